Background: an optimization exercise with open tools, aiming at small area. Do not read the settings as production practice. RTL that was checked went through simulation tests only; none was proved equivalent to the original. Runs are listed by start time; runs that overlapped did not see each other's results, and the first one shown may already differ from the original design. The series may have gaps, and a smaller design here may also do less where the tests do not look. Only the layout flow was run in runs 3 to 8; the RTL was not checked for function there. Power figures rest on the tool's default switching activity, not on a simulated workload.

`design/flow/config.mk`:
```
export PLATFORM = sky130hd
export DESIGN_NAME = pueo_uram_readout_buffer
export DESIGN_NICKNAME = pueo_uram_readout_buffer
export VERILOG_FILES = /design/flow/design.v
export SDC_FILE = /design/flow/constraint.sdc
export NUM_CORES = 4
export LEC_CHECK = 0
export CAP_MARGIN = 20
export CORE_MARGIN = 2
export CORE_UTILIZATION = 40
export SLEW_MARGIN = 20
```
`design/flow/constraint.sdc`:
```
create_clock -name core_clock -period 5.0 [get_ports {memclk}]
set_input_delay 1.0000 -clock core_clock [delete_from_list [all_inputs] [get_ports {memclk}]]
set_output_delay 1.0000 -clock core_clock [all_outputs]
set_load 0.01 [all_outputs]
```
`design/flow/design.v`:
```
package pueo_uram_pkg;
  localparam int URAM_SAMPLES_PER_WORD = 6;
  localparam int URAM_WORD_BITS        = 72;
  localparam int URAM_READ_MARGIN      = 5;
  typedef logic [URAM_WORD_BITS-1:0] uram_word_t;
endpackage
module pueo_sync_fifo #(
  parameter int DEPTH = 16,
  parameter int WIDTH = 72
) (
  input  logic                   i_clk,
  input  logic                   i_rst,
  input  logic                   i_push,
  input  logic                   i_pop,
  input  logic [WIDTH-1:0]       i_wdata,
  output logic [WIDTH-1:0]       o_head,
  output logic [WIDTH-1:0]       o_next,
  output logic                   o_full,
  output logic                   o_empty,
  output logic [$clog2(DEPTH):0] o_count
);
  localparam int AW = $clog2(DEPTH);
  localparam int CW = AW + 1;
  logic [WIDTH-1:0] r_mem [DEPTH];
  logic [CW-1:0]    r_wptr;
  logic [CW-1:0]    r_rptr;
  logic [AW-1:0]    w_next_addr;
  always_ff @(posedge i_clk) begin
    if (i_rst) begin
      r_wptr <= '0;
      r_rptr <= '0;
    end else begin
      if (i_push) r_wptr <= r_wptr + CW'(1);
      if (i_pop)  r_rptr <= r_rptr + CW'(1);
    end
  end
  always_ff @(posedge i_clk) begin
    if (i_push) r_mem[r_wptr[AW-1:0]] <= i_wdata;
  end
  assign w_next_addr = r_rptr[AW-1:0] + AW'(1);
  assign o_head      = r_mem[r_rptr[AW-1:0]];
  assign o_next      = r_mem[w_next_addr];
  assign o_count     = r_wptr - r_rptr;
  assign o_full      = (o_count == CW'(DEPTH));
  assign o_empty     = (o_count == '0);
endmodule
module pueo_uram_readout_buffer #(
  parameter int DEPTH     = 16,
  parameter int MARGIN    = pueo_uram_pkg::URAM_READ_MARGIN,
  parameter int FRAME_LEN = 1024,
  parameter int NBIT      = 12
) (
  input  logic                                  memclk,
  input  logic                                  memclk_rst_i,
  input  logic [NBIT*pueo_uram_pkg::URAM_SAMPLES_PER_WORD-1:0] in_tdata,
  input  logic                                  in_tvalid,
  output logic                                  in_tready,
  output logic [NBIT*pueo_uram_pkg::URAM_SAMPLES_PER_WORD-1:0] m_axis_tdata,
  output logic                                  m_axis_tvalid,
  input  logic                                  m_axis_tready,
  output logic                                  m_axis_tlast,
  output logic                                  overflow_o,
  output logic                                  frame_done_o
);
  localparam int WW = NBIT * pueo_uram_pkg::URAM_SAMPLES_PER_WORD;
  localparam int CW = $clog2(DEPTH) + 1;
  localparam int FW = $clog2(FRAME_LEN);
  logic          w_full;
  logic          w_empty;
  logic [CW-1:0] w_count;
  logic [CW-1:0] w_count_kept;
  logic [CW-1:0] w_count_next;
  logic [WW-1:0] w_head;
  logic [WW-1:0] w_next;
  logic          w_push;
  logic          w_pop;
  logic          r_tvalid;
  logic [WW-1:0] r_tdata;
  logic          r_in_tready;
  logic          r_overflow;
  logic          r_frame_done;
  logic [FW-1:0] r_frame_cnt;
  pueo_sync_fifo #(
    .DEPTH (DEPTH),
    .WIDTH (WW)
  ) u_fifo (
    .i_clk   (memclk),
    .i_rst   (memclk_rst_i),
    .i_push  (w_push),
    .i_pop   (w_pop),
    .i_wdata (in_tdata),
    .o_head  (w_head),
    .o_next  (w_next),
    .o_full  (w_full),
    .o_empty (w_empty),
    .o_count (w_count)
  );
  assign w_pop        = r_tvalid && m_axis_tready && !w_empty;
  assign w_push       = in_tvalid && (!w_full || w_pop);
  assign w_count_kept = w_count - CW'(w_pop);
  assign w_count_next = w_count_kept + CW'(w_push);
  always_ff @(posedge memclk) begin
    if (memclk_rst_i) begin
      r_tvalid     <= 1'b0;
      r_in_tready  <= 1'b1;
      r_overflow   <= 1'b0;
      r_frame_done <= 1'b0;
      r_frame_cnt  <= '0;
    end else begin
      r_tvalid     <= (w_count_kept != '0);
      r_in_tready  <= (DEPTH - int'(w_count_next)) > MARGIN;
      r_frame_done <= w_pop && m_axis_tlast;
      if (in_tvalid && !w_push) r_overflow <= 1'b1;
      if (w_pop) r_frame_cnt <= r_frame_cnt + FW'(1);
    end
  end
  always_ff @(posedge memclk) begin
    r_tdata <= w_pop ? w_next : w_head;
  end
  assign in_tready     = r_in_tready;
  assign m_axis_tdata  = r_tdata;
  assign m_axis_tvalid = r_tvalid;
  assign m_axis_tlast  = r_tvalid && (r_frame_cnt == FW'(FRAME_LEN - 1));
  assign overflow_o    = r_overflow;
  assign frame_done_o  = r_frame_done;
endmodule
```
`design/flow/run.sh`:
```
#!/bin/bash
# synth_recipe.tcl (not shown) runs the flow's synth.tcl, then flattens the netlist and writes it again
# the make line also repeats each setting of config.mk as NAME=value (left out here)
make -C /OpenROAD-flow-scripts/flow DESIGN_CONFIG=/design/flow/config.mk WORK_HOME=/design/flow/orfs CLKGATE_MAP_FILE= SYNTH_SCRIPT=/design/flow/synth_recipe.tcl finish
```
==> results.toml, run 1 <==
[pwr]
swShare = 0.258
seq_power_share = 0.420
irDropWorstVdd_mv = 0.427
power_report.internal_total_mw = 21.9
switchingPower_mw = 7.62
p_comb_frac = 0.242
p_leak_nw = 19.0
p_clk_frac = 0.337
power_density_nw_per_um2 = 462

[sta]
hold_viol = 0
setup_viol = 0
setup_repair_after_global_routing_missed_its_margin = "false"
holdWs_ns = 0.479
fin_setup_tns_ns = 0
ratio_of_final_minimum_period_to_clock_period = 0.798
skew_final_ns = 0.0239
timing.fmax_ghz = 0.251
relSlewSlack = 0.272
setup_slack_ns = 1.01
timing_worst_slew_pin_value_ns = 1.09
finalCriticalPeriod_ns = 3.99
timing_max_transition_violations_final = 0

[finish]
layout-drive-gt1-share = 0.409
final_area_um2 = 64000
multi_input_gate_area_in_the_final_layout_um2 = 18200
final_nets = 2646
p_r_area_growth_vs_syn_pct = 15.4
final_cell_count_without_fillers = 4468
num-fill-cells = 11000
seq_area_um2 = 36600

[clock_tree]
cts_max_path_buffers = 3
postCtsSetupBuffers = 0
cts.root.buffer_cell = "sky130_fd_sc_hd__clkbuf_16"
cts_resized = 0
worstSkewPairLatency_ns = 0.76
tritoncts = "done"
clk_transition_reported_paths_ns = 0.06
numCtsBuffers = 137
h-tree-depth = 4
cts_hold_buffers = 0
clock_sinks = 1252

[flow_run]
cap_violations = 0

[worst_hold_path]
min_path_cells = 2
min_delay_path_class = "flip-flop to flip-flop"

[drt]
detail_route.first_pass.iterations = 7
remaining_drc_errors = 0
wire_per_inst_um = 31.9
drtIter0Drc = 3228
antenna_violating_nets_post_route = 0
via_count = 27800
avgViaCountPerCell = 6.22
postRouteWirelength_um = 143000

[critical_path]
crit_path_max_incr_delay_ns = 0.78
worst-path-buf-inv = 3
critical_setup_path_class = "flip-flop to flip-flop"
highest_net_fanout_along_the_worst_path = 62
cp_slowest_cell = "sky130_fd_sc_hd__buf_4"
critPathTopFamily = "buffers and inverters"
cp.required_ns = 5.65
timing.critical_path.cells = "buf_4 > buf_4 > buf_4 > mux4_2 > mux4_2 > mux2_2"
worst_r2r_path_depth = 6
start_kind = "flip-flop"
critPathMostFrequentCell = "sky130_fd_sc_hd__buf_4"
crit_path_dat_ns = 4.64
endpoint_kind = "flip-flop"
total_stage_count_of_the_critical_path = 6

[logic_synthesis]
seq_area_frac_synth = 0.660
netlist-cell-type-count = 38
syn_area_um2 = 55500
synthesis.area_per_instance_um2 = 23.4
synth.net_count = 2462
post_synth_inst_count = 2371
yosysWarningCount = 2
synth_seq_cells = 1252

[placed_design]
detailed_place_hpwl_um = 74100
numPortBuffers = 152
preCtsSetupSlack_ns = 1.00
post-place-cells = 4209
gpl.final_weighted_congestion = 0.760
placed_cell_area_um2 = 59500

[status]
outcome = "no timing/DRC/antenna violations"

[die]
fp.dieH_um = 376
floorplan.die_area_um2 = 142000
chipWidth_um = 376
initial_core_util = 0.403
core_um2 = 138000
num_io_pins = 153
cell_row_count = 136

[global_route]
gr-usage-all-layers = 0.203
largest_net_degree_at_the_start_of_global_routing = 89
wire_length_of_the_first_global_routing_pass_um = 208000
via_count_of_the_first_global_routing_pass = 30000
total_gr_overflow = 0
initial_antenna_violation_count = 16
[cell usage in the layout, fill, tap and decap left out, types with 11 or more instances in the layout]
master,count
sky130_fd_sc_hd__dfxtp_1,95
sky130_fd_sc_hd__clkbuf_8,12
sky130_fd_sc_hd__nand2_1,13
sky130_fd_sc_hd__buf_4,31
sky130_fd_sc_hd__mux2_2,72
sky130_fd_sc_hd__mux4_2,720
sky130_fd_sc_hd__nor2_4,12
sky130_fd_sc_hd__clkbuf_1,28
sky130_fd_sc_hd__nor2_1,27
sky130_fd_sc_hd__buf_12,34
sky130_fd_sc_hd__xor2_1,15
sky130_fd_sc_hd__edfxtp_1,1152
sky130_fd_sc_hd__clkbuf_16,140
sky130_fd_sc_hd__clkinv_2,24
sky130_fd_sc_hd__clkdlybuf4s50_1,152
sky130_fd_sc_hd__inv_1,11
sky130_fd_sc_hd__ha_1,13
sky130_fd_sc_hd__clkinv_1,19
sky130_fd_sc_hd__xnor2_1,11
[worst paths after layout]
path	start	end	slack [ns]
worst max-delay path	u_fifo.r_rptr[0]	r_tdata[20]	1.01
worst min-delay path	r_overflow	r_overflow	0.48
worst max register to register	u_fifo.r_rptr[0]	r_tdata[20]	1.01
worst min register to register	r_overflow	r_overflow	0.48
[logic make-up after synthesis]
logic type / share of synthesized area
AO/OA/AOI/OAI: 0.00189
XOR/XNOR: 0.00471
adder cells (fa/ha/maj): 0.00352
buffers and inverters: 0.0159
flip-flops: 0.660
multiplexers: 0.307
AND/OR/NAND/NOR: 0.00731
[power by group through the flow]
| stage | clock network (mW) | logic, mW | registers [mW] |
|---|---|---|---|
| after floorplan | 0 | 5.16 | 12.5 |
| after global placement | 0 | 7.18 | 12.7 |
| after detailed placement | 0 | 7.28 | 12.7 |
| after CTS | 10.2 | 7.30 | 12.4 |
| after global routing | 10.6 | 7.64 | 12.5 |
| final | 9.97 | 7.17 | 12.4 |
[Yosys cell counts (all sizes together)]
cell     count  area (um^2)
a21oi        4         20.0
or3b         1         8.76
nand3        2         10.0
o2bb2ai      1         8.76
inv         11         41.3
ha          14          175
mux4       720        16200
and4b        1         10.0
o211ai       1         7.51
nand4b       1         8.76
and2         1         6.26
and3         3         18.8
dfxtp      100         2000
mux2        72          811
a21o         1         7.51
nor3b        3         22.5
nand3b       1         7.51
fa           1         20.0
nand4        8         50.1
clkbuf      98          368
xnor2       14          130
xor2        15          131
buf         75          470
o41a         1         11.3
nand2b       4         25.0
nor2        39          146
a31oi        3         33.8
nor4         2         12.5
nand2       13         48.8
edfxtp    1152        34600
o41ai        1         16.3
nor3         6         30.0
mux2i        2         20.0
[through the flow]
step,power [mW],utilization
after floorplan,17.7,-
after global placement,19.8,0.432
after detailed placement,19.9,0.432
after CTS,30.0,0.465
after global routing,30.7,0.465
final,29.6,0.465
[tightest hold or removal path, cell delays in order (launching register included)]
cell and delay (ns):
sky130_fd_sc_hd__dfxtp_1 0.33, sky130_fd_sc_hd__a21oi_1 0.04, sky130_fd_sc_hd__nor2_1 0.07
[registers in the layout, summed over array words and instances (netlist names), named ones only]
register and cells:
u_fifo.r_mem 1152, r_tdata 72, r_frame_cnt 10, u_fifo.r_rptr 5, u_fifo.r_wptr 5, r_frame_done 1
r_in_tready 1, r_overflow 1, r_tvalid 1
[layout make-up]
type / count / area share
clock inverter: 73 / 0.0109
timing repair buffer: 218 / 0.0385
tap: 1794 / 0.0351
multi-input combinational: 935 / 0.284
antenna: 5 / 0.000195
clock buffer: 180 / 0.0589
sequential: 1252 / 0.572
inverter: 11 / 0.000645
[per-layer routing]
metal  track usage  part of all wire  vias up
met5             0           0.00045        -
met4        0.0602             0.025       10
met3        0.0370             0.066      259
met2         0.340              0.50     1273
met1         0.273              0.40    15300
li1              -                 -    11000
==> inputs of run 2 (changes only) <==
==> design/flow/design.v (replaced) <==
package pueo_uram_pkg;
  localparam int URAM_SAMPLES_PER_WORD = 6;
  localparam int URAM_WORD_BITS        = 72;
  localparam int URAM_READ_MARGIN      = 5;
  typedef logic [URAM_WORD_BITS-1:0] uram_word_t;
endpackage
module pueo_sync_fifo #(
  parameter int DEPTH = 15,
  parameter int WIDTH = 72
) (
  input  logic                   i_clk,
  input  logic                   i_push,
  input  logic [WIDTH-1:0]       i_wdata,
  input  logic [DEPTH-1:0]       i_sel,    
  input  logic                   i_hold,
  input  logic [WIDTH-1:0]       i_cur,
  output logic [WIDTH-1:0]       o_rdata
);
  logic [WIDTH-1:0] r_mem [DEPTH];
  always_ff @(posedge i_clk) begin
    if (i_push) begin
      r_mem[0] <= i_wdata;
      for (int i = 1; i < DEPTH; i++) r_mem[i] <= r_mem[i-1];
    end
  end
  always_comb begin
    o_rdata = i_hold ? i_cur : '0;
    for (int i = 0; i < DEPTH; i++)
      o_rdata = o_rdata | (i_sel[i] ? r_mem[i] : '0);
  end
endmodule
module pueo_uram_readout_buffer #(
  parameter int DEPTH     = 16,
  parameter int MARGIN    = pueo_uram_pkg::URAM_READ_MARGIN,
  parameter int FRAME_LEN = 1024,
  parameter int NBIT      = 12
) (
  input  logic                                  memclk,
  input  logic                                  memclk_rst_i,
  input  logic [NBIT*pueo_uram_pkg::URAM_SAMPLES_PER_WORD-1:0] in_tdata,
  input  logic                                  in_tvalid,
  output logic                                  in_tready,
  output logic [NBIT*pueo_uram_pkg::URAM_SAMPLES_PER_WORD-1:0] m_axis_tdata,
  output logic                                  m_axis_tvalid,
  input  logic                                  m_axis_tready,
  output logic                                  m_axis_tlast,
  output logic                                  overflow_o,
  output logic                                  frame_done_o
);
  localparam int WW = NBIT * pueo_uram_pkg::URAM_SAMPLES_PER_WORD;
  localparam int QD = DEPTH - 1;
  localparam int QW = $clog2(DEPTH);
  localparam int FW = $clog2(FRAME_LEN);
  logic          r_tvalid;
  logic [WW-1:0] r_tdata;
  logic [QW-1:0] r_qcnt;
  logic          r_in_tready;
  logic          r_overflow;
  logic          r_frame_done;
  logic [FW-1:0] r_frame_cnt;
  logic          w_pop, w_push, w_load, w_full, w_tvalid_next;
  logic [QW-1:0] w_qcnt_next;
  logic [QD-1:0] w_sel;
  logic [WW-1:0] w_rdata;
  assign w_pop         = r_tvalid && m_axis_tready;
  assign w_full        = r_tvalid && (r_qcnt == QW'(QD));
  assign w_push        = in_tvalid && (!w_full || w_pop);
  assign w_load        = (!r_tvalid || m_axis_tready) && (r_qcnt != '0);
  assign w_tvalid_next = (r_tvalid && !m_axis_tready) || (r_qcnt != '0);
  assign w_qcnt_next   = r_qcnt + QW'(w_push) - QW'(w_load);
  always_comb begin
    for (int i = 0; i < QD; i++) w_sel[i] = w_load && (r_qcnt == QW'(i + 1));
  end
  pueo_sync_fifo #(
    .DEPTH (QD),
    .WIDTH (WW)
  ) u_fifo (
    .i_clk   (memclk),
    .i_push  (w_push),
    .i_wdata (in_tdata),
    .i_sel   (w_sel),
    .i_hold  (!w_load),
    .i_cur   (r_tdata),
    .o_rdata (w_rdata)
  );
  always_ff @(posedge memclk) begin
    r_tdata <= w_rdata;
  end
  always_ff @(posedge memclk) begin
    if (memclk_rst_i) begin
      r_tvalid     <= 1'b0;
      r_qcnt       <= '0;
      r_in_tready  <= 1'b1;
      r_overflow   <= 1'b0;
      r_frame_done <= 1'b0;
      r_frame_cnt  <= '0;
    end else begin
      r_tvalid     <= w_tvalid_next;
      r_qcnt       <= w_qcnt_next;
      r_in_tready  <= (int'(w_tvalid_next) + int'(w_qcnt_next)) <= DEPTH - MARGIN - 1;
      r_frame_done <= w_pop && m_axis_tlast;
      if (in_tvalid && !w_push) r_overflow <= 1'b1;
      if (w_pop) r_frame_cnt <= r_frame_cnt + FW'(1);
    end
  end
  assign in_tready     = r_in_tready;
  assign m_axis_tdata  = r_tdata;
  assign m_axis_tvalid = r_tvalid;
  assign m_axis_tlast  = r_tvalid && (r_frame_cnt == FW'(FRAME_LEN - 1));
  assign overflow_o    = r_overflow;
  assign frame_done_o  = r_frame_done;
endmodule
==> run 2 against run 1 <==
Critical path type is now flip-flop to primary output. Die area fell by 25%. Still clean. Maximum frequency up 12%. Largest power group unchanged. First-iteration DRC count up 2.7%. Final cell count down 13%. Area after synthesis down 25%. Total power down 16%. Global-route usage decreased by 1.2 points.
==> results.toml, run 2 <==
[worst_hold_path]
min_delay_path_class = "flip-flop to flip-flop"

[finish]
mostFrequentLayoutCell = "sky130_fd_sc_hd__edfxtp_1"
flip_flop_count_of_the_largest_register_all_copies_and_words_added = 1080
final_nets = 2516
multi_input_gate_area_in_the_final_layout_um2 = 6690
p_r_area_growth_vs_syn_pct = 17.0
layout-drive-gt1-share = 0.0965
num-fill-cells = 8535
layout_common_cells = "1,080 x sky130_fd_sc_hd__edfxtp_1, 426 x sky130_fd_sc_hd__a22oi_1, 152 x sky130_fd_sc_hd__clkdlybuf4s50_1, 117 x sky130_fd_sc_hd__clkbuf_16, 108 x sky130_fd_sc_hd__nand4_1"
final_cell_count_without_fillers = 3909
seq_area_um2 = 34200
utilization_after_layout = 0.471

[critical_path]
endpoint_kind = "primary output"
crit_path_max_incr_delay_ns = 0.61
critical_setup_path_class = "flip-flop to primary output"
timing.critical_path.cells = "and4_1 > and2_1 > nand4_1 > nor2_1 > clkdlybuf4s50_1"
cp.required_ns = 4.00
start_kind = "flip-flop"
cp_slowest_cell = "sky130_fd_sc_hd__clkdlybuf4s50_1"
critPathTopFamily = "simple AND/OR/NAND/NOR gates"
crit_path_dat_ns = 2.55
worst-path-buf-inv = 1
highest_net_fanout_along_the_worst_path = 5

[drt]
via_count = 23300
detail_route.first_pass.iterations = 5
wire_per_inst_um = 26.8
postRouteWirelength_um = 105000
antenna_violating_nets_post_route = 0
drtIter0Drc = 3314
avgViaCountPerCell = 5.96
remaining_drc_errors = 0

[logic_synthesis]
synthesis.area_per_instance_um2 = 18.4
yosysTopAreaCellShare = 0.781
post_synth_inst_count = 2252
synth_seq_cells = 1170
commonest_cells_in_the_netlist = "1,080 x sky130_fd_sc_hd__edfxtp_1, 426 x sky130_fd_sc_hd__a22oi_1, 108 x sky130_fd_sc_hd__nand4_1, 90 x sky130_fd_sc_hd__dfxtp_1, 77 x sky130_fd_sc_hd__clkbuf_1"
syn_area_um2 = 41500
yosysWarningCount = 3
synthFlopType = "sky130_fd_sc_hd__edfxtp_1"
netlist-cell-type-count = 42
synth_edf_count = 1080
seq_area_frac_synth = 0.824
dominant_cell_by_count_in_the_synthesized_netlist = "sky130_fd_sc_hd__edfxtp_1"
post_synth_main_area_contributors = "sky130_fd_sc_hd__edfxtp_1 78%, sky130_fd_sc_hd__a22oi_1 7.7%, sky130_fd_sc_hd__dfxtp_1 4.3%, sky130_fd_sc_hd__nand4_1 1.6%, sky130_fd_sc_hd__a222oi_1 0.92%"
synthArstFlopShare = 0
yosys.area.top_type = "sky130_fd_sc_hd__edfxtp_1"
synth.net_count = 2339

[die]
fp.dieH_um = 326
core_um2 = 103000
initial_core_util = 0.403
cell_row_count = 118
chipWidth_um = 326
num_io_pins = 153
floorplan.die_area_um2 = 106000

[sta]
hold_viol = 0
timing_max_transition_violations_final = 0
timing.fmax_ghz = 0.281
setup_slack_ns = 1.45
ratio_of_final_minimum_period_to_clock_period = 0.711
finalCriticalPeriod_ns = 3.55
setup_viol = 0
fin_setup_tns_ns = 0
setup_repair_after_global_routing_missed_its_margin = "false"
relSlewSlack = 0.250
skew_final_ns = 0.0257
timing_worst_slew_pin_value_ns = 1.12

[global_route]
wire_length_of_the_first_global_routing_pass_um = 153000
initial_antenna_violation_count = 4
total_gr_overflow = 0
largest_net_degree_at_the_start_of_global_routing = 138
gr-usage-all-layers = 0.191
via_count_of_the_first_global_routing_pass = 23500

[pwr]
total_power_mw = 24.9
switchingPower_mw = 6.69
p_leak_nw = 15.9
seq_power_share = 0.488
irDropWorstVdd_mv = 0.356
power_report.internal_total_mw = 18.2
p_clk_frac = 0.342
p_comb_frac = 0.169
power_density_nw_per_um2 = 513
swShare = 0.269

[clock_tree]
postCtsSetupBuffers = 0
h-tree-depth = 3
clock_sinks = 1170
cts_max_path_buffers = 3
cts.root.buffer_cell = "sky130_fd_sc_hd__clkbuf_16"
cts_hold_buffers = 0
numCtsBuffers = 113
tritoncts = "done"
clk_transition_reported_paths_ns = 0.07
worstSkewPairLatency_ns = 0.68
cts_resized = 0

[placed_design]
preCtsSetupSlack_ns = 0.990
detailed_place_hpwl_um = 54900
gpl.final_weighted_congestion = 0.797
numPortBuffers = 152
post-place-cells = 3694

[status]
outcome = "no timing/DRC/antenna violations"

[flow_run]
cap_violations = 0
run 2: changes by cell type after synthesis, sizes merged, moves of 21 or more:
cell    before   now
a211o        0    35
a21oi        4    42
a222oi       0    38
a22o         0    37
a22oi        0   426
and4         0    38
clkbuf      98    77
edfxtp    1152  1080
mux2        72     2
mux4       720     0
nand2       13    44
nand3        2    41
nand4        8   108
run 2: cell type report:
cell class                      count  share of cell area
Timing Repair Buffer              209              0.0460
Antenna cell                        1           0.0000515
Tap cell                         1380              0.0355
Clock inverter                     57              0.0108
Clock buffer                      157              0.0652
Multi-Input combinational cell    931               0.138
Sequential cell                  1170               0.704
Inverter                            4            0.000309
run 2: kinds of logic after synthesis:
group,after synthesis,share of synthesized area
buffers and inverters,151,0.0180
XOR/XNOR,9,0.00190
multiplexers,2,0.000542
flip-flops,1170,0.824
AND/OR/NAND/NOR,316,0.0431
AO/OA/AOI/OAI,593,0.109
adder cells (fa/ha/maj),11,0.00349
run 2: per-stage QoR:
stage	area [um^2]	hold WS (ns)
2_1_floorplan	41600	0.420
3_3_place_gp	44900	0.429
3_5_place_dp	44900	0.433
4_1_cts	48600	0.441
5_1_grt	48600	0.446
6_report	48600	0.443
run 2: power by group through the flow:
stage	clock, mW	sequential (mW)	combinational [mW]
floorplan	0	12.5	2.23
global route	9.07	12.2	4.51
CTS	8.68	12.2	4.24
global placement	0	12.3	4.14
detailed placement	0	12.4	4.21
finish	8.53	12.2	4.22
run 2: path summary, 6_finish.rpt:
kind	startpoint	to	slack (ns)	depth (start not counted)
worst min-delay path	u_fifo.r_mem[3][21]	u_fifo.r_mem[4][21]	0.44	0
worst max register to register	r_qcnt[2]	r_in_tready	1.66	13
worst min register to register	u_fifo.r_mem[3][21]	u_fifo.r_mem[4][21]	0.44	0
worst max-delay path	r_frame_cnt[3]	m_axis_tlast	1.45	5
run 2: layer usage:
metal,up-vias,GRT usage,part of all wire
met1,12100,0.267,0.42
met2,1193,0.303,0.47
met3,199,0.0353,0.084
li1,9787,-,-
met5,-,0,0.00016
met4,4,0.0624,0.027
run 2: worst reg2reg max path: cells and delay by family, from the launching register on:
family | cells | cell delay (ns)
buffers and inverters | 1 | 0.17
AO/OA/AOI/OAI | 3 | 0.47
adder cells (fa/ha/maj) | 4 | 1.53
flip-flops | 1 | 0.37
AND/OR/NAND/NOR | 5 | 0.67
==> inputs of run 3 (changes only) <==
--- a/design/flow/design.v
+++ b/design/flow/design.v
@@ -8,25 +8,32 @@
   parameter int DEPTH = 15,
   parameter int WIDTH = 72
 ) (
-  input  logic                   i_clk,
-  input  logic                   i_push,
-  input  logic [WIDTH-1:0]       i_wdata,
-  input  logic [DEPTH-1:0]       i_sel,    
-  input  logic                   i_hold,
-  input  logic [WIDTH-1:0]       i_cur,
-  output logic [WIDTH-1:0]       o_rdata
+  input  logic [DEPTH-1:0][WIDTH:0] i_ring,
+  input  logic [DEPTH-1:0]          i_we,
+  input  logic [DEPTH-1:0]          i_we_n,
+  input  logic [WIDTH-1:0]          i_wdata,
+  output logic [DEPTH-1:0][WIDTH:0] o_ring_next
 );
-  logic [WIDTH-1:0] r_mem [DEPTH];
-  always_ff @(posedge i_clk) begin
-    if (i_push) begin
-      r_mem[0] <= i_wdata;
-      for (int i = 1; i < DEPTH; i++) r_mem[i] <= r_mem[i-1];
-    end
+  always_comb begin
+    for (int i = 0; i < DEPTH; i++)
+      o_ring_next[i] = ~(({1'b0, i_wdata} | {(WIDTH+1){i_we_n[i]}}) &
+                         (i_ring[(i + DEPTH - 1) % DEPTH] | {(WIDTH+1){i_we[i]}}));
   end
+endmodule
+module pueo_word_select #(
+  parameter int DEPTH = 15,
+  parameter int WIDTH = 73
+) (
+  input  logic [DEPTH-1:0][WIDTH-1:0] i_ring,
+  input  logic [DEPTH-1:0]            i_rsel,   
+  input  logic                        i_hold,
+  input  logic [WIDTH-1:0]            i_cur,
+  output logic [WIDTH-1:0]            o_word
+);
   always_comb begin
-    o_rdata = i_hold ? i_cur : '0;
+    o_word = i_hold ? i_cur : '0;
     for (int i = 0; i < DEPTH; i++)
-      o_rdata = o_rdata | (i_sel[i] ? r_mem[i] : '0);
+      o_word = o_word | (i_rsel[i] ? i_ring[i] : '0);
   end
 endmodule
 module pueo_uram_readout_buffer #(
@@ -51,45 +58,72 @@
   localparam int QD = DEPTH - 1;
   localparam int QW = $clog2(DEPTH);
   localparam int FW = $clog2(FRAME_LEN);
+  logic [QD-1:0][WW:0] r_ring;   
+  logic [WW:0]   r_tdata;        
   logic          r_tvalid;
-  logic [WW-1:0] r_tdata;
   logic [QW-1:0] r_qcnt;
+  logic [QW-1:0] r_wpos;
+  logic [QW-1:0] r_wpos_n;       
+  logic [QW-1:0] r_rpos;
   logic          r_in_tready;
   logic          r_overflow;
   logic          r_frame_done;
   logic [FW-1:0] r_frame_cnt;
   logic          w_pop, w_push, w_load, w_full, w_tvalid_next;
-  logic [QW-1:0] w_qcnt_next;
-  logic [QD-1:0] w_sel;
-  logic [WW-1:0] w_rdata;
+  logic [QW-1:0] w_qcnt_next, w_wpos_next;
+  logic [QD-1:0] w_we, w_we_n, w_rsel;
+  logic [QD-1:0][WW:0] w_ring_next;
+  logic [WW:0]   w_rdata;
   assign w_pop         = r_tvalid && m_axis_tready;
   assign w_full        = r_tvalid && (r_qcnt == QW'(QD));
   assign w_push        = in_tvalid && (!w_full || w_pop);
   assign w_load        = (!r_tvalid || m_axis_tready) && (r_qcnt != '0);
   assign w_tvalid_next = (r_tvalid && !m_axis_tready) || (r_qcnt != '0);
   assign w_qcnt_next   = r_qcnt + QW'(w_push) - QW'(w_load);
+  function automatic logic [QW-1:0] ring_step(input logic [QW-1:0] pos, input logic extra);
+    logic [QW:0] sum;
+    sum = {1'b0, pos} + (QW+1)'(1) + (QW+1)'(extra);
+    ring_step = (sum >= (QW+1)'(QD)) ? QW'(sum - (QW+1)'(QD)) : QW'(sum);
+  endfunction
+  assign w_wpos_next = ring_step(r_wpos, w_push);
   always_comb begin
-    for (int i = 0; i < QD; i++) w_sel[i] = w_load && (r_qcnt == QW'(i + 1));
+    for (int i = 0; i < QD; i++) begin
+      w_we[i]   = w_push && (r_wpos == QW'(i));
+      w_we_n[i] = !w_push || (r_wpos_n != ~QW'(i));
+      w_rsel[i] = w_load && (r_rpos == QW'(i));
+    end
   end
   pueo_sync_fifo #(
     .DEPTH (QD),
     .WIDTH (WW)
-  ) u_fifo (
-    .i_clk   (memclk),
-    .i_push  (w_push),
-    .i_wdata (in_tdata),
-    .i_sel   (w_sel),
-    .i_hold  (!w_load),
-    .i_cur   (r_tdata),
-    .o_rdata (w_rdata)
+  ) u_ring_next (
+    .i_ring      (r_ring),
+    .i_we        (w_we),
+    .i_we_n      (w_we_n),
+    .i_wdata     (in_tdata),
+    .o_ring_next (w_ring_next)
+  );
+  pueo_word_select #(
+    .DEPTH (QD),
+    .WIDTH (WW + 1)
+  ) u_select (
+    .i_ring (r_ring),
+    .i_rsel (w_rsel),
+    .i_hold (!w_load),
+    .i_cur  (r_tdata),
+    .o_word (w_rdata)
   );
   always_ff @(posedge memclk) begin
+    r_ring  <= w_ring_next;
     r_tdata <= w_rdata;
   end
   always_ff @(posedge memclk) begin
     if (memclk_rst_i) begin
       r_tvalid     <= 1'b0;
       r_qcnt       <= '0;
+      r_wpos       <= '0;
+      r_wpos_n     <= '1;
+      r_rpos       <= QW'(QD - 1);
       r_in_tready  <= 1'b1;
       r_overflow   <= 1'b0;
       r_frame_done <= 1'b0;
@@ -97,6 +131,9 @@
     end else begin
       r_tvalid     <= w_tvalid_next;
       r_qcnt       <= w_qcnt_next;
+      r_wpos       <= w_wpos_next;
+      r_wpos_n     <= ~w_wpos_next;
+      r_rpos       <= ring_step(r_rpos, w_load);
       r_in_tready  <= (int'(w_tvalid_next) + int'(w_qcnt_next)) <= DEPTH - MARGIN - 1;
       r_frame_done <= w_pop && m_axis_tlast;
       if (in_tvalid && !w_push) r_overflow <= 1'b1;
@@ -104,7 +141,7 @@
     end
   end
   assign in_tready     = r_in_tready;
-  assign m_axis_tdata  = r_tdata;
+  assign m_axis_tdata  = r_tdata[WW-1:0] ^ {WW{r_tdata[WW]}};
   assign m_axis_tvalid = r_tvalid;
   assign m_axis_tlast  = r_tvalid && (r_frame_cnt == FW'(FRAME_LEN - 1));
   assign overflow_o    = r_overflow;
--- a/design/flow/config.mk
+++ b/design/flow/config.mk
@@ -9,3 +9,4 @@
 export CORE_MARGIN = 2
 export CORE_UTILIZATION = 40
 export SLEW_MARGIN = 20
+export SYNTH_HIERARCHICAL = 1
==> run 3 against run 2 <==
Clock skew grew 0.0088 ns. Critical endpoint is now m_axis_tdata[13]. Area after synthesis grew 2.3%. Sequential share of layout area shrank 20 points. Wire length grew 56%.
==> results.toml, run 3 <==
[logic_synthesis]
synth_compound_gate_area_share = 0.289
synth_seq_cells = 1198
synth.net_count = 3794
synthArstFlopShare = 0
commonest_cells_in_the_netlist = "1,198 x sky130_fd_sc_hd__dfxtp_1, 1,080 x sky130_fd_sc_hd__o22ai_1, 291 x sky130_fd_sc_hd__a221oi_1, 220 x sky130_fd_sc_hd__a22o_1, 196 x sky130_fd_sc_hd__buf_6"
synthAdderAreaFrac = 0.00489
syn_area_um2 = 42500
seq_area_frac_synth = 0.564
synthFlopType = "sky130_fd_sc_hd__dfxtp_1"
post_synth_inst_count = 3702
post_synth_mux_area_share = 0.00174
netlist-cell-type-count = 58
yosys.area.top_type = "sky130_fd_sc_hd__dfxtp_1"
synthesis.area_per_instance_um2 = 11.5
synth_simple_gate_area_frac = 0.0275
dominant_combinational_cell_family_by_area_after_synthesis = "compound AO/OA/AOI/OAI gates"
yosysTopAreaCellShare = 0.564
dominant_cell_by_count_in_the_synthesized_netlist = "sky130_fd_sc_hd__dfxtp_1"
yosysWarningCount = 9
post_synth_main_area_contributors = "sky130_fd_sc_hd__dfxtp_1 56%, sky130_fd_sc_hd__o22ai_1 16%, sky130_fd_sc_hd__a221oi_1 6.0%, sky130_fd_sc_hd__buf_6 5.2%, sky130_fd_sc_hd__a22o_1 4.5%"
post_synth_xor_area_fraction = 0.0177
synth_edf_count = 0

[drt]
postRouteWirelength_um = 163000
drt-met1-wl_um = 65600
wire_per_inst_um = 31.9
detailroute.wirelength.met2_um = 71500
antenna_violating_nets_post_route = 0
via_count = 35300
avgViaCountPerCell = 6.88
remaining_drc_errors = 0
dr_wl_met3_um = 18900
drtIter0Drc = 5055
routed.top_layer = "met5"
detail_route.first_pass.iterations = 8

[finish]
final_cell_count_without_fillers = 5124
flip_flop_count_of_the_largest_register_all_copies_and_words_added = 1095
num-fill-cells = 9677
layout-drive-gt1-share = 0.118
multi_input_gate_area_in_the_final_layout_um2 = 14800
mostFrequentLayoutCell = "sky130_fd_sc_hd__dfxtp_1"
utilization_after_layout = 0.451
final_nets = 3724
p_r_area_growth_vs_syn_pct = 11.7
layout_common_cells = "1,197 x sky130_fd_sc_hd__dfxtp_1, 1,080 x sky130_fd_sc_hd__o22ai_1, 291 x sky130_fd_sc_hd__a221oi_1, 220 x sky130_fd_sc_hd__a22o_1, 152 x sky130_fd_sc_hd__clkdlybuf4s50_1"
seq_area_um2 = 24000

[clock_tree]
cts.root.buffer_cell = "sky130_fd_sc_hd__clkbuf_16"
clk_transition_reported_paths_ns = 0.07
worstSkewPairLatency_ns = 0.72
cts_resized = 0
h-tree-depth = 3
postCtsSetupBuffers = 0
cts_max_path_buffers = 3
numCtsBuffers = 115
tritoncts = "done"
cts_hold_buffers = 0
clock_sinks = 1198

[critical_path]
cp.required_ns = 4.00
highest_net_fanout_along_the_worst_path = 34
endpoint_kind = "primary output"
critical_setup_path_class = "flip-flop to primary output"
start_kind = "flip-flop"
crit_path_dat_ns = 2.97

[global_route]
gr-usage-all-layers = 0.288
via_count_of_the_first_global_routing_pass = 34100
total_gr_overflow = 0
initial_antenna_violation_count = 14
wire_length_of_the_first_global_routing_pass_um = 232000
largest_net_degree_at_the_start_of_global_routing = 74

[placed_design]
gpl.final_weighted_congestion = 0.803
post-place-cells = 4906
detailed_place_hpwl_um = 80700
preCtsSetupSlack_ns = 0.512
numPortBuffers = 152

[sta]
setup_slack_ns = 1.03
timing.fmax_ghz = 0.252
hold_viol = 0
fin_setup_tns_ns = 0
relSlewSlack = 0.284
skew_final_ns = 0.0344
finalCriticalPeriod_ns = 3.97
timing_max_transition_violations_final = 0
setup_repair_after_global_routing_missed_its_margin = "false"
setup_viol = 0
holdWs_ns = 0.423
timing_worst_slew_pin_value_ns = 1.07
ratio_of_final_minimum_period_to_clock_period = 0.794

[die]
chipWidth_um = 330
cell_row_count = 119
num_io_pins = 153
fp.dieH_um = 330
core_um2 = 105000
floorplan.die_area_um2 = 109000
initial_core_util = 0.404

[flow_run]
cap_violations = 0

[pwr]
p_clk_frac = 0.257
power_report.internal_total_mw = 24.0
power_density_nw_per_um2 = 746
irDropWorstVdd_mv = 0.544
p_leak_nw = 17.5
swShare = 0.322
p_comb_frac = 0.240
seq_power_share = 0.503
switchingPower_mw = 11.4

[status]
outcome = "no timing/DRC/antenna violations"

[worst_hold_path]
min_delay_path_class = "flip-flop to flip-flop"
[run 3: kinds of logic (layout without fill, tap and decap cells)]
group,Yosys count,after routing
muxes,7,7
DFF,1198,1198
AOI/OAI and AO/OA,1710,1710
xor gates and xnor gates,86,86
and+or+nand+nor,208,208
buffers and inverters,477,501
adders and majority gates,16,16
other,0,7
[run 3: worst paths after layout]
path                                         end   startpoint  cells after the start  slack, ns
worst max-delay path            m_axis_tdata[13]  r_tdata[72]                      3       1.03
worst min-delay path                 r_ring[140]   r_ring[67]                      1       0.42
worst max register to register       r_in_tready     r_tvalid                     13       1.58
worst min register to register       r_ring[140]   r_ring[67]                      1       0.42
[run 3: power groups by stage]
stage | registers, mW | clock network [mW] | logic (mW)
after floorplan | 16.7 | 0 | 5.71
after global placement | 17.8 | 0 | 8.12
after detailed placement | 17.8 | 0 | 8.30
after CTS | 17.7 | 9.11 | 8.35
after global routing | 18.3 | 9.50 | 9.17
final | 17.8 | 9.09 | 8.51
[run 3: cell type report]
class,count,share of cell area
multi-input combinational,2027,0.312
antenna,7,0.000369
inverter,22,0.00179
sequential,1198,0.505
clock inverter,41,0.0101
timing repair buffer,268,0.0612
clock buffer,170,0.0728
tap,1391,0.0367
[run 3: metal layers]
metal  up-vias  GRT usage
met4        16      0.136
met5         -          0
met3       537     0.0662
li1      14700          -
met2      2525      0.438
met1     17500      0.386
[run 3: worst max-delay path: stages, from the launching register on]
cell	delay (ns)
sky130_fd_sc_hd__dfxtp_4	0.93
sky130_fd_sc_hd__buf_4	0.46
sky130_fd_sc_hd__xor2_1	0.26
sky130_fd_sc_hd__clkdlybuf4s50_1	0.58
[run 3: stage by stage]
stage	cell area, um^2	power (mW)
floorplan	42500	22.4
global placement	43500	25.9
detailed placement	43500	26.1
CTS	47500	35.1
global route	47500	36.9
finish	47500	35.4
==> inputs of run 4 (changes only) <==
--- a/design/flow/design.v
+++ b/design/flow/design.v
@@ -8,32 +8,25 @@
   parameter int DEPTH = 15,
   parameter int WIDTH = 72
 ) (
-  input  logic [DEPTH-1:0][WIDTH:0] i_ring,
-  input  logic [DEPTH-1:0]          i_we,
-  input  logic [DEPTH-1:0]          i_we_n,
-  input  logic [WIDTH-1:0]          i_wdata,
-  output logic [DEPTH-1:0][WIDTH:0] o_ring_next
+  input  logic                   i_clk,
+  input  logic [DEPTH-1:0]       i_we,
+  input  logic [DEPTH-1:0]       i_we_n,
+  input  logic [WIDTH-1:0]       i_wdata,
+  input  logic [DEPTH-1:0]       i_rsel,   
+  input  logic                   i_hold,
+  input  logic [WIDTH:0]         i_cur,
+  output logic [WIDTH:0]         o_rdata   
 );
+  logic [WIDTH:0] r_ring [DEPTH];
+  always_ff @(posedge i_clk) begin
+    for (int i = 0; i < DEPTH; i++)
+      r_ring[i] <= ~(({1'b0, i_wdata} | {(WIDTH+1){i_we_n[i]}}) &
+                     (r_ring[(i + DEPTH - 1) % DEPTH] | {(WIDTH+1){i_we[i]}}));
+  end
   always_comb begin
+    o_rdata = i_hold ? i_cur : '0;
     for (int i = 0; i < DEPTH; i++)
-      o_ring_next[i] = ~(({1'b0, i_wdata} | {(WIDTH+1){i_we_n[i]}}) &
-                         (i_ring[(i + DEPTH - 1) % DEPTH] | {(WIDTH+1){i_we[i]}}));
-  end
-endmodule
-module pueo_word_select #(
-  parameter int DEPTH = 15,
-  parameter int WIDTH = 73
-) (
-  input  logic [DEPTH-1:0][WIDTH-1:0] i_ring,
-  input  logic [DEPTH-1:0]            i_rsel,   
-  input  logic                        i_hold,
-  input  logic [WIDTH-1:0]            i_cur,
-  output logic [WIDTH-1:0]            o_word
-);
-  always_comb begin
-    o_word = i_hold ? i_cur : '0;
-    for (int i = 0; i < DEPTH; i++)
-      o_word = o_word | (i_rsel[i] ? i_ring[i] : '0);
+      o_rdata = o_rdata | (i_rsel[i] ? r_ring[i] : '0);
   end
 endmodule
 module pueo_uram_readout_buffer #(
@@ -58,12 +51,11 @@
   localparam int QD = DEPTH - 1;
   localparam int QW = $clog2(DEPTH);
   localparam int FW = $clog2(FRAME_LEN);
-  logic [QD-1:0][WW:0] r_ring;   
-  logic [WW:0]   r_tdata;        
   logic          r_tvalid;
+  logic [WW:0]   r_tdata;      
   logic [QW-1:0] r_qcnt;
   logic [QW-1:0] r_wpos;
-  logic [QW-1:0] r_wpos_n;       
+  logic [QW-1:0] r_wpos_n;     
   logic [QW-1:0] r_rpos;
   logic          r_in_tready;
   logic          r_overflow;
@@ -72,7 +64,6 @@
   logic          w_pop, w_push, w_load, w_full, w_tvalid_next;
   logic [QW-1:0] w_qcnt_next, w_wpos_next;
   logic [QD-1:0] w_we, w_we_n, w_rsel;
-  logic [QD-1:0][WW:0] w_ring_next;
   logic [WW:0]   w_rdata;
   assign w_pop         = r_tvalid && m_axis_tready;
   assign w_full        = r_tvalid && (r_qcnt == QW'(QD));
@@ -96,25 +87,17 @@
   pueo_sync_fifo #(
     .DEPTH (QD),
     .WIDTH (WW)
-  ) u_ring_next (
-    .i_ring      (r_ring),
-    .i_we        (w_we),
-    .i_we_n      (w_we_n),
-    .i_wdata     (in_tdata),
-    .o_ring_next (w_ring_next)
-  );
-  pueo_word_select #(
-    .DEPTH (QD),
-    .WIDTH (WW + 1)
-  ) u_select (
-    .i_ring (r_ring),
-    .i_rsel (w_rsel),
-    .i_hold (!w_load),
-    .i_cur  (r_tdata),
-    .o_word (w_rdata)
+  ) u_fifo (
+    .i_clk   (memclk),
+    .i_we    (w_we),
+    .i_we_n  (w_we_n),
+    .i_wdata (in_tdata),
+    .i_rsel  (w_rsel),
+    .i_hold  (!w_load),
+    .i_cur   (r_tdata),
+    .o_rdata (w_rdata)
   );
   always_ff @(posedge memclk) begin
-    r_ring  <= w_ring_next;
     r_tdata <= w_rdata;
   end
   always_ff @(posedge memclk) begin
--- a/design/flow/config.mk
+++ b/design/flow/config.mk
@@ -9,4 +9,3 @@
 export CORE_MARGIN = 2
 export CORE_UTILIZATION = 40
 export SLEW_MARGIN = 20
-export SYNTH_HIERARCHICAL = 1
==> run 4 against run 3 <==
Design area increased by 5.5%. First-iteration DRC count grew 14%. Largest power group unchanged. Area after synthesis is 2.2% higher. Die area up 2.1%. Critical path type unchanged. Critical path depth unchanged. Combinational power grew 65%.
==> results.toml, run 4 <==
[logic_synthesis]
syn_area_um2 = 43400
yosys.area.top_type = "sky130_fd_sc_hd__dfxtp_1"
commonest_cells_in_the_netlist = "1,198 x sky130_fd_sc_hd__dfxtp_1, 1,122 x sky130_fd_sc_hd__o22ai_1, 225 x sky130_fd_sc_hd__clkbuf_1, 202 x sky130_fd_sc_hd__buf_2, 175 x sky130_fd_sc_hd__mux2i_1"
yosysTopAreaCellShare = 0.552
post_synth_inst_count = 4185
seq_area_frac_synth = 0.552
synthFlopType = "sky130_fd_sc_hd__dfxtp_1"
dominant_cell_by_count_in_the_synthesized_netlist = "sky130_fd_sc_hd__dfxtp_1"
synthesis.area_per_instance_um2 = 10.4
yosysWarningCount = 3
netlist-cell-type-count = 78
synthArstFlopShare = 0
synth.net_count = 4277
post_synth_main_area_contributors = "sky130_fd_sc_hd__dfxtp_1 55%, sky130_fd_sc_hd__o22ai_1 16%, sky130_fd_sc_hd__mux2i_1 4.0%, sky130_fd_sc_hd__buf_2 2.3%, sky130_fd_sc_hd__a22oi_1 2.2%"
synth_seq_cells = 1198
synth_edf_count = 0

[critical_path]
start_kind = "flip-flop"
critical_setup_path_class = "flip-flop to primary output"
crit_path_max_incr_delay_ns = 0.90
cp_slowest_cell = "sky130_fd_sc_hd__dfxtp_4"
reg_to_reg_startpoint = "r_rpos[3]"
timing.rr.end = "r_tdata[33]"
timing.critical_path.cells = "buf_4 > xor2_1 > clkdlybuf4s50_1"
worst_r2r_path_depth = 6
worst-path-buf-inv = 2
cp-startpoint = "r_tdata[72]"
endpoint_kind = "primary output"
crit_path_dat_ns = 2.97
cp.required_ns = 4.00
regToRegSetupSlack_ns = 1.40
critPathTopFamily = "buffers and inverters"
highest_net_fanout_along_the_worst_path = 32

[die]
floorplan.die_area_um2 = 111000
cell_row_count = 120
initial_core_util = 0.404
num_io_pins = 153
fp.dieH_um = 333
chipWidth_um = 333
core_um2 = 107000

[placed_design]
preCtsSetupSlack_ns = 0.876
numPortBuffers = 152
detailed_place_hpwl_um = 99200
post-place-cells = 5388
gpl.final_weighted_congestion = 0.855

[global_route]
via_count_of_the_first_global_routing_pass = 37200
grt_use_met3 = 0.0855
initial_antenna_violation_count = 12
busiest_layer = "met2"
global_route.usage.met2 = 0.488
grt_use_met1 = 0.436
gr-usage-all-layers = 0.328
wire_length_of_the_first_global_routing_pass_um = 268000
largest_net_degree_at_the_start_of_global_routing = 100
total_gr_overflow = 0

[pwr]
p_leak_nw = 18.8
irDropWorstVdd_mv = 0.398
power_density_nw_per_um2 = 817

[finish]
mostFrequentLayoutCell = "sky130_fd_sc_hd__dfxtp_1"
final_cell_count_without_fillers = 5604
layout_common_cells = "1,193 x sky130_fd_sc_hd__dfxtp_1, 1,122 x sky130_fd_sc_hd__o22ai_1, 175 x sky130_fd_sc_hd__mux2i_1, 158 x sky130_fd_sc_hd__nand2_1, 151 x sky130_fd_sc_hd__clkdlybuf4s50_1"
p_r_area_growth_vs_syn_pct = 15.4
flip_flop_count_of_the_largest_register_all_copies_and_words_added = 1095
layout-drive-gt1-share = 0.102
utilization_after_layout = 0.467
final_nets = 4196
num-fill-cells = 9952

[sta]
finalCriticalPeriod_ns = 3.97
timing_worst_slew_pin_value_ns = 1.24
setup_viol = 0
setup_repair_after_global_routing_missed_its_margin = "false"
hold_viol = 0
ratio_of_final_minimum_period_to_clock_period = 0.794
relSlewSlack = 0.173
timing.fmax_ghz = 0.252
skew_final_ns = 0.0343
setup_slack_ns = 1.03
fin_setup_tns_ns = 0
timing_max_transition_violations_final = 0

[drt]
postRouteWirelength_um = 190000
via_count = 39000
avgViaCountPerCell = 6.97
detail_route.first_pass.iterations = 7
drtIter0Drc = 5782
remaining_drc_errors = 0
antenna_violating_nets_post_route = 0
wire_per_inst_um = 33.9

[clock_tree]
cts_resized = 0
postCtsSetupBuffers = 0
h-tree-depth = 3
clock_sinks = 1198
cts_max_path_buffers = 3
cts_hold_buffers = 0
cts.root.buffer_cell = "sky130_fd_sc_hd__clkbuf_16"
numCtsBuffers = 117
worstSkewPairLatency_ns = 0.72
tritoncts = "done"
clk_transition_reported_paths_ns = 0.07

[worst_hold_path]
worst_min_delay_path_startpoint = "u_fifo.r_ring[10][72]"
min_path_cells = 1
timing.hold.worst_endpoint = "u_fifo.r_ring[11][72]"
min_delay_path_class = "flip-flop to flip-flop"

[status]
outcome = "no timing/DRC/antenna violations"

[flow_run]
cap_violations = 0
[run 4: cell count changes after synthesis, sizes merged, moves of 31 or more]
cell and delta:
a21oi +64, a221oi -251, a22o -244, a22oi +124, buf -167, clkbuf +180, mux2 +31, mux2i +171
nand2 +132, nand3 +39, nand4 -67, nor2 +72, o21ai +95, o22ai +42
[run 4: layout make-up]
class | count | area, um^2 | area share
sequential | 1198 | 24000 | 0.479
timing repair buffer | 268 | 2840 | 0.0567
clock inverter | 52 | 584 | 0.0117
antenna | 9 | 22.5 | 0.000450
inverter | 25 | 96.3 | 0.00192
tap | 1403 | 1760 | 0.0350
clock buffer | 155 | 3270 | 0.0653
multi-input combinational | 2494 | 17500 | 0.350
[run 4: how the worst max path moves through the flow]
stage	slack [ns]	to	cells past startpoint
6_report	1.03	m_axis_tdata[54]	3
5_1_grt	0.92	m_axis_tdata[52]	3
4_1_cts	0.98	m_axis_tdata[52]	3
3_5_place_dp	0.88	r_wpos_n[1]	12
3_3_place_gp	0.94	r_wpos_n[1]	12
2_1_floorplan	1.38	r_in_tready	13
[run 4: routing by layer]
metal / routed length (um) / vias up
met1: 75300 / 19300
met4: 11000 / 14
met3: 23400 / 689
li1: - / 16100
met2: 80200 / 2930
met5: 98 / -
[run 4: kinds of logic (layout without fill, tap and decap cells)]
group	after synthesis	in the layout	share of synthesized area
fa+ha+maj	16	16	0.00478
flops	1198	1198	0.552
other cells	0	9	0
simple gates	441	441	0.0500
buf+inv	493	500	0.0510
xor+xnor	84	84	0.0169
mux	234	234	0.0621
compound gates	1719	1719	0.263
[run 4: report_power, final]
part	switching [mW]	internal (mW)
Combinational	7.55	6.49
Clock	3.92	5.15
Sequential	3.26	14.5
[run 4: metrics by stage]
stage	power [mW]	hold slack, ns	area [um^2]
3_3_place_gp	31.1	0.430	46200
3_5_place_dp	31.3	0.436	46200
5_1_grt	42.4	0.445	50100
6_report	40.9	0.429	50100
4_1_cts	40.3	0.425	50100
2_1_floorplan	25.6	0.421	43400
==> inputs of run 5 (changes only) <==
==> design/flow/design.v: back to that of run 3 <==
--- a/design/flow/config.mk
+++ b/design/flow/config.mk
@@ -8,4 +8,6 @@
 export CAP_MARGIN = 20
 export CORE_MARGIN = 2
 export CORE_UTILIZATION = 40
+export CTS_BUF_LIST = sky130_fd_sc_hd__clkbuf_4
 export SLEW_MARGIN = 20
+export SYNTH_HIERARCHICAL = 1
==> run 5 against run 4 <==
Still clean. Count of clock-buffer cells in the layout grew 301. Non-clock buffer count is the same. Clock skew grew 0.064 ns. Critical path type unchanged. Largest cell class unchanged. Final cell count shrank 2.8%.
==> results.toml, run 5 <==
[clock_tree]
cts.root.buffer_cell = "sky130_fd_sc_hd__clkbuf_4"
postCtsSetupBuffers = 0
clock_sinks = 1198
h-tree-depth = 5
worstSkewPairLatency_ns = 1.17
cts_hold_buffers = 0
clk_transition_reported_paths_ns = 0.07
cts_resized = 0
cts_max_path_buffers = 4
numCtsBuffers = 317
tritoncts = "done"

[logic_synthesis]
yosysTopAreaCellShare = 0.564
post_synth_inst_count = 3702
synthFlopType = "sky130_fd_sc_hd__dfxtp_1"
post_synth_mux_area_share = 0.00174
synth_simple_gate_area_frac = 0.0275
synth_seq_cells = 1198
seq_area_frac_synth = 0.564
synthAdderAreaFrac = 0.00489
synth_edf_count = 0
synth_compound_gate_area_share = 0.289
syn_area_um2 = 42500
synthesis.area_per_instance_um2 = 11.5
dominant_combinational_cell_family_by_area_after_synthesis = "compound AO/OA/AOI/OAI gates"
synth.net_count = 3794
post_synth_xor_area_fraction = 0.0177
yosys.area.top_type = "sky130_fd_sc_hd__dfxtp_1"
dominant_cell_by_count_in_the_synthesized_netlist = "sky130_fd_sc_hd__dfxtp_1"
post_synth_main_area_contributors = "sky130_fd_sc_hd__dfxtp_1 56%, sky130_fd_sc_hd__o22ai_1 16%, sky130_fd_sc_hd__a221oi_1 6.0%, sky130_fd_sc_hd__buf_6 5.2%, sky130_fd_sc_hd__a22o_1 4.5%"
commonest_cells_in_the_netlist = "1,198 x sky130_fd_sc_hd__dfxtp_1, 1,080 x sky130_fd_sc_hd__o22ai_1, 291 x sky130_fd_sc_hd__a221oi_1, 220 x sky130_fd_sc_hd__a22o_1, 196 x sky130_fd_sc_hd__buf_6"
netlist-cell-type-count = 58
yosysWarningCount = 9
synthArstFlopShare = 0

[placed_design]
detailed_place_hpwl_um = 80700
preCtsSetupSlack_ns = 0.512
numPortBuffers = 152
gpl.final_weighted_congestion = 0.803

[finish]
num-fill-cells = 9940
p_r_area_growth_vs_syn_pct = 11.5
multi_input_gate_area_in_the_final_layout_um2 = 14800
flip_flop_count_of_the_largest_register_all_copies_and_words_added = 1095
layout_common_cells = "1,197 x sky130_fd_sc_hd__dfxtp_1, 1,080 x sky130_fd_sc_hd__o22ai_1, 456 x sky130_fd_sc_hd__clkbuf_4, 291 x sky130_fd_sc_hd__a221oi_1, 220 x sky130_fd_sc_hd__a22o_1"
utilization_after_layout = 0.450
seq_area_um2 = 24000
mostFrequentLayoutCell = "sky130_fd_sc_hd__dfxtp_1"
final_nets = 3926
layout-drive-gt1-share = 0.177

[drt]
wire_per_inst_um = 30.5
detail_route.first_pass.iterations = 6
drtIter0Drc = 5202
postRouteWirelength_um = 166000
avgViaCountPerCell = 6.75
antenna_violating_nets_post_route = 0
remaining_drc_errors = 0
via_count = 36700

[die]
chipWidth_um = 330
cell_row_count = 119
fp.dieH_um = 330
num_io_pins = 153
core_um2 = 105000
initial_core_util = 0.404
floorplan.die_area_um2 = 109000

[critical_path]
cp-startpoint = "r_tdata[72]"
highest_net_fanout_along_the_worst_path = 34
cp-endpoint = "m_axis_tdata[13]"
endpoint_kind = "primary output"
critical_setup_path_class = "flip-flop to primary output"
start_kind = "flip-flop"
cp.required_ns = 4.00
timing.rr.end = "r_in_tready"
crit_path_dat_ns = 3.44
worst_r2r_path_depth = 13
reg_to_reg_startpoint = "r_tvalid"
regToRegSetupSlack_ns = 1.56

[global_route]
total_gr_overflow = 0
largest_net_degree_at_the_start_of_global_routing = 74
wire_length_of_the_first_global_routing_pass_um = 236000
via_count_of_the_first_global_routing_pass = 35900
gr-usage-all-layers = 0.293
initial_antenna_violation_count = 16

[sta]
timing.fmax_ghz = 0.225
finalCriticalPeriod_ns = 4.44
relSlewSlack = 0.269
fin_setup_tns_ns = 0
holdWs_ns = 0.369
skew_final_ns = 0.0985
hold_viol = 0
setup_repair_after_global_routing_missed_its_margin = "false"
timing_max_transition_violations_final = 0
setup_viol = 0
timing_worst_slew_pin_value_ns = 1.10
ratio_of_final_minimum_period_to_clock_period = 0.888
setup_slack_ns = 0.560

[status]
outcome = "no timing/DRC/antenna violations"

[worst_hold_path]
min_delay_path_class = "flip-flop to flip-flop"

[pwr]
irDropWorstVdd_mv = 0.507
power_density_nw_per_um2 = 734
p_leak_nw = 17.8

[flow_run]
cap_violations = 0
==> run 5: cell count changes after synthesis, sizes merged, moves of 95 or more <==
cell,before,now
o21ai,113,18
mux2i,175,4
a22o,49,293
buf,243,410
a22oi,125,1
nand2,159,27
a221oi,41,292
clkbuf,225,45
==> run 5: area by class of cell <==
cell class | count | share of cell area
Sequential cell | 1198 | 0.506
Multi-Input combinational cell | 2027 | 0.312
Clock buffer | 456 | 0.0722
Timing Repair Buffer | 268 | 0.0613
Tap cell | 1391 | 0.0367
Clock inverter | 75 | 0.00895
Inverter | 22 | 0.00180
Antenna cell | 8 | 0.000422
==> run 5: metrics by stage <==
stage / instances / total power [mW] / area, um^2
2_1_floorplan: 3702 / 22.4 / 42500
3_3_place_gp: 4906 / 25.9 / 43500
3_5_place_dp: 4906 / 26.1 / 43500
4_1_cts: 5437 / 34.5 / 47400
5_1_grt: 5444 / 36.4 / 47400
6_report: 5445 / 34.8 / 47400
==> run 5: worst min path at each step <==
stage                     slack [ns]     endpoint          from  depth (start not counted)
after floorplan                 0.41  r_ring[874]   r_ring[801]                          1
after global placement          0.41   r_ring[47]  r_ring[1069]                          1
after detailed placement        0.42  r_ring[157]    r_ring[84]                          1
after CTS                       0.36  r_ring[715]   r_ring[642]                          1
after global routing            0.38  r_ring[708]   r_ring[635]                          1
final                           0.37  r_ring[385]   r_ring[312]                          1
==> run 5: routing by layer <==
layer	vias up	global-route usage	routed length (um)	share of wire
met5	-	0	113	0.00068
met4	18	0.144	6950	0.042
met3	535	0.0793	20400	0.12
met2	2884	0.443	73100	0.44
met1	18000	0.386	65300	0.39
li1	15300	-	-	-
==> run 5: where the power goes <==
group | leakage (nW) | internal, mW | total, mW | switching, mW
Clock | 2.29 | 4.42 | 8.41 | 3.99
Sequential | 10.1 | 14.7 | 17.8 | 3.19
Combinational | 5.37 | 4.11 | 8.52 | 4.41
Total | 17.8 | 23.2 | 34.8 | 11.6
==> run 5: worst max-delay path: stages (launching register included) <==
cell	delay, ns
sky130_fd_sc_hd__dfxtp_4	0.95
sky130_fd_sc_hd__buf_4	0.47
sky130_fd_sc_hd__xor2_1	0.27
sky130_fd_sc_hd__clkdlybuf4s50_1	0.58
==> run 5: cells by family after synthesis <==
kind of cell | count (synthesis)
compound gates | 1710
xor+xnor | 86
fa+ha+maj | 16
buf+inv | 477
flops | 1198
mux | 7
simple gates | 208
==> inputs of run 6 (changes only) <==
--- a/design/flow/config.mk
+++ b/design/flow/config.mk
@@ -8,6 +8,6 @@
 export CAP_MARGIN = 20
 export CORE_MARGIN = 2
 export CORE_UTILIZATION = 40
-export CTS_BUF_LIST = sky130_fd_sc_hd__clkbuf_4
+export CTS_BUF_LIST = sky130_fd_sc_hd__clkbuf_8
 export SLEW_MARGIN = 20
 export SYNTH_HIERARCHICAL = 1
==> run 6 against run 5 <==
Sequential power hardly changed. Total power is 0.46% lower. Critical endpoint unchanged. Die area stayed put. Non-clock buffer count stayed put.
==> results.toml, run 6 <==
[critical_path]
highest_net_fanout_along_the_worst_path = 34
regToRegSetupSlack_ns = 1.56
start_kind = "flip-flop"
timing.rr.end = "r_in_tready"
cp.required_ns = 4.00
endpoint_kind = "primary output"
crit_path_dat_ns = 3.17
reg_to_reg_startpoint = "r_tvalid"
critical_setup_path_class = "flip-flop to primary output"
worst_r2r_path_depth = 13

[finish]
final_nets = 3796
num-fill-cells = 9776
utilization_after_layout = 0.449
p_r_area_growth_vs_syn_pct = 11.2
flip_flop_count_of_the_largest_register_all_copies_and_words_added = 1095
layout_common_cells = "1,197 x sky130_fd_sc_hd__dfxtp_1, 1,080 x sky130_fd_sc_hd__o22ai_1, 291 x sky130_fd_sc_hd__a221oi_1, 237 x sky130_fd_sc_hd__clkbuf_8, 220 x sky130_fd_sc_hd__a22o_1"
layout-drive-gt1-share = 0.133
mostFrequentLayoutCell = "sky130_fd_sc_hd__dfxtp_1"

[worst_hold_path]
worst_min_delay_path_startpoint = "r_ring[1075]"
timing.hold.worst_endpoint = "r_ring[53]"
min_delay_path_class = "flip-flop to flip-flop"
min_path_cells = 1

[global_route]
global_route.usage.met2 = 0.440
wire_length_of_the_first_global_routing_pass_um = 234000
busiest_layer = "met2"
initial_antenna_violation_count = 12
largest_net_degree_at_the_start_of_global_routing = 74
grt_use_met3 = 0.0682
total_gr_overflow = 0
grt_use_met1 = 0.387
gr-usage-all-layers = 0.291
via_count_of_the_first_global_routing_pass = 34800

[pwr]
power_density_nw_per_um2 = 732
p_leak_nw = 17.7
irDropWorstVdd_mv = 0.432

[clock_tree]
numCtsBuffers = 187
postCtsSetupBuffers = 0
cts.root.buffer_cell = "sky130_fd_sc_hd__clkbuf_8"
tritoncts = "done"
cts_max_path_buffers = 3
cts_resized = 0
h-tree-depth = 4
clk_transition_reported_paths_ns = 0.07
cts_hold_buffers = 0
worstSkewPairLatency_ns = 0.89
clock_sinks = 1198

[placed_design]
detailed_place_hpwl_um = 80700
gpl.final_weighted_congestion = 0.803
numPortBuffers = 152

[drt]
avgViaCountPerCell = 6.84
detail_route.first_pass.iterations = 6
drtIter0Drc = 5264
wire_per_inst_um = 31.4
postRouteWirelength_um = 165000
antenna_violating_nets_post_route = 0
via_count = 35800
remaining_drc_errors = 0

[logic_synthesis]
post_synth_main_area_contributors = "sky130_fd_sc_hd__dfxtp_1 56%, sky130_fd_sc_hd__o22ai_1 16%, sky130_fd_sc_hd__a221oi_1 6.0%, sky130_fd_sc_hd__buf_6 5.2%, sky130_fd_sc_hd__a22o_1 4.5%"
yosysWarningCount = 9
synth.net_count = 3794
synthFlopType = "sky130_fd_sc_hd__dfxtp_1"
synth_edf_count = 0
syn_area_um2 = 42500
synthesis.area_per_instance_um2 = 11.5
synth_seq_cells = 1198
yosys.area.top_type = "sky130_fd_sc_hd__dfxtp_1"
yosysTopAreaCellShare = 0.564
commonest_cells_in_the_netlist = "1,198 x sky130_fd_sc_hd__dfxtp_1, 1,080 x sky130_fd_sc_hd__o22ai_1, 291 x sky130_fd_sc_hd__a221oi_1, 220 x sky130_fd_sc_hd__a22o_1, 196 x sky130_fd_sc_hd__buf_6"
seq_area_frac_synth = 0.564
netlist-cell-type-count = 58
post_synth_inst_count = 3702
synthArstFlopShare = 0
dominant_cell_by_count_in_the_synthesized_netlist = "sky130_fd_sc_hd__dfxtp_1"

[die]
num_io_pins = 153
chipWidth_um = 330
core_um2 = 105000
fp.dieH_um = 330
floorplan.die_area_um2 = 109000
cell_row_count = 119
initial_core_util = 0.404

[flow_run]
cap_violations = 0

[sta]
setup_repair_after_global_routing_missed_its_margin = "false"
relSlewSlack = 0.257
ratio_of_final_minimum_period_to_clock_period = 0.835
fin_setup_tns_ns = 0
finalCriticalPeriod_ns = 4.17
timing_worst_slew_pin_value_ns = 1.11
setup_viol = 0
skew_final_ns = 0.0633
hold_viol = 0
timing_max_transition_violations_final = 0
timing.fmax_ghz = 0.240

[status]
outcome = "no timing/DRC/antenna violations"
-- run 6: worst max-delay path, stage by stage, from the launching register on --
cell,delay [ns]
sky130_fd_sc_hd__dfxtp_4,0.94
sky130_fd_sc_hd__buf_4,0.47
sky130_fd_sc_hd__xor2_1,0.28
sky130_fd_sc_hd__clkdlybuf4s50_1,0.59
-- run 6: kinds of logic (layout without fill, tap and decap cells) --
logic type | count (synthesis) | in the layout | synth area share
AND/OR/NAND/NOR | 208 | 208 | 0.0275
flip-flops | 1198 | 1198 | 0.564
adder cells (fa/ha/maj) | 16 | 16 | 0.00489
AO/OA/AOI/OAI | 1710 | 1710 | 0.289
multiplexers | 7 | 7 | 0.00174
XOR/XNOR | 86 | 86 | 0.0177
buffers and inverters | 477 | 620 | 0.0947
other | 0 | 5 | 0
-- run 6: stage by stage --
step | power [mW] | hold slack, ns | cell area (um^2) | instances | setup slack (ns)
final | 34.6 | 0.401 | 47300 | 5241 | 0.827
after global routing | 36.1 | 0.405 | 47300 | 5240 | 0.772
after CTS | 34.3 | 0.384 | 47200 | 5236 | 0.761
after detailed placement | 26.1 | 0.423 | 43500 | 4906 | 0.512
after global placement | 25.9 | 0.415 | 43500 | 4906 | 0.491
after floorplan | 22.4 | 0.412 | 42500 | 3702 | 1.41
-- run 6: area by class of cell --
class	count	area (um^2)	area share
antenna	5	12.5	0.000265
clock buffer	237	3260	0.0690
clock inverter	93	462	0.00977
inverter	22	85.1	0.00180
multi-input combinational	2027	14800	0.313
sequential	1198	24000	0.508
tap	1391	1740	0.0368
timing repair buffer	268	2910	0.0615
-- run 6: report_power, final --
group          total (mW)  switching (mW)  internal (mW)
Combinational        8.52            4.41           4.11
Sequential           17.8            3.17           14.7
Clock                8.25            3.95           4.30
-- run 6: worst max-delay path by stage --
stage | startpoint | end
finish | r_tdata[72] | m_axis_tdata[13]
global route | r_tdata[72] | m_axis_tdata[13]
floorplan | m_axis_tready | r_in_tready
detailed placement | m_axis_tready | r_in_tready
global placement | m_axis_tready | r_in_tready
CTS | r_tdata[72] | m_axis_tdata[13]
-- run 6: per-layer routing --
layer,part of all wire,vias to the layer above
met3,0.12,589
met2,0.44,2660
met4,0.048,16
met1,0.40,17700
li1,-,14900
met5,0.00063,-
==> inputs of run 7 (changes only) <==
--- a/design/flow/design.v
+++ b/design/flow/design.v
@@ -20,6 +20,33 @@
                          (i_ring[(i + DEPTH - 1) % DEPTH] | {(WIDTH+1){i_we[i]}}));
   end
 endmodule
+module pueo_sel3_n #(
+  parameter int N     = 3,
+  parameter int WIDTH = 73
+) (
+  input  logic [N-1:0]            i_sel,
+  input  logic [N-1:0][WIDTH-1:0] i_d,
+  output logic [WIDTH-1:0]        o_n
+);
+  always_comb begin
+    o_n = '0;
+    for (int k = 0; k < N; k++) o_n = o_n | (i_sel[k] ? i_d[k] : '0);
+    o_n = ~o_n;
+  end
+endmodule
+module pueo_sel_join #(
+  parameter int N     = 6,
+  parameter int WIDTH = 73
+) (
+  input  logic [N-1:0][WIDTH-1:0] i_n,
+  output logic [WIDTH-1:0]        o_word
+);
+  always_comb begin
+    o_word = '1;
+    for (int k = 0; k < N; k++) o_word = o_word & i_n[k];
+    o_word = ~o_word;
+  end
+endmodule
 module pueo_word_select #(
   parameter int DEPTH = 15,
   parameter int WIDTH = 73
@@ -30,11 +57,25 @@
   input  logic [WIDTH-1:0]            i_cur,
   output logic [WIDTH-1:0]            o_word
 );
-  always_comb begin
-    o_word = i_hold ? i_cur : '0;
-    for (int i = 0; i < DEPTH; i++)
-      o_word = o_word | (i_rsel[i] ? i_ring[i] : '0);
+  localparam int NG = (DEPTH + 2) / 3;
+  logic [NG:0][WIDTH-1:0] w_part_n;
+  for (genvar g = 0; g < NG; g++) begin : g_part
+    localparam int N = (DEPTH - 3*g < 3) ? DEPTH - 3*g : 3;
+    pueo_sel3_n #(.N(N), .WIDTH(WIDTH)) u_sel (
+      .i_sel (i_rsel[3*g +: N]),
+      .i_d   (i_ring[3*g +: N]),
+      .o_n   (w_part_n[g])
+    );
   end
+  pueo_sel3_n #(.N(1), .WIDTH(WIDTH)) u_hold (
+    .i_sel (i_hold),
+    .i_d   (i_cur),
+    .o_n   (w_part_n[NG])
+  );
+  pueo_sel_join #(.N(NG + 1), .WIDTH(WIDTH)) u_join (
+    .i_n    (w_part_n),
+    .o_word (o_word)
+  );
 endmodule
 module pueo_uram_readout_buffer #(
   parameter int DEPTH     = 16,
--- a/design/flow/config.mk
+++ b/design/flow/config.mk
@@ -9,5 +9,7 @@
 export CORE_MARGIN = 2
 export CORE_UTILIZATION = 40
 export CTS_BUF_LIST = sky130_fd_sc_hd__clkbuf_8
+export CTS_CLUSTER_DIAMETER = 60
+export CTS_CLUSTER_SIZE = 16
 export SLEW_MARGIN = 20
 export SYNTH_HIERARCHICAL = 1
==> run 7 against run 6 <==
Sequential cell count stayed put. Largest power group unchanged. Clock skew is 0.0037 ns lower. Via count is 3.9% lower. Worst hold slack better by 0.0061 ns. Critical endpoint is now m_axis_tdata[53]. Die area is 1.3% lower.
==> results.toml, run 7 <==
[logic_synthesis]
synth_edf_count = 0
dominant_cell_by_count_in_the_synthesized_netlist = "sky130_fd_sc_hd__dfxtp_1"
synthesis.area_per_instance_um2 = 11.6
synthArstFlopShare = 0
yosysWarningCount = 11
post_synth_main_area_contributors = "sky130_fd_sc_hd__dfxtp_1 57%, sky130_fd_sc_hd__o22ai_1 16%, sky130_fd_sc_hd__a222oi_1 8.7%, sky130_fd_sc_hd__buf_6 5.7%, sky130_fd_sc_hd__buf_4 3.0%"
netlist-cell-type-count = 53
synth_seq_cells = 1198
synthFlopType = "sky130_fd_sc_hd__dfxtp_1"
post_synth_inst_count = 3627
syn_area_um2 = 41900
yosysTopAreaCellShare = 0.572
synth.net_count = 3719
seq_area_frac_synth = 0.572
commonest_cells_in_the_netlist = "1,198 x sky130_fd_sc_hd__dfxtp_1, 1,080 x sky130_fd_sc_hd__o22ai_1, 365 x sky130_fd_sc_hd__a222oi_1, 213 x sky130_fd_sc_hd__buf_6, 166 x sky130_fd_sc_hd__buf_4"
yosys.area.top_type = "sky130_fd_sc_hd__dfxtp_1"

[drt]
drtIter0Drc = 6963
detail_route.first_pass.iterations = 13
remaining_drc_errors = 0
wire_per_inst_um = 30.8
postRouteWirelength_um = 152000
avgViaCountPerCell = 6.99
antenna_violating_nets_post_route = 0
via_count = 34400

[global_route]
initial_antenna_violation_count = 17
wire_length_of_the_first_global_routing_pass_um = 220000
gr-usage-all-layers = 0.268
total_gr_overflow = 0
largest_net_degree_at_the_start_of_global_routing = 74
via_count_of_the_first_global_routing_pass = 32600

[clock_tree]
cts_resized = 0
clk_transition_reported_paths_ns = 0.10
h-tree-depth = 3
postCtsSetupBuffers = 0
clock_sinks = 1198
tritoncts = "done"
numCtsBuffers = 92
cts_hold_buffers = 0
cts_max_path_buffers = 3
worstSkewPairLatency_ns = 0.78
cts.root.buffer_cell = "sky130_fd_sc_hd__clkbuf_8"

[critical_path]
worst_r2r_path_depth = 12
endpoint_kind = "primary output"
reg_to_reg_startpoint = "r_qcnt[2]"
crit_path_max_incr_delay_ns = 0.92
timing.critical_path.cells = "buf_4 > xor2_1 > clkdlybuf4s50_1"
total_stage_count_of_the_critical_path = 3
cp.required_ns = 4.00
worst-path-buf-inv = 2
start_kind = "flip-flop"
timing.rr.end = "r_rpos[0]"
highest_net_fanout_along_the_worst_path = 32
cp_slowest_cell = "sky130_fd_sc_hd__dfxtp_4"
cp-endpoint = "m_axis_tdata[53]"
critPathTopFamily = "buffers and inverters"
crit_path_dat_ns = 3.08
regToRegSetupSlack_ns = 1.45
cp-startpoint = "r_tdata[72]"
critical_setup_path_class = "flip-flop to primary output"

[die]
chipWidth_um = 328
num_io_pins = 153
cell_row_count = 118
core_um2 = 104000
floorplan.die_area_um2 = 107000
fp.dieH_um = 328
initial_core_util = 0.404

[finish]
layout-drive-gt1-share = 0.0754
p_r_area_growth_vs_syn_pct = 5.16
final_nets = 3601
mostFrequentLayoutCell = "sky130_fd_sc_hd__dfxtp_1"
flip_flop_count_of_the_largest_register_all_copies_and_words_added = 1095
layout_common_cells = "1,197 x sky130_fd_sc_hd__dfxtp_1, 1,080 x sky130_fd_sc_hd__o22ai_1, 365 x sky130_fd_sc_hd__a222oi_1, 152 x sky130_fd_sc_hd__clkdlybuf4s50_1, 100 x sky130_fd_sc_hd__clkbuf_8"

[sta]
setup_viol = 0
ratio_of_final_minimum_period_to_clock_period = 0.817
timing_worst_slew_pin_value_ns = 1.02
relSlewSlack = 0.317
timing.fmax_ghz = 0.245
fin_setup_tns_ns = 0
setup_repair_after_global_routing_missed_its_margin = "false"
hold_viol = 0
finalCriticalPeriod_ns = 4.08
skew_final_ns = 0.0596
timing_max_transition_violations_final = 0

[placed_design]
detailed_place_hpwl_um = 74700
gpl.final_weighted_congestion = 0.793
numPortBuffers = 152

[status]
outcome = "no timing/DRC/antenna violations"

[worst_hold_path]
min_delay_path_class = "flip-flop to flip-flop"

[pwr]
total_power_mw = 31.1
irDropWorstVdd_mv = 0.290
p_leak_nw = 15.7
power_density_nw_per_um2 = 705

[flow_run]
cap_violations = 0
run 7: per-stage QoR:
stage / cells / util / hold slack, ns / setup slack (ns) / cell area [um^2]
after floorplan: 3627 / - / 0.411 / 1.53 / 41900
after global placement: 4795 / 0.409 / 0.414 / 0.629 / 42400
after detailed placement: 4795 / 0.409 / 0.420 / 0.568 / 42400
after CTS: 4922 / 0.425 / 0.406 / 0.863 / 44100
after global routing: 4928 / 0.425 / 0.423 / 0.866 / 44100
final: 4930 / 0.425 / 0.407 / 0.915 / 44100
run 7: logic make-up (layout without fill, tap and decap cells):
kind of cell | Yosys count | count (layout) | share of synthesized area
buf+inv | 476 | 391 | 0.101
compound gates | 1491 | 1491 | 0.256
flops | 1198 | 1198 | 0.572
mux | 7 | 7 | 0.00176
other cells | 0 | 8 | 0
xor+xnor | 86 | 86 | 0.0180
fa+ha+maj | 16 | 16 | 0.00495
simple gates | 353 | 353 | 0.0468
run 7: worst min-delay path by stage:
stage / cells after the start / end / from / slack, ns
floorplan: 1 / r_ring[209] / r_ring[136] / 0.41
global placement: 1 / r_ring[1094] / r_ring[1021] / 0.41
detailed placement: 1 / r_ring[996] / r_ring[923] / 0.42
CTS: 1 / r_ring[760] / r_ring[687] / 0.41
global route: 1 / r_ring[756] / r_ring[683] / 0.42
finish: 1 / r_ring[760] / r_ring[687] / 0.41
run 7: layer usage:
layer / global-route usage / vias to the layer above / share of wire
li1: - / 14400 / -
met1: 0.381 / 17200 / 0.42
met2: 0.397 / 2517 / 0.43
met3: 0.0601 / 372 / 0.12
met4: 0.102 / 18 / 0.032
met5: 0 / - / 0.00063
run 7: final cells by class:
class | instances | area [um^2]
antenna | 8 | 20.0
clock buffer | 100 | 1380
sequential | 1198 | 24000
tap | 1380 | 1730
inverter | 21 | 83.8
timing repair buffer | 243 | 2620
fill | 9835 | 59700
multi-input combinational | 1953 | 14000
clock inverter | 27 | 254
run 7: power by group:
part / total, mW / switching (mW) / internal (mW)
registers: 17.7 / 3.06 / 14.6
logic: 8.18 / 4.22 / 3.96
clock network: 5.23 / 3.26 / 1.96
run 7: worst reg2reg max path: stages (launching register included):
cell	delay, ns
sky130_fd_sc_hd__dfxtp_1	0.32
sky130_fd_sc_hd__inv_1	0.07
sky130_fd_sc_hd__ha_1	0.15
sky130_fd_sc_hd__nor3b_1	0.46
sky130_fd_sc_hd__nor2_1	0.23
sky130_fd_sc_hd__inv_4	0.45
sky130_fd_sc_hd__ha_1	0.27
sky130_fd_sc_hd__inv_1	0.05
sky130_fd_sc_hd__ha_1	0.30
sky130_fd_sc_hd__nor2b_1	0.26
sky130_fd_sc_hd__a211oi_1	0.07
sky130_fd_sc_hd__o31ai_1	0.43
sky130_fd_sc_hd__mux2_2	0.38
==> inputs of run 8 (changes only) <==
--- a/design/flow/config.mk
+++ b/design/flow/config.mk
@@ -8,8 +8,8 @@
 export CAP_MARGIN = 20
 export CORE_MARGIN = 2
 export CORE_UTILIZATION = 40
-export CTS_BUF_LIST = sky130_fd_sc_hd__clkbuf_8
-export CTS_CLUSTER_DIAMETER = 60
-export CTS_CLUSTER_SIZE = 16
+export CTS_BUF_LIST = sky130_fd_sc_hd__clkbuf_16 sky130_fd_sc_hd__clkbuf_8
+export CTS_CLUSTER_DIAMETER = 80
+export CTS_CLUSTER_SIZE = 24
 export SLEW_MARGIN = 20
 export SYNTH_HIERARCHICAL = 1
==> run 8 against run 7 <==
Still clean on timing, DRC and antenna. Count of clock-buffer cells in the layout decreased by 40. Area after synthesis is the same. Wire length decreased by 0.63%. Worst hold slack better by 0.011 ns. Highest routed layer unchanged. Final cell count shrank 1.1%.
==> results.toml, run 8 <==
[status]
outcome = "no timing/DRC/antenna violations"

[drt]
detail_route.first_pass.iterations = 10
remaining_drc_errors = 0
detailroute.wirelength.met2_um = 65200
avgViaCountPerCell = 6.97
wire_per_inst_um = 31.0
postRouteWirelength_um = 151000
drtIter0Drc = 7074
dr_wl_met3_um = 17800
routed.top_layer = "met5"
drt-met1-wl_um = 63000
via_count = 34000
antenna_violating_nets_post_route = 0

[sta]
setup_repair_after_global_routing_missed_its_margin = "false"
fin_setup_tns_ns = 0
ratio_of_final_minimum_period_to_clock_period = 0.805
skew_final_ns = 0.0424
setup_slack_ns = 0.973
timing_worst_slew_pin_value_ns = 1.04
timing_max_transition_violations_final = 0
timing.fmax_ghz = 0.248
setup_viol = 0
finalCriticalPeriod_ns = 4.03
relSlewSlack = 0.303
hold_viol = 0

[logic_synthesis]
synth_edf_count = 0
synth.net_count = 3719
yosys.area.top_type = "sky130_fd_sc_hd__dfxtp_1"
netlist-cell-type-count = 53
synthFlopType = "sky130_fd_sc_hd__dfxtp_1"
synthArstFlopShare = 0
yosysTopAreaCellShare = 0.572
synthesis.area_per_instance_um2 = 11.6
seq_area_frac_synth = 0.572
dominant_cell_by_count_in_the_synthesized_netlist = "sky130_fd_sc_hd__dfxtp_1"
syn_area_um2 = 41900
yosysWarningCount = 11
commonest_cells_in_the_netlist = "1,198 x sky130_fd_sc_hd__dfxtp_1, 1,080 x sky130_fd_sc_hd__o22ai_1, 365 x sky130_fd_sc_hd__a222oi_1, 213 x sky130_fd_sc_hd__buf_6, 166 x sky130_fd_sc_hd__buf_4"
post_synth_main_area_contributors = "sky130_fd_sc_hd__dfxtp_1 57%, sky130_fd_sc_hd__o22ai_1 16%, sky130_fd_sc_hd__a222oi_1 8.7%, sky130_fd_sc_hd__buf_6 5.7%, sky130_fd_sc_hd__buf_4 3.0%"
synth_seq_cells = 1198
post_synth_inst_count = 3627

[global_route]
via_count_of_the_first_global_routing_pass = 32300
largest_net_degree_at_the_start_of_global_routing = 74
wire_length_of_the_first_global_routing_pass_um = 218000
initial_antenna_violation_count = 16
gr-usage-all-layers = 0.266
total_gr_overflow = 0

[finish]
final_nets = 3568
layout-drive-gt1-share = 0.0619
p_r_area_growth_vs_syn_pct = 5.22
final_cell_count_without_fillers = 4876
multi_input_gate_area_in_the_final_layout_um2 = 14000
layout_common_cells = "1,197 x sky130_fd_sc_hd__dfxtp_1, 1,080 x sky130_fd_sc_hd__o22ai_1, 365 x sky130_fd_sc_hd__a222oi_1, 152 x sky130_fd_sc_hd__clkdlybuf4s50_1, 89 x sky130_fd_sc_hd__nand2_1"
num-fill-cells = 9790
final_area_um2 = 44100
flip_flop_count_of_the_largest_register_all_copies_and_words_added = 1095
seq_area_um2 = 24000
mostFrequentLayoutCell = "sky130_fd_sc_hd__dfxtp_1"

[clock_tree]
cts_resized = 0
worstSkewPairLatency_ns = 0.70
tritoncts = "done"
numCtsBuffers = 59
cts_max_path_buffers = 3
clk_transition_reported_paths_ns = 0.10
cts_hold_buffers = 0
h-tree-depth = 2
cts.root.buffer_cell = "sky130_fd_sc_hd__clkbuf_16"
postCtsSetupBuffers = 0
clock_sinks = 1198

[critical_path]
critical_setup_path_class = "flip-flop to primary output"
endpoint_kind = "primary output"
crit_path_dat_ns = 3.03
timing.rr.end = "r_rpos[0]"
start_kind = "flip-flop"
reg_to_reg_startpoint = "r_qcnt[2]"
cp.required_ns = 4.00
highest_net_fanout_along_the_worst_path = 32
regToRegSetupSlack_ns = 1.45
worst_r2r_path_depth = 12

[pwr]
irDropWorstVdd_mv = 0.352
power_density_nw_per_um2 = 708
p_leak_nw = 15.7
total_power_mw = 31.2

[die]
floorplan.die_area_um2 = 107000
num_io_pins = 153
fp.dieH_um = 328
core_um2 = 104000
cell_row_count = 118
initial_core_util = 0.404
chipWidth_um = 328

[placed_design]
detailed_place_hpwl_um = 74700
gpl.final_weighted_congestion = 0.793
preCtsSetupSlack_ns = 0.568
numPortBuffers = 152
placed_cell_area_um2 = 42400
post-place-cells = 4795

[worst_hold_path]
min_delay_path_class = "flip-flop to flip-flop"
min_path_cells = 1
timing.hold.worst_endpoint = "r_ring[432]"
worst_min_delay_path_startpoint = "r_ring[359]"

[flow_run]
cap_violations = 0
-- run 8: final cells by class --
type,count,area share
antenna,8,0.000454
clock buffer,60,0.0340
clock inverter,13,0.00343
inverter,21,0.00190
multi-input combinational,1953,0.318
sequential,1198,0.544
tap,1380,0.0391
timing repair buffer,243,0.0593
-- run 8: per-layer routing --
layer | global-route usage | vias to the layer above
li1 | - | 14300
met1 | 0.381 | 17000
met2 | 0.396 | 2377
met3 | 0.0564 | 357
met4 | 0.0914 | 16
met5 | 0 | -
-- run 8: where the power goes --
part	leakage, nW	switching (mW)	internal (mW)
Clock	0.812	3.17	2.20
Sequential	10.1	3.06	14.6
Combinational	4.77	4.23	3.96
-- run 8: worst max-delay path by stage --
stage	start	endpoint	slack (ns)
after global placement	m_axis_tready	r_in_tready	0.63
after floorplan	m_axis_tready	r_in_tready	1.53
after CTS	r_tdata[72]	m_axis_tdata[53]	0.95
after global routing	r_tdata[72]	m_axis_tdata[10]	0.94
final	r_tdata[72]	m_axis_tdata[53]	0.97
after detailed placement	m_axis_tready	r_in_tready	0.57
-- run 8: logic make-up (layout without fill, tap and decap cells) --
group | Yosys count | count (layout) | share of synthesized area
AO/OA/AOI/OAI | 1491 | 1491 | 0.256
flip-flops | 1198 | 1198 | 0.572
buffers and inverters | 476 | 337 | 0.101
AND/OR/NAND/NOR | 353 | 353 | 0.0468
XOR/XNOR | 86 | 86 | 0.0180
adder cells (fa/ha/maj) | 16 | 16 | 0.00495
multiplexers | 7 | 7 | 0.00176
other | 0 | 8 | 0
-- run 8: worst max-delay path, cell delays in order, from the launching register on --
cell	delay, ns
sky130_fd_sc_hd__dfxtp_4	0.93
sky130_fd_sc_hd__buf_4	0.46
sky130_fd_sc_hd__xor2_1	0.32
sky130_fd_sc_hd__clkdlybuf4s50_1	0.60
-- run 8: stage by stage --
step                utilization  hold slack, ns
finish                    0.425           0.418
global route              0.425           0.425
CTS                       0.425           0.413
detailed placement        0.409           0.420
global placement          0.409           0.414
floorplan                     -           0.411
==> inputs of run 9 (changes only) <==
--- a/design/flow/design.v
+++ b/design/flow/design.v
@@ -130,7 +130,7 @@
   always_comb begin
     for (int i = 0; i < QD; i++) begin
       w_we[i]   = w_push && (r_wpos == QW'(i));
-      w_we_n[i] = !w_push || (r_wpos_n != ~QW'(i));
+      w_we_n[i] = !w_push || (~r_wpos_n != QW'(i));
       w_rsel[i] = w_load && (r_rpos == QW'(i));
     end
   end
--- a/design/flow/config.mk
+++ b/design/flow/config.mk
@@ -8,8 +8,8 @@
 export CAP_MARGIN = 20
 export CORE_MARGIN = 2
 export CORE_UTILIZATION = 40
-export CTS_BUF_LIST = sky130_fd_sc_hd__clkbuf_16 sky130_fd_sc_hd__clkbuf_8
-export CTS_CLUSTER_DIAMETER = 80
-export CTS_CLUSTER_SIZE = 24
+export CTS_BUF_LIST = sky130_fd_sc_hd__clkbuf_8
+export CTS_CLUSTER_DIAMETER = 60
+export CTS_CLUSTER_SIZE = 16
 export SLEW_MARGIN = 20
 export SYNTH_HIERARCHICAL = 1
==> run 9 against run 8 <==
Clock skew down 0.0077 ns. Design area up 0.56%. Area after synthesis about the same. Setup slack worse by 0.044 ns. First-iteration DRC count down 5.7%. Sequential power about the same. Via count up 0.10%. Total power up 1.1%. Critical endpoint is now m_axis_tdata[68]. Wire length up 1.9%.
==> results.toml, run 9 <==
[status]
outcome = "no timing/DRC/antenna violations"

[die]
initial_core_util = 0.404
chipWidth_um = 328
fp.dieH_um = 328
cell_row_count = 118
floorplan.die_area_um2 = 107000
core_um2 = 104000
num_io_pins = 153

[pwr]
power_report.internal_total_mw = 20.9
power_density_nw_per_um2 = 712
p_comb_frac = 0.267
irDropWorstVdd_mv = 0.382
seq_power_share = 0.563
switchingPower_mw = 10.7
p_leak_nw = 15.8
p_clk_frac = 0.170
swShare = 0.338

[global_route]
wire_length_of_the_first_global_routing_pass_um = 220000
gr-usage-all-layers = 0.271
largest_net_degree_at_the_start_of_global_routing = 74
total_gr_overflow = 0
initial_antenna_violation_count = 14
via_count_of_the_first_global_routing_pass = 32900

[critical_path]
start_kind = "flip-flop"
critPathTopFamily = "buffers and inverters"
crit_path_dat_ns = 3.07
reg_to_reg_startpoint = "r_qcnt[2]"
highest_net_fanout_along_the_worst_path = 32
timing.critical_path.cells = "buf_4 > xor2_1 > clkdlybuf4s50_1"
cp.required_ns = 4.00
cp_slowest_cell = "sky130_fd_sc_hd__dfxtp_4"
worst-path-buf-inv = 2
worst_r2r_path_depth = 12
regToRegSetupSlack_ns = 1.72
endpoint_kind = "primary output"
timing.rr.end = "r_rpos[0]"
crit_path_max_incr_delay_ns = 0.89
critical_setup_path_class = "flip-flop to primary output"

[sta]
holdWs_ns = 0.420
relSlewSlack = 0.173
fin_setup_tns_ns = 0
skew_final_ns = 0.0347
timing_max_transition_violations_final = 0
ratio_of_final_minimum_period_to_clock_period = 0.814
hold_viol = 0
timing_worst_slew_pin_value_ns = 1.24
timing.fmax_ghz = 0.246
finalCriticalPeriod_ns = 4.07
setup_viol = 0
setup_slack_ns = 0.929
setup_repair_after_global_routing_missed_its_margin = "false"

[logic_synthesis]
synth_seq_cells = 1198
synthArstFlopShare = 0
dominant_cell_by_count_in_the_synthesized_netlist = "sky130_fd_sc_hd__dfxtp_1"
yosysTopAreaCellShare = 0.572
post_synth_main_area_contributors = "sky130_fd_sc_hd__dfxtp_1 57%, sky130_fd_sc_hd__o22ai_1 16%, sky130_fd_sc_hd__a222oi_1 8.7%, sky130_fd_sc_hd__buf_6 5.7%, sky130_fd_sc_hd__buf_4 3.0%"
yosysWarningCount = 11
yosys.area.top_type = "sky130_fd_sc_hd__dfxtp_1"
synthesis.area_per_instance_um2 = 11.6
post_synth_inst_count = 3627
syn_area_um2 = 41900
synthFlopType = "sky130_fd_sc_hd__dfxtp_1"
seq_area_frac_synth = 0.572
commonest_cells_in_the_netlist = "1,198 x sky130_fd_sc_hd__dfxtp_1, 1,080 x sky130_fd_sc_hd__o22ai_1, 365 x sky130_fd_sc_hd__a222oi_1, 213 x sky130_fd_sc_hd__buf_6, 166 x sky130_fd_sc_hd__buf_4"
synth_edf_count = 0
synth.net_count = 3719
netlist-cell-type-count = 53

[clock_tree]
worstSkewPairLatency_ns = 0.78
numCtsBuffers = 92
cts_max_path_buffers = 3
h-tree-depth = 3
cts.root.buffer_cell = "sky130_fd_sc_hd__clkbuf_8"
clk_transition_reported_paths_ns = 0.11
clock_sinks = 1198
cts_hold_buffers = 0
cts_resized = 0
tritoncts = "done"
postCtsSetupBuffers = 0

[placed_design]
gpl.final_weighted_congestion = 0.787
preCtsSetupSlack_ns = 0.891
numPortBuffers = 152
detailed_place_hpwl_um = 75900
post-place-cells = 4792

[finish]
p_r_area_growth_vs_syn_pct = 5.78
mostFrequentLayoutCell = "sky130_fd_sc_hd__dfxtp_1"
flip_flop_count_of_the_largest_register_all_copies_and_words_added = 1095
layout_common_cells = "1,197 x sky130_fd_sc_hd__dfxtp_1, 1,080 x sky130_fd_sc_hd__o22ai_1, 365 x sky130_fd_sc_hd__a222oi_1, 152 x sky130_fd_sc_hd__clkdlybuf4s50_1, 104 x sky130_fd_sc_hd__clkbuf_8"
final_nets = 3598
layout-drive-gt1-share = 0.0767
num-fill-cells = 9836
utilization_after_layout = 0.427
final_cell_count_without_fillers = 4929

[drt]
detail_route.first_pass.iterations = 10
drtIter0Drc = 6674
via_count = 34000
wire_per_inst_um = 31.2
avgViaCountPerCell = 6.91
postRouteWirelength_um = 154000
antenna_violating_nets_post_route = 0
remaining_drc_errors = 0

[worst_hold_path]
worst_min_delay_path_startpoint = "r_ring[152]"
min_path_cells = 1
timing.hold.worst_endpoint = "r_ring[225]"
min_delay_path_class = "flip-flop to flip-flop"

[flow_run]
cap_violations = 0
-- run 9: worst max path at each step --
stage,from,end,cells after the start
finish,r_tdata[72],m_axis_tdata[68],3
global route,r_tdata[72],m_axis_tdata[68],3
CTS,r_tdata[72],m_axis_tdata[68],3
detailed placement,m_axis_tready,r_in_tready,12
global placement,m_axis_tready,r_in_tready,12
floorplan,m_axis_tready,r_in_tready,11
-- run 9: area by class of cell --
cell class	count	area (um^2)	area share
Clock inverter	29	300	0.00677
Inverter	19	76.3	0.00172
Tap cell	1380	1730	0.0389
Timing Repair Buffer	241	2770	0.0623
Multi-Input combinational cell	1954	14100	0.317
Clock buffer	104	1430	0.0323
Antenna cell	4	10.0	0.000226
Sequential cell	1198	24000	0.541
-- run 9: kinds of logic after synthesis --
| logic type | Yosys count | share of synthesized area |
|---|---|---|
| buffers and inverters | 475 | 0.101 |
| multiplexers | 7 | 0.00176 |
| XOR/XNOR | 86 | 0.0180 |
| AND/OR/NAND/NOR | 354 | 0.0470 |
| flip-flops | 1198 | 0.572 |
| adder cells (fa/ha/maj) | 16 | 0.00495 |
| AO/OA/AOI/OAI | 1491 | 0.256 |
-- run 9: metal layers --
metal,GRT usage,wire length (um)
met1,0.379,63000
met5,0,116
met3,0.0611,19100
met2,0.405,66400
met4,0.105,5260
-- run 9: through the flow --
| step | power [mW] | area [um^2] |
|---|---|---|
| 6_report | 31.6 | 44400 |
| 5_1_grt | 33.1 | 44400 |
| 4_1_cts | 31.3 | 44300 |
| 3_5_place_dp | 26.0 | 42600 |
| 3_3_place_gp | 25.8 | 42600 |
| 2_1_floorplan | 22.5 | 41900 |
-- run 9: power groups by stage --
stage / clock network [mW] / registers [mW] / logic [mW]
2_1_floorplan: 0 / 16.8 / 5.70
3_3_place_gp: 0 / 17.8 / 8.05
3_5_place_dp: 0 / 17.7 / 8.26
4_1_cts: 5.43 / 17.6 / 8.30
5_1_grt: 5.79 / 18.2 / 9.11
6_report: 5.38 / 17.8 / 8.43
-- run 9: worst register-to-register path: stages, from the launching register on --
cell	delay, ns
sky130_fd_sc_hd__dfxtp_1	0.32
sky130_fd_sc_hd__inv_1	0.07
sky130_fd_sc_hd__ha_1	0.15
sky130_fd_sc_hd__nor3b_1	0.45
sky130_fd_sc_hd__nor2_1	0.22
sky130_fd_sc_hd__inv_4	0.24
sky130_fd_sc_hd__ha_1	0.22
sky130_fd_sc_hd__inv_1	0.06
sky130_fd_sc_hd__ha_1	0.32
sky130_fd_sc_hd__nor2b_1	0.27
sky130_fd_sc_hd__a211oi_1	0.07
sky130_fd_sc_hd__o31ai_1	0.43
sky130_fd_sc_hd__mux2_2	0.38
==> inputs of run 10 (changes only) <==
==> design/flow/flow/run.sh (new file) <==
#!/bin/bash
# Layout: the standard ORFS flow (standard.sh, with its standard synthesis),
# with two changes passed as ORFS variables:
#  - each port gets a sky130_fd_sc_hd__buf_1 buffer (buffer_ports -buffer_cell)
#    instead of the default port buffer cell;
#  - clock tree synthesis clusters sinks as config.mk's CTS settings do, and
#    inserts no dummy loads.
# make's full output goes to make.log; each ORFS step keeps its own log under orfs/logs/.
set -euo pipefail
CTS="-sink_clustering_enable -repair_clock_nets -sink_clustering_size 16 -sink_clustering_max_diameter 60 -buf_list sky130_fd_sc_hd__clkbuf_8 -dont_use_dummy_load"
bash standard.sh \
  "BUFFER_PORTS_ARGS=-buffer_cell sky130_fd_sc_hd__buf_1" \
  "CTS_ARGS=$CTS" \
  finish > make.log 2>&1
==> design/flow/standard.sh (new file) <==
#!/bin/bash
# synth_recipe.tcl (not shown) runs the flow's synth.tcl, then flattens the netlist and writes it again
# the make line also repeats each setting of config.mk as NAME=value (left out here)
make -C /OpenROAD-flow-scripts/flow DESIGN_CONFIG=/design/flow/config.mk WORK_HOME=/design/flow/orfs CLKGATE_MAP_FILE= SYNTH_SCRIPT=/design/flow/synth_recipe.tcl "${@:-finish}"
removed: design/flow/run.sh
==> run 10 against run 9 <==
Still clean. First-iteration DRC count decreased by 9.0%. Final cell count decreased by 1.1%. Global-route usage decreased by 1.1 points. Critical path depth increased by 9. Clock power decreased by 14%. Die area unchanged. Non-clock buffer count decreased by 12.
==> results.toml, run 10 <==
[sta]
fin_setup_tns_ns = 0
ratio_of_final_minimum_period_to_clock_period = 0.743
timing.fmax_ghz = 0.269
holdWs_ns = 0.363
setup_slack_ns = 1.29
timing_max_transition_violations_final = 0
setup_repair_after_global_routing_missed_its_margin = "false"
skew_final_ns = 0.108
setup_viol = 0
relSlewSlack = 0.250
timing_worst_slew_pin_value_ns = 1.12
finalCriticalPeriod_ns = 3.71
hold_viol = 0

[logic_synthesis]
seq_area_frac_synth = 0.572
commonest_cells_in_the_netlist = "1,198 x sky130_fd_sc_hd__dfxtp_1, 1,080 x sky130_fd_sc_hd__o22ai_1, 365 x sky130_fd_sc_hd__a222oi_1, 213 x sky130_fd_sc_hd__buf_6, 166 x sky130_fd_sc_hd__buf_4"
yosysWarningCount = 11
synth.net_count = 3719
post_synth_inst_count = 3627
yosys.area.top_type = "sky130_fd_sc_hd__dfxtp_1"
yosysTopAreaCellShare = 0.572
synth_seq_cells = 1198
synth_edf_count = 0
post_synth_main_area_contributors = "sky130_fd_sc_hd__dfxtp_1 57%, sky130_fd_sc_hd__o22ai_1 16%, sky130_fd_sc_hd__a222oi_1 8.7%, sky130_fd_sc_hd__buf_6 5.7%, sky130_fd_sc_hd__buf_4 3.0%"
synthFlopType = "sky130_fd_sc_hd__dfxtp_1"
synthArstFlopShare = 0
synthesis.area_per_instance_um2 = 11.6
syn_area_um2 = 41900
dominant_cell_by_count_in_the_synthesized_netlist = "sky130_fd_sc_hd__dfxtp_1"
netlist-cell-type-count = 53

[critical_path]
cp.required_ns = 5.66
crit_path_dat_ns = 4.37
start_kind = "flip-flop"
highest_net_fanout_along_the_worst_path = 33
endpoint_kind = "flip-flop"
critical_setup_path_class = "flip-flop to flip-flop"

[clock_tree]
cts_resized = 0
cts_hold_buffers = 0
h-tree-depth = 3
tritoncts = "done"
numCtsBuffers = 91
cts_max_path_buffers = 3
worstSkewPairLatency_ns = 0.77
clock_sinks = 1198
postCtsSetupBuffers = 0
cts.root.buffer_cell = "sky130_fd_sc_hd__clkbuf_8"
clk_transition_reported_paths_ns = 0.10

[status]
outcome = "no timing/DRC/antenna violations"

[flow_run]
cap_violations = 0

[placed_design]
gpl.final_weighted_congestion = 0.782
preCtsSetupSlack_ns = 0.983
numPortBuffers = 152
detailed_place_hpwl_um = 73800
post-place-cells = 4780

[drt]
postRouteWirelength_um = 147000
remaining_drc_errors = 0
via_count = 33600
wire_per_inst_um = 30.2
antenna_violating_nets_post_route = 0
drtIter0Drc = 6074
avgViaCountPerCell = 6.90
detail_route.first_pass.iterations = 10

[die]
floorplan.die_area_um2 = 107000
num_io_pins = 153
initial_core_util = 0.404
core_um2 = 104000
cell_row_count = 118
fp.dieH_um = 328
chipWidth_um = 328

[global_route]
total_gr_overflow = 0
wire_length_of_the_first_global_routing_pass_um = 214000
via_count_of_the_first_global_routing_pass = 32400
largest_net_degree_at_the_start_of_global_routing = 74
gr-usage-all-layers = 0.260
initial_antenna_violation_count = 13

[finish]
num-fill-cells = 9932
seq_area_um2 = 24000
multi_input_gate_area_in_the_final_layout_um2 = 14100
utilization_after_layout = 0.410
final_nets = 3585
p_r_area_growth_vs_syn_pct = 1.51
layout_common_cells = "1,197 x sky130_fd_sc_hd__dfxtp_1, 1,080 x sky130_fd_sc_hd__o22ai_1, 365 x sky130_fd_sc_hd__a222oi_1, 152 x sky130_fd_sc_hd__buf_1, 91 x sky130_fd_sc_hd__clkbuf_8"
mostFrequentLayoutCell = "sky130_fd_sc_hd__dfxtp_1"
final_cell_count_without_fillers = 4876
flip_flop_count_of_the_largest_register_all_copies_and_words_added = 1095
layout-drive-gt1-share = 0.0642

[pwr]
irDropWorstVdd_mv = 0.354
power_density_nw_per_um2 = 705
p_leak_nw = 15.0

[worst_hold_path]
min_delay_path_class = "flip-flop to flip-flop"
==> run 10: cell count changes in the layout (fill, tap and decap cells not counted) <==
cell,before,now
sky130_fd_sc_hd__inv_12,1,0
sky130_fd_sc_hd__diode_2,4,5
sky130_fd_sc_hd__clkinv_8,1,0
sky130_fd_sc_hd__bufinv_16,4,0
sky130_fd_sc_hd__inv_1,23,17
sky130_fd_sc_hd__clkinv_4,2,0
sky130_fd_sc_hd__clkinv_2,4,0
sky130_fd_sc_hd__buf_4,43,53
sky130_fd_sc_hd__clkbuf_8,104,91
sky130_fd_sc_hd__inv_6,4,0
sky130_fd_sc_hd__buf_1,0,152
sky130_fd_sc_hd__buf_12,46,24
sky130_fd_sc_hd__clkinvlp_4,7,0
sky130_fd_sc_hd__clkdlybuf4s50_1,152,0
==> run 10: per-layer routing <==
metal,up-vias,GRT usage,part of all wire
li1,14300,-,-
met1,16700,0.359,0.41
met2,2270,0.401,0.44
met3,329,0.0545,0.11
met4,12,0.0937,0.030
met5,-,0,0.00052
==> run 10: kinds of logic (layout without fill, tap and decap cells) <==
group / Yosys count / in the layout / share of synthesized area
compound gates: 1491 / 1491 / 0.256
flops: 1198 / 1198 / 0.572
buf+inv: 475 / 339 / 0.101
simple gates: 354 / 354 / 0.0470
xor+xnor: 86 / 86 / 0.0180
fa+ha+maj: 16 / 16 / 0.00495
mux: 7 / 7 / 0.00176
other cells: 0 / 5 / 0
==> run 10: layout make-up <==
class,count,share of cell area
Sequential cell,1198,0.564
Multi-Input combinational cell,1954,0.330
Tap cell,1380,0.0406
Timing Repair Buffer,229,0.0340
Clock buffer,91,0.0294
Inverter,19,0.00179
Antenna cell,5,0.000294
==> run 10: where the power goes <==
group | internal (mW) | switching (mW)
clock | 1.63 | 3.02
sequential | 14.7 | 3.16
combinational | 3.31 | 4.20
total | 19.6 | 10.4
==> run 10: worst paths after layout <==
check                                  from           to  slack (ns)  depth (start not counted)
worst max register to register    r_qcnt[2]    r_rpos[0]        1.29                         12
worst min-delay path            r_ring[356]  r_ring[429]        0.36                          1
worst min register to register  r_ring[356]  r_ring[429]        0.36                          1
worst max-delay path              r_qcnt[2]    r_rpos[0]        1.29                         12
==> run 10: worst max-delay path: stages (launching register included) <==
cell and delay (ns):
sky130_fd_sc_hd__dfxtp_1 0.32, sky130_fd_sc_hd__inv_1 0.07, sky130_fd_sc_hd__ha_1 0.13, sky130_fd_sc_hd__nor3b_1 0.55
sky130_fd_sc_hd__nor2_1 0.24, sky130_fd_sc_hd__inv_4 0.50, sky130_fd_sc_hd__ha_1 0.29, sky130_fd_sc_hd__inv_1 0.05
sky130_fd_sc_hd__ha_1 0.30, sky130_fd_sc_hd__nor2b_1 0.27, sky130_fd_sc_hd__a211oi_1 0.08, sky130_fd_sc_hd__o31ai_1 0.44
sky130_fd_sc_hd__mux2_2 0.38
==> run 10: through the flow <==
step / total power [mW] / instance area, um^2
CTS: 29.8 / 42600
global route: 31.5 / 42600
detailed placement: 25.1 / 41300
floorplan: 22.5 / 41900
global placement: 25.0 / 41300
finish: 30.0 / 42600
==> inputs of run 11 (changes only) <==
--- a/design/flow/flow/run.sh
+++ b/design/flow/flow/run.sh
@@ -7,7 +7,7 @@
 #    inserts no dummy loads.
 # make's full output goes to make.log; each ORFS step keeps its own log under orfs/logs/.
 set -euo pipefail
-CTS="-sink_clustering_enable -repair_clock_nets -sink_clustering_size 16 -sink_clustering_max_diameter 60 -buf_list sky130_fd_sc_hd__clkbuf_8 -dont_use_dummy_load"
+CTS="-sink_clustering_enable -repair_clock_nets -sink_clustering_size 28 -sink_clustering_max_diameter 70 -buf_list sky130_fd_sc_hd__clkbuf_16 -dont_use_dummy_load"
 bash standard.sh \
   "BUFFER_PORTS_ARGS=-buffer_cell sky130_fd_sc_hd__buf_1" \
   "CTS_ARGS=$CTS" \
==> run 11 against run 10 <==
Clock skew down 0.023 ns. Critical endpoint unchanged. Global-route usage decreased by 0.20 points. Worst hold slack is essentially flat. Sequential cell count stayed put. Via count fell by 0.38%.
==> results.toml, run 11 <==
[drt]
wire_per_inst_um = 30.3
detail_route.first_pass.iterations = 12
via_count = 33500
postRouteWirelength_um = 147000
avgViaCountPerCell = 6.92
drtIter0Drc = 5931
antenna_violating_nets_post_route = 0
remaining_drc_errors = 0

[worst_hold_path]
min_path_cells = 1
min_delay_path_class = "flip-flop to flip-flop"
worst_min_delay_path_startpoint = "r_ring[371]"

[global_route]
wire_length_of_the_first_global_routing_pass_um = 212000
gr-usage-all-layers = 0.258
total_gr_overflow = 0
initial_antenna_violation_count = 11
via_count_of_the_first_global_routing_pass = 32100
largest_net_degree_at_the_start_of_global_routing = 74

[finish]
layout-drive-gt1-share = 0.0552
p_r_area_growth_vs_syn_pct = 1.98
layout_common_cells = "1,197 x sky130_fd_sc_hd__dfxtp_1, 1,080 x sky130_fd_sc_hd__o22ai_1, 365 x sky130_fd_sc_hd__a222oi_1, 152 x sky130_fd_sc_hd__buf_1, 89 x sky130_fd_sc_hd__nand2_1"
seq_area_um2 = 24000
mostFrequentLayoutCell = "sky130_fd_sc_hd__dfxtp_1"
final_area_um2 = 42800
flip_flop_count_of_the_largest_register_all_copies_and_words_added = 1095
final_nets = 3552
multi_input_gate_area_in_the_final_layout_um2 = 14100
final_cell_count_without_fillers = 4842
num-fill-cells = 9904

[sta]
timing_worst_slew_pin_value_ns = 1.17
setup_repair_after_global_routing_missed_its_margin = "false"
timing_max_transition_violations_final = 0
hold_viol = 0
ratio_of_final_minimum_period_to_clock_period = 0.742
finalCriticalPeriod_ns = 3.71
skew_final_ns = 0.0847
relSlewSlack = 0.223
fin_setup_tns_ns = 0
timing.fmax_ghz = 0.270
setup_viol = 0

[placed_design]
detailed_place_hpwl_um = 73800
placed_cell_area_um2 = 41300
numPortBuffers = 152
gpl.final_weighted_congestion = 0.782
post-place-cells = 4780

[clock_tree]
clock_sinks = 1198
cts_resized = 0
h-tree-depth = 2
cts.root.buffer_cell = "sky130_fd_sc_hd__clkbuf_16"
clk_transition_reported_paths_ns = 0.11
worstSkewPairLatency_ns = 0.68
tritoncts = "done"
cts_max_path_buffers = 3
cts_hold_buffers = 0
numCtsBuffers = 58
postCtsSetupBuffers = 0

[critical_path]
crit_path_max_incr_delay_ns = 0.53
crit_path_dat_ns = 4.24
endpoint_kind = "flip-flop"
cp-startpoint = "r_qcnt[2]"
critical_setup_path_class = "flip-flop to flip-flop"
reg_to_reg_startpoint = "r_qcnt[2]"
timing.critical_path.cells = "inv_1 > ha_1 > nor3b_1 > nor2_1 > inv_4 > ha_1 > inv_1 > ha_1 > nor2b_1 > a211oi_1 > o31ai_1 > mux2_2"
critPathMostFrequentCell = "sky130_fd_sc_hd__ha_1"
start_kind = "flip-flop"
highest_net_fanout_along_the_worst_path = 33
cp.required_ns = 5.53
cp_slowest_cell = "sky130_fd_sc_hd__nor3b_1"
worst_r2r_path_depth = 12

[flow_run]
cap_violations = 0

[logic_synthesis]
synth.net_count = 3719
post_synth_inst_count = 3627
syn_area_um2 = 41900
dominant_cell_by_count_in_the_synthesized_netlist = "sky130_fd_sc_hd__dfxtp_1"
yosysWarningCount = 11
synthFlopType = "sky130_fd_sc_hd__dfxtp_1"
commonest_cells_in_the_netlist = "1,198 x sky130_fd_sc_hd__dfxtp_1, 1,080 x sky130_fd_sc_hd__o22ai_1, 365 x sky130_fd_sc_hd__a222oi_1, 213 x sky130_fd_sc_hd__buf_6, 166 x sky130_fd_sc_hd__buf_4"
synth_seq_cells = 1198
synthArstFlopShare = 0
post_synth_main_area_contributors = "sky130_fd_sc_hd__dfxtp_1 57%, sky130_fd_sc_hd__o22ai_1 16%, sky130_fd_sc_hd__a222oi_1 8.7%, sky130_fd_sc_hd__buf_6 5.7%, sky130_fd_sc_hd__buf_4 3.0%"
netlist-cell-type-count = 53
synth_edf_count = 0
yosys.area.top_type = "sky130_fd_sc_hd__dfxtp_1"
synthesis.area_per_instance_um2 = 11.6
yosysTopAreaCellShare = 0.572
seq_area_frac_synth = 0.572

[die]
floorplan.die_area_um2 = 107000
chipWidth_um = 328
num_io_pins = 153
core_um2 = 104000
cell_row_count = 118
fp.dieH_um = 328
initial_core_util = 0.404

[pwr]
power_density_nw_per_um2 = 711
irDropWorstVdd_mv = 0.358
p_leak_nw = 15.1

[status]
outcome = "no timing/DRC/antenna violations"
-- run 11: cell types whose count changed in the layout (fill, tap and decap cells not counted) --
cell / change
sky130_fd_sc_hd__clkbuf_16: +58
sky130_fd_sc_hd__diode_2: -1
sky130_fd_sc_hd__clkbuf_8: -91
-- run 11: routing by layer --
metal | GRT usage | vias to the layer above | part of all wire
li1 | - | 14300 | -
met1 | 0.358 | 16600 | 0.41
met2 | 0.397 | 2245 | 0.44
met3 | 0.0573 | 338 | 0.11
met4 | 0.0860 | 14 | 0.031
met5 | 0 | - | 0.00059
-- run 11: area by class of cell --
class,instances,area share
Sequential cell,1198,0.561
Timing Repair Buffer,229,0.0339
Antenna cell,4,0.000234
Clock buffer,58,0.0339
Inverter,19,0.00178
Tap cell,1380,0.0404
Multi-Input combinational cell,1954,0.329
-- run 11: kinds of logic after synthesis --
group,synth area share
buf+inv,0.101
fa+ha+maj,0.00495
xor+xnor,0.0180
mux,0.00176
flops,0.572
compound gates,0.256
simple gates,0.0470
-- run 11: stage by stage --
step	power, mW	hold WS, ns	utilization	setup slack [ns]
2_1_floorplan	22.5	0.411	-	1.86
3_3_place_gp	25.0	0.413	0.398	1.11
3_5_place_dp	25.1	0.421	0.398	0.983
4_1_cts	30.1	0.364	0.412	1.34
5_1_grt	31.9	0.374	0.412	1.09
6_report	30.4	0.363	0.412	1.29
-- run 11: final timing paths --
kind | slack, ns | end
worst max-delay path | 1.29 | r_rpos[0]
worst min-delay path | 0.36 | r_ring[444]
worst max register to register | 1.29 | r_rpos[0]
worst min register to register | 0.36 | r_ring[444]
-- run 11: where the power goes --
part / internal, mW / total (mW) / switching (mW)
sequential: 14.7 / 17.8 / 3.15
combinational: 3.31 / 7.52 / 4.20
clock: 2.06 / 5.04 / 2.97
-- run 11: critical path: cells and delay by family (launching register included) --
kind | cells | cell delay (ns)
flip-flops | 1 | 0.31
AND/OR/NAND/NOR | 3 | 1.03
adder cells (fa/ha/maj) | 3 | 0.72
buffers and inverters | 3 | 0.62
AO/OA/AOI/OAI | 2 | 0.53
multiplexers | 1 | 0.38
==> inputs of run 12 (changes only) <==
--- a/design/flow/design.v
+++ b/design/flow/design.v
@@ -34,18 +34,30 @@
     o_n = ~o_n;
   end
 endmodule
+module pueo_and_n #(
+  parameter int N     = 3,
+  parameter int WIDTH = 73
+) (
+  input  logic [N-1:0][WIDTH-1:0] i_d,
+  output logic [WIDTH-1:0]        o_and
+);
+  always_comb begin
+    o_and = '1;
+    for (int k = 0; k < N; k++) o_and = o_and & i_d[k];
+  end
+endmodule
 module pueo_sel_join #(
-  parameter int N     = 6,
-  parameter int WIDTH = 73
-) (
-  input  logic [N-1:0][WIDTH-1:0] i_n,
-  output logic [WIDTH-1:0]        o_word
-);
-  always_comb begin
-    o_word = '1;
-    for (int k = 0; k < N; k++) o_word = o_word & i_n[k];
-    o_word = ~o_word;
-  end
+  parameter int WIDTH = 73
+) (
+  input  logic [5:0][WIDTH-1:0] i_n,
+  output logic [WIDTH-1:0]      o_word
+);
+  logic [WIDTH-1:0] w_and3;
+  pueo_and_n #(.N(3), .WIDTH(WIDTH)) u_and3 (
+    .i_d   ({i_n[2], i_n[1], i_n[0]}),
+    .o_and (w_and3)
+  );
+  assign o_word = ~(w_and3 & i_n[3] & i_n[4] & i_n[5]);
 endmodule
 module pueo_word_select #(
   parameter int DEPTH = 15,
@@ -72,7 +84,7 @@
     .i_d   (i_cur),
     .o_n   (w_part_n[NG])
   );
-  pueo_sel_join #(.N(NG + 1), .WIDTH(WIDTH)) u_join (
+  pueo_sel_join #(.WIDTH(WIDTH)) u_join (
     .i_n    (w_part_n),
     .o_word (o_word)
   );
--- a/design/flow/flow/run.sh
+++ b/design/flow/flow/run.sh
@@ -7,7 +7,7 @@
 #    inserts no dummy loads.
 # make's full output goes to make.log; each ORFS step keeps its own log under orfs/logs/.
 set -euo pipefail
-CTS="-sink_clustering_enable -repair_clock_nets -sink_clustering_size 28 -sink_clustering_max_diameter 70 -buf_list sky130_fd_sc_hd__clkbuf_16 -dont_use_dummy_load"
+CTS="-sink_clustering_enable -repair_clock_nets -sink_clustering_size 16 -sink_clustering_max_diameter 60 -buf_list sky130_fd_sc_hd__clkbuf_8 -dont_use_dummy_load"
 bash standard.sh \
   "BUFFER_PORTS_ARGS=-buffer_cell sky130_fd_sc_hd__buf_1" \
   "CTS_ARGS=$CTS" \
==> run 12 against run 11 <==
Combinational power shrank 2.9%. Die area shrank 0.21%. Critical endpoint is now m_axis_tdata[65]. Sequential power is essentially flat. Count of clock-buffer cells in the layout grew 35. Setup slack lost 0.027 ns. Total power shrank 1.8%. Clock power shrank 6.9%. Final cell count grew 0.83%. Design area shrank 0.32%. Still clean on timing, DRC and antenna.
==> results.toml, run 12 <==
[sta]
fin_setup_tns_ns = 0
setup_viol = 0
hold_viol = 0
timing.fmax_ghz = 0.268
finalCriticalPeriod_ns = 3.73
relSlewSlack = 0.252
timing_worst_slew_pin_value_ns = 1.12
ratio_of_final_minimum_period_to_clock_period = 0.747
setup_repair_after_global_routing_missed_its_margin = "false"
timing_max_transition_violations_final = 0
skew_final_ns = 0.101
holdWs_ns = 0.324

[logic_synthesis]
commonest_cells_in_the_netlist = "1,198 x sky130_fd_sc_hd__dfxtp_1, 1,080 x sky130_fd_sc_hd__o22ai_1, 365 x sky130_fd_sc_hd__a222oi_1, 213 x sky130_fd_sc_hd__buf_6, 166 x sky130_fd_sc_hd__buf_4"
post_synth_main_area_contributors = "sky130_fd_sc_hd__dfxtp_1 57%, sky130_fd_sc_hd__o22ai_1 16%, sky130_fd_sc_hd__a222oi_1 8.7%, sky130_fd_sc_hd__buf_6 5.7%, sky130_fd_sc_hd__buf_4 3.0%"
synth_seq_cells = 1198
netlist-cell-type-count = 53
syn_area_um2 = 41800
dominant_cell_by_count_in_the_synthesized_netlist = "sky130_fd_sc_hd__dfxtp_1"
synthFlopType = "sky130_fd_sc_hd__dfxtp_1"
post_synth_inst_count = 3627
synthArstFlopShare = 0
synth.net_count = 3719
synthesis.area_per_instance_um2 = 11.5
yosys.area.top_type = "sky130_fd_sc_hd__dfxtp_1"
yosysWarningCount = 11
seq_area_frac_synth = 0.573
synth_edf_count = 0
yosysTopAreaCellShare = 0.573

[worst_hold_path]
timing.hold.worst_endpoint = "r_ring[285]"
worst_min_delay_path_startpoint = "r_ring[212]"
min_delay_path_class = "flip-flop to flip-flop"
min_path_cells = 1

[global_route]
initial_antenna_violation_count = 18
total_gr_overflow = 0
via_count_of_the_first_global_routing_pass = 32600
wire_length_of_the_first_global_routing_pass_um = 217000
gr-usage-all-layers = 0.266
largest_net_degree_at_the_start_of_global_routing = 74

[clock_tree]
worstSkewPairLatency_ns = 0.78
numCtsBuffers = 93
tritoncts = "done"
cts_max_path_buffers = 3
cts_resized = 0
clk_transition_reported_paths_ns = 0.10
cts_hold_buffers = 0
clock_sinks = 1198
cts.root.buffer_cell = "sky130_fd_sc_hd__clkbuf_8"
postCtsSetupBuffers = 0
h-tree-depth = 3

[die]
fp.dieH_um = 327
floorplan.die_area_um2 = 107000
core_um2 = 104000
num_io_pins = 153
initial_core_util = 0.404
chipWidth_um = 327
cell_row_count = 118

[critical_path]
endpoint_kind = "primary output"
reg_to_reg_startpoint = "r_qcnt[2]"
crit_path_dat_ns = 2.73
highest_net_fanout_along_the_worst_path = 44
regToRegSetupSlack_ns = 1.45
cp.required_ns = 4.00
start_kind = "flip-flop"
worst_r2r_path_depth = 12
timing.rr.end = "r_rpos[0]"
critical_setup_path_class = "flip-flop to primary output"

[placed_design]
gpl.final_weighted_congestion = 0.785
detailed_place_hpwl_um = 73300
placed_cell_area_um2 = 41300
numPortBuffers = 152

[pwr]
total_power_mw = 29.8
p_leak_nw = 15.0
irDropWorstVdd_mv = 0.463
power_density_nw_per_um2 = 700

[finish]
final_area_um2 = 42600
num-fill-cells = 10100
layout-drive-gt1-share = 0.0647
seq_area_um2 = 24000
p_r_area_growth_vs_syn_pct = 1.87
final_nets = 3587
multi_input_gate_area_in_the_final_layout_um2 = 14000
utilization_after_layout = 0.411
layout_common_cells = "1,197 x sky130_fd_sc_hd__dfxtp_1, 1,080 x sky130_fd_sc_hd__o22ai_1, 365 x sky130_fd_sc_hd__a222oi_1, 152 x sky130_fd_sc_hd__buf_1, 93 x sky130_fd_sc_hd__clkbuf_8"
mostFrequentLayoutCell = "sky130_fd_sc_hd__dfxtp_1"
flip_flop_count_of_the_largest_register_all_copies_and_words_added = 1095

[drt]
drtIter0Drc = 6462
via_count = 34200
postRouteWirelength_um = 151000
avgViaCountPerCell = 7.01
detail_route.first_pass.iterations = 10
antenna_violating_nets_post_route = 0
wire_per_inst_um = 30.9
remaining_drc_errors = 0

[status]
outcome = "no timing/DRC/antenna violations"

[flow_run]
cap_violations = 0
[run 12: cell types whose count changed after synthesis]
cell	before	now
sky130_fd_sc_hd__nand3_1	88	15
sky130_fd_sc_hd__and4_1	76	3
sky130_fd_sc_hd__and3_1	3	76
sky130_fd_sc_hd__nand4_1	2	75
[run 12: metrics by stage]
| step | instances | setup WS, ns |
|---|---|---|
| 2_1_floorplan | 3627 | 1.86 |
| 3_3_place_gp | 4780 | 1.21 |
| 3_5_place_dp | 4780 | 1.09 |
| 4_1_cts | 4873 | 1.13 |
| 5_1_grt | 4879 | 1.09 |
| 6_report | 4882 | 1.27 |
[run 12: kinds of logic (layout without fill, tap and decap cells)]
| group | count (synthesis) | after routing | synth area share |
|---|---|---|---|
| adder cells (fa/ha/maj) | 16 | 16 | 0.00496 |
| other | 0 | 9 | 0 |
| multiplexers | 7 | 7 | 0.00176 |
| AO/OA/AOI/OAI | 1491 | 1491 | 0.256 |
| XOR/XNOR | 86 | 86 | 0.0180 |
| buffers and inverters | 475 | 341 | 0.101 |
| AND/OR/NAND/NOR | 354 | 354 | 0.0449 |
| flip-flops | 1198 | 1198 | 0.573 |
[run 12: power by group]
part           internal (mW)  switching (mW)
Combinational           3.13            4.17
Clock                   1.66            3.03
Sequential              14.7            3.15
Total                   19.5            10.4
[run 12: worst max-delay path by stage]
stage,from,depth (start not counted),endpoint,slack (ns)
finish,r_tdata[72],3,m_axis_tdata[65],1.27
global route,r_tdata[72],3,m_axis_tdata[65],1.09
CTS,r_tdata[72],3,m_axis_tdata[65],1.13
detailed placement,m_axis_tready,8,r_ring[654],1.09
global placement,m_axis_tready,8,r_ring[633],1.21
floorplan,m_axis_tready,11,r_in_tready,1.86
[run 12: layout make-up]
| cell class | count | share of cell area |
|---|---|---|
| multi-input combinational | 1954 | 0.328 |
| inverter | 19 | 0.00179 |
| timing repair buffer | 229 | 0.0366 |
| antenna | 9 | 0.000528 |
| sequential | 1198 | 0.563 |
| tap | 1380 | 0.0405 |
| clock buffer | 93 | 0.0300 |
[run 12: metal layers]
metal / routed length, um / vias to the layer above / part of all wire / track usage
met4: 5060 / 14 / 0.034 / 0.106
li1: - / 14300 / - / -
met2: 65700 / 2455 / 0.44 / 0.401
met5: 81 / - / 0.00054 / 0
met3: 18700 / 361 / 0.12 / 0.0644
met1: 61400 / 17100 / 0.41 / 0.366
[run 12: critical path: stages, from the launching register on]
cell and delay [ns]:
sky130_fd_sc_hd__dfxtp_4 1.09, sky130_fd_sc_hd__buf_4 0.45, sky130_fd_sc_hd__xor2_1 0.27, sky130_fd_sc_hd__buf_1 0.18
==> inputs of run 13 (changes only) <==
--- a/design/flow/flow/run.sh
+++ b/design/flow/flow/run.sh
@@ -11,4 +11,5 @@
 bash standard.sh \
   "BUFFER_PORTS_ARGS=-buffer_cell sky130_fd_sc_hd__buf_1" \
   "CTS_ARGS=$CTS" \
+  "RECOVER_POWER=100" \
   finish > make.log 2>&1
==> run 13 against run 12 <==
The layout now fails its checks (max-capacitance violations, max-slew violations). Combinational power about the same. Critical path depth rose by 5. Synthesized cell count is the same. Wire length hardly changed. Setup slack worse by 0.51 ns. Clock skew is 0.0060 ns lower. Largest cell class unchanged. Critical endpoint is now r_ring[897]. Total power decreased by 0.10%. Count of clock-buffer cells in the layout is the same. Design area decreased by 0.45%. Final cell count is essentially flat. Sequential cell count unchanged.
==> results.toml, run 13 <==
[status]
outcome = "failed layout checks"
check.faults = "max-capacitance violations, max-slew violations"

[clock_tree]
clock_sinks = 1198
cts_hold_buffers = 0
cts_resized = 0
worstSkewPairLatency_ns = 0.78
clk_transition_reported_paths_ns = 0.10
cts_max_path_buffers = 3
tritoncts = "done"
h-tree-depth = 3
cts.root.buffer_cell = "sky130_fd_sc_hd__clkbuf_8"
numCtsBuffers = 93
postCtsSetupBuffers = 0

[critical_path]
crit_path_dat_ns = 4.89
endpoint_kind = "flip-flop"
cp.required_ns = 5.64
cp-startpoint = "r_tvalid"
highest_net_fanout_along_the_worst_path = 34
timing.rr.end = "r_ring[897]"
critical_setup_path_class = "flip-flop to flip-flop"
worst_r2r_path_depth = 8
regToRegSetupSlack_ns = 0.75
cp-endpoint = "r_ring[897]"
start_kind = "flip-flop"
reg_to_reg_startpoint = "r_tvalid"

[placed_design]
post-place-cells = 4780
numPortBuffers = 152
preCtsSetupSlack_ns = 1.09
placed_cell_area_um2 = 41300
gpl.final_weighted_congestion = 0.785
detailed_place_hpwl_um = 73300

[finish]
final_nets = 3587
layout_common_cells = "1,197 x sky130_fd_sc_hd__dfxtp_1, 1,080 x sky130_fd_sc_hd__o22ai_1, 365 x sky130_fd_sc_hd__a222oi_1, 152 x sky130_fd_sc_hd__buf_1, 93 x sky130_fd_sc_hd__clkbuf_8"
final_area_um2 = 42400
utilization_after_layout = 0.409
final_cell_count_without_fillers = 4883
flip_flop_count_of_the_largest_register_all_copies_and_words_added = 1095
layout-drive-gt1-share = 0.0573
p_r_area_growth_vs_syn_pct = 1.41
mostFrequentLayoutCell = "sky130_fd_sc_hd__dfxtp_1"

[die]
num_io_pins = 153
fp.dieH_um = 327
core_um2 = 104000
floorplan.die_area_um2 = 107000
chipWidth_um = 327
initial_core_util = 0.404
cell_row_count = 118

[logic_synthesis]
commonest_cells_in_the_netlist = "1,198 x sky130_fd_sc_hd__dfxtp_1, 1,080 x sky130_fd_sc_hd__o22ai_1, 365 x sky130_fd_sc_hd__a222oi_1, 213 x sky130_fd_sc_hd__buf_6, 166 x sky130_fd_sc_hd__buf_4"
dominant_cell_by_count_in_the_synthesized_netlist = "sky130_fd_sc_hd__dfxtp_1"
post_synth_mux_area_share = 0.00176
yosysWarningCount = 11
yosys.area.top_type = "sky130_fd_sc_hd__dfxtp_1"
synth_compound_gate_area_share = 0.256
syn_area_um2 = 41800
yosysTopAreaCellShare = 0.573
dominant_combinational_cell_family_by_area_after_synthesis = "compound AO/OA/AOI/OAI gates"
synth_seq_cells = 1198
netlist-cell-type-count = 53
synthAdderAreaFrac = 0.00496
post_synth_main_area_contributors = "sky130_fd_sc_hd__dfxtp_1 57%, sky130_fd_sc_hd__o22ai_1 16%, sky130_fd_sc_hd__a222oi_1 8.7%, sky130_fd_sc_hd__buf_6 5.7%, sky130_fd_sc_hd__buf_4 3.0%"
synth_simple_gate_area_frac = 0.0449
synthesis.area_per_instance_um2 = 11.5
post_synth_xor_area_fraction = 0.0180
synthArstFlopShare = 0
post_synth_inst_count = 3627
synth.net_count = 3719
seq_area_frac_synth = 0.573
synthFlopType = "sky130_fd_sc_hd__dfxtp_1"
synth_edf_count = 0

[sta]
relSlewSlack = -0.672
finalCriticalPeriod_ns = 4.25
timing_max_transition_violations_final = 209
setup_repair_after_global_routing_missed_its_margin = "false"
timing.fmax_ghz = 0.236
ratio_of_final_minimum_period_to_clock_period = 0.849
hold_viol = 0
setup_viol = 0
setup_slack_ns = 0.754
holdWs_ns = 0.328
skew_final_ns = 0.0954
timing_worst_slew_pin_value_ns = 2.51
fin_setup_tns_ns = 0

[drt]
remaining_drc_errors = 0
via_count = 34100
wire_per_inst_um = 30.9
detail_route.first_pass.iterations = 10
drtIter0Drc = 6405
postRouteWirelength_um = 151000
avgViaCountPerCell = 6.97
antenna_violating_nets_post_route = 0

[global_route]
gr-usage-all-layers = 0.266
initial_antenna_violation_count = 18
total_gr_overflow = 0
wire_length_of_the_first_global_routing_pass_um = 217000
via_count_of_the_first_global_routing_pass = 32600
largest_net_degree_at_the_start_of_global_routing = 74

[pwr]
total_power_mw = 29.8
irDropWorstVdd_mv = 0.460
power_density_nw_per_um2 = 702
p_leak_nw = 14.9

[worst_hold_path]
min_delay_path_class = "flip-flop to flip-flop"

[flow_run]
cap_violations = 7
==> run 13: cell counts after synthesis <==
No cell type changed its count.
==> run 13: area by class of cell <==
class                   instances  area, um^2
multi-input cells            1954       13900
diodes                         10        25.0
inverters                      19        75.1
well taps                    1380        1730
flip-flops and latches       1198       24000
clock buffers                  93        1280
repair buffers                229        1480
fillers                     10100       61200
==> run 13: critical path, cell delays in order, from the launching register on <==
cell	delay [ns]
sky130_fd_sc_hd__dfxtp_1	0.41
sky130_fd_sc_hd__nor2b_1	0.21
sky130_fd_sc_hd__a41oi_1	0.46
sky130_fd_sc_hd__clkinvlp_2	0.56
sky130_fd_sc_hd__nor3_1	0.29
sky130_fd_sc_hd__buf_4	0.18
sky130_fd_sc_hd__nand3_2	1.06
sky130_fd_sc_hd__buf_4	0.69
sky130_fd_sc_hd__o22ai_1	0.21
==> run 13: power by group <==
group / total [mW] / switching (mW) / internal, mW
registers: 17.8 / 3.15 / 14.7
logic: 7.27 / 4.15 / 3.12
clock network: 4.69 / 3.03 / 1.66
==> run 13: how the worst min path moves through the flow <==
stage / from / endpoint / slack (ns) / depth (start not counted)
floorplan: r_ring[136] / r_ring[209] / 0.41 / 1
global placement: r_ring[358] / r_ring[431] / 0.41 / 1
detailed placement: r_ring[718] / r_ring[791] / 0.42 / 1
CTS: r_ring[212] / r_ring[285] / 0.31 / 1
global route: r_ring[212] / r_ring[285] / 0.33 / 1
finish: r_ring[212] / r_ring[285] / 0.33 / 1
==> run 13: layer usage <==
metal  vias up  part of all wire  track usage
li1      14300                 -            -
met1     17000              0.41        0.366
met2      2390              0.43        0.401
met3       381              0.12       0.0644
met4        12             0.036        0.106
met5         -           0.00046            0
==> run 13: cell families (layout without fill, tap and decap cells) <==
logic type,count (synthesis),count (layout)
simple gates,354,354
mux,7,7
other cells,0,10
flops,1198,1198
xor+xnor,86,86
fa+ha+maj,16,16
buf+inv,475,341
compound gates,1491,1491
==> inputs of run 14 (changes only) <==
--- a/design/flow/design.v
+++ b/design/flow/design.v
@@ -34,30 +34,18 @@
     o_n = ~o_n;
   end
 endmodule
-module pueo_and_n #(
-  parameter int N     = 3,
+module pueo_sel_join #(
+  parameter int N     = 6,
   parameter int WIDTH = 73
 ) (
-  input  logic [N-1:0][WIDTH-1:0] i_d,
-  output logic [WIDTH-1:0]        o_and
+  input  logic [N-1:0][WIDTH-1:0] i_n,
+  output logic [WIDTH-1:0]        o_word
 );
   always_comb begin
-    o_and = '1;
-    for (int k = 0; k < N; k++) o_and = o_and & i_d[k];
+    o_word = '1;
+    for (int k = 0; k < N; k++) o_word = o_word & i_n[k];
+    o_word = ~o_word;
   end
-endmodule
-module pueo_sel_join #(
-  parameter int WIDTH = 73
-) (
-  input  logic [5:0][WIDTH-1:0] i_n,
-  output logic [WIDTH-1:0]      o_word
-);
-  logic [WIDTH-1:0] w_and3;
-  pueo_and_n #(.N(3), .WIDTH(WIDTH)) u_and3 (
-    .i_d   ({i_n[2], i_n[1], i_n[0]}),
-    .o_and (w_and3)
-  );
-  assign o_word = ~(w_and3 & i_n[3] & i_n[4] & i_n[5]);
 endmodule
 module pueo_word_select #(
   parameter int DEPTH = 15,
@@ -84,7 +72,7 @@
     .i_d   (i_cur),
     .o_n   (w_part_n[NG])
   );
-  pueo_sel_join #(.WIDTH(WIDTH)) u_join (
+  pueo_sel_join #(.N(NG + 1), .WIDTH(WIDTH)) u_join (
     .i_n    (w_part_n),
     .o_word (o_word)
   );
--- a/design/flow/flow/run.sh
+++ b/design/flow/flow/run.sh
@@ -11,5 +11,4 @@
 bash standard.sh \
   "BUFFER_PORTS_ARGS=-buffer_cell sky130_fd_sc_hd__buf_1" \
   "CTS_ARGS=$CTS" \
-  "RECOVER_POWER=100" \
   finish > make.log 2>&1
--- a/design/flow/config.mk
+++ b/design/flow/config.mk
@@ -11,5 +11,6 @@
 export CTS_BUF_LIST = sky130_fd_sc_hd__clkbuf_8
 export CTS_CLUSTER_DIAMETER = 60
 export CTS_CLUSTER_SIZE = 16
+export PLACE_DENSITY = 0.8
 export SLEW_MARGIN = 20
 export SYNTH_HIERARCHICAL = 1
==> run 14 against run 13 <==
Maximum frequency is 18% higher. Via count increased by 2.0%. Highest routed layer unchanged. Now clean on timing, DRC and antenna. Non-clock buffer count is the same. Combinational power is 6.7% higher. Final cell count about the same. Utilization grew 0.15 points. Critical path depth fell by 5. Worst hold slack better by 0.059 ns. Area after synthesis rose by 0.22%.
==> results.toml, run 14 <==
[clock_tree]
clk_transition_reported_paths_ns = 0.10
postCtsSetupBuffers = 0
cts_max_path_buffers = 3
tritoncts = "done"
h-tree-depth = 3
cts.root.buffer_cell = "sky130_fd_sc_hd__clkbuf_8"
worstSkewPairLatency_ns = 0.77
cts_resized = 0
cts_hold_buffers = 0
clock_sinks = 1198
numCtsBuffers = 87

[critical_path]
cp.required_ns = 4.00
highest_net_fanout_along_the_worst_path = 29
critPathTopFamily = "flip-flops"
worst_r2r_path_depth = 12
crit_path_max_incr_delay_ns = 0.89
crit_path_dat_ns = 2.60
timing.rr.end = "r_rpos[0]"
cp_slowest_cell = "sky130_fd_sc_hd__dfxtp_4"
endpoint_kind = "primary output"
worst-path-buf-inv = 2
start_kind = "flip-flop"
timing.critical_path.cells = "buf_4 > xor2_1 > buf_1"
regToRegSetupSlack_ns = 1.43
reg_to_reg_startpoint = "r_qcnt[2]"
critical_setup_path_class = "flip-flop to primary output"

[logic_synthesis]
synth_compound_gate_area_share = 0.256
synthArstFlopShare = 0
synth.net_count = 3719
synthAdderAreaFrac = 0.00495
synth_simple_gate_area_frac = 0.0470
yosysWarningCount = 11
yosysTopAreaCellShare = 0.572
netlist-cell-type-count = 53
post_synth_inst_count = 3627
dominant_combinational_cell_family_by_area_after_synthesis = "compound AO/OA/AOI/OAI gates"
synthFlopType = "sky130_fd_sc_hd__dfxtp_1"
synth_edf_count = 0
post_synth_xor_area_fraction = 0.0180
synthesis.area_per_instance_um2 = 11.6
synth_seq_cells = 1198
post_synth_main_area_contributors = "sky130_fd_sc_hd__dfxtp_1 57%, sky130_fd_sc_hd__o22ai_1 16%, sky130_fd_sc_hd__a222oi_1 8.7%, sky130_fd_sc_hd__buf_6 5.7%, sky130_fd_sc_hd__buf_4 3.0%"
yosys.area.top_type = "sky130_fd_sc_hd__dfxtp_1"
commonest_cells_in_the_netlist = "1,198 x sky130_fd_sc_hd__dfxtp_1, 1,080 x sky130_fd_sc_hd__o22ai_1, 365 x sky130_fd_sc_hd__a222oi_1, 213 x sky130_fd_sc_hd__buf_6, 166 x sky130_fd_sc_hd__buf_4"
dominant_cell_by_count_in_the_synthesized_netlist = "sky130_fd_sc_hd__dfxtp_1"
post_synth_mux_area_share = 0.00176
seq_area_frac_synth = 0.572
syn_area_um2 = 41900

[worst_hold_path]
worst_min_delay_path_startpoint = "r_ring[75]"
timing.hold.worst_endpoint = "r_ring[148]"
min_delay_path_class = "flip-flop to flip-flop"
min_path_cells = 1

[finish]
layout_common_cells = "1,197 x sky130_fd_sc_hd__dfxtp_1, 1,080 x sky130_fd_sc_hd__o22ai_1, 365 x sky130_fd_sc_hd__a222oi_1, 152 x sky130_fd_sc_hd__buf_1, 89 x sky130_fd_sc_hd__nand2_1"
utilization_after_layout = 0.411
final_nets = 3581
mostFrequentLayoutCell = "sky130_fd_sc_hd__dfxtp_1"
final_cell_count_without_fillers = 4879
p_r_area_growth_vs_syn_pct = 1.69
layout-drive-gt1-share = 0.0631
flip_flop_count_of_the_largest_register_all_copies_and_words_added = 1095

[die]
floorplan.die_area_um2 = 107000
num_io_pins = 153
fp.dieH_um = 328
cell_row_count = 118
initial_core_util = 0.404
core_um2 = 104000
chipWidth_um = 328

[pwr]
switchingPower_mw = 10.5
p_leak_nw = 15.0
seq_power_share = 0.594
irDropWorstVdd_mv = 0.350
swShare = 0.350
p_comb_frac = 0.257
p_clk_frac = 0.149
power_density_nw_per_um2 = 707
power_report.internal_total_mw = 19.6

[global_route]
total_gr_overflow = 0
largest_net_degree_at_the_start_of_global_routing = 74
initial_antenna_violation_count = 21
wire_length_of_the_first_global_routing_pass_um = 205000
gr-usage-all-layers = 0.245
via_count_of_the_first_global_routing_pass = 33600

[sta]
timing_worst_slew_pin_value_ns = 1.24
ratio_of_final_minimum_period_to_clock_period = 0.720
relSlewSlack = 0.176
timing_max_transition_violations_final = 0
setup_repair_after_global_routing_missed_its_margin = "false"
hold_viol = 0
setup_slack_ns = 1.40
skew_final_ns = 0.0917
timing.fmax_ghz = 0.278
setup_viol = 0
finalCriticalPeriod_ns = 3.60
fin_setup_tns_ns = 0

[drt]
remaining_drc_errors = 0
detail_route.first_pass.iterations = 13
drtIter0Drc = 7737
wire_per_inst_um = 28.8
antenna_violating_nets_post_route = 0
postRouteWirelength_um = 140000
via_count = 34800
avgViaCountPerCell = 7.12

[status]
outcome = "no timing/DRC/antenna violations"

[placed_design]
numPortBuffers = 152
detailed_place_hpwl_um = 71500
gpl.final_weighted_congestion = 0.838
post-place-cells = 4779
preCtsSetupSlack_ns = 1.05

[flow_run]
cap_violations = 0
==> run 14: cell count changes after synthesis, sizes merged <==
cell   before  now
and3       76    3
and4        3   76
nand3      15   88
nand4      75    2
==> run 14: through the flow <==
stage	area, um^2	power (mW)	hold slack [ns]
CTS	42600	29.6	0.374
floorplan	41900	22.5	0.411
global placement	41400	24.8	0.413
global route	42600	31.4	0.399
detailed placement	41400	25.2	0.420
finish	42600	30.1	0.387
==> run 14: how the worst max path moves through the flow <==
| stage | cells past startpoint | endpoint | from | slack, ns |
|---|---|---|---|---|
| after global routing | 12 | r_rpos[0] | r_qcnt[2] | 1.19 |
| after global placement | 8 | r_ring[922] | m_axis_tready | 1.22 |
| final | 3 | m_axis_tdata[14] | r_tdata[72] | 1.40 |
| after CTS | 3 | m_axis_tdata[14] | r_tdata[72] | 1.43 |
| after floorplan | 11 | r_in_tready | m_axis_tready | 1.86 |
| after detailed placement | 8 | r_ring[919] | m_axis_tready | 1.05 |
==> run 14: cell type report <==
| cell class | count | area [um^2] |
|---|---|---|
| fill | 9683 | 61100 |
| sequential | 1198 | 24000 |
| multi-input combinational | 1954 | 14100 |
| tap | 1380 | 1730 |
| timing repair buffer | 229 | 1570 |
| clock buffer | 87 | 1200 |
| inverter | 19 | 76.3 |
| antenna | 12 | 30.0 |
==> run 14: logic make-up (layout without fill, tap and decap cells) <==
group | Yosys count | after routing
AOI/OAI and AO/OA | 1491 | 1491
xor gates and xnor gates | 86 | 86
adders and majority gates | 16 | 16
buffers and inverters | 475 | 335
DFF | 1198 | 1198
muxes | 7 | 7
other | 0 | 12
and+or+nand+nor | 354 | 354
==> run 14: per-layer routing <==
| metal | routed length, um | global-route usage | up-vias |
|---|---|---|---|
| met3 | 18900 | 0.0663 | 611 |
| met4 | 7840 | 0.149 | 18 |
| met1 | 50500 | 0.299 | 16800 |
| met5 | 106 | 0 | - |
| met2 | 63000 | 0.385 | 3077 |
| li1 | - | - | 14300 |
==> run 14: worst register-to-register path, cell delays in order, from the launching register on <==
cell and delay [ns]:
sky130_fd_sc_hd__dfxtp_1 0.33, sky130_fd_sc_hd__inv_1 0.07, sky130_fd_sc_hd__ha_1 0.13, sky130_fd_sc_hd__nor3b_1 0.51
sky130_fd_sc_hd__nor2_1 0.24, sky130_fd_sc_hd__inv_4 0.40, sky130_fd_sc_hd__ha_1 0.26, sky130_fd_sc_hd__inv_1 0.05
sky130_fd_sc_hd__ha_1 0.31, sky130_fd_sc_hd__nor2b_1 0.27, sky130_fd_sc_hd__a211oi_1 0.08, sky130_fd_sc_hd__o31ai_1 0.41
sky130_fd_sc_hd__mux2_2 0.38
==> run 14: power groups by stage <==
stage	clock network (mW)	logic [mW]	registers, mW
floorplan	0	5.70	16.8
global placement	0	7.15	17.7
detailed placement	0	7.46	17.8
CTS	4.46	7.50	17.7
global route	4.83	8.34	18.3
finish	4.49	7.76	17.9
==> inputs of run 15 (changes only) <==
--- a/design/flow/flow/run.sh
+++ b/design/flow/flow/run.sh
@@ -7,7 +7,7 @@
 #    inserts no dummy loads.
 # make's full output goes to make.log; each ORFS step keeps its own log under orfs/logs/.
 set -euo pipefail
-CTS="-sink_clustering_enable -repair_clock_nets -sink_clustering_size 16 -sink_clustering_max_diameter 60 -buf_list sky130_fd_sc_hd__clkbuf_8 -dont_use_dummy_load"
+CTS="-sink_clustering_enable -repair_clock_nets -sink_clustering_size 18 -sink_clustering_max_diameter 50 -buf_list sky130_fd_sc_hd__clkbuf_8 -dont_use_dummy_load"
 bash standard.sh \
   "BUFFER_PORTS_ARGS=-buffer_cell sky130_fd_sc_hd__buf_1" \
   "CTS_ARGS=$CTS" \
--- a/design/flow/config.mk
+++ b/design/flow/config.mk
@@ -11,6 +11,5 @@
 export CTS_BUF_LIST = sky130_fd_sc_hd__clkbuf_8
 export CTS_CLUSTER_DIAMETER = 60
 export CTS_CLUSTER_SIZE = 16
-export PLACE_DENSITY = 0.8
 export SLEW_MARGIN = 20
 export SYNTH_HIERARCHICAL = 1
==> run 15 against run 14 <==
Area after synthesis is the same. Critical endpoint is now r_rpos[0]. Clock skew grew 0.019 ns. Critical path type is now flip-flop to flip-flop. Maximum frequency shrank 3.1%. Utilization grew 0.14 points. Largest power group unchanged. Highest routed layer unchanged. Synthesized cell count is the same. Sequential cell count is the same.
==> results.toml, run 15 <==
[status]
outcome = "no timing/DRC/antenna violations"

[pwr]
p_leak_nw = 15.1
p_clk_frac = 0.165
power_report.internal_total_mw = 19.9
seq_power_share = 0.588
irDropWorstVdd_mv = 0.356
power_density_nw_per_um2 = 710
swShare = 0.345
switchingPower_mw = 10.5
p_comb_frac = 0.248

[global_route]
gr-usage-all-layers = 0.261
largest_net_degree_at_the_start_of_global_routing = 74
via_count_of_the_first_global_routing_pass = 32500
wire_length_of_the_first_global_routing_pass_um = 214000
initial_antenna_violation_count = 13
total_gr_overflow = 0

[sta]
setup_repair_after_global_routing_missed_its_margin = "false"
relSlewSlack = 0.232
setup_viol = 0
timing.fmax_ghz = 0.269
timing_worst_slew_pin_value_ns = 1.15
timing_max_transition_violations_final = 0
skew_final_ns = 0.111
ratio_of_final_minimum_period_to_clock_period = 0.743
hold_viol = 0
fin_setup_tns_ns = 0
finalCriticalPeriod_ns = 3.72

[critical_path]
worst-path-buf-inv = 3
cp-startpoint = "r_qcnt[2]"
crit_path_dat_ns = 4.39
highest_net_fanout_along_the_worst_path = 33
endpoint_kind = "flip-flop"
total_stage_count_of_the_critical_path = 12
timing.critical_path.cells = "inv_1 > ha_1 > nor3b_1 > nor2_1 > inv_4 > ha_1 > inv_1 > ha_1 > nor2b_1 > a211oi_1 > o31ai_1 > mux2_2"
timing.rr.end = "r_rpos[0]"
critPathTopFamily = "simple AND/OR/NAND/NOR gates"
start_kind = "flip-flop"
worst_r2r_path_depth = 12
critical_setup_path_class = "flip-flop to flip-flop"
cp_slowest_cell = "sky130_fd_sc_hd__nor3b_1"
cp-endpoint = "r_rpos[0]"
critPathMostFrequentCell = "sky130_fd_sc_hd__ha_1"
regToRegSetupSlack_ns = 1.28
cp.required_ns = 5.67
crit_path_max_incr_delay_ns = 0.55
reg_to_reg_startpoint = "r_qcnt[2]"

[drt]
detailroute.wirelength.met2_um = 65700
antenna_violating_nets_post_route = 0
wire_per_inst_um = 30.3
postRouteWirelength_um = 148000
avgViaCountPerCell = 6.91
via_count = 33800
drtIter0Drc = 6241
dr_wl_met3_um = 16600
detail_route.first_pass.iterations = 9
routed.top_layer = "met5"
remaining_drc_errors = 0
drt-met1-wl_um = 61200

[logic_synthesis]
synth_edf_count = 0
synthFlopType = "sky130_fd_sc_hd__dfxtp_1"
seq_area_frac_synth = 0.572
yosysTopAreaCellShare = 0.572
yosys.area.top_type = "sky130_fd_sc_hd__dfxtp_1"
netlist-cell-type-count = 53
dominant_cell_by_count_in_the_synthesized_netlist = "sky130_fd_sc_hd__dfxtp_1"
commonest_cells_in_the_netlist = "1,198 x sky130_fd_sc_hd__dfxtp_1, 1,080 x sky130_fd_sc_hd__o22ai_1, 365 x sky130_fd_sc_hd__a222oi_1, 213 x sky130_fd_sc_hd__buf_6, 166 x sky130_fd_sc_hd__buf_4"
synthesis.area_per_instance_um2 = 11.6
syn_area_um2 = 41900
yosysWarningCount = 11
post_synth_main_area_contributors = "sky130_fd_sc_hd__dfxtp_1 57%, sky130_fd_sc_hd__o22ai_1 16%, sky130_fd_sc_hd__a222oi_1 8.7%, sky130_fd_sc_hd__buf_6 5.7%, sky130_fd_sc_hd__buf_4 3.0%"
synth.net_count = 3719
synth_seq_cells = 1198
post_synth_inst_count = 3627
synthArstFlopShare = 0

[clock_tree]
cts.root.buffer_cell = "sky130_fd_sc_hd__clkbuf_8"
h-tree-depth = 3
cts_hold_buffers = 0
postCtsSetupBuffers = 0
tritoncts = "done"
numCtsBuffers = 107
worstSkewPairLatency_ns = 0.79
cts_resized = 0
clk_transition_reported_paths_ns = 0.11
cts_max_path_buffers = 3
clock_sinks = 1198

[flow_run]
cap_violations = 0

[die]
fp.dieH_um = 328
cell_row_count = 118
core_um2 = 104000
num_io_pins = 153
chipWidth_um = 328
initial_core_util = 0.404
floorplan.die_area_um2 = 107000

[finish]
flip_flop_count_of_the_largest_register_all_copies_and_words_added = 1095
mostFrequentLayoutCell = "sky130_fd_sc_hd__dfxtp_1"
layout_common_cells = "1,197 x sky130_fd_sc_hd__dfxtp_1, 1,080 x sky130_fd_sc_hd__o22ai_1, 365 x sky130_fd_sc_hd__a222oi_1, 152 x sky130_fd_sc_hd__buf_1, 107 x sky130_fd_sc_hd__clkbuf_8"
final_area_um2 = 42800
final_cell_count_without_fillers = 4895
utilization_after_layout = 0.412
layout-drive-gt1-share = 0.0684
p_r_area_growth_vs_syn_pct = 2.05
final_nets = 3601

[placed_design]
placed_cell_area_um2 = 41300
gpl.final_weighted_congestion = 0.782
post-place-cells = 4780
detailed_place_hpwl_um = 73800
numPortBuffers = 152

[worst_hold_path]
min_delay_path_class = "flip-flop to flip-flop"
min_path_cells = 1
==> run 15: cell count changes in the layout (fill, tap and decap cells not counted) <==
cell / delta
sky130_fd_sc_hd__buf_12: -9
sky130_fd_sc_hd__diode_2: -4
sky130_fd_sc_hd__buf_6: -1
sky130_fd_sc_hd__clkbuf_8: +20
sky130_fd_sc_hd__buf_4: +10
==> run 15: metal layers <==
layer,global-route usage,vias up
met2,0.400,2257
li1,-,14300
met3,0.0550,332
met1,0.361,16900
met4,0.0970,12
met5,0,-
==> run 15: metrics by stage <==
| step | worst slack, ns | hold WS (ns) | total power [mW] |
|---|---|---|---|
| finish | 1.28 | 0.374 | 30.4 |
| global route | 1.11 | 0.360 | 31.9 |
| CTS | 1.25 | 0.366 | 30.1 |
| detailed placement | 0.983 | 0.421 | 25.1 |
| global placement | 1.11 | 0.413 | 25.0 |
| floorplan | 1.86 | 0.411 | 22.5 |
==> run 15: logic make-up (layout without fill, tap and decap cells) <==
logic type	Yosys count	after routing	synth area share
XOR/XNOR	86	86	0.0180
other	0	8	0
adder cells (fa/ha/maj)	16	16	0.00495
AO/OA/AOI/OAI	1491	1491	0.256
buffers and inverters	475	355	0.101
multiplexers	7	7	0.00176
AND/OR/NAND/NOR	354	354	0.0470
flip-flops	1198	1198	0.572
==> run 15: how the worst min path moves through the flow <==
stage	from	endpoint	slack [ns]
finish	r_ring[98]	r_ring[171]	0.37
CTS	r_ring[98]	r_ring[171]	0.37
global placement	r_ring[246]	r_ring[319]	0.41
detailed placement	r_ring[927]	r_ring[1000]	0.42
floorplan	r_ring[136]	r_ring[209]	0.41
global route	r_ring[98]	r_ring[171]	0.36
==> run 15: cell type report <==
type	count	area [um^2]
multi-input combinational	1954	14100
timing repair buffer	229	1450
tap	1380	1730
inverter	19	76.3
fill	9937	61000
clock buffer	107	1470
sequential	1198	24000
antenna	8	20.0
==> run 15: power by group through the flow <==
stage	sequential, mW	combinational, mW	clock (mW)
floorplan	16.8	5.70	0
global placement	17.8	7.14	0
detailed placement	17.8	7.36	0
CTS	17.7	7.39	5.04
global route	18.3	8.19	5.39
finish	17.9	7.52	5.00

[afterwards: timing with drivers on the ports]
How much do the figures lean on ideal ports? The routed layouts below were timed once more, with nothing changed but the port constraints. Step 1 assumes that a clkbuf_16 drives the clock port and a buf_2 every other input. Step 2 adds t to the input delays and takes it off the output delays; t is the mean of the earliest and latest rising clock arrival at the registers after step 1. Input paths then give back, and output paths get back, about the clock's delay inside the block. Slacks: no drivers / after step 1 / after step 2; pairs: no drivers / after step 1.
run	t (ns)	setup WS [ns]	latest minus earliest clock arrival (ns)	worst data-port slew with drivers (ns)
run 1	0.826	1.010 / 1.010 / 1.010	0.029 / 0.029	0.16
run 2	0.744	1.447 / 1.375 / 0.880	0.026 / 0.027	0.15
run 3	0.772	1.029 / 0.960 / 0.522	0.034 / 0.035	0.16
run 4	0.780	1.031 / 0.957 / 0.817	0.041 / 0.040	0.18
run 5	1.181	0.560 / 0.494 / 0.485	0.119 / 0.118	0.16
run 6	0.918	0.827 / 0.768 / 0.516	0.063 / 0.064	0.15
run 7	0.819	0.915 / 0.851 / 0.596	0.071 / 0.070	0.14
run 8	0.740	0.973 / 0.907 / 0.541	0.056 / 0.056	0.15
run 9	0.827	0.929 / 0.860 / 0.862	0.047 / 0.046	0.15
run 10	0.786	1.286 / 1.286 / 0.888	0.118 / 0.118	0.14
run 11	0.719	1.292 / 1.292 / 0.878	0.106 / 0.106	0.13
run 12	0.799	1.265 / 1.195 / 0.971	0.102 / 0.102	0.16
run 13	0.802	0.754 / 0.754 / 0.013	0.098 / 0.097	0.16
run 14	0.779	1.399 / 1.334 / 0.944	0.105 / 0.104	0.15
run 15	0.809	1.283 / 1.272 / 0.884	0.140 / 0.139	0.14
The setup slack of run 13, which loses most, moves by 0.000 ns with the drivers and by -0.741 ns with both steps.
